What follows belongs to an exercise in optimizing a design on an open flow for a short achievable clock period and few clock cycles; a production flow would make more cautious choices.
RTL that was checked went through simulation tests only; none was proved equivalent to the original.
Order is by start time. A run may have started before the one above it ended, and the first run may already hold edits.
Not every run is shown, and edits may drop behaviour that the tests do not exercise.
Only the layout flow was run in runs 4 to 8, 10, 12 and 14 to 19; the RTL was not checked for function there.
Power is estimated from default activity; no workload was simulated.

[config.mk]
export PLATFORM = sky130hd
export DESIGN_NAME = cvpCore
export DESIGN_NICKNAME = cvpCore
export VERILOG_FILES = /design/flow/design.v
export SDC_FILE = /design/flow/constraint.sdc
export NUM_CORES = 4
export LEC_CHECK = 0
export CAP_MARGIN = 20
export CORE_MARGIN = 2
export CORE_UTILIZATION = 30
export SLEW_MARGIN = 20
[run.sh]
#!/bin/bash
# synth_recipe.tcl (not shown) runs the flow's synth.tcl, then flattens the netlist and writes it again
# the make line also repeats each setting of config.mk as NAME=value (left out here)
make -C /OpenROAD-flow-scripts/flow DESIGN_CONFIG=/design/flow/config.mk WORK_HOME=/design/flow/orfs CLKGATE_MAP_FILE= SYNTH_SCRIPT=/design/flow/synth_recipe.tcl finish
[design.v]
package cvpPkg;
  typedef enum logic [3:0] {
    VADD = 4'h0,
    SST  = 4'h3,
    VLD  = 4'h4,
    VST  = 4'h5,
    SLL  = 4'h6,
    SLH  = 4'h7,
    J    = 4'h8,
    NOP  = 4'hF
  } opcodeT;
  typedef enum logic [2:0] {
    Fetch,
    Decode,
    Execute,
    VectorAdd,
    Load,
    Store,
    Jump,
    WriteBack
  } stateT;
  typedef struct packed {
    logic [2:0] dst;    
    logic [2:0] src1;   
    logic [2:0] src2;   
    logic [2:0] spare;  
  } regFieldsT;
  typedef struct packed {
    logic [3:0] spare;
    logic [7:0] imm;    
  } immFieldsT;
  typedef struct packed {
    logic [5:0] spare;
    logic [5:0] offset;  
  } offFieldsT;
  typedef union packed {
    regFieldsT  r;
    immFieldsT  i;
    offFieldsT  o;
    logic [11:0] jumpOffset;  
  } operandT;
  typedef struct packed {
    opcodeT  opcode;  
    operandT f;
  } instrT;
  typedef struct packed {
    logic [16-1:0] addr;
    logic               rd;
    logic               wr;
    logic [16-1:0] wrData;
  } memReqT;
  typedef struct packed {
    logic                  en;
    logic [3-1:0] addr;
    logic [(16 * 4)-1:0]     data;
  } regWriteT;
endpackage
`timescale 1ns/10ps
module vectorRegFile (
  input  logic                   Clk1,
  input  logic                   reset,
  input  logic [3-1:0] rdAddr1,
  input  logic [3-1:0] rdAddr2,
  input  logic [3-1:0] rdAddr3,
  input  cvpPkg::regWriteT               write,
  output logic [(16 * 4)-1:0]      rdData1,
  output logic [(16 * 4)-1:0]      rdData2,
  output logic [(16 * 4)-1:0]      rdData3
);
  logic [(16 * 4)-1:0] regs [(1 << 3)];
  always_ff @(posedge Clk1) begin
    if (reset) begin
      for (int i = 0; i < (1 << 3); i++) begin
        regs[i] <= '0;
      end
    end else if (write.en) begin
      regs[write.addr] <= write.data;
    end
  end
  assign rdData1 = regs[rdAddr1];
  assign rdData2 = regs[rdAddr2];
  assign rdData3 = regs[rdAddr3];  
endmodule
`timescale 1ns/10ps
module scalarRegFile (
  input  logic                   Clk1,
  input  logic                   reset,
  input  logic [3-1:0] rdAddr1,
  input  logic [3-1:0] rdAddr2,
  input  cvpPkg::regWriteT               write,
  output logic [16-1:0]     rdData1,
  output logic [16-1:0]     rdData2
);
  logic [16-1:0] regs [(1 << 3)];
  always_ff @(posedge Clk1) begin
    if (reset) begin
      for (int i = 0; i < (1 << 3); i++) begin
        regs[i] <= '0;
      end
    end else if (write.en) begin
      regs[write.addr] <= write.data[16-1:0];  
    end
  end
  assign rdData1 = regs[rdAddr1];  
  assign rdData2 = regs[rdAddr2];  
endmodule
`timescale 1ns/10ps
module halfFloatAdd (
  input  logic [16-1:0] a,
  input  logic [16-1:0] b,
  output logic [16-1:0] sum,
  output logic               overflow
);
  logic               aBigger;
  logic [16-1:0] opBig;
  logic [16-1:0] opSmall;
  logic [4:0]         expBig;
  logic [4:0]         expSmall;
  logic [4:0]         diff;
  logic [10:0]        sigBig;
  logic [10:0]        sigSmall;
  logic [30:0]        smallWide;
  logic [13:0]        mantBig;
  logic [13:0]        mantSmall;
  logic [14:0]        raw;
  logic [3:0]         leadZeros;
  logic [4:0]         maxShift;
  logic [3:0]         shiftAmt;
  logic [13:0]        leftNorm;
  logic [13:0]        norm;
  logic [5:0]         expNorm;
  logic               roundUp;
  logic [15:0]        rounded;
  logic               anyInf;
  logic               isZero;
  logic               resSign;
  function automatic logic [3:0] lzc14(input logic [13:0] v);
    logic [3:0] n;
    logic       found;
    n     = 4'd14;
    found = 1'b0;
    for (int i = 13; i >= 0; i--) begin
      if (!found && v[i]) begin
        n     = 13 - i;
        found = 1'b1;
      end
    end
    lzc14 = n;
  endfunction
  assign aBigger = a[14:0] >= b[14:0];
  assign opBig   = aBigger ? a : b;
  assign opSmall = aBigger ? b : a;
  assign expBig   = (opBig[14:10] == 5'd0) ? 5'd1 : opBig[14:10];
  assign expSmall = (opSmall[14:10] == 5'd0) ? 5'd1 : opSmall[14:10];
  assign sigBig   = {|opBig[14:10], opBig[9:0]};
  assign sigSmall = {|opSmall[14:10], opSmall[9:0]};
  assign diff      = expBig - expSmall;
  assign smallWide = {sigSmall, 20'd0} >> diff;
  assign mantBig   = {sigBig, 3'b000};
  assign mantSmall = {smallWide[30:18], |smallWide[17:0]};
  assign raw = (a[15] ^ b[15]) ? {1'b0, mantBig} - {1'b0, mantSmall}
                               : {1'b0, mantBig} + {1'b0, mantSmall};
  assign leadZeros = lzc14(raw[13:0]);
  assign maxShift  = expBig - 5'd1;
  assign shiftAmt  = ({1'b0, leadZeros} > maxShift) ? maxShift[3:0] : leadZeros;
  assign leftNorm  = raw[13:0] << shiftAmt;
  always_comb begin
    if (raw[14]) begin
      norm    = {raw[14:2], raw[1] | raw[0]};  
      expNorm = {1'b0, expBig} + 6'd1;
    end else begin
      norm    = leftNorm;
      expNorm = leftNorm[13] ? {1'b0, expBig} - {2'b00, shiftAmt} : 6'd0;
    end
  end
  assign roundUp = norm[2] & (norm[1] | norm[0] | norm[3]);
  assign rounded = {expNorm, norm[12:3]} + {15'd0, roundUp};
  assign anyInf   = (&a[14:10]) | (&b[14:10]);
  assign overflow = anyInf | (rounded[15:10] >= 6'd31);
  assign isZero  = raw == 15'd0;
  assign resSign = isZero ? (a[15] & b[15]) : opBig[15];
  assign sum = overflow ? (16'h7C00 | {opBig[15], 15'd0})
                        : {resSign, rounded[14:0]};
endmodule
`timescale 1ns/10ps
module cvpController (
  input  logic                   Clk1,
  input  logic                   reset,
  input  logic [16-1:0]     memData,
  input  logic [(16 * 4)-1:0]      vecRd1,
  input  logic [(16 * 4)-1:0]      vecRd2,
  input  logic [(16 * 4)-1:0]      vecDst,
  input  logic [16-1:0]     scaRd1,
  input  logic [16-1:0]     scaDst,
  input  logic [16-1:0]     sum,
  input  logic                   sumOverflow,
  output cvpPkg::memReqT                 memReq,
  output logic                   overflowFlag,
  output logic [3-1:0] rdAddr1,
  output logic [3-1:0] rdAddr2,
  output logic [3-1:0] rdAddr3,
  output cvpPkg::regWriteT               vecWrite,
  output cvpPkg::regWriteT               scaWrite,
  output logic [16-1:0]     addA,
  output logic [16-1:0]     addB
);
  localparam int memLatency = 1;
  localparam int loadCycles = 4 + memLatency;  
  localparam int cntW       = $clog2(loadCycles);
  localparam int laneW      = $clog2(4);
  cvpPkg::stateT state;
  cvpPkg::stateT nextState;
  cvpPkg::instrT instr;
  logic [16-1:0] pc;
  logic [cntW-1:0]    laneCnt;
  logic [(16 * 4)-1:0]  vecBuf;       
  logic               addOverflow;  
  logic [laneW-1:0]   lane;
  logic [laneW-1:0]   loadLane;
  logic               lastLane;
  logic               lastLoad;
  logic               loadValid;
  logic [16-1:0] baseAddr;
  logic [16-1:0] jumpTarget;
  logic [16-1:0] byteMerge;
  assign lane      = laneCnt[laneW-1:0];
  assign loadLane  = laneW'(laneCnt - cntW'(memLatency));  
  assign lastLane  = laneCnt == cntW'(4 - 1);
  assign lastLoad  = laneCnt == cntW'(loadCycles - 1);
  assign loadValid = laneCnt >= cntW'(memLatency);
  assign baseAddr = scaRd1 + instr.f.o.offset;
  assign jumpTarget = pc - 1'b1 +
                      {{(16 - 12){instr.f.jumpOffset[11]}}, instr.f.jumpOffset};
  assign byteMerge = (instr.opcode == cvpPkg::SLH) ? {instr.f.i.imm, scaDst[7:0]}
                                           : {scaDst[16-1:8], instr.f.i.imm};
  assign rdAddr1 = instr.f.r.src1;
  assign rdAddr2 = instr.f.r.src2;
  assign rdAddr3 = instr.f.r.dst;
  assign addA = vecRd1[lane*16 +: 16];
  assign addB = vecRd2[lane*16 +: 16];
  always_comb begin
    nextState = state;
    case (state)
      cvpPkg::Fetch:   nextState = cvpPkg::Decode;
      cvpPkg::Decode:  nextState = cvpPkg::Execute;
      cvpPkg::Execute: begin
        case (instr.opcode)
          cvpPkg::VADD:     nextState = cvpPkg::VectorAdd;
          cvpPkg::VLD:      nextState = cvpPkg::Load;
          cvpPkg::VST, cvpPkg::SST: nextState = cvpPkg::Store;
          cvpPkg::J:        nextState = cvpPkg::Jump;
          default:  nextState = cvpPkg::WriteBack;  
        endcase
      end
      cvpPkg::VectorAdd: begin
        if (lastLane) nextState = cvpPkg::WriteBack;
      end
      cvpPkg::Load: begin
        if (lastLoad) nextState = cvpPkg::WriteBack;
      end
      cvpPkg::Store: begin
        if (instr.opcode == cvpPkg::SST || lastLane) nextState = cvpPkg::Fetch;
      end
      cvpPkg::Jump:      nextState = cvpPkg::Fetch;
      cvpPkg::WriteBack: nextState = cvpPkg::Fetch;
      default:   nextState = cvpPkg::Fetch;
    endcase
  end
  always_ff @(posedge Clk1) begin
    if (reset) begin
      state        <= cvpPkg::Fetch;
      pc           <= '0;
      instr.opcode <= cvpPkg::NOP;
      instr.f      <= '0;
      laneCnt      <= '0;
      addOverflow  <= 1'b0;
      overflowFlag <= 1'b0;
    end else begin
      state <= nextState;
      case (state)
        cvpPkg::Fetch:  pc <= pc + 1'b1;
        cvpPkg::Decode: instr <= cvpPkg::instrT'(memData);
        cvpPkg::Execute: begin
          laneCnt     <= '0;
          addOverflow <= 1'b0;
        end
        cvpPkg::VectorAdd: begin
          laneCnt     <= laneCnt + 1'b1;
          addOverflow <= addOverflow | sumOverflow;
        end
        cvpPkg::Load:  laneCnt <= laneCnt + 1'b1;
        cvpPkg::Store: laneCnt <= laneCnt + 1'b1;
        cvpPkg::Jump:  pc <= jumpTarget;
        cvpPkg::WriteBack: begin
          if (instr.opcode == cvpPkg::VADD) overflowFlag <= addOverflow;
        end
        default: ;
      endcase
    end
  end
  always_ff @(posedge Clk1) begin
    if (state == cvpPkg::VectorAdd) begin
      vecBuf[lane*16 +: 16] <= sum;
    end else if (state == cvpPkg::Load && loadValid) begin
      vecBuf[loadLane*16 +: 16] <= memData;
    end
  end
  always_comb begin
    memReq = '0;
    case (state)
      cvpPkg::Fetch: begin
        memReq.rd   = 1'b1;
        memReq.addr = pc;
      end
      cvpPkg::Load: begin
        memReq.rd   = laneCnt < cntW'(4);  
        memReq.addr = baseAddr + laneCnt;
      end
      cvpPkg::Store: begin
        memReq.wr     = 1'b1;
        memReq.addr   = baseAddr + laneCnt;
        memReq.wrData = (instr.opcode == cvpPkg::SST) ? scaDst : vecDst[lane*16 +: 16];
      end
      default: ;
    endcase
  end
  always_comb begin
    vecWrite = '0;
    scaWrite = '0;
    if (state == cvpPkg::WriteBack) begin
      case (instr.opcode)
        cvpPkg::VADD, cvpPkg::VLD: begin
          vecWrite.en   = 1'b1;
          vecWrite.addr = instr.f.r.dst;
          vecWrite.data = vecBuf;
        end
        cvpPkg::SLL, cvpPkg::SLH: begin
          scaWrite.en                 = 1'b1;
          scaWrite.addr               = instr.f.r.dst;
          scaWrite.data[16-1:0]  = byteMerge;
        end
        default: ;  
      endcase
    end
  end
endmodule
`timescale 1ns/10ps
module cvpCore (
  input  logic               Clk1,
  input  logic               reset,
  input  logic [16-1:0] DataIn,
  output logic [16-1:0] Addr,
  output logic [16-1:0] dataOut,
  output logic               RD,
  output logic               WR,
  output logic               V
);
  cvpPkg::memReqT   memReq;
  cvpPkg::regWriteT vecWrite;
  cvpPkg::regWriteT scaWrite;
  logic [3-1:0] rdAddr1;
  logic [3-1:0] rdAddr2;
  logic [3-1:0] rdAddr3;
  logic [(16 * 4)-1:0]  vecRd1;
  logic [(16 * 4)-1:0]  vecRd2;
  logic [(16 * 4)-1:0]  vecDst;
  logic [16-1:0] scaRd1;
  logic [16-1:0] scaDst;
  logic [16-1:0] addA;
  logic [16-1:0] addB;
  logic [16-1:0] sum;
  logic               sumOverflow;
  cvpController u_cvpController (
    .Clk1         (Clk1),
    .reset        (reset),
    .memData      (DataIn),
    .vecRd1       (vecRd1),
    .vecRd2       (vecRd2),
    .vecDst       (vecDst),
    .scaRd1       (scaRd1),
    .scaDst       (scaDst),
    .sum          (sum),
    .sumOverflow  (sumOverflow),
    .memReq       (memReq),
    .overflowFlag (V),
    .rdAddr1      (rdAddr1),
    .rdAddr2      (rdAddr2),
    .rdAddr3      (rdAddr3),
    .vecWrite     (vecWrite),
    .scaWrite     (scaWrite),
    .addA         (addA),
    .addB         (addB)
  );
  vectorRegFile u_vectorRegFile (
    .Clk1    (Clk1),
    .reset   (reset),
    .rdAddr1 (rdAddr1),
    .rdAddr2 (rdAddr2),
    .rdAddr3 (rdAddr3),
    .write   (vecWrite),
    .rdData1 (vecRd1),
    .rdData2 (vecRd2),
    .rdData3 (vecDst)
  );
  scalarRegFile u_scalarRegFile (
    .Clk1    (Clk1),
    .reset   (reset),
    .rdAddr1 (rdAddr1),
    .rdAddr2 (rdAddr3),
    .write   (scaWrite),
    .rdData1 (scaRd1),
    .rdData2 (scaDst)
  );
  halfFloatAdd u_halfFloatAdd (
    .a        (addA),
    .b        (addB),
    .sum      (sum),
    .overflow (sumOverflow)
  );
  assign Addr    = memReq.addr;
  assign RD      = memReq.rd;
  assign WR      = memReq.wr;
  assign dataOut = memReq.wrData;
endmodule
[constraint.sdc]
create_clock -name core_clock -period 15.0 [get_ports {Clk1}]
set_input_delay 3.0000 -clock core_clock [delete_from_list [all_inputs] [get_ports {Clk1}]]
set_output_delay 3.0000 -clock core_clock [all_outputs]
set_load 0.01 [all_outputs]
==> results of run 1 <==
-- what timing repair did --
action,CTS,global route
cloned,0,4
resized for setup,1,42
pin swaps,0,23
setup endpoints to repair,4,61
setup buffers,3,60
-- flip-flops by register name, summed over array words and instances (netlist names), named ones only --
name                          flops
u_scalarRegFile.regs            128
u_cvpController.overflowFlag      1
u_cvpController.pc               16
u_cvpController.state             3
u_cvpController.laneCnt           3
u_cvpController.vecBuf           64
u_vectorRegFile.regs            512
u_cvpController.instr            16
u_cvpController.addOverflow       1
-- worst max-delay path: cells and delay by family, from the launching register on --
family / cells / cell delay, ns
AOI/OAI and AO/OA: 20 / 4.55
and+or+nand+nor: 20 / 4.97
DFF: 1 / 0.47
muxes: 3 / 0.65
adders and majority gates: 6 / 1.87
buffers and inverters: 9 / 1.56
-- cell type report --
| class | instances | share of cell area, % |
|---|---|---|
| inverter | 151 | 0.9981 |
| timing repair buffer | 267 | 4.510 |
| tap | 2189 | 4.802 |
| clock buffer | 98 | 3.815 |
| multi-input combinational | 3287 | 45.93 |
| sequential | 753 | 38.84 |
| clock inverter | 60 | 1.103 |
| antenna | 1 | 0.004387 |
-- stage by stage --
step	cells	util [%]	TNS, ns
after floorplan	4533	-	0
after global placement	6580	32.37	0
after global routing	6806	34.57	-0.04673
after CTS	6741	34.10	0
after detailed placement	6580	32.37	0
final	6806	34.57	0
-- kinds of logic after synthesis --
logic type | after synthesis | share of synthesized area, %
buffers and inverters | 494 | 3.925
AOI/OAI and AO/OA | 786 | 11.36
adders and majority gates | 106 | 2.764
muxes | 791 | 22.73
and+or+nand+nor | 1549 | 13.94
xor gates and xnor gates | 54 | 0.9479
DFF | 753 | 44.34
-- per-layer routing --
metal  vias to the layer above  track usage [%]  wire, um
met3                       512            4.838     19980
met2                      2685            33.72     85600
met5                         -                0        30
met4                         6            11.12     11070
met1                     20630            28.21     73750
li1                      17440                -         -
-- how the worst max path moves through the flow --
stage,from,depth (start not counted),endpoint,slack (ns)
finish,register,58,u_cvpController.vecBuf[4],0.59
global route,register,62,u_cvpController.vecBuf[4],-0.05
CTS,register,59,u_cvpController.vecBuf[21],0.009
detailed placement,register,59,u_cvpController.vecBuf[34],0.02
global placement,register,59,u_cvpController.vecBuf[33],0.21
floorplan,register,67,u_cvpController.vecBuf[33],0.20
-- placed cells by master, fill, tap and decap left out, types with 19 or more instances in the layout --
cell type and n:
nor2_1 741, edfxtp_1 704, mux2i_1 478, nand2_1 271, mux4_2 267, a22oi_1 239
buf_4 181, nand3_1 167, inv_1 144, a21oi_1 119, ha_1 98, o21ai_0 92
clkbuf_16 88, and3_1 77, clkdlybuf4s50_1 51, nand4_1 47, mux2_2 43, a221oi_1 43
nor3_1 42, xnor2_1 38, dfxtp_1 38, or3_1 24, or2_2 23, nand2b_1 23
a21o_1 23, o221ai_1 23, nor2b_1 22, a311oi_1 22, buf_12 22, o22ai_1 20
clkinv_1 20, o21ai_1 19
==> reports/qor.txt, run 1 <==
status = no timing/DRC/antenna violations
dominant cell type by area after synthesis = edfxtp_1
crit path max fanout = 37
post-route cell area = 0.05704 sq mm
number of fillers in the final layout = 16240
flip-flop and latch count after synthesis = 753
Hold Buf Count CTS = 0
Setup Viol. Count Final = 0
initial standard-cell utilization of the core = 30.24%
net count reported at finish = 4669
number of pins with negative max-slew slack in the final report = 0
Yosys warnings = 4
length in cells of the worst reg-to-reg path = 58
total of max-cap violations = 0
Setup Slack @ Placement = 0.02255 ns
final worst slack = 0.5886 ns
overall overflow remaining after global route = 0
Area contributors post-synth = edfxtp_1 (42%), mux4_2 (12%), mux2i_1 (9.6%)
I/O pin cnt = 53
Final Wtd Congestion = 0.9479
pin count of the biggest net entering global routing = 129
transition at the pin with the smallest max-transition slack = 1.185 ns
Synth async-reset ratio = 0%
worst slew margin relative to its limit = 20.97%
Critical Path RT = 15.46 ns
detailed-route wire length per cell = 27.98 um
number of clock sinks = 753
Die Width = 411.8 um
TritonCTS clock tree = built
class of the worst hold path = register to register
Port Buf Inserts = 52
min cycle time layout = 14.41 ns
cell count after synthesis = 4533
endpoint of the worst-slack reg-to-reg timing path = u_cvpController.vecBuf[4]
post-DP HPWL = 121.8 mm
Commonest cells post-synth = nor2_1 (750), edfxtp_1 (704), mux2i_1 (478)
first-pass GRT wire length = 274.1 mm
Iteration-0 DRC Markers = 6388
drt total wl = 190.4 mm
area of the core = 0.1650 sq mm
launching element type of the critical path = register
Layout area overhead = 14.32%
Mean Syn Cell Area = 11.01 sq um
clock latency reported for the late side of the worst-skew pair = 0.72 ns
Crit Path Category = register to register
Routed Antenna Nets = 0
crit share post-route = 96.08%
clock-pin slew reported for the worst setup and hold paths after clock tree synthesis = 0.06 ns
via density per instance = 6.064
fraction of layout cells with a size suffix above 1 = 17.01%
Post-synth EDFFs = 704
number of remaining DRC errors = 0
share of the yosys chip area belonging to registers = 44.34%
type of element capturing the critical path = register
upper clock frequency limit = 69.39 MHz
Tot GR Track Use = 21.67%
Clock H-tree levels = 3
Die Outline Area = 0.1696 sq mm
Worst path max stage delay = 0.61 ns
via count of the first global-routing pass = 39470
area of placed instances = 0.05342 sq mm
area of the multi-input gates = 0.02620 sq mm
worst clock skew on the final layout = 0.01941 ns
FF/Latch Area = 0.02216 sq mm
Hold Fails Final Rpt = 0
Endpoint, Worst Hold = u_cvpController.overflowFlag
library cells used by synthesis = 105
most used flip-flop cell after synthesis = edfxtp_1
most numerous cell in the Yosys netlist = nor2_1
initial antenna violation count = 5
worst hold path cell count = 2
worst hold slack across all endpoints = 0.4714 ns
Yosys top cell area share = 42.37%
area of the mapped netlist = 0.04989 sq mm
Die Y = 411.8 um
total number of vias = 41270
Slowest cell on crit path = or4_4
post-synthesis net count = 4657
arrival time of the worst setup path = 14.87 ns
startpoint of the lowest-slack hold path = u_cvpController.addOverflow
buffer depth of the longest clock path = 3
number of placement rows = 149
CP dominant cell by count = buf_4
internal reg-to-reg setup slack = 0.59 ns
Num CTS Buffers = 85
root buffer cell = clkbuf_16
first-pass detailed-route iteration total = 6
Testbench counts, summed over its fixed seeds: cycles 36,491.
Power of run 1 is not shown: default switching activity piles up to over one toggle a cycle in this logic, so the estimate is an artifact.
==> run 2: changes to the inputs <==
==> design.v (replaced) <==
package cvpPkg;
  typedef enum logic [3:0] {
    VADD = 4'h0,
    SST  = 4'h3,
    VLD  = 4'h4,
    VST  = 4'h5,
    SLL  = 4'h6,
    SLH  = 4'h7,
    J    = 4'h8,
    NOP  = 4'hF
  } opcodeT;
  typedef enum logic [2:0] {
    Fetch,
    Decode,
    Execute,
    VectorAdd,
    Load,
    Store,
    Jump,
    WriteBack
  } stateT;
  typedef struct packed {
    logic [2:0] dst;    
    logic [2:0] src1;   
    logic [2:0] src2;   
    logic [2:0] spare;  
  } regFieldsT;
  typedef struct packed {
    logic [3:0] spare;
    logic [7:0] imm;    
  } immFieldsT;
  typedef struct packed {
    logic [5:0] spare;
    logic [5:0] offset;  
  } offFieldsT;
  typedef union packed {
    regFieldsT  r;
    immFieldsT  i;
    offFieldsT  o;
    logic [11:0] jumpOffset;  
  } operandT;
  typedef struct packed {
    opcodeT  opcode;  
    operandT f;
  } instrT;
  typedef struct packed {
    logic [16-1:0] addr;
    logic               rd;
    logic               wr;
    logic [16-1:0] wrData;
  } memReqT;
  typedef struct packed {
    logic                  en;
    logic [3-1:0] addr;
    logic [(16 * 4)-1:0]     data;
  } regWriteT;
endpackage
`timescale 1ns/10ps
module halfFloatAddS1 (
  input  logic [15:0] a,
  input  logic [15:0] b,
  output logic [10:0] sigBig,
  output logic [10:0] sigSmall,
  output logic [4:0]  expBig,
  output logic [4:0]  diff,
  output logic        sub,
  output logic        signBig,
  output logic        anyInf,
  output logic        bothNeg
);
  logic        aBigger;
  logic [15:0] opBig;
  logic [15:0] opSmall;
  logic [4:0]  expSmall;
  assign aBigger  = a[14:0] >= b[14:0];
  assign opBig    = aBigger ? a : b;
  assign opSmall  = aBigger ? b : a;
  assign expBig   = (opBig[14:10] == 5'd0) ? 5'd1 : opBig[14:10];
  assign expSmall = (opSmall[14:10] == 5'd0) ? 5'd1 : opSmall[14:10];
  assign sigBig   = {|opBig[14:10], opBig[9:0]};
  assign sigSmall = {|opSmall[14:10], opSmall[9:0]};
  assign diff     = expBig - expSmall;
  assign sub      = a[15] ^ b[15];
  assign signBig  = opBig[15];
  assign anyInf   = (&a[14:10]) | (&b[14:10]);
  assign bothNeg  = a[15] & b[15];
endmodule
module halfFloatAddS2 (
  input  logic [10:0] sigBig,
  input  logic [10:0] sigSmall,
  input  logic [4:0]  diff,
  input  logic        sub,
  output logic [14:0] raw
);
  logic [30:0] smallWide;
  logic [13:0] mantBig;
  logic [13:0] mantSmall;
  assign smallWide = {sigSmall, 20'd0} >> diff;
  assign mantBig   = {sigBig, 3'b000};
  assign mantSmall = {smallWide[30:18], |smallWide[17:0]};
  assign raw = sub ? {1'b0, mantBig} - {1'b0, mantSmall}
                   : {1'b0, mantBig} + {1'b0, mantSmall};
endmodule
module halfFloatAddS3 (
  input  logic [14:0] raw,
  input  logic [4:0]  expBig,
  input  logic        signBig,
  input  logic        anyInf,
  input  logic        bothNeg,
  output logic [15:0] sum,
  output logic        overflow
);
  logic [3:0]  leadZeros;
  logic [4:0]  maxShift;
  logic [3:0]  shiftAmt;
  logic [13:0] leftNorm;
  logic [13:0] norm;
  logic [5:0]  expNorm;
  logic        roundUp;
  logic [15:0] rounded;
  logic        isZero;
  logic        resSign;
  always_comb begin
    leadZeros = 4'd14;
    for (int i = 0; i <= 13; i++) begin
      if (raw[i]) leadZeros = 4'(13 - i);
    end
  end
  assign maxShift = expBig - 5'd1;
  assign shiftAmt = ({1'b0, leadZeros} > maxShift) ? maxShift[3:0] : leadZeros;
  assign leftNorm = raw[13:0] << shiftAmt;
  always_comb begin
    if (raw[14]) begin
      norm    = {raw[14:2], raw[1] | raw[0]};
      expNorm = {1'b0, expBig} + 6'd1;
    end else begin
      norm    = leftNorm;
      expNorm = leftNorm[13] ? {1'b0, expBig} - {2'b00, shiftAmt} : 6'd0;
    end
  end
  assign roundUp  = norm[2] & (norm[1] | norm[0] | norm[3]);
  assign rounded  = {expNorm, norm[12:3]} + {15'd0, roundUp};
  assign overflow = anyInf | (rounded[15:10] >= 6'd31);
  assign isZero   = raw == 15'd0;
  assign resSign  = isZero ? bothNeg : signBig;
  assign sum = overflow ? (16'h7C00 | {signBig, 15'd0})
                        : {resSign, rounded[14:0]};
endmodule
`timescale 1ns/10ps
module cvpCore (
  input  logic               Clk1,
  input  logic               reset,
  input  logic [16-1:0] DataIn,
  output logic [16-1:0] Addr,
  output logic [16-1:0] dataOut,
  output logic               RD,
  output logic               WR,
  output logic               V
);
  localparam int Q = 6;
  logic [63:0] vreg [8];
  logic [15:0] sreg [8];
  logic        flag;
  logic [15:0] addrQ;
  logic        rdQ;
  logic        wrQ;
  logic [15:0] doutQ;
  logic        t1Fetch, t1Load;
  logic [15:0] t1Pc;
  logic [1:0]  t1Lane;
  logic [2:0]  t1Dst;
  logic        t2Fetch, t2Load;
  logic [15:0] t2Pc;
  logic [1:0]  t2Lane;
  logic [2:0]  t2Dst;
  logic [15:0] fpc;
  logic [Q-1:0] qv;
  logic [15:0]  qi [Q];
  logic [15:0]  qpc [Q];
  logic [1:0]  seqLeft;
  logic        seqLoad;
  logic [1:0]  seqLane;
  logic [2:0]  seqDst;
  logic        p1v, p2v;
  logic [2:0]  p1d, p2d;
  logic [10:0] p1SigBig [4];
  logic [10:0] p1SigSmall [4];
  logic [4:0]  p1ExpBig [4];
  logic [4:0]  p1Diff [4];
  logic [3:0]  p1Sub, p1SignBig, p1AnyInf, p1BothNeg;
  logic [14:0] p2Raw [4];
  logic [4:0]  p2ExpBig [4];
  logic [3:0]  p2SignBig, p2AnyInf, p2BothNeg;
  logic [15:0] hi;
  logic        hv;
  logic [3:0]  op;
  logic [2:0]  fd, fa, fb;
  logic        isVadd, isSst, isVld, isVst, isSll, isSlh, isMem;
  assign hi = qi[0];
  assign hv = qv[0];
  assign op = hi[15:12];
  assign fd = hi[11:9];
  assign fa = hi[8:6];
  assign fb = hi[5:3];
  assign isVadd = op == 4'h0;
  assign isSst  = op == 4'h3;
  assign isVld  = op == 4'h4;
  assign isVst  = op == 4'h5;
  assign isSll  = op == 4'h6;
  assign isSlh  = op == 4'h7;
  assign isMem  = isSst | isVld | isVst;
  function automatic logic ldPend(input logic [2:0] r);
    ldPend = ((seqLeft != 2'd0) && seqLoad && seqDst == r) ||
             (t1Load && t1Dst == r) || (t2Load && t2Dst == r);
  endfunction
  logic vaddHaz;
  assign vaddHaz = (p1v && (p1d == fa || p1d == fb)) ||
                   (p2v && (p2d == fa || p2d == fb)) ||
                   ldPend(fa) || ldPend(fb) || ldPend(fd);
  logic stall, issue;
  assign stall = wrQ ||
                 (isMem && seqLeft != 2'd0) ||
                 (isVadd && vaddHaz) ||
                 ((isSst || isVst) && (p1v || p2v));
  assign issue = hv && !stall;
  logic match, flush;
  logic [15:0] redirect;
  always_comb begin
    match = t2Fetch && t2Pc == addrQ;
    for (int i = 0; i < Q; i++) begin
      if (qv[i] && qpc[i] == addrQ) match = 1'b1;
    end
  end
  assign flush    = wrQ && match;
  assign redirect = qv[0] ? qpc[0] : t2Pc;
  logic        jNow;
  logic [15:0] jTarget;
  logic [15:0] jTarget1;
  assign jNow     = t2Fetch && DataIn[15:12] == 4'h8;
  assign jTarget  = t2Pc + {{4{DataIn[11]}}, DataIn[11:0]};
  assign jTarget1 = t2Pc + {{4{DataIn[11]}}, DataIn[11:0]} + 16'd1;
  logic [3:0] occ;
  logic       room, dataNext, doFetch;
  logic [15:0] fetchAddr;
  always_comb begin
    occ = {3'd0, t1Fetch} + {3'd0, t2Fetch};
    for (int i = 0; i < Q; i++) occ = occ + {3'd0, qv[i]};
  end
  assign room      = occ < 4'(Q);
  assign dataNext  = (issue && isMem) || seqLeft != 2'd0;
  assign doFetch   = !dataNext && room;
  assign fetchAddr = (jNow && !flush) ? jTarget : fpc;
  logic [15:0] sa, sd, base;
  logic [63:0] va, vb, vd;
  assign sa   = sreg[fa];
  assign sd   = sreg[fd];
  assign base = sa + {10'd0, hi[5:0]};
  assign va   = vreg[fa];
  assign vb   = vreg[fb];
  assign vd   = vreg[fd];
  logic [10:0] s1SigBig [4];
  logic [10:0] s1SigSmall [4];
  logic [4:0]  s1ExpBig [4];
  logic [4:0]  s1Diff [4];
  logic [3:0]  s1Sub, s1SignBig, s1AnyInf, s1BothNeg;
  logic [14:0] s2Raw [4];
  logic [15:0] s3Sum [4];
  logic [3:0]  s3Ovf;
  for (genvar l = 0; l < 4; l++) begin : g_lane
    halfFloatAddS1 u_s1 (
      .a        (va[l*16 +: 16]),
      .b        (vb[l*16 +: 16]),
      .sigBig   (s1SigBig[l]),
      .sigSmall (s1SigSmall[l]),
      .expBig   (s1ExpBig[l]),
      .diff     (s1Diff[l]),
      .sub      (s1Sub[l]),
      .signBig  (s1SignBig[l]),
      .anyInf   (s1AnyInf[l]),
      .bothNeg  (s1BothNeg[l])
    );
    halfFloatAddS2 u_s2 (
      .sigBig   (p1SigBig[l]),
      .sigSmall (p1SigSmall[l]),
      .diff     (p1Diff[l]),
      .sub      (p1Sub[l]),
      .raw      (s2Raw[l])
    );
    halfFloatAddS3 u_s3 (
      .raw      (p2Raw[l]),
      .expBig   (p2ExpBig[l]),
      .signBig  (p2SignBig[l]),
      .anyInf   (p2AnyInf[l]),
      .bothNeg  (p2BothNeg[l]),
      .sum      (s3Sum[l]),
      .overflow (s3Ovf[l])
    );
  end
  always_ff @(posedge Clk1) begin
    for (int l = 0; l < 4; l++) begin
      p1SigBig[l]   <= s1SigBig[l];
      p1SigSmall[l] <= s1SigSmall[l];
      p1ExpBig[l]   <= s1ExpBig[l];
      p1Diff[l]     <= s1Diff[l];
      p2Raw[l]      <= s2Raw[l];
      p2ExpBig[l]   <= p1ExpBig[l];
    end
    p1Sub     <= s1Sub;
    p1SignBig <= s1SignBig;
    p1AnyInf  <= s1AnyInf;
    p1BothNeg <= s1BothNeg;
    p2SignBig <= p1SignBig;
    p2AnyInf  <= p1AnyInf;
    p2BothNeg <= p1BothNeg;
    p1d <= fd;
    p2d <= p1d;
  end
  logic [Q-1:0] qvN;
  logic [15:0]  qiN [Q];
  logic [15:0]  qpcN [Q];
  logic [Q:0]   qvX;
  logic [Q-1:0] qvS;
  logic [15:0]  qiX [Q+1];
  logic [15:0]  qpcX [Q+1];
  always_comb begin
    qvX = {1'b0, qv};
    for (int i = 0; i < Q; i++) begin
      qiX[i]  = qi[i];
      qpcX[i] = qpc[i];
    end
    qiX[Q]  = qi[Q-1];
    qpcX[Q] = qpc[Q-1];
    for (int i = 0; i < Q; i++) begin
      if (issue) begin
        qvN[i]  = qvX[i+1];
        qiN[i]  = qiX[i+1];
        qpcN[i] = qpcX[i+1];
      end else begin
        qvN[i]  = qvX[i];
        qiN[i]  = qiX[i];
        qpcN[i] = qpcX[i];
      end
    end
    qvS = qvN;
    for (int i = 0; i < Q; i++) begin
      if (t2Fetch && !qvS[i] && (i == 0 || qvS[(i + Q - 1) % Q])) begin
        qvN[i]  = 1'b1;
        qiN[i]  = DataIn;
        qpcN[i] = t2Pc;
      end
    end
    if (flush) qvN = '0;
  end
  always_ff @(posedge Clk1) begin
    if (reset) begin
      addrQ   <= '0;
      rdQ     <= 1'b1;
      wrQ     <= 1'b0;
      t1Fetch <= 1'b1;
      t1Load  <= 1'b0;
      t1Pc    <= '0;
      t2Fetch <= 1'b0;
      t2Load  <= 1'b0;
      fpc     <= 16'd1;
      qv      <= '0;
      seqLeft <= '0;
      p1v     <= 1'b0;
      p2v     <= 1'b0;
      flag    <= 1'b0;
      for (int i = 0; i < 8; i++) begin
        vreg[i] <= '0;
        sreg[i] <= '0;
      end
    end else begin
      t2Fetch <= t1Fetch && !((jNow || flush) );
      t2Load  <= t1Load;
      t2Pc    <= t1Pc;
      t2Lane  <= t1Lane;
      t2Dst   <= t1Dst;
      t1Load <= 1'b0;
      t1Fetch <= 1'b0;
      if (issue && isMem) begin
        addrQ   <= base;
        rdQ     <= isVld;
        wrQ     <= !isVld;
        doutQ   <= isSst ? sd : vd[15:0];
        t1Load  <= isVld;
        t1Lane  <= 2'd0;
        t1Dst   <= fd;
        seqLeft <= isSst ? 2'd0 : 2'd3;
        seqLoad <= isVld;
        seqLane <= 2'd1;
        seqDst  <= fd;
      end else if (seqLeft != 2'd0) begin
        addrQ   <= addrQ + 16'd1;
        doutQ   <= vreg[seqDst][seqLane*16 +: 16];
        t1Load  <= seqLoad;
        t1Lane  <= seqLane;
        t1Dst   <= seqDst;
        seqLeft <= seqLeft - 2'd1;
        seqLane <= seqLane + 2'd1;
      end else if (doFetch) begin
        addrQ   <= fetchAddr;
        rdQ     <= 1'b1;
        wrQ     <= 1'b0;
        t1Fetch <= !flush;
        t1Pc    <= fetchAddr;
      end else begin
        rdQ     <= 1'b0;
        wrQ     <= 1'b0;
      end
      if (flush)
        fpc <= redirect;
      else if (jNow)
        fpc <= doFetch ? jTarget1 : jTarget;
      else if (doFetch)
        fpc <= fpc + 16'd1;
      qv <= qvN;
      for (int i = 0; i < Q; i++) begin
        qi[i]  <= qiN[i];
        qpc[i] <= qpcN[i];
      end
      if (issue && isSll) sreg[fd][7:0]  <= hi[7:0];
      if (issue && isSlh) sreg[fd][15:8] <= hi[7:0];
      p1v <= issue && isVadd;
      p2v <= p1v;
      if (p2v) begin
        vreg[p2d] <= {s3Sum[3], s3Sum[2], s3Sum[1], s3Sum[0]};
        flag      <= |s3Ovf;
      end
      if (t2Load) vreg[t2Dst][t2Lane*16 +: 16] <= DataIn;
    end
  end
  assign Addr    = addrQ;
  assign dataOut = doutQ;
  assign RD      = rdQ;
  assign WR      = wrQ;
  assign V       = flag;
endmodule
==> flow/run.sh (new file) <==
#!/bin/bash
# Standard ORFS layout, with repair aiming well below the clock period.
set -euo pipefail
MARGIN=${MARGIN:-10.5}
bash standard.sh SETUP_SLACK_MARGIN=$MARGIN finish > flow_standard.log 2>&1
==> standard.sh (new file) <==
#!/bin/bash
# synth_recipe.tcl (not shown) runs the flow's synth.tcl, then flattens the netlist and writes it again
# the make line also repeats each setting of config.mk as NAME=value (left out here)
make -C /OpenROAD-flow-scripts/flow DESIGN_CONFIG=/design/flow/config.mk WORK_HOME=/design/flow/orfs CLKGATE_MAP_FILE= SYNTH_SCRIPT=/design/flow/synth_recipe.tcl "${@:-finish}"
--- a/config.mk
+++ b/config.mk
@@ -5,7 +5,8 @@
 export SDC_FILE = /design/flow/constraint.sdc
 export NUM_CORES = 4
 export LEC_CHECK = 0
+export ABC_CLOCK_PERIOD_IN_PS = 4000
 export CAP_MARGIN = 20
 export CORE_MARGIN = 2
-export CORE_UTILIZATION = 30
+export CORE_UTILIZATION = 45
 export SLEW_MARGIN = 20
removed: run.sh
==> run 2 against run 1 <==
Via count up 62%. Global-route usage up 10 points. Register-to-register slack gained 8.5 ns. Non-clock buffer count rose by 444. Synthesized cell count rose by 57%. Wire length increased by 57%. Cell count is 46% higher. First-iteration DRC count is 24% higher. Fmax up 140%. Area after synthesis is 62% higher. Die area increased by 7.7%. Flip-flop and latch count is 446 higher.
==> reports/qor.txt, run 2 <==
status = no timing/DRC/antenna violations
transition at the pin with the smallest max-transition slack = 1.402 ns
drt total wl = 298.7 mm
Critical Path RT = 15.70 ns
flip-flop and latch count after synthesis = 1199
share of the yosys chip area belonging to registers = 40.66%
final worst slack = 9.107 ns
area of the multi-input gates = 0.05228 sq mm
Buf/Inv on CP = 6
total number of vias = 66870
Fin Setup TNS = 0 ns
overall overflow remaining after global route = 0
leading cell type in the layout, fill and taps excluded = edfxtp_1
Mean Syn Cell Area = 11.37 sq um
Final Wtd Congestion = 0.9455
buffer depth of the longest clock path = 3
total of max-cap violations = 0
Worst path max stage delay = 0.59 ns
number of remaining DRC errors = 0
Setup Viol. Count Final = 0
number of placement rows = 155
library cells used by synthesis = 114
number of clock sinks = 1199
endpoint of the worst-slack reg-to-reg timing path = vreg[4][3]
Tot GR Track Use = 31.66%
worst slew margin relative to its limit = 6.235%
I/O pin cnt = 53
first-pass detailed-route iteration total = 11
Hold Buf Count CTS = 0
Setup Slack @ Placement = 7.254 ns
Clock H-tree levels = 4
arrival time of the worst setup path = 6.59 ns
length in cells of the worst reg-to-reg path = 24
area of the mapped netlist = 0.08069 sq mm
min cycle time layout = 5.893 ns
worst hold path cell count = 0
type of element capturing the critical path = register
Port Buf Inserts = 52
Die Y = 427.5 um
Critical R2R Launch = p2Raw[0][5]
clock-pin slew reported for the worst setup and hold paths after clock tree synthesis = 0.07 ns
upper clock frequency limit = 169.7 MHz
Iteration-0 DRC Markers = 7916
startpoint of the lowest-slack hold path = p1BothNeg[2]
Synth async-reset ratio = 0%
number of flip-flops under the largest register name = 512
crit path max fanout = 9
Post-synth EDFFs = 880
Num CTS Buffers = 139
launching element type of the critical path = register
Area contributors post-synth = edfxtp_1 (33%), mux4_2 (15%), dfxtp_1 (7.9%)
via density per instance = 6.738
number of fillers in the final layout = 14380
via count of the first global-routing pass = 64270
crit share post-route = 39.29%
ordered list of cells on the worst path = inv_1 -> o211a_1 -> o21a_2 -> o21ai_4 -> ha_1 -> and4b_2 -> a211o_4 -> nand4_1 -> buf_4 -> buf_6 -> nand3_2 -> o221a_4 -> o32a_1 -> o221ai_4 -> nand3_2 -> or4_4 -> or4_4 -> a21oi_4 -> o41a_1 -> buf_4 -> buf_8 -> buf_16 -> and3_4 -> a22o_1
Die Outline Area = 0.1827 sq mm
initial antenna violation count = 16
Endpoint, Worst Hold = p2BothNeg[2]
post-DP HPWL = 190.2 mm
internal reg-to-reg setup slack = 9.11 ns
Slowest cell on crit path = or4_4
TritonCTS clock tree = built
Commonest cells post-synth = edfxtp_1 (880), mux4_2 (553), nand2_1 (541)
Yosys top cell area share = 32.75%
area of the core = 0.1782 sq mm
detailed-route wire length per cell = 30.10 um
FF/Latch Area = 0.03307 sq mm
Die Width = 427.5 um
first-pass GRT wire length = 430.2 mm
commonest non-fill, non-tap cells in the layout = edfxtp_1 (880), mux4_2 (553), nand2_1 (442), buf_4 (439), nor2_1 (286)
root buffer cell = clkbuf_16
net count reported at finish = 7728
number of pins with negative max-slew slack in the final report = 0
cell count after synthesis = 7096
post-synthesis net count = 7378
worst hold slack across all endpoints = 0.3258 ns
most used flip-flop cell after synthesis = edfxtp_1
pin count of the biggest net entering global routing = 70
fraction of layout cells with a size suffix above 1 = 38.91%
most numerous cell in the Yosys netlist = edfxtp_1
CP top delay family = compound AO/OA/AOI/OAI gates
worst clock skew on the final layout = 0.04607 ns
Reg with most FFs = vreg
start point of the critical path = p2Raw[0][5]
Hold Fails Final Rpt = 0
Yosys warnings = 32
Crit Path Category = register to register
class of the worst hold path = register to register
initial standard-cell utilization of the core = 45.27%
Layout area overhead = 26.35%
top flop regs = vreg (512), sreg (128)
unrepaired setup endpoints after global routing = true
Routed Antenna Nets = 0
clock latency reported for the late side of the worst-skew pair = 0.83 ns
dominant cell type by area after synthesis = edfxtp_1
[run 2: changes by cell type in the layout (fill, tap and decap cells not counted), moves of 171 or more]
cell,delta
mux4_2,+286
mux2i_1,-209
dfxtp_1,+177
buf_4,+258
a22oi_1,-220
nand2_1,+171
mux2_2,+204
nor2_1,-455
edfxtp_1,+176
o22ai_2,+220
[run 2: area by class of cell]
cell class | count | share of cell area, %
Sequential cell | 1199 | 32.44
Multi-Input combinational cell | 5071 | 51.28
Inverter | 321 | 1.287
Clock inverter | 72 | 0.8136
Tap cell | 2355 | 2.890
Timing Repair Buffer | 711 | 7.474
Antenna cell | 6 | 0.01473
Clock buffer | 186 | 3.781
Timing Repair inverter | 3 | 0.01964
[run 2: kinds of logic (layout without fill, tap and decap cells)]
group	after synthesis	count (layout)	share of synthesized area (%)
simple gates	1683	1699	10.27
compound gates	1566	1568	13.20
flops	1199	1199	40.66
mux	1173	1173	23.55
buf+inv	844	1293	4.032
xor+xnor	367	367	4.030
fa+ha+maj	264	264	4.261
other cells	0	6	0
[run 2: worst max-delay path by stage]
stage,to,cells after the start,slack [ns]
floorplan,vreg[1][57],25,9.33
global placement,vreg[7][21],20,7.50
detailed placement,vreg[7][21],20,7.25
CTS,vreg[0][6],23,9.24
global route,vreg[6][50],25,8.98
finish,vreg[4][3],24,9.11
[run 2: per-layer routing]
metal,vias to the layer above,GRT usage [%],wire [um]
met5,-,0,149
met1,33490,41.68,113300
met3,847,6.702,31050
met2,4136,49.68,137100
li1,28380,-,-
met4,20,15.45,17060
[run 2: per-stage QoR]
| stage | std cells | cell area [sq um] | util (%) |
|---|---|---|---|
| detailed placement | 9091 | 84990 | 47.69 |
| floorplan | 7096 | 83640 | - |
| global placement | 9090 | 84990 | 47.68 |
| finish | 9924 | 102000 | 57.20 |
| global route | 9920 | 101900 | 57.20 |
| CTS | 9797 | 98630 | 55.34 |
[run 2: timing repair]
item	4_1_cts	5_1_grt
pin swaps	242	203
setup buffers	403	116
endpoints found under the setup margin	1638	1161
resized for setup	1145	446
cloned	45	4
endpoints found under the hold margin	0	0
[run 2: worst register-to-register path, delay by kind of cell, from the launching register on]
family | cells | cell delay (ns)
buffers and inverters | 6 | 0.85
DFF | 1 | 0.45
and+or+nand+nor | 7 | 2.11
adders and majority gates | 1 | 0.17
AOI/OAI and AO/OA | 10 | 2.17
Testbench counts for the RTL of run 2, summed over its fixed seeds: cycles 14,874.
Power of run 2 is not shown: the default activity estimate is doubtful for this run.
==> run 3: changes to the inputs <==
==> run.sh (new file) <==
#!/bin/bash
# synth_recipe.tcl (not shown) runs the flow's synth.tcl, then flattens the netlist and writes it again
# the make line also repeats each setting of config.mk as NAME=value (left out here)
make -C /OpenROAD-flow-scripts/flow DESIGN_CONFIG=/design/flow/config.mk WORK_HOME=/design/flow/orfs CLKGATE_MAP_FILE= SYNTH_SCRIPT=/design/flow/synth_recipe.tcl finish
--- a/config.mk
+++ b/config.mk
@@ -5,8 +5,7 @@
 export SDC_FILE = /design/flow/constraint.sdc
 export NUM_CORES = 4
 export LEC_CHECK = 0
-export ABC_CLOCK_PERIOD_IN_PS = 4000
 export CAP_MARGIN = 20
 export CORE_MARGIN = 2
-export CORE_UTILIZATION = 45
+export CORE_UTILIZATION = 30
 export SLEW_MARGIN = 20
removed: flow/run.sh
removed: standard.sh
==> run 3 against run 2 <==
Cell count increased by 6.6%. Synthesized cell count is the same. Global-route usage decreased by 13 points. Clock-buffer cell count decreased by 13. Flip-flop and latch count unchanged. Sequential share of layout area up 4.2 points. First-iteration DRC count is 8.3% higher. Still clean. Area after synthesis stayed put.
==> reports/qor.txt, run 3 <==
dominant cell type by area after synthesis = edfxtp_1
flip-flop and latch count after synthesis = 1199
crit path max fanout = 19
internal reg-to-reg setup slack = 6.71 ns
Mean Syn Cell Area = 11.37 sq um
root buffer cell = clkbuf_16
Num CTS Buffers = 140
ordered list of cells on the worst path = inv_1 -> ha_1 -> xor2_1 -> inv_1 -> ha_1 -> and4b_1 -> a211oi_2 -> nor3_2 -> buf_4 -> a211oi_2 -> nor2_2 -> inv_2 -> ha_1 -> fa_1 -> o32ai_1 -> nand4_1 -> or4_1 -> a21oi_1 -> o41a_1 -> nor2b_1 -> a22o_1
leading cell type in the layout, fill and taps excluded = edfxtp_1
buffer depth of the longest clock path = 3
detailed-route wire length per cell = 25.43 um
Layout area overhead = 11.20%
worst hold path cell count = 0
overall overflow remaining after global route = 0
total number of vias = 62440
Fin Setup TNS = 0 ns
number of remaining DRC errors = 0
via count of the first global-routing pass = 60190
Routed Antenna Nets = 0
crit share post-route = 55.26%
TritonCTS clock tree = built
Die Outline Area = 0.2731 sq mm
worst clock skew on the final layout = 0.04650 ns
worst voltage drop across the vdd grid = 178.6 uV
area of the mapped netlist = 0.08069 sq mm
Area contributors post-synth = edfxtp_1 (33%), mux4_2 (15%), dfxtp_1 (7.9%)
Endpoint, Worst Hold = p2AnyInf[3]
pin count of the biggest net entering global routing = 101
Yosys warnings = 32
Setup Slack @ Placement = 6.979 ns
type of element capturing the critical path = register
initial standard-cell utilization of the core = 30.14%
final worst slack = 6.712 ns
endpoint of the worst-slack reg-to-reg timing path = vreg[7][8]
Slowest cell on crit path = o41a_1
Yosys top cell area share = 32.75%
clock latency reported for the late side of the worst-skew pair = 0.82 ns
Iteration-0 DRC Markers = 8572
Post-synth EDFFs = 880
CP dominant cell by count = ha_1
Port Buf Inserts = 52
post-synthesis net count = 7378
unrepaired setup endpoints after global routing = false
area of the core = 0.2677 sq mm
Tot GR Track Use = 19.05%
post-DP HPWL = 186.7 mm
Setup Viol. Count Final = 0
min cycle time layout = 8.288 ns
first-pass detailed-route iteration total = 9
transition at the pin with the smallest max-transition slack = 1.179 ns
cell count after synthesis = 7096
number of clock sinks = 1199
worst slew margin relative to its limit = 19.14%
leakage = 33.04 nW
first-pass GRT wire length = 397.0 mm
Pwr per Cell Area = 220.4 mW/mm^2
commonest non-fill, non-tap cells in the layout = edfxtp_1 (880), mux4_2 (553), nand2_1 (541), mux2i_1 (346), o22ai_1 (345)
Buf/Inv on CP = 4
net count reported at finish = 7182
Hold Fails Final Rpt = 0
length in cells of the worst reg-to-reg path = 21
via density per instance = 5.902
Final Wtd Congestion = 0.9461
Synth async-reset ratio = 0%
number of placement rows = 190
post-CTS setup-driven buffer insertion count = 0
drt total wl = 269.0 mm
Hold Buf Count CTS = 0
clock-pin slew reported for the worst setup and hold paths after clock tree synthesis = 0.06 ns
arrival time of the worst setup path = 8.98 ns
CTS-repair resized insts = 0
most used flip-flop cell after synthesis = edfxtp_1
most numerous cell in the Yosys netlist = edfxtp_1
Worst path max stage delay = 0.72 ns
Critical Path RT = 15.69 ns
Crit Path Category = register to register
upper clock frequency limit = 120.7 MHz
initial antenna violation count = 6
Critical R2R Launch = p2ExpBig[0][0]
launching element type of the critical path = register
I/O pin cnt = 53
share of the yosys chip area belonging to registers = 40.66%
class of the worst hold path = register to register
library cells used by synthesis = 114
fraction of layout cells with a size suffix above 1 = 18.76%
Die Y = 522.6 um
status = no timing/DRC/antenna violations
CP top delay family = compound AO/OA/AOI/OAI gates
number of pins with negative max-slew slack in the final report = 0
Clock H-tree levels = 4
top flop regs = vreg (512), sreg (128)
total of max-cap violations = 0
Die Width = 522.6 um
Reg with most FFs = vreg
Commonest cells post-synth = edfxtp_1 (880), mux4_2 (553), nand2_1 (541)
startpoint of the lowest-slack hold path = p1AnyInf[3]
number of flip-flops under the largest register name = 512
==> run 3: cell types whose count changed in the layout (fill, tap and decap cells not counted), moves of 46 or more <==
cell     previous run  this run
buf_12             73         3
buf_4             439       126
buf_6              95         0
dfxtp_1           215       305
dfxtp_2            52         5
mux2i_1           269       346
nand2_1           442       541
nand2_4            51         0
nor2_1            286       332
o21ai_0           122       231
o21ai_2            56         4
o22ai_1           109       345
o22ai_2           220         1
==> run 3: layout make-up <==
cell class	count	area, sq um
fill	26630	178000
multi-input combinational	5053	44760
sequential	1199	32850
tap	3552	4444
clock buffer	173	3775
timing repair buffer	185	1609
inverter	321	1207
clock inverter	88	1054
antenna	8	20.02
==> run 3: metal layers <==
metal	wire length, um	global-route usage, %	share of wire (%)	vias up
met5	89	0.1580	0.033	-
met4	13040	8.678	4.8	6
met3	26290	3.762	9.8	553
met2	124000	30.30	46	3441
met1	105600	24.94	39	31240
li1	-	-	-	27190
==> run 3: worst max path at each step <==
stage              startpoint           end  depth (start not counted)
2_1_floorplan        register  p1Diff[1][4]                         29
3_3_place_gp   p2ExpBig[0][0]    vreg[7][2]                         22
3_5_place_dp   p2ExpBig[0][0]    vreg[7][2]                         21
4_1_cts        p2ExpBig[0][0]    vreg[7][2]                         21
5_1_grt        p2ExpBig[0][0]    vreg[7][3]                         20
6_report       p2ExpBig[0][0]    vreg[7][8]                         21
==> run 3: through the flow <==
stage	area, sq um	total power [W]	hold WS, ns	std cells	utilization, %
after global routing	89710	0.02091	0.3182	10570	33.51
after CTS	89610	0.01963	0.3179	10570	33.48
after detailed placement	84780	0.01598	0.3121	10310	31.67
after global placement	84780	0.01592	0.3098	10310	31.67
after floorplan	80690	0.01267	0.3096	7096	-
final	89720	0.01978	0.3024	10580	33.52
==> run 3: cells by family (layout without fill, tap and decap cells) <==
group,count (synthesis),after routing,share of synthesized area [%]
flops,1199,1199,40.66
fa+ha+maj,264,264,4.261
other cells,0,8,0
compound gates,1566,1566,13.20
buf+inv,844,767,4.032
mux,1173,1173,23.55
simple gates,1683,1683,10.27
xor+xnor,367,367,4.030
==> run 3: where the power goes <==
group	switching, W	total, W	internal (W)
sequential	0.000952	0.00507	0.00411
clock	0.00154	0.00359	0.00205
combinational	0.00693	0.0111	0.00419
==> run 4: changes to the inputs <==
--- a/design.v
+++ b/design.v
@@ -104,22 +104,13 @@
 module halfFloatAddS3 (
   input  logic [14:0] raw,
   input  logic [4:0]  expBig,
-  input  logic        signBig,
-  input  logic        anyInf,
-  input  logic        bothNeg,
-  output logic [15:0] sum,
-  output logic        overflow
+  output logic [13:0] norm,
+  output logic [5:0]  expNorm
 );
   logic [3:0]  leadZeros;
   logic [4:0]  maxShift;
   logic [3:0]  shiftAmt;
   logic [13:0] leftNorm;
-  logic [13:0] norm;
-  logic [5:0]  expNorm;
-  logic        roundUp;
-  logic [15:0] rounded;
-  logic        isZero;
-  logic        resSign;
   always_comb begin
     leadZeros = 4'd14;
     for (int i = 0; i <= 13; i++) begin
@@ -138,10 +129,23 @@
       expNorm = leftNorm[13] ? {1'b0, expBig} - {2'b00, shiftAmt} : 6'd0;
     end
   end
+endmodule
+module halfFloatAddS4 (
+  input  logic [13:0] norm,
+  input  logic [5:0]  expNorm,
+  input  logic        isZero,
+  input  logic        signBig,
+  input  logic        anyInf,
+  input  logic        bothNeg,
+  output logic [15:0] sum,
+  output logic        overflow
+);
+  logic        roundUp;
+  logic [15:0] rounded;
+  logic        resSign;
   assign roundUp  = norm[2] & (norm[1] | norm[0] | norm[3]);
   assign rounded  = {expNorm, norm[12:3]} + {15'd0, roundUp};
   assign overflow = anyInf | (rounded[15:10] >= 6'd31);
-  assign isZero   = raw == 15'd0;
   assign resSign  = isZero ? bothNeg : signBig;
   assign sum = overflow ? (16'h7C00 | {signBig, 15'd0})
                         : {resSign, rounded[14:0]};
@@ -191,6 +195,11 @@
   logic [14:0] p2Raw [4];
   logic [4:0]  p2ExpBig [4];
   logic [3:0]  p2SignBig, p2AnyInf, p2BothNeg;
+  logic        p3v;
+  logic [2:0]  p3d;
+  logic [13:0] p3Norm [4];
+  logic [5:0]  p3ExpNorm [4];
+  logic [3:0]  p3IsZero, p3SignBig, p3AnyInf, p3BothNeg;
   logic [15:0] hi;
   logic        hv;
   logic [3:0]  op;
@@ -216,12 +225,13 @@
   logic vaddHaz;
   assign vaddHaz = (p1v && (p1d == fa || p1d == fb)) ||
                    (p2v && (p2d == fa || p2d == fb)) ||
+                   (p3v && (p3d == fa || p3d == fb)) ||
                    ldPend(fa) || ldPend(fb) || ldPend(fd);
   logic stall, issue;
   assign stall = wrQ ||
                  (isMem && seqLeft != 2'd0) ||
                  (isVadd && vaddHaz) ||
-                 ((isSst || isVst) && (p1v || p2v));
+                 ((isSst || isVst) && (p1v || p2v || p3v));
   assign issue = hv && !stall;
   logic match, flush;
   logic [15:0] redirect;
@@ -264,8 +274,10 @@
   logic [4:0]  s1Diff [4];
   logic [3:0]  s1Sub, s1SignBig, s1AnyInf, s1BothNeg;
   logic [14:0] s2Raw [4];
-  logic [15:0] s3Sum [4];
-  logic [3:0]  s3Ovf;
+  logic [13:0] s3Norm [4];
+  logic [5:0]  s3ExpNorm [4];
+  logic [15:0] s4Sum [4];
+  logic [3:0]  s4Ovf;
   for (genvar l = 0; l < 4; l++) begin : g_lane
     halfFloatAddS1 u_s1 (
       .a        (va[l*16 +: 16]),
@@ -289,11 +301,18 @@
     halfFloatAddS3 u_s3 (
       .raw      (p2Raw[l]),
       .expBig   (p2ExpBig[l]),
-      .signBig  (p2SignBig[l]),
-      .anyInf   (p2AnyInf[l]),
-      .bothNeg  (p2BothNeg[l]),
-      .sum      (s3Sum[l]),
-      .overflow (s3Ovf[l])
+      .norm     (s3Norm[l]),
+      .expNorm  (s3ExpNorm[l])
+    );
+    halfFloatAddS4 u_s4 (
+      .norm     (p3Norm[l]),
+      .expNorm  (p3ExpNorm[l]),
+      .isZero   (p3IsZero[l]),
+      .signBig  (p3SignBig[l]),
+      .anyInf   (p3AnyInf[l]),
+      .bothNeg  (p3BothNeg[l]),
+      .sum      (s4Sum[l]),
+      .overflow (s4Ovf[l])
     );
   end
   always_ff @(posedge Clk1) begin
@@ -304,7 +323,14 @@
       p1Diff[l]     <= s1Diff[l];
       p2Raw[l]      <= s2Raw[l];
       p2ExpBig[l]   <= p1ExpBig[l];
+      p3Norm[l]     <= s3Norm[l];
+      p3ExpNorm[l]  <= s3ExpNorm[l];
+      p3IsZero[l]   <= p2Raw[l] == 15'd0;
     end
+    p3SignBig <= p2SignBig;
+    p3AnyInf  <= p2AnyInf;
+    p3BothNeg <= p2BothNeg;
+    p3d <= p2d;
     p1Sub     <= s1Sub;
     p1SignBig <= s1SignBig;
     p1AnyInf  <= s1AnyInf;
@@ -366,6 +392,7 @@
       seqLeft <= '0;
       p1v     <= 1'b0;
       p2v     <= 1'b0;
+      p3v     <= 1'b0;
       flag    <= 1'b0;
       for (int i = 0; i < 8; i++) begin
         vreg[i] <= '0;
@@ -424,9 +451,10 @@
       if (issue && isSlh) sreg[fd][15:8] <= hi[7:0];
       p1v <= issue && isVadd;
       p2v <= p1v;
-      if (p2v) begin
-        vreg[p2d] <= {s3Sum[3], s3Sum[2], s3Sum[1], s3Sum[0]};
-        flag      <= |s3Ovf;
+      p3v <= p2v;
+      if (p3v) begin
+        vreg[p3d] <= {s4Sum[3], s4Sum[2], s4Sum[1], s4Sum[0]};
+        flag      <= |s4Ovf;
       end
       if (t2Load) vreg[t2Dst][t2Lane*16 +: 16] <= DataIn;
     end
==> flow/run.sh (new file) <==
#!/bin/bash
# Standard ORFS layout, with repair aiming well below the clock period.
set -euo pipefail
MARGIN=${MARGIN:-10.5}
bash standard.sh SETUP_SLACK_MARGIN=$MARGIN finish > flow_standard.log 2>&1
==> standard.sh (new file) <==
#!/bin/bash
# synth_recipe.tcl (not shown) runs the flow's synth.tcl, then flattens the netlist and writes it again
# the make line also repeats each setting of config.mk as NAME=value (left out here)
make -C /OpenROAD-flow-scripts/flow DESIGN_CONFIG=/design/flow/config.mk WORK_HOME=/design/flow/orfs CLKGATE_MAP_FILE= SYNTH_SCRIPT=/design/flow/synth_recipe.tcl "${@:-finish}"
--- a/config.mk
+++ b/config.mk
@@ -5,7 +5,8 @@
 export SDC_FILE = /design/flow/constraint.sdc
 export NUM_CORES = 4
 export LEC_CHECK = 0
+export ABC_CLOCK_PERIOD_IN_PS = 4000
 export CAP_MARGIN = 20
 export CORE_MARGIN = 2
-export CORE_UTILIZATION = 30
+export CORE_UTILIZATION = 45
 export SLEW_MARGIN = 20
removed: run.sh
==> run 4 against run 3 <==
Critical path depth decreased by 7. Setup slack improved by 3.3 ns. Die area decreased by 32%. Fmax increased by 66%. Power decreased by 5.0%. Flip-flop and latch count increased by 96. Sequential power increased by 6.1%. Critical path type is now primary input to register. Still clean. Non-clock buffer count increased by 233.
==> reports/qor.txt, run 4 <==
number of cells in the design after placement = 9031
number of placement rows = 156
crit share post-route = 33.36%
Synth async-reset ratio = 0%
area of the core = 0.1807 sq mm
transition at the pin with the smallest max-transition slack = 1.185 ns
clock latency reported for the late side of the worst-skew pair = 0.83 ns
fraction of layout cells with a size suffix above 1 = 26.14%
Die Y = 430.3 um
Crit Path Category = primary input to register
net count reported at finish = 7347
commonest non-fill, non-tap cells in the layout = edfxtp_1 (880), mux4_2 (546), nand2_1 (438), o22ai_1 (398), dfxtp_1 (375)
total number of vias = 63360
leading cell type in the layout, fill and taps excluded = edfxtp_1
I/O pin cnt = 53
Critical Path RT = 15.72 ns
Pwr per Cell Area = 198.0 mW/mm^2
pin count of the biggest net entering global routing = 102
worst clock skew on the final layout = 0.04591 ns
min cycle time layout = 5.004 ns
cell count after synthesis = 7012
Port Buf Inserts = 52
Fin Setup TNS = 0 ns
initial standard-cell utilization of the core = 45.24%
Mean Syn Cell Area = 11.66 sq um
Final Wtd Congestion = 0.9096
status = no timing/DRC/antenna violations
top flop regs = vreg (512), sreg (128)
post-DP HPWL = 182.1 mm
Layout Cells excl Fill = 9566
Post-synth EDFFs = 880
number of flip-flops under the largest register name = 512
first-pass GRT wire length = 409.2 mm
class of the worst hold path = register to register
most numerous cell in the Yosys netlist = edfxtp_1
initial antenna violation count = 17
Tot GR Track Use = 29.49%
Area contributors post-synth = edfxtp_1 (32%), mux4_2 (15%), dfxtp_1 (10%)
worst slew margin relative to its limit = 20.98%
final worst slack = 9.996 ns
via count of the first global-routing pass = 61590
Clock H-tree levels = 4
Reg with most FFs = vreg
Util after Layout = 52.52%
area of the mapped netlist = 0.08177 sq mm
most used flip-flop cell after synthesis = edfxtp_1
first-pass detailed-route iteration total = 6
Setup Viol. Count Final = 0
crit path max fanout = 4
Iteration-0 DRC Markers = 7874
worst hold slack across all endpoints = 0.3189 ns
arrival time of the worst setup path = 5.72 ns
clock-pin slew reported for the worst setup and hold paths after clock tree synthesis = 0.06 ns
Routed Antenna Nets = 0
via density per instance = 6.623
type of element capturing the critical path = register
library cells used by synthesis = 118
overall overflow remaining after global route = 0
number of clock sinks = 1295
detailed-route wire length per cell = 29.29 um
unrepaired setup endpoints after global routing = true
Commonest cells post-synth = edfxtp_1 (880), mux4_2 (546), nand2_1 (501)
TritonCTS clock tree = built
Num CTS Buffers = 150
upper clock frequency limit = 199.8 MHz
number of remaining DRC errors = 0
Layout area overhead = 16.09%
post-synthesis net count = 7295
worst voltage drop across the vdd grid = 113.3 uV
Die Outline Area = 0.1851 sq mm
Yosys top cell area share = 32.32%
launching element type of the critical path = primary input
dominant cell type by area after synthesis = edfxtp_1
Yosys warnings = 38
Die Width = 430.3 um
total of max-cap violations = 0
buffer depth of the longest clock path = 3
drt total wl = 280.2 mm
share of the yosys chip area belonging to registers = 42.48%
leakage = 35.58 nW
Hold Fails Final Rpt = 0
root buffer cell = clkbuf_16
Setup Slack @ Placement = 7.878 ns
number of pins with negative max-slew slack in the final report = 0
flip-flop and latch count after synthesis = 1295
==> run 4: cell types whose count changed in the layout (fill, tap and decap cells not counted), sizes merged, moves of 49 or more <==
cell / previous run / this run
and3: 109 / 34
buf: 133 / 367
dfxtp: 319 / 415
mux2i: 346 / 422
o22ai: 346 / 398
xnor2: 211 / 147
xor2: 156 / 205
==> run 4: cell families (layout without fill, tap and decap cells) <==
| group | count (synthesis) | in the layout | synth area share, % |
|---|---|---|---|
| flops | 1295 | 1295 | 42.48 |
| compound gates | 1440 | 1440 | 11.82 |
| mux | 1231 | 1231 | 23.96 |
| other cells | 0 | 3 | 0 |
| simple gates | 1616 | 1617 | 9.671 |
| buf+inv | 813 | 993 | 4.083 |
| fa+ha+maj | 265 | 265 | 4.220 |
| xor+xnor | 352 | 352 | 3.770 |
==> run 4: timing repair <==
| item | 4_1_cts | 5_1_grt |
|---|---|---|
| endpoints found under the setup margin | 1585 | 973 |
| hold buffers | 0 | 0 |
| setup buffers | 139 | 86 |
| pin swaps | 68 | 69 |
| gates resized for setup | 549 | 147 |
| cloned | 23 | 2 |
==> run 4: worst paths after layout <==
path / from / to / slack, ns / cells past startpoint
worst max register to register: register / p1Diff[0][4] / 10.14 / 23
worst min-delay path: p1ExpBig[2][4] / p2ExpBig[2][4] / 0.32 / 0
worst min register to register: p1ExpBig[2][4] / p2ExpBig[2][4] / 0.32 / 0
worst max-delay path: DataIn[0] / fpc[15] / 10.0 / 14
==> run 4: cell type report <==
cell class                 instances  area [sq um]
timing repair inverter             1         8.758
sequential                      1295         34830
fill                           15420         85820
clock buffer                     200          4300
antenna                            3         7.507
tap                             2370          2965
timing repair buffer             418          4747
multi-input combinational       4905         45900
clock inverter                    81          1032
inverter                         293          1132
==> run 4: power breakdown <==
group | leakage [nW] | internal, W | switching [W]
logic | 20.7 | 0.00426 | 0.00523
registers | 12.3 | 0.00450 | 0.000881
clock network | 2.59 | 0.00229 | 0.00164
==> run 4: through the flow <==
step / total power, W / cell area, sq um
after floorplan: 0.01155 / 82650
after global placement: 0.01364 / 84500
after detailed placement: 0.01371 / 84500
after CTS: 0.01836 / 93510
after global routing: 0.01977 / 94920
final: 0.01880 / 94920
==> run 4: worst max-delay path: stages <==
cell and delay (ns):
buf_16 0.11, ha_4 0.15, fa_2 0.35, a21oi_2 0.17, o21a_1 0.21, a22oi_2 0.10
buf_4 0.17, xor2_2 0.17, nand4_1 0.19, nor4b_4 0.38, and3_4 0.25, nand3_2 0.08
xor2_1 0.15, o221a_1 0.23
==> run 4: routing by layer <==
layer	global-route usage [%]	routed length, um
met5	0	111
met4	14.89	16340
met3	7.217	30350
met2	45.83	126800
met1	38.46	106600
==> run 5: changes to the inputs <==
--- a/design.v
+++ b/design.v
@@ -161,7 +161,7 @@
   output logic               WR,
   output logic               V
 );
-  localparam int Q = 6;
+  localparam int Q = 12;
   logic [63:0] vreg [8];
   logic [15:0] sreg [8];
   logic        flag;
@@ -177,7 +177,8 @@
   logic [15:0] t2Pc;
   logic [1:0]  t2Lane;
   logic [2:0]  t2Dst;
-  logic [15:0] fpc;
+  logic [15:0] fbase;
+  logic        finc;
   logic [Q-1:0] qv;
   logic [15:0]  qi [Q];
   logic [15:0]  qpc [Q];
@@ -231,7 +232,8 @@
   assign stall = wrQ ||
                  (isMem && seqLeft != 2'd0) ||
                  (isVadd && vaddHaz) ||
-                 ((isSst || isVst) && (p1v || p2v || p3v));
+                 ((isSst || isVst) && (p1v || p2v)) ||
+                 (isVst && p3v && p3d == fd);
   assign issue = hv && !stall;
   logic match, flush;
   logic [15:0] redirect;
@@ -245,21 +247,35 @@
   assign redirect = qv[0] ? qpc[0] : t2Pc;
   logic        jNow;
   logic [15:0] jTarget;
-  logic [15:0] jTarget1;
+  logic [12:0] jLo;
+  logic [3:0]  jHi;
   assign jNow     = t2Fetch && DataIn[15:12] == 4'h8;
-  assign jTarget  = t2Pc + {{4{DataIn[11]}}, DataIn[11:0]};
-  assign jTarget1 = t2Pc + {{4{DataIn[11]}}, DataIn[11:0]} + 16'd1;
-  logic [3:0] occ;
+  logic [3:0] pcHiM1, pcHiP1;
+  assign pcHiM1 = t2Pc[15:12] - 4'd1;
+  assign pcHiP1 = t2Pc[15:12] + 4'd1;
+  assign jLo    = {1'b0, t2Pc[11:0]} + {1'b0, DataIn[11:0]};
+  always_comb begin
+    case ({DataIn[11], jLo[12]})
+      2'b00:   jHi = t2Pc[15:12];
+      2'b01:   jHi = pcHiP1;
+      2'b10:   jHi = pcHiM1;
+      default: jHi = t2Pc[15:12];
+    endcase
+  end
+  assign jTarget = {jHi, jLo[11:0]};
+  logic [4:0] occ;
   logic       room, dataNext, doFetch;
-  logic [15:0] fetchAddr;
+  logic [15:0] seqFetch;
+  logic        jSel;
   always_comb begin
-    occ = {3'd0, t1Fetch} + {3'd0, t2Fetch};
-    for (int i = 0; i < Q; i++) occ = occ + {3'd0, qv[i]};
+    occ = {4'd0, t1Fetch} + {4'd0, t2Fetch};
+    for (int i = 0; i < Q; i++) occ = occ + {4'd0, qv[i]};
   end
-  assign room      = occ < 4'(Q);
+  assign room      = occ < 5'(Q);
   assign dataNext  = (issue && isMem) || seqLeft != 2'd0;
   assign doFetch   = !dataNext && room;
-  assign fetchAddr = (jNow && !flush) ? jTarget : fpc;
+  assign seqFetch  = fbase + {15'd0, finc};
+  assign jSel      = jNow && !flush;
   logic [15:0] sa, sd, base;
   logic [63:0] va, vb, vd;
   assign sa   = sreg[fa];
@@ -387,7 +403,8 @@
       t1Pc    <= '0;
       t2Fetch <= 1'b0;
       t2Load  <= 1'b0;
-      fpc     <= 16'd1;
+      fbase   <= '0;
+      finc    <= 1'b1;
       qv      <= '0;
       seqLeft <= '0;
       p1v     <= 1'b0;
@@ -427,21 +444,25 @@
         seqLeft <= seqLeft - 2'd1;
         seqLane <= seqLane + 2'd1;
       end else if (doFetch) begin
-        addrQ   <= fetchAddr;
+        addrQ   <= jSel ? jTarget : seqFetch;
         rdQ     <= 1'b1;
         wrQ     <= 1'b0;
         t1Fetch <= !flush;
-        t1Pc    <= fetchAddr;
+        t1Pc    <= jSel ? jTarget : seqFetch;
       end else begin
         rdQ     <= 1'b0;
         wrQ     <= 1'b0;
       end
-      if (flush)
-        fpc <= redirect;
-      else if (jNow)
-        fpc <= doFetch ? jTarget1 : jTarget;
-      else if (doFetch)
-        fpc <= fpc + 16'd1;
+      if (flush) begin
+        fbase <= redirect;
+        finc  <= 1'b0;
+      end else if (jNow) begin
+        fbase <= jTarget;
+        finc  <= doFetch;
+      end else if (doFetch) begin
+        fbase <= seqFetch;
+        finc  <= 1'b1;
+      end
       qv <= qvN;
       for (int i = 0; i < Q; i++) begin
         qi[i]  <= qiN[i];
==> run 5 against run 4 <==
Still clean. Combinational power increased by 3.5%. Non-clock buffer count increased by 60. Flip-flop and latch count increased by 199. Critical path type unchanged. Highest routed layer unchanged.
==> reports/qor.txt, run 5 <==
Mean Syn Cell Area = 11.80 sq um
Setup Viol. Count Final = 0
leading cell type in the layout, fill and taps excluded = edfxtp_1
post-synthesis net count = 8017
number of pins with negative max-slew slack in the final report = 0
fraction of power consumed by combinational cells = 48.9%
Layout area overhead = 15.50%
I/O pin cnt = 53
Crit Path Category = primary input to register
area of the mapped netlist = 0.09116 sq mm
worst slew margin relative to its limit = 20.02%
Worst path max stage delay = 0.41 ns
Routed Antenna Nets = 0
number of remaining DRC errors = 0
Iteration-0 DRC Markers = 8999
total of max-cap violations = 0
crit share post-route = 40.05%
clock-pin slew reported for the worst setup and hold paths after clock tree synthesis = 0.06 ns
via density per instance = 6.523
first-pass GRT wire length = 449.2 mm
Die Y = 454.1 um
Yosys warnings = 38
transition at the pin with the smallest max-transition slack = 1.200 ns
library cells used by synthesis = 113
switching portion of total power = 40.66%
number of cells in the design after placement = 10010
fraction of layout cells with a size suffix above 1 = 27.09%
min cycle time layout = 6.008 ns
detailed-route wire length per cell = 29.32 um
class of the worst hold path = register to register
arrival time of the worst setup path = 6.75 ns
Util after Layout = 52.20%
Reg with most FFs = vreg
pin count of the biggest net entering global routing = 66
flip-flop and latch count after synthesis = 1494
number of placement rows = 165
internal power summed over all cells = 0.01193 W
worst voltage drop across the vdd grid = 125.4 uV
crit path max fanout = 2
dominant cell type by area after synthesis = edfxtp_1
via count of the first global-routing pass = 66520
unrepaired setup endpoints after global routing = true
Commonest cells post-synth = edfxtp_1 (1072), nand2_1 (631), mux4_2 (551)
upper clock frequency limit = 166.4 MHz
Critical Path RT = 15.74 ns
drt total wl = 311.6 mm
Final Wtd Congestion = 0.9225
Post-synth EDFFs = 1072
status = no timing/DRC/antenna violations
Synth async-reset ratio = 0%
overall overflow remaining after global route = 0
Hold Fails Final Rpt = 0
CP dominant cell by count = buf_6
post-DP HPWL = 197.5 mm
leakage = 39.57 nW
initial antenna violation count = 18
net switching power = 0.008173 W
total number of vias = 69310
most numerous cell in the Yosys netlist = edfxtp_1
worst clock skew on the final layout = 0.04804 ns
Yosys top cell area share = 35.31%
type of element capturing the critical path = register
root buffer cell = clkbuf_16
clock latency reported for the late side of the worst-skew pair = 0.86 ns
net count reported at finish = 8092
Tot GR Track Use = 29.32%
Die Width = 454.1 um
TritonCTS clock tree = built
top flop regs = vreg (512), qi (192), qpc (192)
area of the core = 0.2017 sq mm
Buf/Inv on CP = 22
most used flip-flop cell after synthesis = edfxtp_1
Layout Cells excl Fill = 10630
initial standard-cell utilization of the core = 45.20%
final worst slack = 8.992 ns
Port Buf Inserts = 52
number of clock sinks = 1494
Fin Setup TNS = 0 ns
buffer depth of the longest clock path = 3
Pwr per Cell Area = 190.9 mW/mm^2
number of flip-flops under the largest register name = 512
Num CTS Buffers = 166
Clock H-tree levels = 4
Setup Slack @ Placement = 7.213 ns
part of the power in registers = 29.8%
commonest non-fill, non-tap cells in the layout = edfxtp_1 (1072), mux4_2 (552), nand2_1 (541), mux2_2 (433), dfxtp_1 (377)
Slowest cell on crit path = fa_2
share of the yosys chip area belonging to registers = 44.58%
first-pass detailed-route iteration total = 6
proportion of power drawn by the clock network = 21.3%
post-layout power = 0.02010 W
launching element type of the critical path = primary input
Area contributors post-synth = edfxtp_1 (35%), mux4_2 (14%), dfxtp_1 (9.3%)
Die Outline Area = 0.2062 sq mm
cell count after synthesis = 7729
CP top delay family = buffers and inverters
run 5: power by group through the flow:
stage | Sequential (W) | Combinational (W) | Clock, W
after detailed placement | 0.00611 | 0.00843 | 0
final | 0.00599 | 0.00982 | 0.00428
after global placement | 0.00610 | 0.00834 | 0
after floorplan | 0.00561 | 0.00664 | 0
after CTS | 0.00598 | 0.00918 | 0.00430
after global routing | 0.00608 | 0.0106 | 0.00446
run 5: per-layer routing:
layer | share of wire (%) | global-route usage, % | vias to the layer above | routed length (um)
li1 | - | - | 29750 | -
met2 | 46 | 46.05 | 4032 | 142600
met3 | 10 | 6.776 | 822 | 32370
met1 | 39 | 38.49 | 34700 | 120300
met5 | 0.060 | 0.4431 | - | 186
met4 | 5.2 | 13.57 | 12 | 16050
run 5: timing repair:
| action | in CTS | in global routing |
|---|---|---|
| setup endpoints to repair | 1929 | 1223 |
| pin swaps | 39 | 75 |
| gates resized for setup | 514 | 217 |
| setup buffers | 152 | 108 |
| cloned | 29 | 6 |
| hold buffers | 0 | 0 |
run 5: path summary, 6_finish.rpt:
| check | slack [ns] | start | endpoint | depth (start not counted) |
|---|---|---|---|---|
| min | 0.30 | p2AnyInf[2] | p3AnyInf[2] | 0 |
| max reg2reg | 10.05 | t2Pc[1] | addrQ[4] | 28 |
| max | 8.99 | DataIn[0] | addrQ[4] | 31 |
| min reg2reg | 0.30 | p2AnyInf[2] | p3AnyInf[2] | 0 |
run 5: area by class of cell:
cell class | count | area (sq um)
Fill cell | 17150 | 96410
Tap cell | 2672 | 3343
Sequential cell | 1494 | 40740
Multi-Input combinational cell | 5383 | 49160
Antenna cell | 9 | 22.52
Timing Repair inverter | 1 | 5.005
Timing Repair Buffer | 478 | 5263
Clock inverter | 79 | 897.1
Inverter | 280 | 1082
Clock buffer | 230 | 4773
run 5: logic make-up after synthesis:
| family | Yosys count | synth area share (%) |
|---|---|---|
| XOR/XNOR | 449 | 4.314 |
| adder cells (fa/ha/maj) | 270 | 3.895 |
| buffers and inverters | 860 | 3.884 |
| AND/OR/NAND/NOR | 1772 | 9.266 |
| flip-flops | 1494 | 44.58 |
| AO/OA/AOI/OAI | 1471 | 10.33 |
| multiplexers | 1413 | 23.73 |
run 5: through the flow:
step / cell area, sq um / hold WS (ns)
6_report: 105300 / 0.2960
5_1_grt: 105300 / 0.3252
2_1_floorplan: 92170 / 0.3096
4_1_cts: 103400 / 0.3021
3_3_place_gp: 94230 / 0.3108
3_5_place_dp: 94260 / 0.3121
run 5: worst reg2reg max path, delay by kind of cell, from the launching register on:
kind,cells,cell delay [ns]
buffers and inverters,20,2.56
AO/OA/AOI/OAI,2,0.33
adder cells (fa/ha/maj),1,0.52
multiplexers,1,0.17
flip-flops,1,0.84
AND/OR/NAND/NOR,4,0.41
==> run 6: changes to the inputs <==
--- a/design.v
+++ b/design.v
@@ -69,19 +69,21 @@
   output logic        bothNeg
 );
   logic        aBigger;
-  logic [15:0] opBig;
-  logic [15:0] opSmall;
-  logic [4:0]  expSmall;
+  logic [4:0]  expA;
+  logic [4:0]  expB;
+  logic [4:0]  diffAB;
+  logic [4:0]  diffBA;
   assign aBigger  = a[14:0] >= b[14:0];
-  assign opBig    = aBigger ? a : b;
-  assign opSmall  = aBigger ? b : a;
-  assign expBig   = (opBig[14:10] == 5'd0) ? 5'd1 : opBig[14:10];
-  assign expSmall = (opSmall[14:10] == 5'd0) ? 5'd1 : opSmall[14:10];
-  assign sigBig   = {|opBig[14:10], opBig[9:0]};
-  assign sigSmall = {|opSmall[14:10], opSmall[9:0]};
-  assign diff     = expBig - expSmall;
+  assign expA     = (a[14:10] == 5'd0) ? 5'd1 : a[14:10];
+  assign expB     = (b[14:10] == 5'd0) ? 5'd1 : b[14:10];
+  assign diffAB   = expA - expB;
+  assign diffBA   = expB - expA;
+  assign expBig   = aBigger ? expA : expB;
+  assign diff     = aBigger ? diffAB : diffBA;
+  assign sigBig   = aBigger ? {|a[14:10], a[9:0]} : {|b[14:10], b[9:0]};
+  assign sigSmall = aBigger ? {|b[14:10], b[9:0]} : {|a[14:10], a[9:0]};
   assign sub      = a[15] ^ b[15];
-  assign signBig  = opBig[15];
+  assign signBig  = aBigger ? a[15] : b[15];
   assign anyInf   = (&a[14:10]) | (&b[14:10]);
   assign bothNeg  = a[15] & b[15];
 endmodule
@@ -249,7 +251,7 @@
   logic [15:0] jTarget;
   logic [12:0] jLo;
   logic [3:0]  jHi;
-  assign jNow     = t2Fetch && DataIn[15:12] == 4'h8;
+  assign jNow     = t2Fetch && DataIn[15:12] == 4'h8 && DataIn[11:0] != 12'd1;
   logic [3:0] pcHiM1, pcHiP1;
   assign pcHiM1 = t2Pc[15:12] - 4'd1;
   assign pcHiP1 = t2Pc[15:12] + 4'd1;
@@ -423,6 +425,7 @@
       t2Dst   <= t1Dst;
       t1Load <= 1'b0;
       t1Fetch <= 1'b0;
+      doutQ   <= '0;  
       if (issue && isMem) begin
         addrQ   <= base;
         rdQ     <= isVld;
@@ -450,6 +453,7 @@
         t1Fetch <= !flush;
         t1Pc    <= jSel ? jTarget : seqFetch;
       end else begin
+        addrQ   <= seqFetch;  
         rdQ     <= 1'b0;
         wrQ     <= 1'b0;
       end
==> run 6 against run 5 <==
Die area hardly changed. Largest cell class unchanged. Highest routed layer unchanged. Via count fell by 1.9%. Still clean. Flip-flop and latch count is the same. Global-route usage shrank 0.63 points. Final area decreased by 1.7%. Clock power is essentially flat. Sequential share of layout area rose by 0.66 points. Combinational power is 7.0% lower. Hold slack better by 0.020 ns.
==> reports/qor.txt, run 6 <==
status = no timing/DRC/antenna violations
number of pins with negative max-slew slack in the final report = 0
fraction of layout cells with a size suffix above 1 = 24.91%
number of fillers in the final layout = 17390
Endpoint, Worst Hold = p2ExpBig[0][3]
area of the mapped netlist = 0.09125 sq mm
final worst slack = 9.148 ns
Fin Setup TNS = 0 ns
cell count after synthesis = 7665
area of the core = 0.2019 sq mm
Pwr per Cell Area = 187.5 mW/mm^2
Layout area overhead = 13.44%
Hold Fails Final Rpt = 0
leakage = 38.65 nW
type of element capturing the critical path = register
Num CTS Buffers = 168
overall overflow remaining after global route = 0
total of max-cap violations = 0
initial standard-cell utilization of the core = 45.19%
Mean Syn Cell Area = 11.90 sq um
share of the yosys chip area belonging to registers = 44.54%
net count reported at finish = 7926
flip-flop and latch count after synthesis = 1494
Setup Slack @ Placement = 7.463 ns
min cycle time layout = 5.852 ns
Final Wtd Congestion = 0.9331
post-route cell area = 0.1035 sq mm
post-DP HPWL = 198.6 mm
initial antenna violation count = 13
number of placement rows = 165
Setup Viol. Count Final = 0
transition at the pin with the smallest max-transition slack = 1.291 ns
worst slew margin relative to its limit = 13.94%
Reg with most FFs = vreg
startpoint of the lowest-slack hold path = p1ExpBig[0][3]
total number of vias = 68020
post-synthesis net count = 7973
TritonCTS clock tree = built
length in cells of the worst reg-to-reg path = 12
clock latency reported for the late side of the worst-skew pair = 0.84 ns
library cells used by synthesis = 99
upper clock frequency limit = 170.9 MHz
Clock H-tree levels = 4
most used flip-flop cell after synthesis = edfxtp_1
Synth async-reset ratio = 0%
GR peak layer = met2
most numerous cell in the Yosys netlist = edfxtp_1
first-pass GRT wire length = 440.6 mm
endpoint of the worst-slack reg-to-reg timing path = p1Diff[3][4]
Routed Antenna Nets = 0
Layout Cells excl Fill = 10440
root buffer cell = clkbuf_16
Commonest cells post-synth = edfxtp_1 (1072), mux4_2 (555), nand2_1 (498)
drt total wl = 304.7 mm
Post-synth EDFFs = 1072
area of placed instances = 0.09468 sq mm
Die Width = 454.3 um
launching element type of the critical path = primary input
met1 track demand over resource = 38.45%
first-pass detailed-route iteration total = 8
number of remaining DRC errors = 0
crit share post-route = 39.01%
Port Buf Inserts = 52
Die Y = 454.3 um
worst voltage drop across the vdd grid = 110.2 uV
internal reg-to-reg setup slack = 10.55 ns
Critical Path RT = 15.77 ns
M3 GR Usage = 6.632%
leading cell type in the layout, fill and taps excluded = edfxtp_1
Die Outline Area = 0.2064 sq mm
post-layout power = 0.01941 W
Yosys warnings = 38
class of the worst hold path = register to register
clock-pin slew reported for the worst setup and hold paths after clock tree synthesis = 0.07 ns
worst hold path cell count = 0
pin count of the biggest net entering global routing = 71
number of cells in the design after placement = 9968
Iteration-0 DRC Markers = 8788
dominant cell type by area after synthesis = edfxtp_1
Hold Buf Count CTS = 0
worst clock skew on the final layout = 0.06094 ns
global-route track usage on met2 = 44.24%
commonest non-fill, non-tap cells in the layout = edfxtp_1 (1072), mux4_2 (555), mux2_2 (428), o22ai_1 (427), nand2_1 (424)
Yosys top cell area share = 35.28%
arrival time of the worst setup path = 6.62 ns
Tot GR Track Use = 28.69%
buffer depth of the longest clock path = 3
via count of the first global-routing pass = 65650
via density per instance = 6.514
Crit Path Category = primary input to register
unrepaired setup endpoints after global routing = true
crit path max fanout = 3
detailed-route wire length per cell = 29.18 um
Area contributors post-synth = edfxtp_1 (35%), mux4_2 (14%), dfxtp_1 (9.3%)
number of clock sinks = 1494
top flop regs = vreg (512), qi (192), qpc (192)
number of flip-flops under the largest register name = 512
I/O pin cnt = 53
## run 6: cell families after synthesis
group / after synthesis / share of synthesized area, %
adders and majority gates: 290 / 4.199
buffers and inverters: 906 / 3.961
xor gates and xnor gates: 451 / 4.329
AOI/OAI and AO/OA: 1495 / 10.61
and+or+nand+nor: 1629 / 8.737
muxes: 1400 / 23.62
DFF: 1494 / 44.54
## run 6: routing by layer
layer / vias to the layer above / routed length, um / share of wire, %
li1: 29310 / - / -
met1: 34010 / 119400 / 39
met2: 3917 / 137000 / 45
met3: 769 / 32720 / 11
met4: 8 / 15500 / 5.1
met5: - / 69 / 0.023
## run 6: critical path: stages
cell,delay [ns]
buf_2,0.11
buf_12,0.14
clkinv_8,0.05
fa_2,0.40
nor2b_2,0.14
o21ai_2,0.08
a21boi_2,0.17
o21ai_2,0.10
a21oi_2,0.19
o21ai_2,0.08
nand2b_1,0.14
a21oi_2,0.07
o21bai_1,0.19
a21oi_2,0.10
ha_4,0.18
ha_4,0.21
a21o_1,0.16
a21oi_2,0.15
xnor2_1,0.14
nor2_2,0.08
xnor2_2,0.14
mux2_4,0.28
mux2i_1,0.13
mux2i_1,0.09
nor2_1,0.09
## run 6: final cells by class
class	count	area (sq um)	area share, %
sequential	1494	40730	39.35
antenna	5	12.51	0.01209
multi-input combinational	5268	48450	46.81
clock buffer	227	4808	4.645
clock inverter	90	893.4	0.8631
timing repair buffer	348	3974	3.839
inverter	338	1297	1.254
tap	2672	3343	3.230
## run 6: what timing repair did
item                                    in CTS  in global routing
setup buffers                               79                 51
cloned                                      15                  7
endpoints found under the setup margin    1983                561
pin swaps                                   35                 27
endpoints found under the hold margin        0                  0
gates resized for setup                    416                120
## run 6: power by group
part           internal (W)  total, W  switching, W  leakage, nW
Clock               0.00242   0.00427       0.00185         2.82
Combinational       0.00386   0.00913       0.00527         21.7
Sequential          0.00515   0.00601      0.000861         14.1
## run 6: how the worst max path moves through the flow
stage | startpoint | slack (ns) | end | cells after the start
after global routing | DataIn[0] | 8.99 | fbase[15] | 26
after floorplan | DataIn[0] | 8.85 | fbase[15] | 24
after global placement | DataIn[0] | 7.43 | fbase[15] | 26
after detailed placement | DataIn[0] | 7.46 | fbase[15] | 26
final | DataIn[1] | 9.15 | fbase[15] | 25
after CTS | DataIn[0] | 9.21 | fbase[15] | 26
## run 6: through the flow
step	hold slack (ns)	util, %
floorplan	0.3096	-
global placement	0.3098	46.88
detailed placement	0.3121	46.89
CTS	0.3201	50.70
global route	0.3248	51.26
finish	0.3160	51.27
==> run 7: changes to the inputs <==
--- a/design.v
+++ b/design.v
@@ -73,7 +73,9 @@
   logic [4:0]  expB;
   logic [4:0]  diffAB;
   logic [4:0]  diffBA;
-  assign aBigger  = a[14:0] >= b[14:0];
+  cvpAdd #(.W(15)) u_cmp (
+    .a (a[14:0]), .b (~b[14:0]), .cin (1'b1), .sum (), .cout (aBigger)
+  );
   assign expA     = (a[14:10] == 5'd0) ? 5'd1 : a[14:10];
   assign expB     = (b[14:10] == 5'd0) ? 5'd1 : b[14:10];
   assign diffAB   = expA - expB;
@@ -100,8 +102,12 @@
   assign smallWide = {sigSmall, 20'd0} >> diff;
   assign mantBig   = {sigBig, 3'b000};
   assign mantSmall = {smallWide[30:18], |smallWide[17:0]};
-  assign raw = sub ? {1'b0, mantBig} - {1'b0, mantSmall}
-                   : {1'b0, mantBig} + {1'b0, mantSmall};
+  logic        carry;
+  cvpAdd #(.W(14)) u_add (
+    .a (mantBig), .b (sub ? ~mantSmall : mantSmall), .cin (sub),
+    .sum (raw[13:0]), .cout (carry)
+  );
+  assign raw[14] = carry & !sub;
 endmodule
 module halfFloatAddS3 (
   input  logic [14:0] raw,
@@ -146,13 +152,45 @@
   logic [15:0] rounded;
   logic        resSign;
   assign roundUp  = norm[2] & (norm[1] | norm[0] | norm[3]);
-  assign rounded  = {expNorm, norm[12:3]} + {15'd0, roundUp};
+  cvpAdd #(.W(16)) u_round (
+    .a ({expNorm, norm[12:3]}), .b (16'd0), .cin (roundUp), .sum (rounded), .cout ()
+  );
   assign overflow = anyInf | (rounded[15:10] >= 6'd31);
   assign resSign  = isZero ? bothNeg : signBig;
   assign sum = overflow ? (16'h7C00 | {signBig, 15'd0})
                         : {resSign, rounded[14:0]};
 endmodule
 `timescale 1ns/10ps
+module cvpAdd #(
+  parameter int W = 16
+) (
+  input  logic [W-1:0] a,
+  input  logic [W-1:0] b,
+  input  logic         cin,
+  output logic [W-1:0] sum,
+  output logic         cout
+);
+  logic [W:0] g [0:$clog2(W+1)];
+  logic [W:0] p [0:$clog2(W+1)];
+  logic [W-1:0] hp;
+  assign hp      = a ^ b;
+  assign g[0]    = {a & b, cin};
+  assign p[0]    = {hp, 1'b0};
+  for (genvar k = 0; k < $clog2(W+1); k++) begin : g_lvl
+    for (genvar i = 0; i <= W; i++) begin : g_bit
+      if (i >= (1 << k)) begin : g_op
+        assign g[k+1][i] = g[k][i] | (p[k][i] & g[k][i - (1 << k)]);
+        assign p[k+1][i] = p[k][i] & p[k][i - (1 << k)];
+      end else begin : g_pass
+        assign g[k+1][i] = g[k][i];
+        assign p[k+1][i] = p[k][i];
+      end
+    end
+  end
+  assign sum  = hp ^ g[$clog2(W+1)][W-1:0];
+  assign cout = g[$clog2(W+1)][W];
+endmodule
+`timescale 1ns/10ps
 module cvpCore (
   input  logic               Clk1,
   input  logic               reset,
@@ -255,7 +293,9 @@
   logic [3:0] pcHiM1, pcHiP1;
   assign pcHiM1 = t2Pc[15:12] - 4'd1;
   assign pcHiP1 = t2Pc[15:12] + 4'd1;
-  assign jLo    = {1'b0, t2Pc[11:0]} + {1'b0, DataIn[11:0]};
+  cvpAdd #(.W(12)) u_jLo (
+    .a (t2Pc[11:0]), .b (DataIn[11:0]), .cin (1'b0), .sum (jLo[11:0]), .cout (jLo[12])
+  );
   always_comb begin
     case ({DataIn[11], jLo[12]})
       2'b00:   jHi = t2Pc[15:12];
@@ -265,24 +305,28 @@
     endcase
   end
   assign jTarget = {jHi, jLo[11:0]};
-  logic [4:0] occ;
   logic       room, dataNext, doFetch;
   logic [15:0] seqFetch;
   logic        jSel;
-  always_comb begin
-    occ = {4'd0, t1Fetch} + {4'd0, t2Fetch};
-    for (int i = 0; i < Q; i++) occ = occ + {4'd0, qv[i]};
-  end
-  assign room      = occ < 5'(Q);
+  assign room      = !qv[Q-1] && !(qv[Q-2] && (t1Fetch || t2Fetch)) &&
+                     !(qv[Q-3] && t1Fetch && t2Fetch);
   assign dataNext  = (issue && isMem) || seqLeft != 2'd0;
   assign doFetch   = !dataNext && room;
-  assign seqFetch  = fbase + {15'd0, finc};
+  cvpAdd #(.W(16)) u_seqFetch (
+    .a (fbase), .b (16'd0), .cin (finc), .sum (seqFetch), .cout ()
+  );
   assign jSel      = jNow && !flush;
   logic [15:0] sa, sd, base;
   logic [63:0] va, vb, vd;
   assign sa   = sreg[fa];
   assign sd   = sreg[fd];
-  assign base = sa + {10'd0, hi[5:0]};
+  cvpAdd #(.W(16)) u_base (
+    .a (sa), .b ({10'd0, hi[5:0]}), .cin (1'b0), .sum (base), .cout ()
+  );
+  logic [15:0] addrInc;
+  cvpAdd #(.W(16)) u_addrInc (
+    .a (addrQ), .b (16'd0), .cin (1'b1), .sum (addrInc), .cout ()
+  );
   assign va   = vreg[fa];
   assign vb   = vreg[fb];
   assign vd   = vreg[fd];
@@ -439,7 +483,7 @@
         seqLane <= 2'd1;
         seqDst  <= fd;
       end else if (seqLeft != 2'd0) begin
-        addrQ   <= addrQ + 16'd1;
+        addrQ   <= addrInc;
         doutQ   <= vreg[seqDst][seqLane*16 +: 16];
         t1Load  <= seqLoad;
         t1Lane  <= seqLane;
==> run 7 against run 6 <==
Still clean. Final area down 2.2%. Non-clock buffer count down 4. Power up 0.50%. Flip-flop and latch count unchanged. Area after synthesis down 1.7%. Via count down 3.6%. Sequential share of layout area up 0.88 points. Cell count down 3.1%. Synthesized cell count down 4.0%. First-iteration DRC count down 11%. Combinational power up 1%. Critical endpoint is now fbase[14]. Largest cell class unchanged.
==> reports/qor.txt, run 7 <==
status = no timing/DRC/antenna violations
net count reported at finish = 7561
flip-flop and latch count after synthesis = 1494
Iteration-0 DRC Markers = 7842
Crit Path Category = primary input to register
Tot GR Track Use = 29.47%
number of placement rows = 163
first-pass detailed-route iteration total = 6
Final Wtd Congestion = 0.9642
worst voltage drop across the vdd grid = 118.0 uV
leading cell type in the layout, fill and taps excluded = edfxtp_1
most numerous cell in the Yosys netlist = edfxtp_1
worst clock skew on the final layout = 0.03658 ns
first-pass GRT wire length = 442.5 mm
type of element capturing the critical path = register
total of max-cap violations = 0
upper clock frequency limit = 170.7 MHz
area of the core = 0.1978 sq mm
post-route cell area = 0.1013 sq mm
min cycle time layout = 5.857 ns
Mean Syn Cell Area = 12.19 sq um
number of fillers in the final layout = 16990
buffer depth of the longest clock path = 3
Die Width = 450.6 um
Port Buf Inserts = 52
dominant cell type by area after synthesis = edfxtp_1
pin count of the biggest net entering global routing = 65
via count of the first global-routing pass = 64080
Yosys warnings = 50
launching element type of the critical path = primary input
Die Outline Area = 0.2030 sq mm
Reg with most FFs = vreg
drt total wl = 307.7 mm
via density per instance = 6.484
Area contributors post-synth = edfxtp_1 (36%), mux4_2 (14%), dfxtp_1 (9.4%)
unrepaired setup endpoints after global routing = true
clock-pin slew reported for the worst setup and hold paths after clock tree synthesis = 0.06 ns
fraction of layout cells with a size suffix above 1 = 25.30%
detailed-route wire length per cell = 30.42 um
Fin Setup TNS = 0 ns
worst slew margin relative to its limit = 15.35%
root buffer cell = clkbuf_16
library cells used by synthesis = 107
length in cells of the worst reg-to-reg path = 24
Num CTS Buffers = 167
post-DP HPWL = 201.0 mm
worst hold path cell count = 0
most used flip-flop cell after synthesis = edfxtp_1
Synth async-reset ratio = 0%
arrival time of the worst setup path = 6.61 ns
Hold Fails Final Rpt = 0
clock latency reported for the late side of the worst-skew pair = 0.85 ns
area of placed instances = 0.09275 sq mm
Layout area overhead = 12.84%
Setup Viol. Count Final = 0
overall overflow remaining after global route = 0
leakage = 37.59 nW
number of flip-flops under the largest register name = 512
number of remaining DRC errors = 0
initial antenna violation count = 17
commonest non-fill, non-tap cells in the layout = edfxtp_1 (1072), mux4_2 (546), nand2_1 (461), mux2i_1 (455), mux2_2 (390)
Commonest cells post-synth = edfxtp_1 (1072), mux4_2 (546), nand2_1 (500)
Critical Path RT = 15.76 ns
Pwr per Cell Area = 192.6 mW/mm^2
Yosys top cell area share = 35.87%
Routed Antenna Nets = 0
number of clock sinks = 1494
total number of vias = 65600
transition at the pin with the smallest max-transition slack = 1.265 ns
Die Y = 450.6 um
top flop regs = vreg (512), qi (192), qpc (192)
class of the worst hold path = register to register
cell count after synthesis = 7362
Post-synth EDFFs = 1072
TritonCTS clock tree = built
I/O pin cnt = 53
initial standard-cell utilization of the core = 45.36%
internal reg-to-reg setup slack = 10.06 ns
area of the mapped netlist = 0.08973 sq mm
post-synthesis net count = 7599
Clock H-tree levels = 4
crit path max fanout = 3
crit share post-route = 39.05%
number of pins with negative max-slew slack in the final report = 0
share of the yosys chip area belonging to registers = 45.29%
[run 7: cell count changes after synthesis, sizes merged, moves of 27 or more]
cell | previous run | this run
clkbuf | 385 | 340
xor2 | 176 | 236
and2 | 155 | 128
buf | 183 | 219
a21oi | 291 | 227
mux2 | 432 | 396
a22o | 82 | 232
ha | 263 | 204
nor3 | 110 | 79
o22ai | 428 | 210
inv | 322 | 204
o21ai | 272 | 340
o21bai | 49 | 10
mux2i | 410 | 471
[run 7: metal layers]
metal	share of wire, %	track usage (%)	vias to the layer above	wire length (um)
met5	0.037	0.02367	-	114
met4	6.7	16.97	18	20620
met3	9.6	6.724	858	29700
met2	46	46.90	3587	141700
met1	38	36.90	32870	115600
li1	-	-	28270	-
[run 7: kinds of logic (layout without fill, tap and decap cells)]
family | after synthesis | after routing | share of synthesized area, %
buf+inv | 772 | 871 | 3.675
simple gates | 1611 | 1614 | 8.890
xor+xnor | 485 | 485 | 4.734
fa+ha+maj | 219 | 219 | 3.179
compound gates | 1368 | 1371 | 10.31
flops | 1494 | 1494 | 45.29
other cells | 0 | 10 | 0
mux | 1413 | 1413 | 23.93
[run 7: per-stage QoR]
stage	util (%)	cells	hold WS (ns)	setup slack (ns)	power [W]
2_1_floorplan	-	7362	0.3096	8.732	0.01225
4_1_cts	50.61	10030	0.3203	9.209	0.01911
3_3_place_gp	46.87	9628	0.3106	7.595	0.01458
5_1_grt	51.18	10110	0.3248	8.920	0.02050
3_5_place_dp	46.88	9629	0.3121	7.618	0.01464
6_report	51.18	10120	0.3174	9.143	0.01951
[run 7: worst paths after layout]
| path | startpoint | to |
|---|---|---|
| max | DataIn[0] | fbase[14] |
| min | p1SignBig[2] | p2SignBig[2] |
| max reg2reg | t2Pc[1] | fbase[15] |
| min reg2reg | p1SignBig[2] | p2SignBig[2] |
[run 7: cell type report]
class / instances / area [sq um] / area share, %
flip-flops and latches: 1494 / 40730 / 40.23
inverters: 213 / 864.6 / 0.8539
well taps: 2640 / 3303 / 3.262
repair buffers: 344 / 3476 / 3.433
diodes: 10 / 25.02 / 0.02471
repair inverters: 2 / 16.27 / 0.01606
multi-input cells: 5102 / 47320 / 46.74
clock inverters: 76 / 764.5 / 0.7550
clock buffers: 236 / 4747 / 4.688
[run 7: power by group]
part | switching, W | total, W | leakage, nW | internal, W
Combinational | 0.00533 | 0.00925 | 20.8 | 0.00392
Sequential | 0.000905 | 0.00608 | 14.1 | 0.00518
Clock | 0.00179 | 0.00417 | 2.70 | 0.00238
[run 7: what timing repair did]
item | in CTS | in global routing
pin swaps | 55 | 19
hold buffers | 0 | 0
setup buffers | 76 | 72
resized for setup | 406 | 90
cloned | 11 | 6
setup endpoints to repair | 1556 | 573
[run 7: worst max-delay path, cell delays in order]
cell	delay [ns]
buf_12	0.10
buf_12	0.12
ha_4	0.15
inv_2	0.05
fa_2	0.20
nor2b_2	0.05
o21ai_2	0.14
a21oi_2	0.08
o31a_1	0.27
o21ai_2	0.18
a21boi_2	0.09
o21ai_1	0.15
a21oi_1	0.09
o21a_1	0.18
nor2_2	0.14
ha_4	0.18
buf_6	0.10
inv_4	0.03
fa_2	0.33
xor2_1	0.15
nor2_1	0.12
a21oi_2	0.06
mux2_4	0.29
nand2_2	0.07
o21ai_2	0.06
a211oi_2	0.21
==> run 8: changes to the inputs <==
--- a/design.v
+++ b/design.v
@@ -442,6 +442,7 @@
   always_ff @(posedge Clk1) begin
     if (reset) begin
       addrQ   <= '0;
+      doutQ   <= '0;
       rdQ     <= 1'b1;
       wrQ     <= 1'b0;
       t1Fetch <= 1'b1;
--- a/config.mk
+++ b/config.mk
@@ -5,7 +5,7 @@
 export SDC_FILE = /design/flow/constraint.sdc
 export NUM_CORES = 4
 export LEC_CHECK = 0
-export ABC_CLOCK_PERIOD_IN_PS = 4000
+export ABC_CLOCK_PERIOD_IN_PS = 1000
 export CAP_MARGIN = 20
 export CORE_MARGIN = 2
 export CORE_UTILIZATION = 45
==> run 8 against run 7 <==
Still clean. Fmax grew 3.8%. Die area grew 0.27%. Power grew 0.83%. Wire length shrank 1.4%. Final area is essentially flat. Combinational power grew 2%. Utilization shrank 0.33 points. Setup slack gained 0.21 ns. Global-route usage shrank 0.45 points. Largest power group unchanged.
==> reports/qor.txt, run 8 <==
status = no timing/DRC/antenna violations
total of max-cap violations = 0
pin count of the biggest net entering global routing = 61
Post-synth EDFFs = 1056
Die Outline Area = 0.2036 sq mm
Die Width = 451.2 um
crit share post-route = 37.62%
worst clock skew on the final layout = 0.04904 ns
Slowest cell on crit path = mux2_4
Num CTS Buffers = 167
area of the multi-input gates = 0.04775 sq mm
initial antenna violation count = 13
dominant cell type by area after synthesis = edfxtp_1
Critical Path RT = 15.75 ns
first-pass detailed-route iteration total = 8
class of the worst hold path = register to register
net count reported at finish = 7529
root buffer cell = clkbuf_16
number of placement rows = 164
area of the mapped netlist = 0.08998 sq mm
FF/Latch Area = 0.04058 sq mm
total number of vias = 65970
TritonCTS clock tree = built
buffer depth of the longest clock path = 3
number of remaining DRC errors = 0
fraction of layout cells with a size suffix above 1 = 24.51%
ordered list of cells on the worst path = buf_4 -> ha_4 -> nor2b_2 -> o21ai_2 -> a21boi_2 -> o21ai_2 -> a211oi_2 -> o21ai_1 -> nand2_1 -> a21o_1 -> a21oi_2 -> ha_4 -> ha_4 -> a21o_1 -> a21oi_2 -> xnor2_1 -> nor2_1 -> xnor2_1 -> mux2_4 -> mux2i_1 -> mux2i_1 -> nor2_1
Clock H-tree levels = 4
post-DP HPWL = 195.5 mm
Iteration-0 DRC Markers = 8517
drt total wl = 303.5 mm
unrepaired setup endpoints after global routing = true
via density per instance = 6.534
CP top delay family = compound AO/OA/AOI/OAI gates
Pwr per Cell Area = 194.1 mW/mm^2
arrival time of the worst setup path = 6.39 ns
I/O pin cnt = 53
area of the core = 0.1992 sq mm
Tot GR Track Use = 29.02%
type of element capturing the critical path = register
overall overflow remaining after global route = 0
Setup Viol. Count Final = 0
cell count after synthesis = 7386
crit path max fanout = 4
flip-flop and latch count after synthesis = 1494
CP dominant cell by count = ha_4
number of fillers in the final layout = 17160
library cells used by synthesis = 97
transition at the pin with the smallest max-transition slack = 1.135 ns
Buf/Inv on CP = 1
initial standard-cell utilization of the core = 45.16%
Worst path max stage delay = 0.28 ns
commonest non-fill, non-tap cells in the layout = edfxtp_1 (1056), mux4_2 (548), mux2i_1 (400), dfxtp_1 (393), nand2_1 (391)
min cycle time layout = 5.643 ns
Yosys top cell area share = 35.24%
Layout Cells excl Fill = 10100
most numerous cell in the Yosys netlist = edfxtp_1
via count of the first global-routing pass = 64410
Reg with most FFs = vreg
number of cells in the design after placement = 9675
most used flip-flop cell after synthesis = edfxtp_1
Port Buf Inserts = 52
detailed-route wire length per cell = 30.06 um
number of pins with negative max-slew slack in the final report = 0
first-pass GRT wire length = 438.6 mm
Crit Path Category = primary input to register
worst slew margin relative to its limit = 22.15%
Layout area overhead = 12.60%
launching element type of the critical path = primary input
post-synthesis net count = 7623
Area contributors post-synth = edfxtp_1 (35%), mux4_2 (14%), dfxtp_1 (9.7%)
leakage = 37.82 nW
number of flip-flops under the largest register name = 512
Mean Syn Cell Area = 12.18 sq um
Die Y = 451.2 um
top flop regs = vreg (512), qi (192), qpc (192)
worst hold slack across all endpoints = 0.2993 ns
Synth async-reset ratio = 0%
Hold Fails Final Rpt = 0
leading cell type in the layout, fill and taps excluded = edfxtp_1
Routed Antenna Nets = 0
Yosys warnings = 50
Final Wtd Congestion = 0.9510
number of clock sinks = 1494
upper clock frequency limit = 177.2 MHz
clock latency reported for the late side of the worst-skew pair = 0.84 ns
Fin Setup TNS = 0 ns
share of the yosys chip area belonging to registers = 44.99%
Commonest cells post-synth = edfxtp_1 (1056), mux4_2 (548), dfxtp_1 (438)
worst voltage drop across the vdd grid = 123.9 uV
clock-pin slew reported for the worst setup and hold paths after clock tree synthesis = 0.06 ns
Hold Buf Count CTS = 0
## run 8: cell count changes after synthesis, sizes merged, moves of 41 or more
cell   before  now
nand2     511  417
a22o      232  298
nor3       79  139
mux2i     471  415
o22ai     210  161
inv       204  245
## run 8: through the flow
stage / worst slack [ns] / util (%) / power, W / area (sq um)
after global routing: 9.244 / 50.84 / 0.02072 / 101300
after CTS: 9.429 / 50.45 / 0.01940 / 100500
after floorplan: 8.908 / - / 0.01240 / 90800
after detailed placement: 7.732 / 46.82 / 0.01494 / 93300
after global placement: 7.681 / 46.81 / 0.01486 / 93280
final: 9.357 / 50.85 / 0.01967 / 101300
## run 8: power by group
group	switching (W)	internal, W	total [W]
registers	0.000848	0.00517	0.00602
clock network	0.00181	0.00239	0.00421
logic	0.00553	0.00391	0.00944
total	0.00819	0.0115	0.0197
## run 8: logic make-up after synthesis
logic type      share of synthesized area (%)
buf+inv                                 3.742
compound gates                          10.75
xor+xnor                                4.799
fa+ha+maj                               3.170
mux                                     23.99
simple gates                            8.567
flops                                   44.99
## run 8: area by class of cell
type	instances	share of cell area, %
flip-flops and latches	1494	40.05
multi-input cells	5080	47.13
clock inverters	79	0.8620
clock buffers	232	4.683
repair buffers	297	3.013
diodes	7	0.01729
well taps	2656	3.280
inverters	252	0.9694
## run 8: what timing repair did
action,CTS,global route
pin swaps,47,18
hold endpoints to repair,0,0
cloned,8,7
resized for setup,345,106
setup endpoints to repair,2025,928
setup buffers,64,24
## run 8: worst paths after layout
kind	startpoint	end	slack, ns	depth (start not counted)
worst max-delay path	DataIn[2]	fbase[15]	9.36	22
worst min-delay path	p2BothNeg[0]	p3BothNeg[0]	0.30	0
worst max register to register	register	doutQ[0]	10.57	6
worst min register to register	p2BothNeg[0]	p3BothNeg[0]	0.30	0
## run 8: layer usage
layer,part of all wire (%),GRT usage (%),wire [um],vias up
met3,9.8,6.215,29880,694
met4,5.4,13.94,16360,10
met5,0.061,0,184,-
met1,38,37.27,115300,33300
met2,47,46.68,141800,3654
li1,-,-,-,28320
## run 8: worst reg2reg max path: cells and delay by family (launching register included)
family / cells / cell delay (ns)
multiplexers: 3 / 1.94
flip-flops: 1 / 0.65
buffers and inverters: 2 / 1.43
AO/OA/AOI/OAI: 1 / 0.24
==> run 9: changes to the inputs <==
--- a/design.v
+++ b/design.v
@@ -285,37 +285,48 @@
   end
   assign flush    = wrQ && match;
   assign redirect = qv[0] ? qpc[0] : t2Pc;
-  logic        jNow;
-  logic [15:0] jTarget;
-  logic [12:0] jLo;
-  logic [3:0]  jHi;
-  assign jNow     = t2Fetch && DataIn[15:12] == 4'h8 && DataIn[11:0] != 12'd1;
-  logic [3:0] pcHiM1, pcHiP1;
-  assign pcHiM1 = t2Pc[15:12] - 4'd1;
-  assign pcHiP1 = t2Pc[15:12] + 4'd1;
-  cvpAdd #(.W(12)) u_jLo (
-    .a (t2Pc[11:0]), .b (DataIn[11:0]), .cin (1'b0), .sum (jLo[11:0]), .cout (jLo[12])
-  );
+  logic        isJ, jShort, jNowS, jLongNow, jNow;
+  logic        jlPend;
+  logic [15:0] jlPc;
+  logic [11:0] jlOff;
+  logic [15:0] jTargetS, jlTarget;
+  logic [4:0]  jLo;
+  logic [11:0] jHi;
+  logic [11:0] pcHiM1, pcHiP1;
+  assign isJ      = t2Fetch && DataIn[15:12] == 4'h8;
+  assign jShort   = DataIn[11:3] == 9'h000 || DataIn[11:3] == 9'h1FF;
+  assign jNowS    = isJ && jShort && DataIn[11:0] != 12'd1;
+  assign jLongNow = isJ && !jShort;
+  assign jNow     = jNowS || jlPend;
+  assign jLo    = {1'b0, t2Pc[3:0]} + {1'b0, DataIn[3:0]};
   always_comb begin
-    case ({DataIn[11], jLo[12]})
-      2'b00:   jHi = t2Pc[15:12];
+    case ({DataIn[3], jLo[4]})
       2'b01:   jHi = pcHiP1;
       2'b10:   jHi = pcHiM1;
-      default: jHi = t2Pc[15:12];
+      default: jHi = t2Pc[15:4];
     endcase
   end
-  assign jTarget = {jHi, jLo[11:0]};
+  assign jTargetS = {jHi, jLo[3:0]};
+  cvpAdd #(.W(16)) u_jlTarget (
+    .a (jlPc), .b ({{4{jlOff[11]}}, jlOff}), .cin (1'b0), .sum (jlTarget), .cout ()
+  );
   logic       room, dataNext, doFetch;
   logic [15:0] seqFetch;
   logic        jSel;
   assign room      = !qv[Q-1] && !(qv[Q-2] && (t1Fetch || t2Fetch)) &&
                      !(qv[Q-3] && t1Fetch && t2Fetch);
   assign dataNext  = (issue && isMem) || seqLeft != 2'd0;
-  assign doFetch   = !dataNext && room;
+  assign doFetch   = !dataNext && room && !jLongNow;
   cvpAdd #(.W(16)) u_seqFetch (
     .a (fbase), .b (16'd0), .cin (finc), .sum (seqFetch), .cout ()
   );
   assign jSel      = jNow && !flush;
+  logic [15:0] fetchAddr;
+  always_comb begin
+    if (jNowS && !flush)       fetchAddr = jTargetS;
+    else if (jlPend && !flush) fetchAddr = jlTarget;
+    else                       fetchAddr = seqFetch;
+  end
   logic [15:0] sa, sd, base;
   logic [63:0] va, vb, vd;
   assign sa   = sreg[fa];
@@ -450,6 +461,7 @@
       t1Pc    <= '0;
       t2Fetch <= 1'b0;
       t2Load  <= 1'b0;
+      jlPend  <= 1'b0;
       fbase   <= '0;
       finc    <= 1'b1;
       qv      <= '0;
@@ -463,9 +475,14 @@
         sreg[i] <= '0;
       end
     end else begin
-      t2Fetch <= t1Fetch && !((jNow || flush) );
+      t2Fetch <= t1Fetch && !(jNowS || jLongNow || flush);
+      jlPend  <= jLongNow && !flush;
+      jlPc    <= t2Pc;
+      jlOff   <= DataIn[11:0];
       t2Load  <= t1Load;
       t2Pc    <= t1Pc;
+      pcHiM1  <= t1Pc[15:4] - 12'd1;
+      pcHiP1  <= t1Pc[15:4] + 12'd1;
       t2Lane  <= t1Lane;
       t2Dst   <= t1Dst;
       t1Load <= 1'b0;
@@ -492,11 +509,11 @@
         seqLeft <= seqLeft - 2'd1;
         seqLane <= seqLane + 2'd1;
       end else if (doFetch) begin
-        addrQ   <= jSel ? jTarget : seqFetch;
+        addrQ   <= fetchAddr;
         rdQ     <= 1'b1;
         wrQ     <= 1'b0;
         t1Fetch <= !flush;
-        t1Pc    <= jSel ? jTarget : seqFetch;
+        t1Pc    <= fetchAddr;
       end else begin
         addrQ   <= seqFetch;  
         rdQ     <= 1'b0;
@@ -506,7 +523,7 @@
         fbase <= redirect;
         finc  <= 1'b0;
       end else if (jNow) begin
-        fbase <= jTarget;
+        fbase <= fetchAddr;
         finc  <= doFetch;
       end else if (doFetch) begin
         fbase <= seqFetch;
--- a/config.mk
+++ b/config.mk
@@ -5,7 +5,7 @@
 export SDC_FILE = /design/flow/constraint.sdc
 export NUM_CORES = 4
 export LEC_CHECK = 0
-export ABC_CLOCK_PERIOD_IN_PS = 1000
+export ABC_CLOCK_PERIOD_IN_PS = 4000
 export CAP_MARGIN = 20
 export CORE_MARGIN = 2
 export CORE_UTILIZATION = 45
==> run 9 against run 8 <==
Clock skew rose by 0.026 ns. Flip-flop and latch count rose by 52. Critical endpoint is now addrQ[7]. Power is 2.0% higher. Setup slack better by 0.90 ns. Clock-buffer cell count up 1. Utilization increased by 0.87 points. Area after synthesis up 2.0%. Synthesized cell count is 2.7% higher. Via count grew 3.4%. Cell count increased by 3.3%. Largest power group unchanged. Highest routed layer unchanged. Critical path type unchanged. Final area rose by 3.3%. Hold slack better by 0.025 ns.
==> reports/qor.txt, run 9 <==
Synth async-reset ratio = 0%
area of the mapped netlist = 0.09175 sq mm
number of remaining DRC errors = 0
dominant cell type by area after synthesis = edfxtp_1
min cycle time layout = 4.743 ns
clock-pin slew reported for the worst setup and hold paths after clock tree synthesis = 0.06 ns
Hold Fails Final Rpt = 0
buffer depth of the longest clock path = 3
drt total wl = 314.4 mm
Post-synth EDFFs = 1107
Routed Antenna Nets = 0
worst slew margin relative to its limit = 26.43%
unrepaired setup endpoints after global routing = true
crit share post-route = 31.62%
number of flip-flops under the largest register name = 512
I/O pin cnt = 53
Die Outline Area = 0.2075 sq mm
post-DP HPWL = 199.4 mm
upper clock frequency limit = 210.8 MHz
commonest non-fill, non-tap cells in the layout = edfxtp_1 (1107), mux4_2 (539), nand2_1 (496), mux2i_1 (427), dfxtp_1 (397)
root buffer cell = clkbuf_16
Commonest cells post-synth = edfxtp_1 (1107), nand2_1 (540), mux4_2 (539)
Die Width = 455.5 um
via count of the first global-routing pass = 65650
via density per instance = 6.542
number of clock sinks = 1546
detailed-route wire length per cell = 30.15 um
fraction of layout cells with a size suffix above 1 = 25.50%
top flop regs = vreg (512), qi (192), qpc (192)
Area contributors post-synth = edfxtp_1 (36%), mux4_2 (13%), dfxtp_1 (9.6%)
leading cell type in the layout, fill and taps excluded = edfxtp_1
ordered list of cells on the worst path = buf_12 -> buf_12 -> ha_4 -> inv_2 -> fa_2 -> nor2b_1 -> o21ai_1 -> nand2b_1 -> inv_2 -> ha_4 -> buf_8 -> a22oi_2 -> nor2_1 -> a21oi_1 -> o22ai_1 -> a21o_1 -> a21oi_2 -> nor4_2
Die Y = 455.5 um
area of the core = 0.2023 sq mm
Num CTS Buffers = 172
internal reg-to-reg setup slack = 10.60 ns
number of placement rows = 165
Fin Setup TNS = 0 ns
first-pass detailed-route iteration total = 9
Iteration-0 DRC Markers = 8534
total of max-cap violations = 0
Hold Buf Count CTS = 0
most used flip-flop cell after synthesis = edfxtp_1
post-synthesis net count = 7827
Worst path max stage delay = 0.34 ns
initial antenna violation count = 16
Crit Path Category = primary input to register
library cells used by synthesis = 115
clock latency reported for the late side of the worst-skew pair = 0.87 ns
initial standard-cell utilization of the core = 45.35%
Layout area overhead = 14.05%
Setup Viol. Count Final = 0
Pwr per Cell Area = 191.8 mW/mm^2
overall overflow remaining after global route = 0
worst voltage drop across the vdd grid = 145.9 uV
Yosys top cell area share = 36.23%
cell count after synthesis = 7582
flip-flop and latch count after synthesis = 1546
Final Wtd Congestion = 0.9222
Mean Syn Cell Area = 12.10 sq um
worst clock skew on the final layout = 0.07501 ns
net count reported at finish = 7855
class of the worst hold path = register to register
Critical Path RT = 15.71 ns
pin count of the biggest net entering global routing = 63
status = no timing/DRC/antenna violations
launching element type of the critical path = primary input
type of element capturing the critical path = register
number of pins with negative max-slew slack in the final report = 0
Slowest cell on crit path = fa_2
Reg with most FFs = vreg
Tot GR Track Use = 29.20%
TritonCTS clock tree = built
first-pass GRT wire length = 451.1 mm
Clock H-tree levels = 4
share of the yosys chip area belonging to registers = 45.81%
most numerous cell in the Yosys netlist = edfxtp_1
transition at the pin with the smallest max-transition slack = 1.104 ns
total number of vias = 68230
Port Buf Inserts = 52
arrival time of the worst setup path = 5.45 ns
worst hold slack across all endpoints = 0.3242 ns
crit path max fanout = 6
Yosys warnings = 47
leakage = 38.58 nW
[run 9: worst max-delay path, delay by kind of cell]
kind                       cells  cell delay [ns]
buffers and inverters          5             0.46
adders and majority gates      3             0.68
and+or+nand+nor                4             0.45
AOI/OAI and AO/OA              6             0.85
[run 9: path summary, 6_finish.rpt]
| check | startpoint | endpoint | cells after the start |
|---|---|---|---|
| max | DataIn[0] | addrQ[7] | 18 |
| min | p1ExpBig[1][0] | p2ExpBig[1][0] | 0 |
| max reg2reg | register | addrQ[7] | 15 |
| min reg2reg | p1ExpBig[1][0] | p2ExpBig[1][0] | 0 |
[run 9: cells by family after synthesis]
group,after synthesis,synth area share (%)
multiplexers,1368,22.91
AND/OR/NAND/NOR,1708,9.119
buffers and inverters,791,3.649
AO/OA/AOI/OAI,1409,10.20
XOR/XNOR,533,5.088
flip-flops,1546,45.81
adder cells (fa/ha/maj),227,3.218
[run 9: what timing repair did]
action | in CTS | in global routing
resized for setup | 446 | 142
pin swaps | 71 | 50
setup endpoints to repair | 1677 | 652
setup buffers | 115 | 84
gates cloned | 17 | 7
[run 9: layer usage]
metal,GRT usage [%],routed length (um),share of wire [%],vias to the layer above
met5,0.1378,125,0.040,-
met4,13.89,16950,5.4,14
met3,7.203,34850,11,868
met2,44.76,139500,44,4171
met1,38.88,123000,39,34070
li1,-,-,-,29110
[run 9: power breakdown]
part | total [W] | switching (W) | leakage (nW) | internal [W]
clock | 0.00435 | 0.00189 | 2.81 | 0.00246
sequential | 0.00623 | 0.000868 | 14.6 | 0.00536
combinational | 0.00948 | 0.00543 | 21.2 | 0.00406
[run 9: stage by stage]
step	power [W]	setup WS, ns	cells	cell area [sq um]	utilization, %
after global placement	0.01487	8.404	9883	94810	46.86
after global routing	0.02107	10.13	10430	104600	51.72
after floorplan	0.01257	9.714	7582	92710	-
final	0.02007	10.26	10430	104600	51.72
after CTS	0.01962	10.26	10340	103300	51.03
after detailed placement	0.01495	8.268	9885	94830	46.87
[run 9: cell type report]
type	instances	area, sq um
antenna	3	7.507
clock inverter	85	917.1
timing repair buffer	405	4314
clock buffer	233	4865
sequential	1546	42140
multi-input combinational	5252	48120
fill	17270	97680
tap	2672	3343
inverter	233	928.4
Testbench counts for the RTL of run 9, summed over its fixed seeds: cycles 14,720.
==> run 10: changes to the inputs <==
--- a/design.v
+++ b/design.v
@@ -205,10 +205,13 @@
   logic [63:0] vreg [8];
   logic [15:0] sreg [8];
   logic        flag;
+  logic        resetQ;
   logic [15:0] addrQ;
   logic        rdQ;
   logic        wrQ;
   logic [15:0] doutQ;
+  logic [15:0] addrI;
+  logic [2:0]  stCnt;
   logic        t1Fetch, t1Load;
   logic [15:0] t1Pc;
   logic [1:0]  t1Lane;
@@ -269,7 +272,7 @@
                    (p3v && (p3d == fa || p3d == fb)) ||
                    ldPend(fa) || ldPend(fb) || ldPend(fd);
   logic stall, issue;
-  assign stall = wrQ ||
+  assign stall = stCnt != 3'd0 ||
                  (isMem && seqLeft != 2'd0) ||
                  (isVadd && vaddHaz) ||
                  ((isSst || isVst) && (p1v || p2v)) ||
@@ -278,35 +281,31 @@
   logic match, flush;
   logic [15:0] redirect;
   always_comb begin
-    match = t2Fetch && t2Pc == addrQ;
+    match = t2Fetch && t2Pc == addrI;
     for (int i = 0; i < Q; i++) begin
-      if (qv[i] && qpc[i] == addrQ) match = 1'b1;
+      if (qv[i] && qpc[i] == addrI) match = 1'b1;
     end
   end
-  assign flush    = wrQ && match;
+  assign flush    = stCnt != 3'd0 && match;
   assign redirect = qv[0] ? qpc[0] : t2Pc;
   logic        isJ, jShort, jNowS, jLongNow, jNow;
   logic        jlPend;
   logic [15:0] jlPc;
   logic [11:0] jlOff;
   logic [15:0] jTargetS, jlTarget;
-  logic [4:0]  jLo;
-  logic [11:0] jHi;
-  logic [11:0] pcHiM1, pcHiP1;
   assign isJ      = t2Fetch && DataIn[15:12] == 4'h8;
   assign jShort   = DataIn[11:3] == 9'h000 || DataIn[11:3] == 9'h1FF;
   assign jNowS    = isJ && jShort && DataIn[11:0] != 12'd1;
   assign jLongNow = isJ && !jShort;
   assign jNow     = jNowS || jlPend;
-  assign jLo    = {1'b0, t2Pc[3:0]} + {1'b0, DataIn[3:0]};
-  always_comb begin
-    case ({DataIn[3], jLo[4]})
-      2'b01:   jHi = pcHiP1;
-      2'b10:   jHi = pcHiM1;
-      default: jHi = t2Pc[15:4];
-    endcase
+  logic [15:0] jCand [16];
+  function automatic logic [15:0] jOff4(input logic [3:0] k);
+    jOff4 = {{12{k[3]}}, k};
+  endfunction
+  assign jTargetS = jCand[DataIn[3:0]];
+  for (genvar k = 0; k < 16; k++) begin : g_jCand
+    always_ff @(posedge Clk1) jCand[k] <= t1Pc + jOff4(4'(k));
   end
-  assign jTargetS = {jHi, jLo[3:0]};
   cvpAdd #(.W(16)) u_jlTarget (
     .a (jlPc), .b ({{4{jlOff[11]}}, jlOff}), .cin (1'b0), .sum (jlTarget), .cout ()
   );
@@ -336,7 +335,7 @@
   );
   logic [15:0] addrInc;
   cvpAdd #(.W(16)) u_addrInc (
-    .a (addrQ), .b (16'd0), .cin (1'b1), .sum (addrInc), .cout ()
+    .a (addrI), .b (16'd0), .cin (1'b1), .sum (addrInc), .cout ()
   );
   assign va   = vreg[fa];
   assign vb   = vreg[fb];
@@ -450,9 +449,12 @@
     end
     if (flush) qvN = '0;
   end
+  always_ff @(posedge Clk1) resetQ <= reset;
   always_ff @(posedge Clk1) begin
-    if (reset) begin
+    if (resetQ) begin
       addrQ   <= '0;
+      addrI   <= '0;
+      stCnt   <= '0;
       doutQ   <= '0;
       rdQ     <= 1'b1;
       wrQ     <= 1'b0;
@@ -481,8 +483,6 @@
       jlOff   <= DataIn[11:0];
       t2Load  <= t1Load;
       t2Pc    <= t1Pc;
-      pcHiM1  <= t1Pc[15:4] - 12'd1;
-      pcHiP1  <= t1Pc[15:4] + 12'd1;
       t2Lane  <= t1Lane;
       t2Dst   <= t1Dst;
       t1Load <= 1'b0;
@@ -490,6 +490,8 @@
       doutQ   <= '0;  
       if (issue && isMem) begin
         addrQ   <= base;
+        addrI   <= base;
+        stCnt   <= isVld ? 3'd0 : (isSst ? 3'd1 : 3'd4);
         rdQ     <= isVld;
         wrQ     <= !isVld;
         doutQ   <= isSst ? sd : vd[15:0];
@@ -502,6 +504,8 @@
         seqDst  <= fd;
       end else if (seqLeft != 2'd0) begin
         addrQ   <= addrInc;
+        addrI   <= addrInc;
+        stCnt   <= stCnt - {2'd0, stCnt != 3'd0};
         doutQ   <= vreg[seqDst][seqLane*16 +: 16];
         t1Load  <= seqLoad;
         t1Lane  <= seqLane;
@@ -510,12 +514,15 @@
         seqLane <= seqLane + 2'd1;
       end else if (doFetch) begin
         addrQ   <= fetchAddr;
+        addrI   <= fetchAddr;
+        stCnt   <= stCnt - {2'd0, stCnt != 3'd0};
         rdQ     <= 1'b1;
         wrQ     <= 1'b0;
         t1Fetch <= !flush;
         t1Pc    <= fetchAddr;
       end else begin
         addrQ   <= seqFetch;  
+        stCnt   <= stCnt - {2'd0, stCnt != 3'd0};
         rdQ     <= 1'b0;
         wrQ     <= 1'b0;
       end
@@ -545,6 +552,12 @@
       end
       if (t2Load) vreg[t2Dst][t2Lane*16 +: 16] <= DataIn;
     end
+    if (reset) begin
+      addrQ <= '0;
+      doutQ <= '0;
+      rdQ   <= 1'b1;
+      wrQ   <= 1'b0;
+    end
   end
   assign Addr    = addrQ;
   assign dataOut = doutQ;
--- a/config.mk
+++ b/config.mk
@@ -8,5 +8,5 @@
 export ABC_CLOCK_PERIOD_IN_PS = 4000
 export CAP_MARGIN = 20
 export CORE_MARGIN = 2
-export CORE_UTILIZATION = 45
+export CORE_UTILIZATION = 60
 export SLEW_MARGIN = 20
==> run 10 against run 9 <==
Still clean. Clock power up 7.6%. Non-clock buffer count fell by 23. Synthesized cell count rose by 12%. Wire length increased by 7.1%. Die area down 18%. Sequential power is 15% higher. Utilization increased by 16 points. Critical path type unchanged. Largest cell class unchanged.
==> reports/qor.txt, run 10 <==
Reg with most FFs = vreg
Commonest cells post-synth = edfxtp_1 (1084), dfxtp_1 (681), nand2_1 (606)
status = no timing/DRC/antenna violations
I/O pin cnt = 53
ordered list of cells on the worst path = buf_2 -> buf_12 -> nor4b_4 -> nand2_2 -> a211o_4 -> buf_12 -> nand2_8 -> o22ai_1 -> a22o_1 -> or2_4 -> a311oi_2
cell count after synthesis = 8528
Routed Antenna Nets = 0
type of element capturing the critical path = register
most numerous cell in the Yosys netlist = edfxtp_1
leading cell type in the layout, fill and taps excluded = edfxtp_1
logic depth of the worst path, buffers included = 11
crit path max fanout = 38
Area contributors post-synth = edfxtp_1 (33%), dfxtp_1 (14%), mux4_2 (12%)
arrival time of the worst setup path = 5.34 ns
Hold Fails Final Rpt = 0
CP top delay family = compound AO/OA/AOI/OAI gates
total number of vias = 74940
initial standard-cell utilization of the core = 60.54%
Die Width = 412.5 um
final worst slack = 10.42 ns
TritonCTS clock tree = built
clock latency reported for the late side of the worst-skew pair = 0.85 ns
post-DP HPWL = 218.1 mm
worst voltage drop across the vdd grid = 163.7 uV
root buffer cell = clkbuf_16
upper clock frequency limit = 218.3 MHz
Post-synth EDFFs = 1084
initial antenna violation count = 15
CP dominant cell by count = buf_12
Pwr per Cell Area = 198.2 mW/mm^2
commonest non-fill, non-tap cells in the layout = edfxtp_1 (1084), dfxtp_1 (637), nand2_1 (596), mux4_2 (542), nor2_1 (474)
first-pass GRT wire length = 476.6 mm
launching element type of the critical path = primary input
Final Wtd Congestion = 0.9436
number of flip-flops under the largest register name = 512
Slowest cell on crit path = nor4b_4
number of placement rows = 149
Die Outline Area = 0.1701 sq mm
pin count of the biggest net entering global routing = 97
Clock H-tree levels = 4
number of clock sinks = 1765
Buf/Inv on CP = 3
Layout area overhead = 11.72%
fraction of layout cells with a size suffix above 1 = 22.31%
unrepaired setup endpoints after global routing = true
Yosys top cell area share = 32.52%
via count of the first global-routing pass = 71540
area of the core = 0.1654 sq mm
Die Y = 412.5 um
share of the yosys chip area belonging to registers = 46.13%
Iteration-0 DRC Markers = 10430
Setup Viol. Count Final = 0
overall overflow remaining after global route = 0
Hold Buf Count CTS = 0
Tot GR Track Use = 38.06%
total of max-cap violations = 0
worst slew margin relative to its limit = 18.41%
area of the mapped netlist = 0.1001 sq mm
top flop regs = vreg (512), jCand (222)
net count reported at finish = 8718
most used flip-flop cell after synthesis = edfxtp_1
flip-flop and latch count after synthesis = 1765
Util after Layout = 67.63%
number of remaining DRC errors = 0
Synth async-reset ratio = 0%
Num CTS Buffers = 184
buffer depth of the longest clock path = 3
library cells used by synthesis = 106
worst hold slack across all endpoints = 0.3030 ns
Port Buf Inserts = 52
length in cells of the worst reg-to-reg path = 4
Setup Slack @ Placement = 8.018 ns
worst hold path cell count = 0
transition at the pin with the smallest max-transition slack = 1.223 ns
Crit Path Category = primary input to register
via density per instance = 6.931
Fin Setup TNS = 0 ns
clock-pin slew reported for the worst setup and hold paths after clock tree synthesis = 0.06 ns
leakage = 41.71 nW
min cycle time layout = 4.582 ns
crit share post-route = 30.54%
worst clock skew on the final layout = 0.03568 ns
Worst path max stage delay = 0.41 ns
first-pass detailed-route iteration total = 8
Mean Syn Cell Area = 11.74 sq um
Critical Path RT = 15.76 ns
class of the worst hold path = register to register
post-synthesis net count = 8779
dominant cell type by area after synthesis = edfxtp_1
drt total wl = 336.7 mm
detailed-route wire length per cell = 31.14 um
number of pins with negative max-slew slack in the final report = 0
Yosys warnings = 49
run 10: cell types whose count changed in the layout (fill, tap and decap cells not counted), moves of 80 or more:
cell and change:
a21oi_1 +88, a22o_1 +82, dfxtp_1 +240, nand2_1 +100
nor2_1 +161, nor3_1 +80
run 10: through the flow:
stage	cell area (sq um)	total power, W	cells
final	111800	0.02217	10810
after global routing	111800	0.02322	10810
after CTS	110300	0.02174	10730
after detailed placement	102900	0.01692	10340
after global placement	102900	0.01680	10340
after floorplan	100800	0.01417	8528
run 10: repair_timing:
action | CTS | global route
endpoints found under the setup margin | 958 | 396
cloned | 9 | 19
setup buffers | 44 | 56
resized for setup | 249 | 140
pin swaps | 21 | 42
endpoints found under the hold margin | 0 | 0
run 10: where the power goes:
group	internal (W)	switching, W	leakage [nW]
combinational	0.00433	0.00599	22.3
clock	0.00269	0.00198	3.01
sequential	0.00614	0.00103	16.4
total	0.0132	0.00900	41.7
run 10: kinds of logic (layout without fill, tap and decap cells):
logic type,after synthesis,in the layout,share of synthesized area (%)
AOI/OAI and AO/OA,1600,1603,10.79
xor gates and xnor gates,676,676,5.914
adders and majority gates,233,233,3.017
buffers and inverters,877,965,3.533
DFF,1765,1765,46.13
muxes,1373,1373,21.05
other,0,3,0
and+or+nand+nor,2004,2005,9.560
run 10: metal layers:
metal / vias up / track usage [%] / wire [um]
met5: - / 0 / 154
met2: 4666 / 60.78 / 156200
met4: 20 / 20.05 / 20580
met1: 37040 / 49.32 / 123900
li1: 32190 / - / -
met3: 1022 / 7.442 / 35860
run 10: area by class of cell:
class / count / area, sq um
antenna: 3 / 7.507
clock buffer: 267 / 5448
clock inverter: 72 / 689.4
fill: 12180 / 53520
inverter: 244 / 927.1
multi-input combinational: 5890 / 51620
sequential: 1765 / 46290
tap: 2189 / 2739
timing repair buffer: 382 / 4119
run 10: worst paths after layout:
kind / slack [ns] / start / endpoint
worst min register to register: 0.30 / p2BothNeg[2] / p3BothNeg[2]
worst max-delay path: 10.42 / DataIn[12] / addrI[5]
worst max register to register: 10.53 / t2Lane[0] / vreg[4][39]
worst min-delay path: 0.30 / p2BothNeg[2] / p3BothNeg[2]
==> run 11: changes to the inputs <==
--- a/design.v
+++ b/design.v
@@ -205,13 +205,10 @@
   logic [63:0] vreg [8];
   logic [15:0] sreg [8];
   logic        flag;
-  logic        resetQ;
   logic [15:0] addrQ;
   logic        rdQ;
   logic        wrQ;
   logic [15:0] doutQ;
-  logic [15:0] addrI;
-  logic [2:0]  stCnt;
   logic        t1Fetch, t1Load;
   logic [15:0] t1Pc;
   logic [1:0]  t1Lane;
@@ -272,7 +269,7 @@
                    (p3v && (p3d == fa || p3d == fb)) ||
                    ldPend(fa) || ldPend(fb) || ldPend(fd);
   logic stall, issue;
-  assign stall = stCnt != 3'd0 ||
+  assign stall = wrQ ||
                  (isMem && seqLeft != 2'd0) ||
                  (isVadd && vaddHaz) ||
                  ((isSst || isVst) && (p1v || p2v)) ||
@@ -281,12 +278,12 @@
   logic match, flush;
   logic [15:0] redirect;
   always_comb begin
-    match = t2Fetch && t2Pc == addrI;
+    match = t2Fetch && t2Pc == addrQ;
     for (int i = 0; i < Q; i++) begin
-      if (qv[i] && qpc[i] == addrI) match = 1'b1;
+      if (qv[i] && qpc[i] == addrQ) match = 1'b1;
     end
   end
-  assign flush    = stCnt != 3'd0 && match;
+  assign flush    = wrQ && match;
   assign redirect = qv[0] ? qpc[0] : t2Pc;
   logic        isJ, jShort, jNowS, jLongNow, jNow;
   logic        jlPend;
@@ -335,7 +332,7 @@
   );
   logic [15:0] addrInc;
   cvpAdd #(.W(16)) u_addrInc (
-    .a (addrI), .b (16'd0), .cin (1'b1), .sum (addrInc), .cout ()
+    .a (addrQ), .b (16'd0), .cin (1'b1), .sum (addrInc), .cout ()
   );
   assign va   = vreg[fa];
   assign vb   = vreg[fb];
@@ -449,12 +446,9 @@
     end
     if (flush) qvN = '0;
   end
-  always_ff @(posedge Clk1) resetQ <= reset;
   always_ff @(posedge Clk1) begin
-    if (resetQ) begin
+    if (reset) begin
       addrQ   <= '0;
-      addrI   <= '0;
-      stCnt   <= '0;
       doutQ   <= '0;
       rdQ     <= 1'b1;
       wrQ     <= 1'b0;
@@ -490,8 +484,6 @@
       doutQ   <= '0;  
       if (issue && isMem) begin
         addrQ   <= base;
-        addrI   <= base;
-        stCnt   <= isVld ? 3'd0 : (isSst ? 3'd1 : 3'd4);
         rdQ     <= isVld;
         wrQ     <= !isVld;
         doutQ   <= isSst ? sd : vd[15:0];
@@ -504,8 +496,6 @@
         seqDst  <= fd;
       end else if (seqLeft != 2'd0) begin
         addrQ   <= addrInc;
-        addrI   <= addrInc;
-        stCnt   <= stCnt - {2'd0, stCnt != 3'd0};
         doutQ   <= vreg[seqDst][seqLane*16 +: 16];
         t1Load  <= seqLoad;
         t1Lane  <= seqLane;
@@ -514,15 +504,12 @@
         seqLane <= seqLane + 2'd1;
       end else if (doFetch) begin
         addrQ   <= fetchAddr;
-        addrI   <= fetchAddr;
-        stCnt   <= stCnt - {2'd0, stCnt != 3'd0};
         rdQ     <= 1'b1;
         wrQ     <= 1'b0;
         t1Fetch <= !flush;
         t1Pc    <= fetchAddr;
       end else begin
         addrQ   <= seqFetch;  
-        stCnt   <= stCnt - {2'd0, stCnt != 3'd0};
         rdQ     <= 1'b0;
         wrQ     <= 1'b0;
       end
@@ -552,12 +539,6 @@
       end
       if (t2Load) vreg[t2Dst][t2Lane*16 +: 16] <= DataIn;
     end
-    if (reset) begin
-      addrQ <= '0;
-      doutQ <= '0;
-      rdQ   <= 1'b1;
-      wrQ   <= 1'b0;
-    end
   end
   assign Addr    = addrQ;
   assign dataOut = doutQ;
--- a/config.mk
+++ b/config.mk
@@ -8,5 +8,5 @@
 export ABC_CLOCK_PERIOD_IN_PS = 4000
 export CAP_MARGIN = 20
 export CORE_MARGIN = 2
-export CORE_UTILIZATION = 60
+export CORE_UTILIZATION = 45
 export SLEW_MARGIN = 20
==> run 11 against run 10 <==
Setup slack got worse by 0.033 ns. Utilization fell by 16 points. Die area rose by 33%. Fmax fell by 0.71%. Final area rose by 2.4%. Sequential power fell by 2.9%. Clock-buffer cell count fell by 6.
==> reports/qor.txt, run 11 <==
number of placement rows = 172
CP top delay family = buffers and inverters
ordered list of cells on the worst path = buf_4 -> buf_4 -> mux4_2 -> mux2i_1 -> a221oi_1 -> o21ai_0 -> a21oi_1
transition at the pin with the smallest max-transition slack = 1.193 ns
Tot GR Track Use = 30.87%
min cycle time layout = 4.615 ns
number of flip-flops under the largest register name = 512
post-DP HPWL = 234.1 mm
upper clock frequency limit = 216.7 MHz
dominant cell type by area after synthesis = edfxtp_1
root buffer cell = clkbuf_16
drt total wl = 358.2 mm
top flop regs = vreg (512), jCand (222)
arrival time of the worst setup path = 5.32 ns
Port Buf Inserts = 52
highest metal layer used by the detailed router = met5
Hold Fails Final Rpt = 0
number of pins with negative max-slew slack in the final report = 0
most used flip-flop cell after synthesis = edfxtp_1
number of cells in the design after placement = 11060
fraction of layout cells with a size suffix above 1 = 23.10%
Synth async-reset ratio = 0%
worst slew margin relative to its limit = 20.20%
Clock H-tree levels = 4
most numerous cell in the Yosys netlist = edfxtp_1
net count reported at finish = 8791
Die Y = 474.8 um
launching element type of the critical path = register
number of remaining DRC errors = 0
post-synthesis net count = 8767
Critical Path RT = 15.71 ns
worst hold slack across all endpoints = 0.3193 ns
clock-pin slew reported for the worst setup and hold paths after clock tree synthesis = 0.06 ns
via count of the first global-routing pass = 73280
Yosys warnings = 49
Pwr per Cell Area = 191.6 mW/mm^2
Util after Layout = 52.08%
detailed-route wire length on metal 1 = 135.7 mm
Slowest cell on crit path = dfxtp_4
worst clock skew on the final layout = 0.1088 ns
Buf/Inv on CP = 2
cell count after synthesis = 8517
Fin Setup TNS = 0 ns
class of the worst hold path = register to register
leakage = 42.65 nW
commonest non-fill, non-tap cells in the layout = edfxtp_1 (1084), nand2_1 (621), dfxtp_1 (611), mux4_2 (540), mux2i_1 (387)
crit path max fanout = 47
routed length on met3 = 39.32 mm
Worst path max stage delay = 0.87 ns
buffer depth of the longest clock path = 3
Yosys top cell area share = 32.63%
Commonest cells post-synth = edfxtp_1 (1084), nand2_1 (693), dfxtp_1 (661)
crit share post-route = 30.76%
I/O pin cnt = 53
Setup Viol. Count Final = 0
library cells used by synthesis = 125
Routed Antenna Nets = 0
worst voltage drop across the vdd grid = 120.7 uV
area of the core = 0.2199 sq mm
detailed-route wire length per cell = 30.70 um
Crit Path Category = register to register
first-pass GRT wire length = 510.6 mm
Area contributors post-synth = edfxtp_1 (33%), dfxtp_1 (13%), mux4_2 (12%)
status = no timing/DRC/antenna violations
total of max-cap violations = 0
type of element capturing the critical path = register
Iteration-0 DRC Markers = 9837
via density per instance = 6.528
overall overflow remaining after global route = 0
Post-synth EDFFs = 1084
Final Wtd Congestion = 0.9934
number of clock sinks = 1745
share of the yosys chip area belonging to registers = 45.90%
area of the mapped netlist = 0.09974 sq mm
pin count of the biggest net entering global routing = 95
routed length on met2 = 160.9 mm
Layout area overhead = 14.83%
Mean Syn Cell Area = 11.71 sq um
Reg with most FFs = vreg
total number of vias = 76180
initial standard-cell utilization of the core = 45.35%
initial antenna violation count = 18
Num CTS Buffers = 192
unrepaired setup endpoints after global routing = true
flip-flop and latch count after synthesis = 1745
first-pass detailed-route iteration total = 9
Layout Cells excl Fill = 11670
CP dominant cell by count = buf_4
Die Outline Area = 0.2254 sq mm
Die Width = 474.8 um
leading cell type in the layout, fill and taps excluded = edfxtp_1
TritonCTS clock tree = built
clock latency reported for the late side of the worst-skew pair = 0.90 ns
## run 11: changes by cell type in the layout (fill, tap and decap cells not counted), sizes merged, moves of 23 or more
cell / previous run / this run
a21oi: 320 / 292
a22o: 283 / 209
and2: 118 / 143
buf: 330 / 417
mux2: 432 / 353
nand2: 608 / 695
nor2: 502 / 460
nor3: 184 / 136
nor4: 45 / 68
o21ai: 355 / 383
o22ai: 167 / 281
xnor2: 421 / 351
xor2: 255 / 336
## run 11: cell type report
cell class / instances / area [sq um]
Fill cell: 19030 / 105400
Multi-Input combinational cell: 5929 / 52580
Sequential cell: 1745 / 45920
Clock buffer: 261 / 5425
Timing Repair Buffer: 443 / 4818
Tap cell: 2958 / 3701
Clock inverter: 94 / 1151
Inverter: 230 / 912.1
Antenna cell: 10 / 25.02
## run 11: cell families (layout without fill, tap and decap cells)
logic type	count (synthesis)	after routing	synth area share, %
xor+xnor	687	687	6.032
mux	1305	1305	20.34
compound gates	1635	1639	11.00
fa+ha+maj	232	232	3.016
flops	1745	1745	45.90
simple gates	2063	2066	10.10
other cells	0	10	0
buf+inv	850	1028	3.618
## run 11: power breakdown
part	internal, W	switching, W
Combinational	0.00417	0.00589
Clock	0.00282	0.00210
Sequential	0.00604	0.000918
Total	0.0130	0.00891
## run 11: per-layer routing
layer	vias up	global-route usage (%)
met5	-	0
met4	12	15.81
met3	1036	7.723
met2	4831	48.20
met1	37860	39.73
li1	32450	-
## run 11: timing repair
| item | CTS | global route |
|---|---|---|
| endpoints found under the setup margin | 1563 | 1178 |
| resized for setup | 467 | 218 |
| pin swaps | 41 | 71 |
| hold endpoints to repair | 0 | 0 |
| setup buffers | 108 | 110 |
| hold buffers | 0 | 0 |
| gates cloned | 18 | 9 |
## run 11: metrics by stage
| stage | instance area, sq um | worst slack (ns) | total power [W] |
|---|---|---|---|
| 3_3_place_gp | 103300 | 8.341 | 0.01617 |
| 3_5_place_dp | 103400 | 8.495 | 0.01626 |
| 6_report | 114500 | 10.39 | 0.02194 |
| 4_1_cts | 112500 | 10.21 | 0.02147 |
| 2_1_floorplan | 101200 | 10.08 | 0.01358 |
| 5_1_grt | 114500 | 10.28 | 0.02304 |
## run 11: worst reg2reg max path, cell delays in order, from the launching register on
cell	delay, ns
dfxtp_4	0.87
buf_4	0.78
buf_4	0.80
mux4_2	0.37
mux2i_1	0.20
a221oi_1	0.59
o21ai_0	0.23
a21oi_1	0.62
## run 11: path summary, 6_finish.rpt
kind,from,end,slack [ns],cells past startpoint
setup reg to reg,register,doutQ[5],10.39,7
hold reg to reg,p1SignBig[2],p2SignBig[2],0.32,0
setup / recovery,register,doutQ[5],10.39,7
hold / removal,p1SignBig[2],p2SignBig[2],0.32,0
Testbench counts for the RTL of run 11, summed over its fixed seeds: cycles 14,720.
==> run 12: changes to the inputs <==
==> design.v: back to that of run 10 <==
==> flow/run.sh (replaced) <==
#!/bin/bash
# Standard ORFS layout, with repair aiming well below the clock period.
set -euo pipefail
MARGIN=${MARGIN:-11.2}
bash standard.sh SETUP_SLACK_MARGIN=$MARGIN finish > flow_standard.log 2>&1
--- a/config.mk
+++ b/config.mk
@@ -8,5 +8,5 @@
 export ABC_CLOCK_PERIOD_IN_PS = 4000
 export CAP_MARGIN = 20
 export CORE_MARGIN = 2
-export CORE_UTILIZATION = 45
+export CORE_UTILIZATION = 60
 export SLEW_MARGIN = 20
==> run 12 against run 11 <==
Still clean on timing, DRC and antenna. Via count increased by 4.3%. Hold slack improved by 0.00054 ns. Global-route usage increased by 10 points. Setup slack better by 0.097 ns. Utilization increased by 21 points. Die area down 25%. Non-clock buffer count increased by 347. Critical path type is now primary input to register. Critical endpoint is now addrQ[14]. Largest cell class unchanged. Largest power group unchanged. Highest routed layer unchanged.
==> reports/qor.txt, run 12 <==
Die Y = 412.5 um
Slowest cell on crit path = a211o_4
unrepaired setup endpoints after global routing = true
Yosys top cell area share = 32.52%
clock-pin slew reported for the worst setup and hold paths after clock tree synthesis = 0.06 ns
first-pass detailed-route iteration total = 8
top flop regs = vreg (512), jCand (222)
worst slew margin relative to its limit = 15.69%
Area contributors post-synth = edfxtp_1 (33%), dfxtp_1 (14%), mux4_2 (12%)
first-pass GRT wire length = 513.1 mm
class of the worst hold path = register to register
post-synthesis net count = 8779
buffer depth of the longest clock path = 3
most numerous cell in the Yosys netlist = edfxtp_1
crit path max fanout = 4
fraction of layout cells with a size suffix above 1 = 31.00%
upper clock frequency limit = 221.4 MHz
post-DP HPWL = 216.0 mm
Tot GR Track Use = 41.26%
Clock H-tree levels = 4
Worst path max stage delay = 0.35 ns
area of the mapped netlist = 0.1001 sq mm
GR peak layer = met2
dominant cell type by area after synthesis = edfxtp_1
Pwr per Cell Area = 208.9 mW/mm^2
leading cell type in the layout, fill and taps excluded = edfxtp_1
initial antenna violation count = 23
met1 track demand over resource = 51.41%
number of cells in the design after placement = 10350
Setup Viol. Count Final = 0
Yosys warnings = 49
Routed Antenna Nets = 0
ordered list of cells on the worst path = buf_8 -> buf_12 -> nor4_4 -> nand3b_1 -> buf_4 -> a211o_4 -> nand3_2 -> mux2i_4 -> o31ai_2 -> o211ai_1 -> a21o_1 -> a21oi_1
Layout Cells excl Fill = 11260
detailed-route wire length per cell = 32.45 um
type of element capturing the critical path = register
worst voltage drop across the vdd grid = 141.4 uV
Crit Path Category = primary input to register
post-layout power = 0.02513 W
Hold Fails Final Rpt = 0
number of remaining DRC errors = 0
Port Buf Inserts = 52
Final Wtd Congestion = 0.9529
pin count of the biggest net entering global routing = 68
number of fillers in the final layout = 11080
total number of vias = 79440
initial standard-cell utilization of the core = 60.54%
Synth async-reset ratio = 0%
clock latency reported for the late side of the worst-skew pair = 0.88 ns
global-route track usage on met2 = 64.06%
share of the yosys chip area belonging to registers = 46.13%
net count reported at finish = 9145
Util after Layout = 72.75%
transition at the pin with the smallest max-transition slack = 1.263 ns
number of clock sinks = 1765
Post-synth EDFFs = 1084
TritonCTS clock tree = built
arrival time of the worst setup path = 5.28 ns
area of the multi-input gates = 0.05460 sq mm
Mean Syn Cell Area = 11.74 sq um
Critical Path RT = 15.77 ns
via density per instance = 7.054
min cycle time layout = 4.517 ns
I/O pin cnt = 53
Buf/Inv on CP = 3
launching element type of the critical path = primary input
Commonest cells post-synth = edfxtp_1 (1084), dfxtp_1 (681), nand2_1 (606)
Fin Setup TNS = 0 ns
area of the core = 0.1654 sq mm
Iteration-0 DRC Markers = 11070
Hold Buf Count CTS = 0
total of max-cap violations = 0
commonest non-fill, non-tap cells in the layout = edfxtp_1 (1084), dfxtp_1 (584), nand2_1 (580), mux4_2 (542), buf_4 (494)
FF/Latch Area = 0.04644 sq mm
Layout area overhead = 20.18%
flip-flop and latch count after synthesis = 1765
crit share post-route = 30.11%
number of pins with negative max-slew slack in the final report = 0
number of placement rows = 149
overall overflow remaining after global route = 0
library cells used by synthesis = 106
Num CTS Buffers = 188
Die Outline Area = 0.1701 sq mm
area of placed instances = 0.1031 sq mm
most used flip-flop cell after synthesis = edfxtp_1
Die Width = 412.5 um
root buffer cell = clkbuf_16
M3 GR Usage = 11.65%
CP top delay family = compound AO/OA/AOI/OAI gates
Reg with most FFs = vreg
cell count after synthesis = 8528
drt total wl = 365.4 mm
post-route cell area = 0.1203 sq mm
status = no timing/DRC/antenna violations
leakage = 44.96 nW
via count of the first global-routing pass = 75640
worst clock skew on the final layout = 0.05180 ns
number of flip-flops under the largest register name = 512
-- run 12: power by group --
group	leakage, nW	internal, W	switching (W)
combinational	25.4	0.00596	0.00707
sequential	16.4	0.00617	0.00105
clock	3.17	0.00279	0.00208
total	45.0	0.0149	0.0102
-- run 12: cell families (layout without fill, tap and decap cells) --
group	Yosys count	in the layout	synth area share (%)
flops	1765	1765	46.13
other cells	0	12	0
simple gates	2004	2007	9.560
buf+inv	877	1391	3.533
mux	1373	1373	21.05
xor+xnor	676	676	5.914
compound gates	1600	1616	10.79
fa+ha+maj	233	233	3.017
-- run 12: layout make-up --
cell class | count | share of cell area, %
multi-input combinational | 5905 | 45.39
timing repair buffer | 790 | 7.508
clock inverter | 92 | 0.8684
clock buffer | 265 | 4.517
antenna | 12 | 0.02496
inverter | 244 | 0.8143
sequential | 1765 | 38.60
tap | 2189 | 2.277
-- run 12: path summary, 6_finish.rpt --
kind	slack, ns	cells past startpoint	to	start
worst max-delay path	10.48	12	addrQ[14]	DataIn[6]
worst min-delay path	0.32	0	p3SignBig[2]	p2SignBig[2]
worst max register to register	10.74	11	addrQ[3]	t2Pc[1]
worst min register to register	0.32	0	p3SignBig[2]	p2SignBig[2]
-- run 12: metrics by stage --
stage | setup WS, ns | hold slack [ns]
2_1_floorplan | 10.13 | 0.3096
3_3_place_gp | 8.236 | 0.3104
3_5_place_dp | 8.132 | 0.3121
4_1_cts | 10.58 | 0.3239
5_1_grt | 10.46 | 0.3283
6_report | 10.48 | 0.3199
-- run 12: metal layers --
metal | share of wire [%] | vias up | wire [um]
li1 | - | 33150 | -
met1 | 35 | 39030 | 126500
met2 | 45 | 5825 | 165600
met3 | 13 | 1414 | 46230
met4 | 7.3 | 22 | 26810
met5 | 0.049 | - | 179
-- run 12: repair_timing --
item                        CTS  global route
gates cloned                 50            28
pin swaps                   186           179
setup endpoints to repair  1311          1153
gates resized for setup     788           521
setup buffers               277           193
==> run 13: changes to the inputs <==
--- a/design.v
+++ b/design.v
@@ -315,17 +315,15 @@
   assign room      = !qv[Q-1] && !(qv[Q-2] && (t1Fetch || t2Fetch)) &&
                      !(qv[Q-3] && t1Fetch && t2Fetch);
   assign dataNext  = (issue && isMem) || seqLeft != 2'd0;
-  assign doFetch   = !dataNext && room && !jLongNow;
+  assign doFetch   = !dataNext && room;
   cvpAdd #(.W(16)) u_seqFetch (
     .a (fbase), .b (16'd0), .cin (finc), .sum (seqFetch), .cout ()
   );
   assign jSel      = jNow && !flush;
-  logic [15:0] fetchAddr;
-  always_comb begin
-    if (jNowS && !flush)       fetchAddr = jTargetS;
-    else if (jlPend && !flush) fetchAddr = jlTarget;
-    else                       fetchAddr = seqFetch;
-  end
+  logic [15:0] fetchNoJ;
+  logic        useJ;
+  assign fetchNoJ = (jlPend && !flush) ? jlTarget : seqFetch;
+  assign useJ     = jNowS && doFetch && !flush;
   logic [15:0] sa, sd, base;
   logic [63:0] va, vb, vd;
   assign sa   = sreg[fa];
@@ -477,7 +475,7 @@
         sreg[i] <= '0;
       end
     end else begin
-      t2Fetch <= t1Fetch && !(jNowS || jLongNow || flush);
+      t2Fetch <= t1Fetch && !(jNowS || jLongNow || jlPend || flush);
       jlPend  <= jLongNow && !flush;
       jlPc    <= t2Pc;
       jlOff   <= DataIn[11:0];
@@ -513,24 +511,32 @@
         seqLeft <= seqLeft - 2'd1;
         seqLane <= seqLane + 2'd1;
       end else if (doFetch) begin
-        addrQ   <= fetchAddr;
-        addrI   <= fetchAddr;
+        addrQ   <= fetchNoJ;
+        addrI   <= fetchNoJ;
         stCnt   <= stCnt - {2'd0, stCnt != 3'd0};
         rdQ     <= 1'b1;
         wrQ     <= 1'b0;
         t1Fetch <= !flush;
-        t1Pc    <= fetchAddr;
+        t1Pc    <= fetchNoJ;
       end else begin
         addrQ   <= seqFetch;  
         stCnt   <= stCnt - {2'd0, stCnt != 3'd0};
         rdQ     <= 1'b0;
         wrQ     <= 1'b0;
       end
+      if (useJ) begin
+        addrQ <= jTargetS;
+        addrI <= jTargetS;
+        t1Pc  <= jTargetS;
+      end
       if (flush) begin
         fbase <= redirect;
         finc  <= 1'b0;
-      end else if (jNow) begin
-        fbase <= fetchAddr;
+      end else if (jNowS) begin
+        fbase <= jTargetS;
+        finc  <= doFetch;
+      end else if (jlPend) begin
+        fbase <= jlTarget;
         finc  <= doFetch;
       end else if (doFetch) begin
         fbase <= seqFetch;
==> run 13 against run 12 <==
Via count grew 2.1%. Clock skew shrank 0.014 ns. Wire length is 1.9% higher. Synthesized cell count grew 1.5%. Clock-buffer cell count fell by 6. Register-to-register slack improved by 0.20 ns. Setup slack gained 0.12 ns.
==> reports/qor.txt, run 13 <==
Reg with most FFs = vreg
Die Width = 412.4 um
Yosys warnings = 49
Worst path max stage delay = 0.32 ns
worst slew margin relative to its limit = 17.78%
commonest non-fill, non-tap cells in the layout = edfxtp_1 (1084), nand2_1 (632), nor2_1 (600), dfxtp_1 (582), mux4_2 (553)
fraction of layout cells with a size suffix above 1 = 30.24%
most used flip-flop cell after synthesis = edfxtp_1
Tot GR Track Use = 42.29%
Fin Setup TNS = 0 ns
ordered list of cells on the worst path = buf_12 -> buf_16 -> nand2_8 -> nor3_2 -> buf_4 -> a221oi_2 -> and3_1 -> nand4_1 -> o211ai_1 -> o21ai_2 -> buf_4 -> a21oi_2 -> nor2_1
worst clock skew on the final layout = 0.03800 ns
internal power summed over all cells = 0.01522 W
Buf/Inv on CP = 4
worst hold slack across all endpoints = 0.3203 ns
root buffer cell = clkbuf_16
most numerous cell in the Yosys netlist = edfxtp_1
Setup Viol. Count Final = 0
Routed Antenna Nets = 0
via count of the first global-routing pass = 76840
Post-synth EDFFs = 1084
transition at the pin with the smallest max-transition slack = 1.232 ns
number of pins with negative max-slew slack in the final report = 0
Crit Path Category = primary input to register
library cells used by synthesis = 103
min cycle time layout = 4.393 ns
unrepaired setup endpoints after global routing = true
number of cells in the design after placement = 10460
first-pass detailed-route iteration total = 6
Clock H-tree levels = 4
I/O pin cnt = 53
upper clock frequency limit = 227.6 MHz
Mean Syn Cell Area = 11.56 sq um
Area contributors post-synth = edfxtp_1 (33%), dfxtp_1 (14%), mux4_2 (12%)
number of clock sinks = 1765
part of the power in registers = 28.4%
Hold Fails Final Rpt = 0
post-synthesis net count = 8907
leakage = 45.01 nW
Pwr per Cell Area = 214.9 mW/mm^2
arrival time of the worst setup path = 5.12 ns
detailed-route wire length per cell = 32.64 um
Layout Cells excl Fill = 11410
area of the mapped netlist = 0.1001 sq mm
first-pass GRT wire length = 524.5 mm
M3 GR Usage = 11.24%
Num CTS Buffers = 189
global-route track usage on met2 = 64.60%
proportion of power drawn by the clock network = 18.9%
cell count after synthesis = 8656
worst voltage drop across the vdd grid = 149.2 uV
total of max-cap violations = 0
initial antenna violation count = 18
met1 track demand over resource = 54.07%
class of the worst hold path = register to register
GR peak layer = met2
clock-pin slew reported for the worst setup and hold paths after clock tree synthesis = 0.06 ns
launching element type of the critical path = primary input
initial standard-cell utilization of the core = 60.51%
via density per instance = 7.112
flip-flop and latch count after synthesis = 1765
type of element capturing the critical path = register
dominant cell type by area after synthesis = edfxtp_1
switching portion of total power = 41.08%
Commonest cells post-synth = edfxtp_1 (1084), dfxtp_1 (681), nand2_1 (659)
Synth async-reset ratio = 0%
number of placement rows = 149
clock latency reported for the late side of the worst-skew pair = 0.87 ns
Critical Path RT = 15.73 ns
Layout area overhead = 20.15%
fraction of power consumed by combinational cells = 52.7%
Final Wtd Congestion = 0.9706
net switching power = 0.01061 W
total number of vias = 81140
crit path max fanout = 12
CP dominant cell by count = buf_4
Die Outline Area = 0.1701 sq mm
TritonCTS clock tree = built
crit share post-route = 29.29%
Iteration-0 DRC Markers = 12300
drt total wl = 372.4 mm
overall overflow remaining after global route = 0
pin count of the biggest net entering global routing = 65
Slowest cell on crit path = a221oi_2
top flop regs = vreg (512), jCand (222)
Die Y = 412.4 um
post-DP HPWL = 225.7 mm
Yosys top cell area share = 32.53%
net count reported at finish = 9302
status = no timing/DRC/antenna violations
share of the yosys chip area belonging to registers = 46.16%
Hold Buf Count CTS = 0
area of the core = 0.1654 sq mm
number of remaining DRC errors = 0
leading cell type in the layout, fill and taps excluded = edfxtp_1
Port Buf Inserts = 52
CP top delay family = compound AO/OA/AOI/OAI gates
buffer depth of the longest clock path = 3
number of flip-flops under the largest register name = 512
## run 13: what timing repair did
| item | CTS | global route |
|---|---|---|
| pin swaps | 185 | 213 |
| gates resized for setup | 793 | 523 |
| endpoints found under the setup margin | 1458 | 858 |
| setup buffers | 317 | 210 |
| cloned | 53 | 13 |
## run 13: power groups by stage
stage | logic (W) | clock network [W] | registers [W]
final | 0.0136 | 0.00488 | 0.00734
after global routing | 0.0144 | 0.00506 | 0.00743
after CTS | 0.0116 | 0.00486 | 0.00727
after detailed placement | 0.0101 | 0 | 0.00744
after global placement | 0.00996 | 0 | 0.00744
after floorplan | 0.00804 | 0 | 0.00675
## run 13: logic make-up after synthesis
logic type	after synthesis	synth area share, %
mux	1328	20.67
compound gates	1654	10.96
flops	1765	46.16
xor+xnor	682	5.970
simple gates	2113	9.688
buf+inv	881	3.535
fa+ha+maj	233	3.019
## run 13: cell type report
cell class	count	area, sq um
clock buffer	259	5403
tap	2189	2739
clock inverter	95	1044
multi-input combinational	6035	54730
sequential	1765	46430
antenna	6	15.01
inverter	241	998.5
fill	11090	45130
timing repair buffer	819	8871
## run 13: stage by stage
step           power [W]  util (%)  instance area [sq um]  setup WS, ns
2_1_floorplan    0.01479         -                 101600         10.24
3_3_place_gp     0.01740     62.27                 103000         8.000
3_5_place_dp     0.01750     62.33                 103100         7.933
4_1_cts          0.02374     70.08                 115900         10.59
5_1_grt          0.02690     72.70                 120200         10.59
6_report         0.02583     72.71                 120200         10.61
## run 13: final timing paths
| path | startpoint | to | slack [ns] | cells after the start |
|---|---|---|---|---|
| worst min register to register | p2BothNeg[0] | p3BothNeg[0] | 0.32 | 0 |
| worst max-delay path | DataIn[2] | addrQ[4] | 10.61 | 13 |
| worst min-delay path | p2BothNeg[0] | p3BothNeg[0] | 0.32 | 0 |
| worst max register to register | register | addrI[13] | 10.94 | 14 |
## run 13: worst register-to-register path: cells and delay by family, from the launching register on
family,cells,cell delay (ns)
AOI/OAI and AO/OA,5,0.97
xor gates and xnor gates,1,0.30
adders and majority gates,1,0.38
buffers and inverters,1,0.24
DFF,1,0.39
muxes,2,1.01
and+or+nand+nor,4,0.69
## run 13: per-layer routing
layer,vias up,part of all wire [%]
li1,33540,-
met1,39930,35
met2,6149,44
met3,1492,13
met4,20,7.5
met5,-,0.034
Testbench counts for the RTL of run 13, summed over its fixed seeds: cycles 14,752.
==> run 14: changes to the inputs <==
--- a/design.v
+++ b/design.v
@@ -213,7 +213,6 @@
   logic [15:0] addrI;
   logic [2:0]  stCnt;
   logic        t1Fetch, t1Load;
-  logic [15:0] t1Pc;
   logic [1:0]  t1Lane;
   logic [2:0]  t1Dst;
   logic        t2Fetch, t2Load;
@@ -304,7 +303,9 @@
   endfunction
   assign jTargetS = jCand[DataIn[3:0]];
   for (genvar k = 0; k < 16; k++) begin : g_jCand
-    always_ff @(posedge Clk1) jCand[k] <= t1Pc + jOff4(4'(k));
+    cvpAdd #(.W(16)) u_jCand (
+      .a (t2Pc), .b (jOff4(4'(k))), .cin (1'b0), .sum (jCand[k]), .cout ()
+    );
   end
   cvpAdd #(.W(16)) u_jlTarget (
     .a (jlPc), .b ({{4{jlOff[11]}}, jlOff}), .cin (1'b0), .sum (jlTarget), .cout ()
@@ -458,7 +459,6 @@
       wrQ     <= 1'b0;
       t1Fetch <= 1'b1;
       t1Load  <= 1'b0;
-      t1Pc    <= '0;
       t2Fetch <= 1'b0;
       t2Load  <= 1'b0;
       jlPend  <= 1'b0;
@@ -480,7 +480,7 @@
       jlPc    <= t2Pc;
       jlOff   <= DataIn[11:0];
       t2Load  <= t1Load;
-      t2Pc    <= t1Pc;
+      t2Pc    <= addrQ;  
       t2Lane  <= t1Lane;
       t2Dst   <= t1Dst;
       t1Load <= 1'b0;
@@ -512,12 +512,10 @@
         seqLane <= seqLane + 2'd1;
       end else if (doFetch) begin
         addrQ   <= fetchNoJ;
-        addrI   <= fetchNoJ;
         stCnt   <= stCnt - {2'd0, stCnt != 3'd0};
         rdQ     <= 1'b1;
         wrQ     <= 1'b0;
         t1Fetch <= !flush;
-        t1Pc    <= fetchNoJ;
       end else begin
         addrQ   <= seqFetch;  
         stCnt   <= stCnt - {2'd0, stCnt != 3'd0};
@@ -526,8 +524,6 @@
       end
       if (useJ) begin
         addrQ <= jTargetS;
-        addrI <= jTargetS;
-        t1Pc  <= jTargetS;
       end
       if (flush) begin
         fbase <= redirect;
==> run 14 against run 13 <==
Critical path type unchanged. Highest routed layer unchanged. Clock-buffer cell count is 30 lower. Non-clock buffer count is 48 lower. Sequential power is 15% lower. Largest power group unchanged. Largest cell class unchanged.
==> reports/qor.txt, run 14 <==
Die Y = 402.3 um
Yosys top cell area share = 34.21%
worst voltage drop across the vdd grid = 158.6 uV
number of fillers in the final layout = 10630
initial antenna violation count = 20
Setup Viol. Count Final = 0
type of element capturing the critical path = register
drt total wl = 359.7 mm
initial standard-cell utilization of the core = 60.22%
TritonCTS clock tree = built
Num CTS Buffers = 166
Die Outline Area = 0.1618 sq mm
total number of vias = 78670
Simple-Gate Fraction of Synth Area = 10.58%
Critical Path RT = 15.74 ns
Port Buf Inserts = 52
most numerous cell in the Yosys netlist = edfxtp_1
post-synthesis net count = 8456
total of max-cap violations = 0
post-DP HPWL = 216.3 mm
overall overflow remaining after global route = 0
worst slew margin relative to its limit = 11.82%
Synth async-reset ratio = 0%
area of the mapped netlist = 0.09516 sq mm
combinational family with the most area after synthesis = multiplexers
net switching power = 0.009296 W
net count reported at finish = 8777
launching element type of the critical path = primary input
Final Wtd Congestion = 0.9787
multiplexer share of the synthesized area = 22.45%
area of the core = 0.1580 sq mm
Post-synth EDFFs = 1084
flip-flop and latch count after synthesis = 1527
post-synthesis adder-cell area fraction = 3.174%
Mean Syn Cell Area = 11.60 sq um
crit share post-route = 32.57%
transition at the pin with the smallest max-transition slack = 1.314 ns
Crit Path Category = primary input to register
switching portion of total power = 40.56%
cell count after synthesis = 8205
post-route cell area = 0.1144 sq mm
number of remaining DRC errors = 0
via density per instance = 7.316
dominant cell type by area after synthesis = edfxtp_1
via count of the first global-routing pass = 75360
Tot GR Track Use = 42.76%
min cycle time layout = 4.885 ns
Yosys warnings = 48
Pwr per Cell Area = 200.3 mW/mm^2
status = no timing/DRC/antenna violations
crit path max fanout = 8
Layout area overhead = 20.23%
worst hold slack across all endpoints = 0.3243 ns
buffer depth of the longest clock path = 3
top flop regs = vreg (512), qi (192), qpc (192)
Commonest cells post-synth = edfxtp_1 (1084), nand2_1 (561), mux4_2 (543)
area of placed instances = 0.09782 sq mm
Routed Antenna Nets = 0
Clock H-tree levels = 4
leading cell type in the layout, fill and taps excluded = edfxtp_1
Iteration-0 DRC Markers = 11990
post-layout power = 0.02292 W
Die Width = 402.3 um
internal power summed over all cells = 0.01362 W
leakage = 42.77 nW
detailed-route wire length per cell = 33.45 um
library cells used by synthesis = 113
number of pins with negative max-slew slack in the final report = 0
pin count of the biggest net entering global routing = 129
fraction of layout cells with a size suffix above 1 = 31.56%
Hold Buf Count CTS = 0
Area contributors post-synth = edfxtp_1 (34%), mux4_2 (13%), dfxtp_1 (9.3%)
number of clock sinks = 1527
clock latency reported for the late side of the worst-skew pair = 0.88 ns
part of the power in registers = 27.3%
I/O pin cnt = 53
commonest non-fill, non-tap cells in the layout = edfxtp_1 (1084), nand2_1 (547), mux4_2 (543), buf_4 (453), mux2_2 (387)
worst clock skew on the final layout = 0.04380 ns
proportion of power drawn by the clock network = 18.8%
Reg with most FFs = vreg
most used flip-flop cell after synthesis = edfxtp_1
first-pass GRT wire length = 507.8 mm
number of flip-flops under the largest register name = 512
share of the yosys chip area belonging to registers = 43.53%
unrepaired setup endpoints after global routing = true
Hold Fails Final Rpt = 0
root buffer cell = clkbuf_16
Fin Setup TNS = 0 ns
number of placement rows = 146
clock-pin slew reported for the worst setup and hold paths after clock tree synthesis = 0.07 ns
class of the worst hold path = register to register
arrival time of the worst setup path = 5.62 ns
fraction of the mapped netlist area in compound gates = 11.85%
upper clock frequency limit = 204.7 MHz
first-pass detailed-route iteration total = 8
fraction of power consumed by combinational cells = 53.9%
share of the synthesized netlist area taken by xor and xnor gates = 4.721%
run 14: changes by cell type after synthesis, sizes merged, moves of 24 or more:
cell / change
a211oi: +38
nand4: +38
dfxtp: -238
nand2: -95
nor2: -233
and3: +42
a22oi: -60
nor3: -40
mux2: +67
and2: +103
xor2: -90
a22o: +24
o21ai: -47
xnor2: -79
run 14: timing repair:
action                                 4_1_cts  5_1_grt
resized for setup                          869      456
pin swaps                                  189      172
endpoints found under the hold margin        0        0
setup buffers                              325      135
gates cloned                                60       11
setup endpoints to repair                 1387     1034
run 14: layout make-up:
| class | instances | area, sq um | share of cell area, % |
|---|---|---|---|
| multi-input combinational | 5807 | 54210 | 47.38 |
| inverter | 253 | 1008 | 0.8814 |
| tap | 2072 | 2592 | 2.266 |
| clock inverter | 83 | 975.9 | 0.8530 |
| clock buffer | 229 | 4760 | 4.160 |
| timing repair buffer | 771 | 9194 | 8.036 |
| sequential | 1527 | 41640 | 36.40 |
| antenna | 11 | 27.53 | 0.02406 |
run 14: critical path, cell delays in order:
cell       delay, ns
buf_16          0.13
buf_16          0.15
or4b_4          0.60
buf_6           0.15
buf_12          0.12
o221ai_4        0.19
nor2_2          0.06
a41oi_2         0.26
a2111oi_4       0.08
a21oi_2         0.19
o21a_2          0.21
a211oi_2        0.10
a2111oi_2       0.35
run 14: through the flow:
stage / utilization, % / setup WS (ns) / std cells
floorplan: - / 9.671 / 8205
global placement: 61.90 / 8.065 / 9895
detailed placement: 61.91 / 8.019 / 9895
CTS: 70.22 / 10.21 / 10590
global route: 72.39 / 10.07 / 10740
finish: 72.41 / 10.11 / 10750
run 14: power by group through the flow:
stage	Sequential (W)	Clock, W	Combinational, W
after global routing	0.00632	0.00447	0.0131
after detailed placement	0.00631	0	0.00892
after CTS	0.00617	0.00431	0.0108
after global placement	0.00630	0	0.00881
after floorplan	0.00573	0	0.00722
final	0.00625	0.00432	0.0124
run 14: final timing paths:
kind / from / cells after the start / endpoint / slack (ns)
worst max register to register: t2Pc[2] / 13 / fbase[7] / 10.28
worst min register to register: p2BothNeg[0] / 0 / p3BothNeg[0] / 0.32
worst min-delay path: p2BothNeg[0] / 0 / p3BothNeg[0] / 0.32
worst max-delay path: DataIn[2] / 13 / fbase[6] / 10.11
run 14: cells by family after synthesis:
logic type,count (synthesis)
compound gates,1658
simple gates,1999
mux,1400
fa+ha+maj,233
buf+inv,875
flops,1527
xor+xnor,513
run 14: per-layer routing:
layer | part of all wire (%) | wire length (um) | up-vias | global-route usage (%)
li1 | - | - | 32290 | -
met1 | 34 | 122700 | 38390 | 52.49
met2 | 44 | 159700 | 6239 | 65.28
met3 | 12 | 44800 | 1737 | 11.72
met4 | 9.0 | 32410 | 12 | 30.87
met5 | 0.021 | 75 | - | 0
==> run 15: changes to the inputs <==
--- a/design.v
+++ b/design.v
@@ -213,9 +213,14 @@
   logic [15:0] addrI;
   logic [2:0]  stCnt;
   logic        t1Fetch, t1Load;
+  logic [15:0] t1Pc;
   logic [1:0]  t1Lane;
   logic [2:0]  t1Dst;
   logic        t2Fetch, t2Load;
+  logic        t1Is, t2Is;
+  logic        kv, kJ;
+  logic [15:0] kaddr, kword, kTarget;
+  logic        injQ;
   logic [15:0] t2Pc;
   logic [1:0]  t2Lane;
   logic [2:0]  t2Dst;
@@ -280,13 +285,13 @@
   logic match, flush;
   logic [15:0] redirect;
   always_comb begin
-    match = t2Fetch && t2Pc == addrI;
+    match = (t2Fetch && t2Pc == addrI) || (injQ && kaddr == addrI);
     for (int i = 0; i < Q; i++) begin
       if (qv[i] && qpc[i] == addrI) match = 1'b1;
     end
   end
   assign flush    = stCnt != 3'd0 && match;
-  assign redirect = qv[0] ? qpc[0] : t2Pc;
+  assign redirect = qv[0] ? qpc[0] : (injQ ? kaddr : t2Pc);
   logic        isJ, jShort, jNowS, jLongNow, jNow;
   logic        jlPend;
   logic [15:0] jlPc;
@@ -301,11 +306,19 @@
   function automatic logic [15:0] jOff4(input logic [3:0] k);
     jOff4 = {{12{k[3]}}, k};
   endfunction
-  assign jTargetS = jCand[DataIn[3:0]];
+  logic [15:0] jCandX [16];
+  logic [15:0] kHit;
+  logic        kWordJ, hitNow, kUse;
+  assign kUse = kv && kJ && !(stCnt != 3'd0 && addrI == kaddr);
+  for (genvar k = 0; k < 16; k++) begin : g_kHit
+    assign kHit[k]   = kUse && jCand[k] == kaddr;
+    assign jCandX[k] = kHit[k] ? kTarget : jCand[k];
+  end
+  assign jTargetS = jCandX[DataIn[3:0]];
+  assign kWordJ   = DataIn[15:12] == 4'h8 && jShort && DataIn[11:0] != 12'd1;
+  assign hitNow   = kHit[DataIn[3:0]];
   for (genvar k = 0; k < 16; k++) begin : g_jCand
-    cvpAdd #(.W(16)) u_jCand (
-      .a (t2Pc), .b (jOff4(4'(k))), .cin (1'b0), .sum (jCand[k]), .cout ()
-    );
+    always_ff @(posedge Clk1) jCand[k] <= t1Pc + jOff4(4'(k));
   end
   cvpAdd #(.W(16)) u_jlTarget (
     .a (jlPc), .b ({{4{jlOff[11]}}, jlOff}), .cin (1'b0), .sum (jlTarget), .cout ()
@@ -440,10 +453,10 @@
     end
     qvS = qvN;
     for (int i = 0; i < Q; i++) begin
-      if (t2Fetch && !qvS[i] && (i == 0 || qvS[(i + Q - 1) % Q])) begin
+      if ((t2Fetch || injQ) && !qvS[i] && (i == 0 || qvS[(i + Q - 1) % Q])) begin
         qvN[i]  = 1'b1;
-        qiN[i]  = DataIn;
-        qpcN[i] = t2Pc;
+        qiN[i]  = injQ ? kword : DataIn;
+        qpcN[i] = injQ ? kaddr : t2Pc;
       end
     end
     if (flush) qvN = '0;
@@ -459,8 +472,13 @@
       wrQ     <= 1'b0;
       t1Fetch <= 1'b1;
       t1Load  <= 1'b0;
+      t1Pc    <= '0;
       t2Fetch <= 1'b0;
       t2Load  <= 1'b0;
+      t1Is    <= 1'b1;
+      t2Is    <= 1'b0;
+      kv      <= 1'b0;
+      injQ    <= 1'b0;
       jlPend  <= 1'b0;
       fbase   <= '0;
       finc    <= 1'b1;
@@ -480,11 +498,23 @@
       jlPc    <= t2Pc;
       jlOff   <= DataIn[11:0];
       t2Load  <= t1Load;
-      t2Pc    <= addrQ;  
+      t2Pc    <= t1Pc;
+      t2Is    <= t1Is;
+      injQ    <= useJ && hitNow;
+      if (t2Is && !t2Fetch) begin
+        kv      <= !(stCnt != 3'd0 && addrI == t2Pc);
+        kJ      <= kWordJ;
+        kaddr   <= t2Pc;
+        kword   <= DataIn;
+        kTarget <= jCand[DataIn[3:0]];
+      end else if (stCnt != 3'd0 && addrI == kaddr) begin
+        kv      <= 1'b0;
+      end
       t2Lane  <= t1Lane;
       t2Dst   <= t1Dst;
       t1Load <= 1'b0;
       t1Fetch <= 1'b0;
+      t1Is    <= 1'b0;
       doutQ   <= '0;  
       if (issue && isMem) begin
         addrQ   <= base;
@@ -516,6 +546,8 @@
         rdQ     <= 1'b1;
         wrQ     <= 1'b0;
         t1Fetch <= !flush;
+        t1Is    <= 1'b1;
+        t1Pc    <= fetchNoJ;
       end else begin
         addrQ   <= seqFetch;  
         stCnt   <= stCnt - {2'd0, stCnt != 3'd0};
@@ -524,6 +556,7 @@
       end
       if (useJ) begin
         addrQ <= jTargetS;
+        t1Pc  <= jTargetS;
       end
       if (flush) begin
         fbase <= redirect;
==> run 15 against run 14 <==
Sequential power up 28%. Sequential share of layout area up 1.2 points. Register-to-register slack better by 0.13 ns. Clock-buffer cell count up 32. First-iteration DRC count up 22%. Highest routed layer unchanged. Still clean on timing, DRC and antenna. Hold slack worse by 0.00075 ns. Setup slack better by 0.12 ns. Via count up 17%. Final area up 12%. Cell count up 18%.
==> reports/qor.txt, run 15 <==
status = no timing/DRC/antenna violations
Post-synth EDFFs = 1133
clock latency reported for the late side of the worst-skew pair = 0.89 ns
FF/Latch Area = 0.04796 sq mm
area of the mapped netlist = 0.1069 sq mm
detailed-route wire length per cell = 35.28 um
most numerous cell in the Yosys netlist = edfxtp_1
number of fillers in the final layout = 11800
upper clock frequency limit = 210.0 MHz
dominant cell type by area after synthesis = edfxtp_1
worst hold path cell count = 0
crit share post-route = 31.75%
fraction of layout cells with a size suffix above 1 = 24.82%
Tot GR Track Use = 47.13%
worst clock skew on the final layout = 0.05918 ns
Pwr per Cell Area = 215.1 mW/mm^2
leading cell type in the layout, fill and taps excluded = edfxtp_1
final worst slack = 10.24 ns
I/O pin cnt = 53
Synth async-reset ratio = 0%
number of clock sinks = 1818
switching portion of total power = 42.78%
flip-flop and latch count after synthesis = 1818
Reg with most FFs = vreg
top flop regs = vreg (512), jCand (222)
internal power summed over all cells = 0.01571 W
Area contributors post-synth = edfxtp_1 (32%), dfxtp_1 (13%), mux4_2 (11%)
Yosys top cell area share = 31.81%
initial antenna violation count = 29
Iteration-0 DRC Markers = 14570
TritonCTS clock tree = built
worst voltage drop across the vdd grid = 176.9 uV
length in cells of the worst reg-to-reg path = 12
Setup Viol. Count Final = 0
drt total wl = 446.5 mm
fraction of power consumed by combinational cells = 52.6%
Port Buf Inserts = 52
number of remaining DRC errors = 0
first-pass detailed-route iteration total = 10
Layout area overhead = 19.33%
number of flip-flops under the largest register name = 512
Critical Path RT = 15.72 ns
buffer depth of the longest clock path = 3
Die Outline Area = 0.1816 sq mm
post-DP HPWL = 276.0 mm
via count of the first global-routing pass = 87020
crit path max fanout = 7
Setup Slack @ Placement = 7.912 ns
transition at the pin with the smallest max-transition slack = 1.345 ns
arrival time of the worst setup path = 5.48 ns
Commonest cells post-synth = edfxtp_1 (1133), nor2_1 (879), dfxtp_1 (685)
library cells used by synthesis = 96
Clock H-tree levels = 4
pin count of the biggest net entering global routing = 71
total of max-cap violations = 0
worst slew margin relative to its limit = 9.977%
net switching power = 0.01174 W
total number of vias = 92050
Final Wtd Congestion = 1.023
Num CTS Buffers = 192
initial standard-cell utilization of the core = 60.52%
Yosys warnings = 51
Die Width = 426.2 um
number of pins with negative max-slew slack in the final report = 0
Mean Syn Cell Area = 10.88 sq um
net count reported at finish = 10390
part of the power in registers = 29.2%
unrepaired setup endpoints after global routing = true
proportion of power drawn by the clock network = 18.2%
root buffer cell = clkbuf_16
overall overflow remaining after global route = 0
Hold Fails Final Rpt = 0
share of the yosys chip area belonging to registers = 44.64%
type of element capturing the critical path = register
first-pass GRT wire length = 615.1 mm
Fin Setup TNS = 0 ns
commonest non-fill, non-tap cells in the layout = edfxtp_1 (1133), nor2_1 (809), nand2_1 (640), dfxtp_1 (592), a21oi_1 (567)
clock-pin slew reported for the worst setup and hold paths after clock tree synthesis = 0.07 ns
Routed Antenna Nets = 0
post-synthesis net count = 10080
Crit Path Category = primary input to register
leakage = 48.16 nW
area of the core = 0.1767 sq mm
class of the worst hold path = register to register
most used flip-flop cell after synthesis = edfxtp_1
min cycle time layout = 4.762 ns
cell count after synthesis = 9827
Die Y = 426.2 um
via density per instance = 7.274
number of placement rows = 154
launching element type of the critical path = primary input
area of the multi-input gates = 0.05972 sq mm
-- run 15: power groups by stage --
stage | sequential (W) | combinational, W | clock (W)
after global placement | 0.00798 | 0.0103 | 0
after floorplan | 0.00701 | 0.00821 | 0
after CTS | 0.00784 | 0.0125 | 0.00496
final | 0.00801 | 0.0144 | 0.00500
after global routing | 0.00803 | 0.0152 | 0.00516
after detailed placement | 0.00798 | 0.0105 | 0
-- run 15: cells by family (layout without fill, tap and decap cells) --
family	count (synthesis)	after routing	synth area share, %
other	0	7	0
XOR/XNOR	929	929	7.609
multiplexers	1135	1135	16.96
buffers and inverters	1026	1496	3.848
flip-flops	1818	1818	44.64
adder cells (fa/ha/maj)	234	234	2.836
AND/OR/NAND/NOR	2607	2611	11.42
AO/OA/AOI/OAI	2078	2085	12.69
-- run 15: path summary, 6_finish.rpt --
| check | end | start | slack, ns |
|---|---|---|---|
| min | p3AnyInf[0] | p2AnyInf[0] | 0.32 |
| max reg2reg | t1Pc[5] | kaddr[8] | 10.41 |
| min reg2reg | p3AnyInf[0] | p2AnyInf[0] | 0.32 |
| max | t1Pc[5] | DataIn[1] | 10.24 |
-- run 15: layer usage --
| metal | track usage (%) | routed length, um |
|---|---|---|
| met5 | 0 | 283 |
| met2 | 70.61 | 192300 |
| met3 | 16.37 | 63170 |
| met4 | 34.73 | 43500 |
| met1 | 56.36 | 147300 |
-- run 15: area by class of cell --
type | count | area share, %
Clock inverter | 104 | 0.9256
Timing Repair Buffer | 851 | 7.331
Sequential cell | 1818 | 37.59
Clock buffer | 261 | 4.186
Tap cell | 2340 | 2.294
Multi-Input combinational cell | 6994 | 46.80
Inverter | 280 | 0.8658
Antenna cell | 7 | 0.01373
-- run 15: repair_timing --
item,in CTS,in global routing
pin swaps,172,219
hold buffers,0,0
cloned,47,14
setup buffers,341,151
resized for setup,820,466
endpoints found under the setup margin,1388,1117
-- run 15: metrics by stage --
stage	hold slack, ns	power (W)	util (%)	std cells	cell area (sq um)
after floorplan	0.3096	0.01522	-	9827	108900
after global placement	0.3104	0.01824	62.50	11720	110400
after detailed placement	0.3121	0.01846	62.53	11730	110500
after CTS	0.3233	0.02525	70.12	12480	123900
after global routing	0.3282	0.02834	72.21	12650	127600
final	0.3235	0.02745	72.22	12660	127600
-- run 15: worst max-delay path, cell delays in order --
cell and delay, ns:
buf_16 0.10, buf_12 0.14, buf_6 0.11, nor3_4 0.03, and4_1 0.21, a2bb2oi_2 0.19
nand4_1 0.22, or2_4 0.34, or4_4 0.53, a211oi_4 0.33, mux2_4 0.22, a211oi_2 0.05
==> run 16: changes to the inputs <==
--- a/config.mk
+++ b/config.mk
@@ -8,5 +8,5 @@
 export ABC_CLOCK_PERIOD_IN_PS = 4000
 export CAP_MARGIN = 20
 export CORE_MARGIN = 2
-export CORE_UTILIZATION = 60
+export CORE_UTILIZATION = 70
 export SLEW_MARGIN = 20
==> run 16 against run 15 <==
The flow now stops in 5_1_grt. Synthesized cell count is the same. Area after synthesis did not move.
==> reports/qor.txt, run 16 <==
number of clock sinks = 1818
cell count after synthesis = 9827
end pin of the worst setup path after global-route repair = p1Diff[1][4]$_DFF_P_/D
Synth async-reset ratio = 0%
most numerous cell in the Yosys netlist = edfxtp_1
root buffer cell = clkbuf_16
area of the mapped netlist = 0.1069 sq mm
Tot GR Track Use = 89.69%
Post-synth EDFFs = 1133
overall overflow remaining after global route = 1742
Area contributors post-synth = edfxtp_1 (32%), dfxtp_1 (13%), mux4_2 (11%)
Port Buf Inserts = 52
Commonest cells post-synth = edfxtp_1 (1133), nor2_1 (879), dfxtp_1 (685)
initial standard-cell utilization of the core = 70.40%
library cells used by synthesis = 96
post-DP HPWL = 270.2 mm
post-synthesis net count = 10080
most used flip-flop cell after synthesis = edfxtp_1
buffer depth of the longest clock path = 3
I/O pin cnt = 53
tool error = [ERROR GRT-0232] Routing congestion too high. Check the congestion heatmap in the GUI.
Num CTS Buffers = 186
Hold Buf Count CTS = 0
Yosys top cell area share = 31.81%
kind of the worst endpoint = register input
Yosys warnings = 51
Die Y = 394.9 um
share of the yosys chip area belonging to registers = 44.64%
Die Width = 394.9 um
flip-flop and latch count after synthesis = 1818
status = did not finish
dominant cell type by area after synthesis = edfxtp_1
pin count of the biggest net entering global routing = 73
number of placement rows = 143
area of placed instances = 0.1099 sq mm
last stage reached = 5_1_grt
Mean Syn Cell Area = 10.88 sq um
Clock H-tree levels = 4
Final Wtd Congestion = 1.106
-- run 16: cell counts after synthesis --
No cell type changed its count.
-- run 16: routing by layer --
| metal | GRT overflow | global-route usage, % |
|---|---|---|
| met1 | 215 | 89.41 |
| met5 | 29 | 65.73 |
| met4 | 500 | 88.97 |
| met3 | 262 | 82.53 |
| met2 | 736 | 98.19 |
-- run 16: metrics by stage --
step / setup WS (ns) / instances
floorplan: 9.963 / 9827
detailed placement: 8.167 / 11400
CTS: 10.38 / 12130
global placement: 8.183 / 11400
-- run 16: timing repair --
action / in CTS
setup buffers: 339
setup endpoints to repair: 1520
endpoints found under the hold margin: 0
pin swaps: 170
gates cloned: 46
gates resized for setup: 888
-- run 16: worst min path at each step --
stage | startpoint | slack [ns] | endpoint
2_1_floorplan | p1AnyInf[0] | 0.31 | p2AnyInf[0]
4_1_cts | p2SignBig[2] | 0.32 | p3SignBig[2]
3_3_place_gp | p2SignBig[2] | 0.31 | p3SignBig[2]
3_5_place_dp | p2AnyInf[0] | 0.31 | p3AnyInf[0]
-- run 16: cells by family after synthesis --
family | synth area share, %
DFF | 44.64
and+or+nand+nor | 11.42
muxes | 16.96
AOI/OAI and AO/OA | 12.69
xor gates and xnor gates | 7.609
buffers and inverters | 3.848
adders and majority gates | 2.836
==> run 17: changes to the inputs <==
--- a/design.v
+++ b/design.v
@@ -218,9 +218,12 @@
   logic [2:0]  t1Dst;
   logic        t2Fetch, t2Load;
   logic        t1Is, t2Is;
-  logic        kv, kJ;
+  logic        kv, kJ;   
   logic [15:0] kaddr, kword, kTarget;
   logic        injQ;
+  logic        useJq;
+  logic [3:0]  jIdxQ;
+  logic [15:0] kHitQ;
   logic [15:0] t2Pc;
   logic [1:0]  t2Lane;
   logic [2:0]  t2Dst;
@@ -308,15 +311,18 @@
   endfunction
   logic [15:0] jCandX [16];
   logic [15:0] kHit;
-  logic        kWordJ, hitNow, kUse;
+  logic        kUse;
+  assign kJ      = kword[15:12] == 4'h8 &&
+                   (kword[11:3] == 9'h000 || kword[11:3] == 9'h1FF) &&
+                   kword[11:0] != 12'd1;
+  assign kTarget = kaddr + {{12{kword[3]}}, kword[3:0]};
   assign kUse = kv && kJ && !(stCnt != 3'd0 && addrI == kaddr);
   for (genvar k = 0; k < 16; k++) begin : g_kHit
     assign kHit[k]   = kUse && jCand[k] == kaddr;
     assign jCandX[k] = kHit[k] ? kTarget : jCand[k];
   end
   assign jTargetS = jCandX[DataIn[3:0]];
-  assign kWordJ   = DataIn[15:12] == 4'h8 && jShort && DataIn[11:0] != 12'd1;
-  assign hitNow   = kHit[DataIn[3:0]];
+  assign injQ     = useJq && kHitQ[jIdxQ];
   for (genvar k = 0; k < 16; k++) begin : g_jCand
     always_ff @(posedge Clk1) jCand[k] <= t1Pc + jOff4(4'(k));
   end
@@ -478,7 +484,7 @@
       t1Is    <= 1'b1;
       t2Is    <= 1'b0;
       kv      <= 1'b0;
-      injQ    <= 1'b0;
+      useJq   <= 1'b0;
       jlPend  <= 1'b0;
       fbase   <= '0;
       finc    <= 1'b1;
@@ -500,13 +506,13 @@
       t2Load  <= t1Load;
       t2Pc    <= t1Pc;
       t2Is    <= t1Is;
-      injQ    <= useJ && hitNow;
+      useJq   <= useJ;
+      jIdxQ   <= DataIn[3:0];
+      kHitQ   <= kHit;
       if (t2Is && !t2Fetch) begin
         kv      <= !(stCnt != 3'd0 && addrI == t2Pc);
-        kJ      <= kWordJ;
         kaddr   <= t2Pc;
         kword   <= DataIn;
-        kTarget <= jCand[DataIn[3:0]];
       end else if (stCnt != 3'd0 && addrI == kaddr) begin
         kv      <= 1'b0;
       end
--- a/config.mk
+++ b/config.mk
@@ -8,5 +8,5 @@
 export ABC_CLOCK_PERIOD_IN_PS = 4000
 export CAP_MARGIN = 20
 export CORE_MARGIN = 2
-export CORE_UTILIZATION = 70
+export CORE_UTILIZATION = 60
 export SLEW_MARGIN = 20
==> run 17 against run 16 <==
Now clean on timing, DRC and antenna. Area after synthesis rose by 0.55%. Synthesized cell count is 0.90% higher.
==> reports/qor.txt, run 17 <==
status = no timing/DRC/antenna violations
post-layout power = 0.02781 W
Post-synth EDFFs = 1132
number of pins with negative max-slew slack in the final report = 0
min cycle time layout = 4.602 ns
Pwr per Cell Area = 213.7 mW/mm^2
Critical Path RT = 15.80 ns
area of the mapped netlist = 0.1075 sq mm
Setup Slack @ Placement = 8.343 ns
Tot GR Track Use = 46.02%
arrival time of the worst setup path = 5.40 ns
most numerous cell in the Yosys netlist = edfxtp_1
post-DP HPWL = 276.1 mm
Die Y = 427.3 um
total of max-cap violations = 0
crit path max fanout = 6
clock latency reported for the late side of the worst-skew pair = 0.89 ns
Mean Syn Cell Area = 10.84 sq um
Yosys warnings = 51
upper clock frequency limit = 217.3 MHz
transition at the pin with the smallest max-transition slack = 1.299 ns
Clock H-tree levels = 4
root buffer cell = clkbuf_16
cell count after synthesis = 9915
number of placement rows = 155
initial standard-cell utilization of the core = 60.33%
type of element capturing the critical path = register
via count of the first global-routing pass = 86920
crit share post-route = 30.68%
Commonest cells post-synth = edfxtp_1 (1132), nor2_1 (904), nand2_1 (734)
ordered list of cells on the worst path = buf_12 -> buf_12 -> buf_12 -> nor2b_4 -> buf_6 -> nand2_4 -> a31oi_4 -> buf_12 -> buf_8 -> buf_4 -> a221oi_2 -> nand4_1 -> o21ai_2 -> a211o_1 -> a21oi_2
Synth async-reset ratio = 0%
launching element type of the critical path = primary input
Worst path max stage delay = 0.33 ns
post-route cell area = 0.1301 sq mm
Crit Path Category = primary input to register
area of placed instances = 0.1111 sq mm
Util after Layout = 73.00%
share of the yosys chip area belonging to registers = 44.37%
flip-flop and latch count after synthesis = 1817
total number of vias = 92820
number of remaining DRC errors = 0
fraction of layout cells with a size suffix above 1 = 27.28%
Yosys top cell area share = 31.61%
buffer depth of the longest clock path = 3
Port Buf Inserts = 52
commonest non-fill, non-tap cells in the layout = edfxtp_1 (1132), nor2_1 (798), nand2_1 (663), dfxtp_1 (595), xnor2_1 (590)
top flop regs = vreg (512), jCand (222)
post-synthesis net count = 10180
Iteration-0 DRC Markers = 14720
class of the worst hold path = register to register
worst voltage drop across the vdd grid = 151.8 uV
Die Width = 427.3 um
detailed-route wire length per cell = 34.55 um
number of clock sinks = 1817
first-pass detailed-route iteration total = 8
leading cell type in the layout, fill and taps excluded = edfxtp_1
clock-pin slew reported for the worst setup and hold paths after clock tree synthesis = 0.06 ns
Area contributors post-synth = edfxtp_1 (32%), dfxtp_1 (13%), mux4_2 (11%)
Final Wtd Congestion = 1.035
Slowest cell on crit path = a211o_1
overall overflow remaining after global route = 0
initial antenna violation count = 19
Die Outline Area = 0.1826 sq mm
via density per instance = 7.235
Setup Viol. Count Final = 0
Routed Antenna Nets = 0
worst slew margin relative to its limit = 13.30%
drt total wl = 443.2 mm
most used flip-flop cell after synthesis = edfxtp_1
worst clock skew on the final layout = 0.04287 ns
library cells used by synthesis = 115
Reg with most FFs = vreg
final worst slack = 10.40 ns
unrepaired setup endpoints after global routing = true
CP dominant cell by count = buf_12
Hold Fails Final Rpt = 0
number of flip-flops under the largest register name = 512
pin count of the biggest net entering global routing = 66
I/O pin cnt = 53
dominant cell type by area after synthesis = edfxtp_1
net count reported at finish = 10560
leakage = 47.99 nW
TritonCTS clock tree = built
first-pass GRT wire length = 605.4 mm
Fin Setup TNS = 0 ns
Layout area overhead = 21.00%
Num CTS Buffers = 190
area of the core = 0.1782 sq mm
run 17: critical path: cells and delay by family:
family / cells / cell delay (ns)
AO/OA/AOI/OAI: 5 / 0.87
AND/OR/NAND/NOR: 3 / 0.56
buffers and inverters: 7 / 0.94
run 17: layer usage:
metal | vias to the layer above | wire [um] | global-route usage, %
met5 | - | 173 | 0
met4 | 20 | 43670 | 34.84
met3 | 2222 | 57960 | 13.86
met2 | 7671 | 193800 | 69.92
met1 | 45000 | 147700 | 55.12
li1 | 37910 | - | -
run 17: what timing repair did:
item	4_1_cts	5_1_grt
hold buffers	0	0
gates cloned	41	34
setup endpoints to repair	1896	1072
setup buffers	314	225
pin swaps	164	225
resized for setup	947	702
run 17: power breakdown:
| part | switching (W) | total (W) | internal [W] |
|---|---|---|---|
| sequential | 0.00131 | 0.00771 | 0.00640 |
| combinational | 0.00844 | 0.0152 | 0.00673 |
| clock | 0.00215 | 0.00493 | 0.00278 |
| total | 0.0119 | 0.0278 | 0.0159 |
run 17: kinds of logic after synthesis:
kind of cell,count (synthesis),synth area share [%]
multiplexers,1129,16.99
AO/OA/AOI/OAI,2048,12.25
buffers and inverters,994,3.700
XOR/XNOR,939,7.648
adder cells (fa/ha/maj),248,2.988
flip-flops,1817,44.37
AND/OR/NAND/NOR,2740,12.06
run 17: through the flow:
stage / cells / hold WS, ns
detailed placement: 11850 / 0.3121
global route: 12820 / 0.3278
finish: 12830 / 0.3244
global placement: 11840 / 0.3097
floorplan: 9915 / 0.3096
CTS: 12560 / 0.3261
run 17: path summary, 6_finish.rpt:
path,start,end,slack [ns],cells after the start
worst max register to register,kaddr[0],fbase[10],10.44,11
worst max-delay path,DataIn[1],addrQ[13],10.40,15
worst min register to register,p1SignBig[3],p2SignBig[3],0.32,0
worst min-delay path,p1SignBig[3],p2SignBig[3],0.32,0
run 17: cell type report:
cell class / instances / area, sq um
Multi-Input combinational cell: 7129 / 61990
Fill cell: 12040 / 48120
Sequential cell: 1817 / 47930
Timing Repair Buffer: 883 / 9661
Clock buffer: 260 / 5376
Tap cell: 2355 / 2947
Inverter: 277 / 1139
Clock inverter: 94 / 1040
Antenna cell: 14 / 35.03
==> run 18: changes to the inputs <==
--- a/design.v
+++ b/design.v
@@ -296,6 +296,8 @@
   assign flush    = stCnt != 3'd0 && match;
   assign redirect = qv[0] ? qpc[0] : (injQ ? kaddr : t2Pc);
   logic        isJ, jShort, jNowS, jLongNow, jNow;
+  logic        jSpec;
+  logic        t1Next;
   logic        jlPend;
   logic [15:0] jlPc;
   logic [11:0] jlOff;
@@ -305,6 +307,7 @@
   assign jNowS    = isJ && jShort && DataIn[11:0] != 12'd1;
   assign jLongNow = isJ && !jShort;
   assign jNow     = jNowS || jlPend;
+  assign jSpec    = isJ;
   logic [15:0] jCand [16];
   function automatic logic [15:0] jOff4(input logic [3:0] k);
     jOff4 = {{12{k[3]}}, k};
@@ -318,11 +321,17 @@
   assign kTarget = kaddr + {{12{kword[3]}}, kword[3:0]};
   assign kUse = kv && kJ && !(stCnt != 3'd0 && addrI == kaddr);
   for (genvar k = 0; k < 16; k++) begin : g_kHit
-    assign kHit[k]   = kUse && jCand[k] == kaddr;
-    assign jCandX[k] = kHit[k] ? kTarget : jCand[k];
+    if (k == 1) begin : g_one
+      assign kHit[k]   = kUse && jCand[k] == kaddr && !t1Next;
+      assign jCandX[k] = kHit[k] ? kTarget : (t1Next ? seqFetch : jCand[k]);
+    end else begin : g_other
+      assign kHit[k]   = kUse && jCand[k] == kaddr;
+      assign jCandX[k] = kHit[k] ? kTarget : jCand[k];
+    end
   end
   assign jTargetS = jCandX[DataIn[3:0]];
-  assign injQ     = useJq && kHitQ[jIdxQ];
+  assign injQ     = useJq && kHitQ[jIdxQ] && !jlPend;
+  assign t1Next   = t1Fetch && t1Pc == jCand[1];
   for (genvar k = 0; k < 16; k++) begin : g_jCand
     always_ff @(posedge Clk1) jCand[k] <= t1Pc + jOff4(4'(k));
   end
@@ -343,7 +352,7 @@
   logic [15:0] fetchNoJ;
   logic        useJ;
   assign fetchNoJ = (jlPend && !flush) ? jlTarget : seqFetch;
-  assign useJ     = jNowS && doFetch && !flush;
+  assign useJ     = jSpec && doFetch && !flush;
   logic [15:0] sa, sd, base;
   logic [63:0] va, vb, vd;
   assign sa   = sreg[fa];
@@ -499,7 +508,8 @@
         sreg[i] <= '0;
       end
     end else begin
-      t2Fetch <= t1Fetch && !(jNowS || jLongNow || jlPend || flush);
+      t2Fetch <= t1Fetch && !((isJ && !(DataIn[11:0] == 12'd1 && t1Next)) ||
+                              jlPend || flush);
       jlPend  <= jLongNow && !flush;
       jlPc    <= t2Pc;
       jlOff   <= DataIn[11:0];
@@ -567,7 +577,7 @@
       if (flush) begin
         fbase <= redirect;
         finc  <= 1'b0;
-      end else if (jNowS) begin
+      end else if (jSpec) begin
         fbase <= jTargetS;
         finc  <= doFetch;
       end else if (jlPend) begin
==> run 18 against run 17 <==
Still clean on timing, DRC and antenna. Clock skew up 0.012 ns. Wire length down 3.9%. Global-route usage decreased by 1.8 points. Sequential share of layout area increased by 0.11 points. Non-clock buffer count decreased by 55. Cell count shrank 2.9%. Fmax is 3.1% lower. Critical path depth rose by 2. Utilization shrank 1.0 points. Setup slack worse by 0.15 ns. Final area down 0.36%. Critical path type unchanged. Highest routed layer unchanged.
==> reports/qor.txt, run 18 <==
total number of vias = 88920
most used flip-flop cell after synthesis = edfxtp_1
launching element type of the critical path = primary input
fraction of layout cells with a size suffix above 1 = 29.43%
Yosys warnings = 51
leakage = 48.28 nW
min cycle time layout = 4.751 ns
Die Outline Area = 0.1842 sq mm
Crit Path Category = primary input to register
Slowest cell on crit path = and4b_2
Area contributors post-synth = edfxtp_1 (31%), dfxtp_1 (13%), mux4_2 (11%)
status = no timing/DRC/antenna violations
Die Y = 429.1 um
transition at the pin with the smallest max-transition slack = 1.282 ns
Worst path max stage delay = 0.29 ns
routed length on met2 = 189.0 mm
initial standard-cell utilization of the core = 60.19%
area of the mapped netlist = 0.1084 sq mm
Post-synth EDFFs = 1132
crit share post-route = 31.67%
most numerous cell in the Yosys netlist = edfxtp_1
TritonCTS clock tree = built
clock latency reported for the late side of the worst-skew pair = 0.89 ns
post-route cell area = 0.1296 sq mm
length in cells of the worst reg-to-reg path = 14
Pwr per Cell Area = 214.6 mW/mm^2
clock-pin slew reported for the worst setup and hold paths after clock tree synthesis = 0.06 ns
post-synthesis net count = 9805
highest metal layer used by the detailed router = met5
worst hold path cell count = 0
Yosys top cell area share = 31.35%
dominant cell type by area after synthesis = edfxtp_1
Setup Viol. Count Final = 0
detailed-route wire length on metal 1 = 146.4 mm
post-layout power = 0.02782 W
area of the core = 0.1802 sq mm
first-pass detailed-route iteration total = 8
cell count after synthesis = 9540
worst hold slack across all endpoints = 0.3219 ns
class of the worst hold path = register to register
buffer depth of the longest clock path = 3
Die Width = 429.1 um
Layout area overhead = 19.55%
Clock H-tree levels = 4
leading cell type in the layout, fill and taps excluded = edfxtp_1
net count reported at finish = 10180
worst voltage drop across the vdd grid = 178.9 uV
flip-flop and latch count after synthesis = 1817
Reg with most FFs = vreg
Tot GR Track Use = 44.22%
initial antenna violation count = 20
via count of the first global-routing pass = 83930
upper clock frequency limit = 210.5 MHz
number of flip-flops under the largest register name = 512
Num CTS Buffers = 192
total of max-cap violations = 0
drt total wl = 425.9 mm
post-DP HPWL = 270.1 mm
CP top delay family = simple AND/OR/NAND/NOR gates
logic depth of the worst path, buffers included = 17
commonest non-fill, non-tap cells in the layout = edfxtp_1 (1132), nand2_1 (646), dfxtp_1 (602), nor2_1 (553), mux4_2 (546)
detailed-route wire length per cell = 34.17 um
Synth async-reset ratio = 0%
overall overflow remaining after global route = 0
via density per instance = 7.135
area of placed instances = 0.1121 sq mm
Routed Antenna Nets = 0
crit path max fanout = 4
CP dominant cell by count = buf_6
share of the yosys chip area belonging to registers = 43.99%
unrepaired setup endpoints after global routing = true
top flop regs = vreg (512), jCand (222)
Commonest cells post-synth = edfxtp_1 (1132), dfxtp_1 (685), nand2_1 (680)
number of pins with negative max-slew slack in the final report = 0
routed length on met3 = 52.99 mm
Final Wtd Congestion = 1.005
I/O pin cnt = 53
number of placement rows = 156
Port Buf Inserts = 52
number of remaining DRC errors = 0
worst clock skew on the final layout = 0.05523 ns
number of clock sinks = 1817
Iteration-0 DRC Markers = 13310
arrival time of the worst setup path = 5.51 ns
Mean Syn Cell Area = 11.37 sq um
Hold Fails Final Rpt = 0
Fin Setup TNS = 0 ns
worst slew margin relative to its limit = 13.93%
pin count of the biggest net entering global routing = 69
Buf/Inv on CP = 7
Hold Buf Count CTS = 0
first-pass GRT wire length = 593.4 mm
root buffer cell = clkbuf_16
ordered list of cells on the worst path = buf_12 -> buf_12 -> buf_16 -> nor2b_4 -> and3_4 -> and3_4 -> nor4_4 -> buf_4 -> buf_6 -> buf_6 -> buf_6 -> a21oi_4 -> o41ai_2 -> and4b_2 -> mux2i_2 -> mux2i_1 -> o31ai_1
Critical Path RT = 15.76 ns
type of element capturing the critical path = register
library cells used by synthesis = 115
-- run 18: cell types whose count changed in the layout (fill, tap and decap cells not counted), moves of 62 or more --
cell / delta
a21oi_1: -299
a21oi_2: -62
mux2_2: +211
mux2_4: +157
nor2_1: -245
o21ai_0: +66
o22ai_1: -88
xnor2_1: -90
xor2_1: +118
-- run 18: layout make-up --
type / count / area, sq um
inverters: 261 / 1020
clock inverters: 119 / 1339
well taps: 2370 / 2965
diodes: 10 / 25.02
flip-flops and latches: 1817 / 47900
repair buffers: 828 / 8760
fillers: 12120 / 50520
multi-input cells: 6815 / 62430
clock buffers: 242 / 5196
-- run 18: routing by layer --
layer / up-vias / global-route usage [%]
li1: 36810 / -
met3: 1801 / 11.85
met2: 6913 / 67.37
met1: 43380 / 55.07
met4: 12 / 30.62
met5: - / 0
-- run 18: kinds of logic after synthesis --
family | share of synthesized area (%)
AND/OR/NAND/NOR | 10.67
flip-flops | 43.99
AO/OA/AOI/OAI | 10.60
multiplexers | 20.39
XOR/XNOR | 7.794
buffers and inverters | 3.584
adder cells (fa/ha/maj) | 2.963
-- run 18: per-stage QoR --
step           utilization [%]  cells  setup WS (ns)
6_report                 71.96  12460          10.25
3_3_place_gp             62.18  11490          8.483
5_1_grt                  71.95  12450          10.17
2_1_floorplan                -   9540          9.812
4_1_cts                  69.63  12240          10.32
3_5_place_dp             62.22  11490          8.408
-- run 18: final timing paths --
| kind | start | to | slack (ns) |
|---|---|---|---|
| setup reg to reg | kaddr[6] | addrQ[14] | 10.30 |
| hold / removal | p2BothNeg[0] | p3BothNeg[0] | 0.32 |
| setup / recovery | DataIn[2] | addrQ[0] | 10.25 |
| hold reg to reg | p2BothNeg[0] | p3BothNeg[0] | 0.32 |
-- run 18: where the power goes --
group,internal (W),switching [W],total [W]
clock,0.00279,0.00218,0.00497
combinational,0.00678,0.00820,0.0150
sequential,0.00651,0.00135,0.00786
-- run 18: timing repair --
action | in CTS | in global routing
setup endpoints to repair | 1441 | 1156
endpoints found under the hold margin | 0 | 0
pin swaps | 176 | 170
setup buffers | 341 | 180
cloned | 54 | 27
resized for setup | 794 | 495
==> run 19: changes to the inputs <==
--- a/design.v
+++ b/design.v
@@ -227,8 +227,8 @@
   logic [15:0] t2Pc;
   logic [1:0]  t2Lane;
   logic [2:0]  t2Dst;
-  logic [15:0] fbase;
-  logic        finc;
+  logic        pendV;
+  logic [15:0] pendA;
   logic [Q-1:0] qv;
   logic [15:0]  qi [Q];
   logic [15:0]  qpc [Q];
@@ -345,9 +345,11 @@
                      !(qv[Q-3] && t1Fetch && t2Fetch);
   assign dataNext  = (issue && isMem) || seqLeft != 2'd0;
   assign doFetch   = !dataNext && room;
+  logic [15:0] t1PcInc;
   cvpAdd #(.W(16)) u_seqFetch (
-    .a (fbase), .b (16'd0), .cin (finc), .sum (seqFetch), .cout ()
+    .a (t1Pc), .b (16'd0), .cin (1'b1), .sum (t1PcInc), .cout ()
   );
+  assign seqFetch = pendV ? pendA : t1PcInc;
   assign jSel      = jNow && !flush;
   logic [15:0] fetchNoJ;
   logic        useJ;
@@ -495,8 +497,7 @@
       kv      <= 1'b0;
       useJq   <= 1'b0;
       jlPend  <= 1'b0;
-      fbase   <= '0;
-      finc    <= 1'b1;
+      pendV   <= 1'b0;
       qv      <= '0;
       seqLeft <= '0;
       p1v     <= 1'b0;
@@ -510,7 +511,8 @@
     end else begin
       t2Fetch <= t1Fetch && !((isJ && !(DataIn[11:0] == 12'd1 && t1Next)) ||
                               jlPend || flush);
-      jlPend  <= jLongNow && !flush;
+      jlPend  <= isJ && !(DataIn[11:0] == 12'd1 && t1Next) &&
+                 (!jShort || !doFetch) && !flush;
       jlPc    <= t2Pc;
       jlOff   <= DataIn[11:0];
       t2Load  <= t1Load;
@@ -575,17 +577,13 @@
         t1Pc  <= jTargetS;
       end
       if (flush) begin
-        fbase <= redirect;
-        finc  <= 1'b0;
-      end else if (jSpec) begin
-        fbase <= jTargetS;
-        finc  <= doFetch;
-      end else if (jlPend) begin
-        fbase <= jlTarget;
-        finc  <= doFetch;
+        pendV <= 1'b1;
+        pendA <= redirect;
+      end else if (jlPend && !doFetch) begin
+        pendV <= 1'b1;
+        pendA <= jlTarget;
       end else if (doFetch) begin
-        fbase <= seqFetch;
-        finc  <= 1'b1;
+        pendV <= 1'b0;
       end
       qv <= qvN;
       for (int i = 0; i < Q; i++) begin
==> run 19 against run 18 <==
Sequential power hardly changed. Still clean on timing, DRC and antenna. Power is 2.0% lower. Largest power group unchanged. Clock skew is 0.0016 ns lower. Largest cell class unchanged. Sequential share of layout area is 0.86 points higher. Wire length is 2.7% lower.
==> reports/qor.txt, run 19 <==
logic depth of the worst path, buffers included = 12
Layout area overhead = 17.51%
Fin Setup TNS = 0 ns
clock latency reported for the late side of the worst-skew pair = 0.88 ns
via density per instance = 7.142
Critical Path RT = 15.71 ns
Crit Path Category = register to register
Clock H-tree levels = 4
net switching power = 0.01158 W
net count reported at finish = 9925
via count of the first global-routing pass = 83810
min cycle time layout = 4.452 ns
first-pass detailed-route iteration total = 9
number of remaining DRC errors = 0
commonest non-fill, non-tap cells in the layout = edfxtp_1 (1148), nand2_1 (634), dfxtp_1 (582), mux4_2 (548), buf_4 (508)
CP dominant cell by count = buf_4
fraction of power consumed by combinational cells = 53.1%
Post-synth EDFFs = 1148
total number of vias = 87000
Tot GR Track Use = 43.41%
combinational family with the most area after synthesis = multiplexers
area of the mapped netlist = 0.1083 sq mm
number of clock sinks = 1817
share of the yosys chip area belonging to registers = 44.22%
type of element capturing the critical path = register
area of placed instances = 0.1113 sq mm
pin count of the biggest net entering global routing = 65
Mean Syn Cell Area = 11.55 sq um
Critical Path Sink = t1Pc[14]
Worst path max stage delay = 0.77 ns
I/O pin cnt = 53
switching portion of total power = 42.46%
proportion of power drawn by the clock network = 18.0%
unrepaired setup endpoints after global routing = true
Slowest cell on crit path = dfxtp_1
initial antenna violation count = 17
crit path max fanout = 23
clock-pin slew reported for the worst setup and hold paths after clock tree synthesis = 0.06 ns
Buf/Inv on CP = 2
first-pass GRT wire length = 582.6 mm
crit share post-route = 29.68%
arrival time of the worst setup path = 5.16 ns
number of fillers in the final layout = 12370
start point of the critical path = t1Pc[7]
library cells used by synthesis = 110
part of the power in registers = 28.9%
transition at the pin with the smallest max-transition slack = 1.309 ns
ordered list of cells on the worst path = buf_4 -> nand4_1 -> nor4_2 -> buf_4 -> nand2_1 -> xnor2_1 -> mux2i_1 -> o21ai_0 -> and3_1 -> or3_4 -> o2111ai_4 -> o31ai_1
worst hold slack across all endpoints = 0.3272 ns
area of the core = 0.1788 sq mm
Die Outline Area = 0.1838 sq mm
share of the synthesized netlist area taken by xor and xnor gates = 7.613%
upper clock frequency limit = 224.6 MHz
status = no timing/DRC/antenna violations
detailed-route wire length per cell = 34.03 um
Reg with most FFs = vreg
post-synthesis net count = 9635
Synth async-reset ratio = 0%
leakage = 47.41 nW
Num CTS Buffers = 192
fraction of layout cells with a size suffix above 1 = 28.60%
flip-flop and latch count after synthesis = 1817
Hold Fails Final Rpt = 0
Routed Antenna Nets = 0
launching element type of the critical path = register
total of max-cap violations = 0
leading cell type in the layout, fill and taps excluded = edfxtp_1
internal reg-to-reg setup slack = 10.55 ns
buffer depth of the longest clock path = 3
number of placement rows = 155
Die Y = 428.8 um
overall overflow remaining after global route = 0
worst slew margin relative to its limit = 12.61%
dominant cell type by area after synthesis = edfxtp_1
post-synthesis adder-cell area fraction = 2.970%
top flop regs = vreg (512), jCand (222)
TritonCTS clock tree = built
post-DP HPWL = 266.7 mm
length in cells of the worst reg-to-reg path = 12
Yosys warnings = 51
worst clock skew on the final layout = 0.05365 ns
internal power summed over all cells = 0.01569 W
Iteration-0 DRC Markers = 12940
class of the worst hold path = register to register
Final Wtd Congestion = 1.012
Pwr per Cell Area = 214.4 mW/mm^2
most used flip-flop cell after synthesis = edfxtp_1
root buffer cell = clkbuf_16
most numerous cell in the Yosys netlist = edfxtp_1
initial standard-cell utilization of the core = 60.54%
Util after Layout = 71.14%
CP top delay family = simple AND/OR/NAND/NOR gates
Area contributors post-synth = edfxtp_1 (32%), dfxtp_1 (12%), mux4_2 (11%)
number of pins with negative max-slew slack in the final report = 0
Yosys top cell area share = 31.85%
cell count after synthesis = 9369
Critical R2R Launch = t1Pc[7]
Commonest cells post-synth = edfxtp_1 (1148), nand2_1 (670), dfxtp_1 (669)
drt total wl = 414.5 mm
Setup Viol. Count Final = 0
multiplexer share of the synthesized area = 21.17%
endpoint of the worst-slack reg-to-reg timing path = t1Pc[14]
Die Width = 428.8 um
Hold Buf Count CTS = 0
Simple-Gate Fraction of Synth Area = 10.17%
number of flip-flops under the largest register name = 512
post-route cell area = 0.1272 sq mm
fraction of the mapped netlist area in compound gates = 10.31%
Port Buf Inserts = 52
worst voltage drop across the vdd grid = 239.6 uV
[run 19: what timing repair did]
action                     in CTS  in global routing
pin swaps                     147                154
setup buffers                 303                141
setup endpoints to repair    1523               1060
resized for setup             768                429
cloned                         48                  8
[run 19: layout make-up]
cell class	count	area, sq um	area share [%]
diodes	2	5.005	0.003934
clock buffers	257	5276	4.148
clock inverters	102	1070	0.8409
inverters	243	963.4	0.7573
multi-input cells	6652	60980	47.93
flip-flops and latches	1817	48100	37.81
well taps	2355	2947	2.316
repair buffers	753	7868	6.185
[run 19: worst min path at each step]
| stage | from | end | slack, ns | cells after the start |
|---|---|---|---|---|
| after detailed placement | p1BothNeg[0] | p2BothNeg[0] | 0.31 | 0 |
| after global routing | p1ExpBig[3][4] | p2ExpBig[3][4] | 0.33 | 0 |
| after floorplan | p1AnyInf[0] | p2AnyInf[0] | 0.31 | 0 |
| final | p1SignBig[1] | p2SignBig[1] | 0.33 | 0 |
| after CTS | p1SignBig[1] | p2SignBig[1] | 0.33 | 0 |
| after global placement | p2BothNeg[3] | p3BothNeg[3] | 0.31 | 0 |
[run 19: power by group through the flow]
stage / Sequential, W / Combinational, W / Clock [W]
global placement: 0.00791 / 0.0108 / 0
CTS: 0.00777 / 0.0128 / 0.00489
detailed placement: 0.00791 / 0.0110 / 0
floorplan: 0.00705 / 0.00862 / 0
finish: 0.00788 / 0.0145 / 0.00490
global route: 0.00792 / 0.0153 / 0.00509
[run 19: cell families (layout without fill, tap and decap cells)]
group,after synthesis,after routing
muxes,1541,1541
xor gates and xnor gates,941,941
other,0,2
and+or+nand+nor,2265,2268
DFF,1817,1817
adders and majority gates,248,248
buffers and inverters,916,1355
AOI/OAI and AO/OA,1641,1654
[run 19: routing by layer]
metal | vias up | GRT usage, % | wire, um
li1 | 36060 | - | -
met1 | 42760 | 53.78 | 143200
met2 | 6501 | 65.80 | 183100
met3 | 1669 | 13.61 | 54440
met4 | 14 | 28.19 | 33760
met5 | - | 0 | 87
[run 19: per-stage QoR]
step | power (W) | cells | setup slack (ns)
after floorplan | 0.01566 | 9369 | 10.30
after global placement | 0.01874 | 11320 | 8.786
after detailed placement | 0.01889 | 11320 | 8.823
after CTS | 0.02549 | 12030 | 10.60
after global routing | 0.02830 | 12180 | 10.57
final | 0.02727 | 12180 | 10.55

[port drivers added, routing unchanged]
Ports are ideal in the flow. The routed layouts listed here were re-timed in OpenROAD. Step 1, drivers: a clkbuf_16 drives Clk1 and a buf_2 each remaining input, both assumed. Step 2 times the ports against the registers' clock, not the clock port: input delays grow and output delays shrink by t, the midpoint of the rising clock arrivals with the driver on. Three values: no drivers, after step 1, after step 2; two values: the first two.
| run | t, ns | slack for setup (ns) | hold slack, ns | cell pins on the clock port's net |
|---|---|---|---|---|
| run 1 | 0.790 | 0.589 / 0.589 / 0.589 | 0.471 / 0.471 / 0.471 | 1 |
| run 2 | 0.895 | 9.107 / 9.107 / 8.925 | 0.326 / 0.326 / 0.326 | 1 |
| run 3 | 0.887 | 6.712 / 6.712 / 6.712 | 0.302 / 0.302 / 0.302 | 1 |
| run 4 | 0.893 | 9.996 / 10.022 / 9.129 | 0.319 / 0.319 / 0.319 | 1 |
| run 5 | 0.919 | 8.992 / 9.016 / 8.096 | 0.296 / 0.296 / 0.296 | 1 |
| run 6 | 0.902 | 9.148 / 9.171 / 8.269 | 0.316 / 0.316 / 0.316 | 1 |
| run 7 | 0.925 | 9.143 / 9.193 / 8.268 | 0.317 / 0.317 / 0.317 | 1 |
| run 8 | 0.918 | 9.357 / 9.416 / 8.497 | 0.299 / 0.299 / 0.299 | 1 |
| run 9 | 0.925 | 10.257 / 10.285 / 9.359 | 0.324 / 0.324 / 0.324 | 1 |
| run 10 | 0.925 | 10.418 / 10.283 / 9.358 | 0.303 / 0.303 / 0.303 | 1 |
| run 11 | 0.946 | 10.385 / 10.385 / 9.528 | 0.319 / 0.319 / 0.319 | 1 |
| run 12 | 0.943 | 10.483 / 10.213 / 9.270 | 0.320 / 0.320 / 0.320 | 1 |
| run 13 | 0.948 | 10.607 / 10.482 / 9.535 | 0.320 / 0.320 / 0.320 | 1 |
| run 14 | 0.949 | 10.115 / 9.941 / 8.992 | 0.324 / 0.324 / 0.324 | 1 |
| run 15 | 0.958 | 10.238 / 9.996 / 9.039 | 0.324 / 0.324 / 0.324 | 1 |
| run 17 | 0.964 | 10.398 / 10.413 / 9.448 | 0.324 / 0.324 / 0.324 | 1 |
| run 18 | 0.965 | 10.249 / 10.300 / 9.336 | 0.322 / 0.322 / 0.322 | 1 |
| run 19 | 0.951 | 10.548 / 10.517 / 9.666 | 0.327 / 0.327 / 0.327 | 1 |
After both steps every run listed still meets setup and hold. For run 12, which loses most, drivers alone change the setup slack by -0.270 ns; drivers and shift together by -1.213 ns.
